Source: an optimization exercise on an open RTL-to-GDS flow (aim: a short achievable clock period and few clock cycles). Production flows keep margins and buffers that such runs may drop.
At most, simulation tests tie the RTL to the original design; equivalence was not proved.
Runs are listed by start time; runs that overlapped did not see each other's results, and the first one shown may already differ from the original design.
The series may have gaps, and a smaller design here may also do less where the tests do not look.
No functional check of the RTL was part of runs 1 to 4 and 6 to 9.
Power and IR drop assume default switching activity.

==> flow/design.v <==
`timescale 1ns/100ps
`timescale 1ns/100ps
`timescale 1ns/100ps
`timescale 1ns/100ps
`timescale 1ns/100ps
`timescale 1ns/100ps
`timescale 1ns/100ps
`default_nettype none
module core_top #(
  parameter logic [31:0] RESET_PC = '0
) (
  input  wire          clk_i,
  input  wire          reset_i,
  input  wire          stall_i,
  output logic         rom_en_o,
  output logic [31:0]  rom_addr_o,
  input  wire  [31:0]  rom_data_i,
  output logic         ram_en_o,
  output logic         ram_we_o,
  output logic [31:0]  ram_addr_o,
  output logic [31:0]  ram_wdata_o,
  input  wire  [31:0]  ram_rdata_i,
  output logic         debug_wb_en_o,
  output logic [4:0]   debug_wb_addr_o,
  output logic [31:0]  debug_wb_data_o,
  output logic [31:0]  debug_pc_o
);
  logic [31:0] pc_q;
  logic        if_valid_q;
  logic [31:0] if_pc_q;
  logic [31:0] if_inst_q;
  logic        ex_valid_q;       
  logic        ex_wen_q;         
  logic [4:0]  ex_waddr_q;
  logic        ex_load_q;
  logic        ex_store_q;
  logic        ex_branch_q;
  logic        ex_bne_q;
  logic        ex_pred_q;        
  logic [31:0] ex_recover_q;     
  logic [31:0] ex_a_q;
  logic [31:0] ex_b_q;
  logic [31:0] ex_s_q;           
  logic        ex_fa_q;          
  logic        ex_fb_q;          
  logic        ex_fs_q;          
  logic        ex_sub_q;
  logic        ex_op_add_q;
  logic        ex_op_and_q;
  logic        ex_op_or_q;
  logic        ex_op_xor_q;
  logic        ex_op_slt_q;
  logic        ex_op_sll_q;
  logic        ex_op_srl_q;
  logic [4:0]  ex_shamt_q;
  logic [31:0] ex_pc_q;
  logic        mem_wen_q;
  logic [4:0]  mem_waddr_q;
  logic        mem_load_q;
  logic        mem_store_q;
  logic [31:0] mem_result_q;
  logic [31:0] mem_sdata_q;
  logic [31:0] mem_pc_q;
  logic        wb_wen_q;
  logic [4:0]  wb_waddr_q;
  logic [31:0] wb_data_q;
  logic [31:0] wb_pc_q;
  logic [31:0] regs [1:31];
  logic [31:0] mem_data;
  assign mem_data = mem_load_q ? ram_rdata_i : mem_result_q;
  logic [5:0]  id_op;
  logic [5:0]  id_fn;
  logic [4:0]  id_rs;
  logic [4:0]  id_rt;
  logic [4:0]  id_rd;
  logic [31:0] id_imm_s;
  logic [31:0] id_imm_z;
  logic        id_special;
  logic        id_r_alu;
  logic        id_addiu;
  logic        id_andi;
  logic        id_ori;
  logic        id_lui;
  logic        id_lw;
  logic        id_sw;
  logic        id_beq;
  logic        id_bne;
  logic        id_branch;
  logic        id_writes;
  logic [4:0]  id_waddr;
  assign id_op    = if_inst_q[31:26];
  assign id_fn    = if_inst_q[5:0];
  assign id_rs    = if_inst_q[25:21];
  assign id_rt    = if_inst_q[20:16];
  assign id_rd    = if_inst_q[15:11];
  assign id_imm_s = {{16{if_inst_q[15]}}, if_inst_q[15:0]};
  assign id_imm_z = {16'h0000, if_inst_q[15:0]};
  assign id_special = (id_op == 6'h00);
  assign id_r_alu   = id_special &&
                      (id_fn == 6'h21 || id_fn == 6'h23 || id_fn == 6'h24 ||
                       id_fn == 6'h25 || id_fn == 6'h26 || id_fn == 6'h2a ||
                       id_fn == 6'h00 || id_fn == 6'h02);
  assign id_addiu   = (id_op == 6'h09);
  assign id_andi    = (id_op == 6'h0c);
  assign id_ori     = (id_op == 6'h0d);
  assign id_lui     = (id_op == 6'h0f);
  assign id_lw      = (id_op == 6'h23);
  assign id_sw      = (id_op == 6'h2b);
  assign id_beq     = (id_op == 6'h04);
  assign id_bne     = (id_op == 6'h05);
  assign id_branch  = id_beq | id_bne;
  assign id_waddr  = id_special ? id_rd : id_rt;
  assign id_writes = (id_r_alu | id_addiu | id_andi | id_ori | id_lui | id_lw) &&
                     (id_waddr != 5'd0);
  logic        rs_dep_ex;
  logic        rt_dep_ex;
  logic        rs_dep_mem;
  logic        rt_dep_mem;
  logic [31:0] rs_val;
  logic [31:0] rt_val;
  assign rs_dep_ex  = ex_wen_q  && (ex_waddr_q  == id_rs);
  assign rt_dep_ex  = ex_wen_q  && (ex_waddr_q  == id_rt);
  assign rs_dep_mem = mem_wen_q && (mem_waddr_q == id_rs);
  assign rt_dep_mem = mem_wen_q && (mem_waddr_q == id_rt);
  always_comb begin
    if (id_rs == 5'd0)   rs_val = '0;
    else if (rs_dep_mem) rs_val = mem_data;
    else                 rs_val = regs[id_rs];
  end
  always_comb begin
    if (id_rt == 5'd0)   rt_val = '0;
    else if (rt_dep_mem) rt_val = mem_data;
    else                 rt_val = regs[id_rt];
  end
  logic        id_same;
  logic        id_pred;
  logic [31:0] id_pc4;
  logic [31:0] id_target;
  logic [31:0] id_pc8;
  assign id_same   = (id_rs == id_rt);
  assign id_pred   = id_same ? id_beq : (id_bne | if_inst_q[15]);
  assign id_pc4    = if_pc_q + 32'd4;
  assign id_target = id_pc4 + {id_imm_s[29:0], 2'b00};
  assign id_pc8    = pc_q + 32'd4;
  logic [31:0] ex_a;
  logic [31:0] ex_b;
  logic [31:0] ex_s;
  logic [31:0] ex_b_inv;
  logic [32:0] ex_sum;
  logic        ex_lt;
  logic [31:0] ex_result;
  logic        ex_eq;
  logic        ex_taken;
  logic        ex_mispredict;
  assign ex_a = ex_fa_q ? mem_data : ex_a_q;
  assign ex_b = ex_fb_q ? mem_data : ex_b_q;
  assign ex_s = ex_fs_q ? mem_data : ex_s_q;
  assign ex_b_inv = ex_sub_q ? ~ex_b : ex_b;
  assign ex_sum   = {1'b0, ex_a} + {1'b0, ex_b_inv} + {32'd0, ex_sub_q};
  assign ex_lt    = (ex_a[31] ^ ex_b[31]) ? ex_a[31] : ex_sum[31];
  always_comb begin
    ex_result = '0;
    if (ex_op_add_q) ex_result = ex_result | ex_sum[31:0];
    if (ex_op_and_q) ex_result = ex_result | (ex_a & ex_b);
    if (ex_op_or_q)  ex_result = ex_result | (ex_a | ex_b);
    if (ex_op_xor_q) ex_result = ex_result | (ex_a ^ ex_b);
    if (ex_op_slt_q) ex_result = ex_result | {31'd0, ex_lt};
    if (ex_op_sll_q) ex_result = ex_result | (ex_b << ex_shamt_q);
    if (ex_op_srl_q) ex_result = ex_result | (ex_b >> ex_shamt_q);
  end
  assign ex_eq         = (ex_a == ex_s);
  assign ex_taken      = ex_bne_q ? ~ex_eq : ex_eq;
  assign ex_mispredict = ex_valid_q & ex_branch_q & (ex_taken ^ ex_pred_q);
  logic id_hold;
  logic id_go;
  assign id_hold = if_valid_q & id_branch & ex_valid_q & ex_branch_q;
  assign id_go   = if_valid_q & ~id_hold;
  always_ff @(posedge clk_i) begin
    if (reset_i) begin
      pc_q       <= RESET_PC;
      if_valid_q <= 1'b0;
    end else if (!stall_i) begin
      if (ex_mispredict)              pc_q <= ex_recover_q;
      else if (id_hold)               pc_q <= pc_q;
      else if (id_go && id_branch && id_pred) pc_q <= id_target;
      else                            pc_q <= pc_q + 32'd4;
      if (!id_hold) begin
        if_valid_q <= ~ex_mispredict;
        if_pc_q    <= pc_q;
        if_inst_q  <= rom_data_i;
      end
    end
  end
  assign rom_en_o   = 1'b1;
  assign rom_addr_o = pc_q;
  always_ff @(posedge clk_i) begin
    if (reset_i) begin
      ex_valid_q  <= 1'b0;
      ex_wen_q    <= 1'b0;
      ex_load_q   <= 1'b0;
      ex_store_q  <= 1'b0;
      ex_branch_q <= 1'b0;
    end else if (!stall_i) begin
      ex_valid_q  <= id_go;
      ex_wen_q    <= id_go & id_writes;
      ex_load_q   <= id_go & id_lw;
      ex_store_q  <= id_go & id_sw;
      ex_branch_q <= id_go & id_branch;
    end
  end
  always_ff @(posedge clk_i) begin
    if (!stall_i) begin
      ex_waddr_q   <= id_waddr;
      ex_bne_q     <= id_bne;
      ex_pred_q    <= id_pred;
      ex_recover_q <= id_pred ? id_pc8 : id_target;
      ex_pc_q      <= if_pc_q;
      ex_shamt_q   <= if_inst_q[10:6];
      ex_a_q  <= id_lui ? 32'd0 : rs_val;
      ex_fa_q <= ~id_lui & (id_rs != 5'd0) & rs_dep_ex;
      if (id_special | id_branch) begin
        ex_b_q  <= rt_val;
        ex_fb_q <= (id_rt != 5'd0) & rt_dep_ex;
      end else begin
        ex_b_q  <= id_lui ? {if_inst_q[15:0], 16'h0000} :
                   (id_andi | id_ori) ? id_imm_z : id_imm_s;
        ex_fb_q <= 1'b0;
      end
      ex_s_q  <= rt_val;
      ex_fs_q <= (id_rt != 5'd0) & rt_dep_ex;
      ex_sub_q    <= id_special & ((id_fn == 6'h23) | (id_fn == 6'h2a));
      ex_op_add_q <= (id_special & ((id_fn == 6'h21) | (id_fn == 6'h23))) |
                     id_addiu | id_lw | id_sw;
      ex_op_and_q <= (id_special & (id_fn == 6'h24)) | id_andi;
      ex_op_or_q  <= (id_special & (id_fn == 6'h25)) | id_ori | id_lui;
      ex_op_xor_q <= id_special & (id_fn == 6'h26);
      ex_op_slt_q <= id_special & (id_fn == 6'h2a);
      ex_op_sll_q <= id_special & (id_fn == 6'h00);
      ex_op_srl_q <= id_special & (id_fn == 6'h02);
    end
  end
  always_ff @(posedge clk_i) begin
    if (reset_i) begin
      mem_wen_q   <= 1'b0;
      mem_load_q  <= 1'b0;
      mem_store_q <= 1'b0;
    end else if (!stall_i) begin
      mem_wen_q   <= ex_wen_q;
      mem_load_q  <= ex_load_q;
      mem_store_q <= ex_store_q;
    end
  end
  always_ff @(posedge clk_i) begin
    if (!stall_i) begin
      mem_waddr_q  <= ex_waddr_q;
      mem_result_q <= ex_result;
      mem_sdata_q  <= ex_s;
      mem_pc_q     <= ex_pc_q;
    end
  end
  assign ram_en_o    = mem_load_q | mem_store_q;
  assign ram_we_o    = mem_store_q & ~stall_i;
  assign ram_addr_o  = mem_result_q;
  assign ram_wdata_o = mem_sdata_q;
  always_ff @(posedge clk_i) begin
    if (!reset_i && !stall_i && mem_wen_q) begin
      regs[mem_waddr_q] <= mem_data;
    end
  end
  always_ff @(posedge clk_i) begin
    if (reset_i) begin
      wb_wen_q <= 1'b0;
    end else if (!stall_i) begin
      wb_wen_q <= mem_wen_q;
    end
  end
  always_ff @(posedge clk_i) begin
    if (!stall_i) begin
      wb_waddr_q <= mem_waddr_q;
      wb_data_q  <= mem_data;
      wb_pc_q    <= mem_pc_q;
    end
  end
  assign debug_wb_en_o   = wb_wen_q & ~stall_i;
  assign debug_wb_addr_o = wb_waddr_q;
  assign debug_wb_data_o = wb_data_q;
  assign debug_pc_o      = wb_pc_q;
endmodule
`default_nettype wire
==> flow/run.sh <==
#!/bin/bash
# synth_recipe.tcl (not shown) runs the flow's synth.tcl, then flattens the netlist and writes it again
# the make line also repeats each setting of config.mk as NAME=value (left out here)
make -C /OpenROAD-flow-scripts/flow DESIGN_CONFIG=/design/flow/config.mk WORK_HOME=/design/flow/orfs CLKGATE_MAP_FILE= SYNTH_SCRIPT=/design/flow/synth_recipe.tcl finish
==> flow/config.mk <==
export PLATFORM = sky130hd
export DESIGN_NAME = core_top
export DESIGN_NICKNAME = core_top
export VERILOG_FILES = /design/flow/design.v
export SDC_FILE = /design/flow/constraint.sdc
export NUM_CORES = 4
export LEC_CHECK = 0
export ABC_CLOCK_PERIOD_IN_PS = 3500
export CAP_MARGIN = 20
export CORE_MARGIN = 2
export CORE_UTILIZATION = 50
export SETUP_SLACK_MARGIN = 5
export SLEW_MARGIN = 20
==> flow/constraint.sdc <==
create_clock -name core_clock -period 9.0 [get_ports {clk_i}]
set_input_delay 1.8000 -clock core_clock [delete_from_list [all_inputs] [get_ports {clk_i}]]
set_output_delay 1.8000 -clock core_clock [all_outputs]
set_load 0.01 [all_outputs]
==> out/metrics.csv, run 1 <==
metric,value,unit
dieWidth,391,µm
path_clk_slew,60,ps
setup_viol,0,
worstSetupStartpoint,ram_rdata_i[2],
slew_viol_final,0,
die_height,391,µm
ys_ff_latch,1461,
synth_edf_count,1409,
wl_per_cell,34.4,µm
core_region_area,148000,µm²
critPathMostFrequentCell,buf_4,
clock_latency,820,ps
synthesis.nets,5081,
tightest_slew,1120,ps
outcome,"complete, no violations",
fmax,213,MHz
syn_area_per_cell,15.4,µm²
cpLargestDelayFamily,compound AO/OA/AOI/OAI gates,
die_area,153000,µm²
hp-start,mem_pc_q[17],
final.setup.tns,0,ps
synthTopCellsByArea,"edfxtp_1 57%, mux4_2 17%, mux2i_1 3.5%",
clockBufferDepth,3,
syn_area,74700,µm²
numPortBuffers,234,
n_fill_cell,10953,
yosysWarnings,1,
cellPowerDensity,202,nW/µm²
cts_tree,built,
worstPathArrival,5210,ps
synth_top_area_share,56.6,%
p_leak,30.6,nW
htree_levels,4,
yosysSeqAreaShare,58.0,%
layout.nets,5570,
drtAntennaViolNets,0,
floorplan.initialDensity,50.5,%
rsz0062_at_grt,true,
viasPerCell,6.77,
syn2layout_area_growth,20.5,%
drc,0,
cp-end-kind,flip-flop,
grt_first_pass_wirelength,359,mm
cp_cell_sequence,buf_2 > mux2i_4 > buf_12 > inv_8 > mux2i_4 > inv_2 > ha_4 > nor2b_4 > o31a_1 > buf_4 > o21a_1 > o2111a_2 > nor4_4 > o31a_1 > o211ai_1 > buf_4 > buf_4 > a31oi_1 > o21ai_0 > a21o_1,
grt_pass1_vias,48864,
worst_ep_required_time,9520,ps
drt_iter0_markers,6620,
drive_gt1_share,30.0,%
start_kind,primary input,
vias,50182,
grt_overflow,0,
path_buf_inv,7,
root_buffer,clkbuf_16,
ir_worst_vdd,0.180,mV
yosysUniqueCellTypes,93,
hold_class,flip-flop to flip-flop,
rows,141,
dp_hpwl,148,mm
synth_common_cells,"1409 x edfxtp_1, 570 x mux4_2, 319 x a211oi_1",
cp_slowest_cell,o31a_1,
yosysTopAreaCell,edfxtp_1,
finalWirelength,255,mm
cap_violations,0,
fin_worst_skew,57.5,ps
track_usage,33.2,%
cts_num_sinks,1461,
num_io_pins,236,
synthFlopType,edfxtp_1,
antenna_found_initial,8,
slew_headroom,25.1,%
async_flop_share,0,%
numCtsBuffers,159,
cp_max_fo,3,
worst-setup-path-type,primary input to flip-flop,
fin_ws,4320,ps
hold_viol_final,0,
r2r_start,mem_load_q,
gp_congestion,0.966,
yosysMostFrequentCell,edfxtp_1,
grt_max_degree,199,
postCtsHoldBufs,0,
dr.pass1.iters,5,
finalCriticalPeriod,4680,ps
pre_cts_ws,2460,ps
synthCells,4860,
fin_crit_sh,52.1,%
max_stage_delay,320,ps
==> worst register-to-register path: stages (launching register included) <==
cell      delay, ps
dfxtp_4         390
buf_12          260
mux2i_4         420
buf_12          140
inv_8            30
mux2i_4         170
inv_2            90
ha_4            250
nor2b_4         130
o31a_1          320
buf_4           150
o21a_1          160
o2111a_2        270
nor4_4          230
o31a_1          280
o211ai_1        160
buf_4           180
buf_4           120
a31oi_1         150
o21ai_0          90
a21o_1          180
==> layer usage <==
metal | up-vias | GRT usage [%] | part of all wire, %
met1 | 26062 | 47.6 | 40
met5 | - | 0 | 0.017
met4 | 8 | 12.2 | 4.1
met2 | 2967 | 49.7 | 45
met3 | 504 | 7.97 | 11
li1 | 20641 | - | -
==> power by group <==
| group | internal, W | total [W] | switching [W] | leakage [nW] |
|---|---|---|---|---|
| Combinational | 0.00161 | 0.00376 | 0.00215 | 14.7 |
| Clock | 0.00360 | 0.00643 | 0.00283 | 2.45 |
| Sequential | 0.00783 | 0.00804 | 0.000209 | 13.4 |
==> cell usage in the layout (no fill, tap or decap), types with 17 or more instances in the layout <==
master	netlist	layout
o211ai_1	20	20
clkdlybuf4s50_1	0	202
buf_12	0	43
nand4_1	21	21
nor2_4	1	38
a21o_1	56	41
clkbuf_1	259	36
and3_1	23	18
a211oi_1	319	301
a21oi_1	175	143
xnor2_2	0	20
a21oi_2	0	18
buf_6	3	88
mux2_2	25	20
nor2_1	276	238
xnor2_1	121	94
mux4_2	570	570
dfxtp_1	52	41
ha_1	152	136
clkbuf_16	0	161
nor3_1	35	26
mux2i_4	10	46
clkinv_2	0	23
o21ai_0	124	102
buf_4	2	303
xor2_1	69	67
edfxtp_1	1409	1409
mux2i_1	258	219
clkinv_1	2	39
and2_1	21	19
nand2b_1	19	17
inv_1	139	108
nand2_1	238	236
nand3_1	67	59
==> kinds of logic (layout without fill, tap and decap cells) <==
| group | after synthesis | count (layout) | synth area share (%) |
|---|---|---|---|
| DFF | 1461 | 1461 | 58.0 |
| xor gates and xnor gates | 192 | 192 | 2.29 |
| other | 1 | 2 | 0.00502 |
| buffers and inverters | 513 | 1124 | 2.69 |
| adders and majority gates | 154 | 154 | 2.60 |
| muxes | 875 | 877 | 21.5 |
| AOI/OAI and AO/OA | 884 | 884 | 8.11 |
| and+or+nand+nor | 780 | 783 | 4.75 |
==> metrics by stage <==
| step | hold slack (ps) | utilization (%) | cells | area [µm²] | power [W] |
|---|---|---|---|---|---|
| floorplan | 400 | - | 4860 | 75400 | 0.0101 |
| global placement | 402 | 54.1 | 6788 | 80000 | 0.0112 |
| detailed placement | 405 | 54.1 | 6791 | 80100 | 0.0112 |
| CTS | 415 | 60.4 | 7368 | 89400 | 0.0181 |
| global route | 419 | 60.8 | 7406 | 90000 | 0.0188 |
| finish | 411 | 60.8 | 7407 | 90100 | 0.0182 |
==> path summary, 6_finish.rpt <==
path	to	slack, ps	cells past startpoint
worst min-delay path	wb_pc_q[17]	410	0
worst min register to register	wb_pc_q[17]	410	0
worst max register to register	mem_result_q[22]	4530	20
worst max-delay path	mem_result_q[22]	4320	20
==> layout make-up <==
| type | instances | area, µm² | share of cell area [%] |
|---|---|---|---|
| diodes | 1 | 2.50 | 0.00278 |
| clock buffers | 197 | 4150 | 4.61 |
| clock inverters | 91 | 926 | 1.03 |
| inverters | 146 | 737 | 0.818 |
| multi-input cells | 2891 | 31700 | 35.2 |
| flip-flops and latches | 1461 | 43400 | 48.2 |
| well taps | 1930 | 2410 | 2.68 |
| repair buffers | 673 | 6640 | 7.37 |
| repair inverters | 17 | 110 | 0.122 |
==> registers in the layout (all words and copies together), names as in the netlist, 5 cells and up, named ones only <==
register	flops
ex_waddr_q	5
pc_q	32
mem_pc_q	32
ex_pc_q	32
mem_waddr_q	5
wb_waddr_q	5
if_inst_q	32
ex_recover_q	32
wb_pc_q	32
ex_s_q	32
mem_sdata_q	32
if_pc_q	32
ex_a_q	32
mem_result_q	32
ex_b_q	32
wb_data_q	32
regs	992
ex_shamt_q	5
==> timing repair <==
item	4_1_cts	5_1_grt
setup endpoints to repair	656	347
pin swaps	132	55
setup buffers	264	34
hold endpoints to repair	0	0
gates cloned	25	1
resized for setup	451	64
==> run 2, diff against run 1 <==
--- a/flow/design.v
+++ b/flow/design.v
@@ -31,2 +31,4 @@
   logic [31:0] if_inst_q;
+  logic [31:0] rf_rs_q;          
+  logic [31:0] rf_rt_q;
   logic        ex_valid_q;       
@@ -39,3 +41,4 @@
   logic        ex_pred_q;        
-  logic [31:0] ex_recover_q;     
+  logic [31:0] ex_target_q;      
+  logic [31:0] ex_fall_q;        
   logic [31:0] ex_a_q;
@@ -43,5 +46,5 @@
   logic [31:0] ex_s_q;           
-  logic        ex_fa_q;          
-  logic        ex_fb_q;          
-  logic        ex_fs_q;          
+  logic        ex_fa_own_q, ex_fa_alu_q, ex_fa_ld_q;
+  logic        ex_fb_own_q, ex_fb_alu_q, ex_fb_ld_q;
+  logic        ex_fs_own_q, ex_fs_alu_q, ex_fs_ld_q;
   logic        ex_sub_q;
@@ -118,4 +121,10 @@
   logic        rt_dep_mem;
+  logic        rs_dep_wb;
+  logic        rt_dep_wb;
   logic [31:0] rs_val;
   logic [31:0] rt_val;
+  logic [4:0]  rom_rs;
+  logic [4:0]  rom_rt;
+  logic [31:0] rf_rs;
+  logic [31:0] rf_rt;
   assign rs_dep_ex  = ex_wen_q  && (ex_waddr_q  == id_rs);
@@ -124,2 +133,4 @@
   assign rt_dep_mem = mem_wen_q && (mem_waddr_q == id_rt);
+  assign rs_dep_wb  = wb_wen_q  && (wb_waddr_q  == id_rs);
+  assign rt_dep_wb  = wb_wen_q  && (wb_waddr_q  == id_rt);
   always_comb begin
@@ -127,3 +138,4 @@
     else if (rs_dep_mem) rs_val = mem_data;
-    else                 rs_val = regs[id_rs];
+    else if (rs_dep_wb)  rs_val = wb_data_q;
+    else                 rs_val = rf_rs_q;
   end
@@ -132,6 +144,13 @@
     else if (rt_dep_mem) rt_val = mem_data;
-    else                 rt_val = regs[id_rt];
+    else if (rt_dep_wb)  rt_val = wb_data_q;
+    else                 rt_val = rf_rt_q;
   end
+  assign rom_rs = rom_data_i[25:21];
+  assign rom_rt = rom_data_i[20:16];
+  assign rf_rs  = (rom_rs == 5'd0) ? 32'd0 : regs[rom_rs];
+  assign rf_rt  = (rom_rt == 5'd0) ? 32'd0 : regs[rom_rt];
   logic        id_same;
   logic        id_pred;
+  logic [31:0] ex_a;
+  logic [31:0] ex_b;
   logic [31:0] id_pc4;
@@ -139,4 +158,52 @@
   logic [31:0] id_pc8;
-  assign id_same   = (id_rs == id_rt);
-  assign id_pred   = id_same ? id_beq : (id_bne | if_inst_q[15]);
+  logic        id_dep;
+  logic        id_ex_easy;
+  logic        id_resolved;
+  logic [31:0] id_other;
+  logic [31:0] ex_bx;
+  logic [31:0] ex_logic;
+  logic [31:0] id_carry;
+  logic        id_eq_add;
+  logic        id_eq_logic;
+  logic        id_eq;
+  logic        id_memld;
+  logic [31:0] rs_cmp;
+  logic [31:0] rt_cmp;
+  logic [31:0] ex_a_r;
+  logic [31:0] ex_b_r;
+  logic [31:0] ex_br_r;
+  always_comb begin
+    if (id_rs == 5'd0)   rs_cmp = '0;
+    else if (rs_dep_mem) rs_cmp = mem_result_q;
+    else if (rs_dep_wb)  rs_cmp = wb_data_q;
+    else                 rs_cmp = rf_rs_q;
+  end
+  always_comb begin
+    if (id_rt == 5'd0)   rt_cmp = '0;
+    else if (rt_dep_mem) rt_cmp = mem_result_q;
+    else if (rt_dep_wb)  rt_cmp = wb_data_q;
+    else                 rt_cmp = rf_rt_q;
+  end
+  assign ex_a_r  = ({32{ex_fa_own_q}} & ex_a_q) | ({32{ex_fa_alu_q}} & mem_result_q);
+  assign ex_b_r  = ({32{ex_fb_own_q}} & ex_b_q) | ({32{ex_fb_alu_q}} & mem_result_q);
+  assign ex_br_r = ex_sub_q ? ~ex_b_r : ex_b_r;
+  assign id_memld    = mem_load_q & (rs_dep_mem | rt_dep_mem);
+  assign id_same     = (id_rs == id_rt);
+  assign id_dep      = rs_dep_ex | rt_dep_ex;
+  assign id_ex_easy  = (ex_op_add_q | ex_op_and_q | ex_op_or_q | ex_op_xor_q) &
+                       ~ex_fa_ld_q & ~ex_fb_ld_q;
+  assign id_resolved = ~id_memld & (~id_dep | id_ex_easy);
+  assign id_other    = rs_dep_ex ? rt_cmp : rs_cmp;
+  assign ex_bx    = ex_sub_q ? ~ex_b : ex_b;
+  assign id_carry = {(ex_a_r[30:0] & ex_br_r[30:0]) |
+                     ((ex_a_r[30:0] ^ ex_br_r[30:0]) & ~id_other[30:0]),
+                     ex_sub_q};
+  assign id_eq_add = ((ex_a_r ^ ex_br_r ^ id_other) == id_carry);
+  assign ex_logic  = ex_op_and_q ? (ex_a_r & ex_b_r) :
+                     ex_op_or_q  ? (ex_a_r | ex_b_r) : (ex_a_r ^ ex_b_r);
+  assign id_eq_logic = (ex_logic == id_other);
+  assign id_eq = ~id_dep      ? (rs_cmp == rt_cmp) :
+                 ex_op_add_q  ? id_eq_add : id_eq_logic;
+  assign id_pred = id_same     ? id_beq :
+                   id_resolved ? (id_bne ^ id_eq) : (id_bne | if_inst_q[15]);
   assign id_pc4    = if_pc_q + 32'd4;
@@ -144,4 +211,2 @@
   assign id_pc8    = pc_q + 32'd4;
-  logic [31:0] ex_a;
-  logic [31:0] ex_b;
   logic [31:0] ex_s;
@@ -154,7 +219,27 @@
   logic        ex_mispredict;
-  assign ex_a = ex_fa_q ? mem_data : ex_a_q;
-  assign ex_b = ex_fb_q ? mem_data : ex_b_q;
-  assign ex_s = ex_fs_q ? mem_data : ex_s_q;
-  assign ex_b_inv = ex_sub_q ? ~ex_b : ex_b;
-  assign ex_sum   = {1'b0, ex_a} + {1'b0, ex_b_inv} + {32'd0, ex_sub_q};
+  assign ex_a = ({32{ex_fa_own_q}} & ex_a_q) | ({32{ex_fa_alu_q}} & mem_result_q) |
+                ({32{ex_fa_ld_q}} & ram_rdata_i);
+  assign ex_b = ({32{ex_fb_own_q}} & ex_b_q) | ({32{ex_fb_alu_q}} & mem_result_q) |
+                ({32{ex_fb_ld_q}} & ram_rdata_i);
+  assign ex_s = ({32{ex_fs_own_q}} & ex_s_q) | ({32{ex_fs_alu_q}} & mem_result_q) |
+                ({32{ex_fs_ld_q}} & ram_rdata_i);
+  assign ex_b_inv = ex_bx;
+  logic [32:0] ks_g [0:6];
+  logic [32:0] ks_p [0:6];
+  logic [31:0] ks_x;
+  assign ks_x    = ex_a ^ ex_b_inv;
+  assign ks_g[0] = {ex_a & ex_b_inv, ex_sub_q};
+  assign ks_p[0] = {ks_x, 1'b0};
+  for (genvar l = 0; l < 6; l++) begin : g_ks
+    for (genvar i = 0; i < 33; i++) begin : g_bit
+      if (i >= (1 << l)) begin : g_op
+        assign ks_g[l+1][i] = ks_g[l][i] | (ks_p[l][i] & ks_g[l][i - (1 << l)]);
+        assign ks_p[l+1][i] = ks_p[l][i] & ks_p[l][i - (1 << l)];
+      end else begin : g_pass
+        assign ks_g[l+1][i] = ks_g[l][i];
+        assign ks_p[l+1][i] = ks_p[l][i];
+      end
+    end
+  end
+  assign ex_sum = {ks_g[6][32], ks_x ^ ks_g[6][31:0]};
   assign ex_lt    = (ex_a[31] ^ ex_b[31]) ? ex_a[31] : ex_sum[31];
@@ -170,3 +255,5 @@
   end
-  assign ex_eq         = (ex_a == ex_s);
+  logic [31:0] ex_s_r;
+  assign ex_s_r        = ({32{ex_fs_own_q}} & ex_s_q) | ({32{ex_fs_alu_q}} & mem_result_q);
+  assign ex_eq         = (ex_a_r == ex_s_r);
   assign ex_taken      = ex_bne_q ? ~ex_eq : ex_eq;
@@ -175,3 +262,4 @@
   logic id_go;
-  assign id_hold = if_valid_q & id_branch & ex_valid_q & ex_branch_q;
+  assign id_hold = if_valid_q & id_branch &
+                   ((ex_valid_q & ex_branch_q) | (ex_load_q & id_dep));
   assign id_go   = if_valid_q & ~id_hold;
@@ -182,3 +270,3 @@
     end else if (!stall_i) begin
-      if (ex_mispredict)              pc_q <= ex_recover_q;
+      if (ex_mispredict)              pc_q <= ex_pred_q ? ex_fall_q : ex_target_q;
       else if (id_hold)               pc_q <= pc_q;
@@ -190,2 +278,7 @@
         if_inst_q  <= rom_data_i;
+        rf_rs_q    <= rf_rs;
+        rf_rt_q    <= rf_rt;
+      end else begin
+        rf_rs_q    <= rs_val;
+        rf_rt_q    <= rt_val;
       end
@@ -215,17 +308,26 @@
       ex_pred_q    <= id_pred;
-      ex_recover_q <= id_pred ? id_pc8 : id_target;
+      ex_target_q  <= id_target;
+      ex_fall_q    <= id_pc8;
       ex_pc_q      <= if_pc_q;
       ex_shamt_q   <= if_inst_q[10:6];
-      ex_a_q  <= id_lui ? 32'd0 : rs_val;
-      ex_fa_q <= ~id_lui & (id_rs != 5'd0) & rs_dep_ex;
+      ex_a_q      <= id_lui ? 32'd0 : rs_val;
+      ex_fa_own_q <= id_lui | ~rs_dep_ex;
+      ex_fa_alu_q <= ~id_lui & rs_dep_ex & ~ex_load_q;
+      ex_fa_ld_q  <= ~id_lui & rs_dep_ex & ex_load_q;
       if (id_special | id_branch) begin
-        ex_b_q  <= rt_val;
-        ex_fb_q <= (id_rt != 5'd0) & rt_dep_ex;
+        ex_b_q      <= rt_val;
+        ex_fb_own_q <= ~rt_dep_ex;
+        ex_fb_alu_q <= rt_dep_ex & ~ex_load_q;
+        ex_fb_ld_q  <= rt_dep_ex & ex_load_q;
       end else begin
-        ex_b_q  <= id_lui ? {if_inst_q[15:0], 16'h0000} :
-                   (id_andi | id_ori) ? id_imm_z : id_imm_s;
-        ex_fb_q <= 1'b0;
+        ex_b_q      <= id_lui ? {if_inst_q[15:0], 16'h0000} :
+                       (id_andi | id_ori) ? id_imm_z : id_imm_s;
+        ex_fb_own_q <= 1'b1;
+        ex_fb_alu_q <= 1'b0;
+        ex_fb_ld_q  <= 1'b0;
       end
-      ex_s_q  <= rt_val;
-      ex_fs_q <= (id_rt != 5'd0) & rt_dep_ex;
+      ex_s_q      <= rt_val;
+      ex_fs_own_q <= ~rt_dep_ex;
+      ex_fs_alu_q <= rt_dep_ex & ~ex_load_q;
+      ex_fs_ld_q  <= rt_dep_ex & ex_load_q;
       ex_sub_q    <= id_special & ((id_fn == 6'h23) | (id_fn == 6'h2a));
==> out/metrics.csv, run 2 <==
metric,value,unit
final.setup.tns,0,ps
ir_worst_vdd,0.222,mV
path_buf_inv,1,
dr.pass1.iters,8,
finalCriticalPeriod,5270,ps
syn2layout_area_growth,19.3,%
wl_per_cell,36.5,µm
layout.nets,7246,
yosysSeqAreaShare,55.1,%
finalWirelength,339,mm
synth_common_cells,"1509 x edfxtp_1, 433 x nor2_1, 425 x nand2_1",
whs,411,ps
cts_num_sinks,1551,
reg2reg_depth,17,
clock_latency,870,ps
grt_overflow,0,
yosysUniqueCellTypes,96,
rsz0062_at_grt,true,
dieWidth,413,µm
worstSetupStartpoint,if_inst_q[25],
rows,150,
fin_crit_sh,58.6,%
antenna_found_initial,26,
hold_path_depth,0,
num_io_pins,236,
cap_violations,0,
drc,0,
floorplan.initialDensity,50.2,%
synth_edf_count,1509,
p_leak,35.5,nW
final_common_cell,edfxtp_1,
top_register,regs,
max_stage_delay,560,ps
power,0.0185,W
vias,63658,
drtAntennaViolNets,0,
placed_cells,8601,
outcome,"complete, no violations",
grt_pass1_vias,60414,
hold_viol_final,0,
viasPerCell,6.86,
tightest_slew,1210,ps
setup_viol,0,
ys_ff_latch,1551,
cellPowerDensity,185,nW/µm²
die_height,413,µm
numCtsBuffers,170,
final_cell_mix,"1509 x edfxtp_1, 415 x buf_4, 389 x nand2_1",
cp_max_fo,7,
hp-start,mem_pc_q[4],
start_kind,flip-flop,
yosysTopAreaCell,edfxtp_1,
synthCells,6453,
track_usage,39.1,%
cp-end-kind,flip-flop,
htree_levels,4,
worstPathArrival,5980,ps
worst-setup-path-type,flip-flop to flip-flop,
grt_max_degree,147,
gp_congestion,0.981,
syn_area,83700,µm²
synthFlopType,edfxtp_1,
yosysWarnings,3,
cpLargestDelayFamily,simple AND/OR/NAND/NOR gates,
worst_ep_required_time,9710,ps
core_region_area,167000,µm²
clockBufferDepth,3,
root_buffer,clkbuf_16,
cp_cell_sequence,buf_4 > xor2_2 > nor2_2 > nand3_1 > a31oi_4 > a22o_4 > fa_1 > xnor2_2 > nand4_1 > nor4_2 > nand2_1 > nor4_4 > a41o_4 > nor3b_4 > or3_4 > mux2_4 > a22o_1,
dp_hpwl,222,mm
cts_tree,built,
path_clk_slew,60,ps
hold_class,flip-flop to flip-flop,
cp.depth,17,
async_flop_share,0,%
slew_viol_final,0,
fmax,190,MHz
cp_slowest_cell,edfxtp_1,
synthesis.nets,6768,
yosysMostFrequentCell,edfxtp_1,
synthTopCellsByArea,"edfxtp_1 54%, mux4_2 10%, mux2i_1 4.7%",
largest_register_ffs,992,
slew_headroom,18.7,%
grt_first_pass_wirelength,466,mm
fin_worst_skew,55.1,ps
r2r_start,if_inst_q[25],
numPortBuffers,234,
syn_area_per_cell,13.0,µm²
final_cells,9282,
die_area,171000,µm²
drive_gt1_share,23.4,%
drt_iter0_markers,9556,
synth_top_area_share,54.1,%
## run 2: cell count changes after synthesis, moves of 92 or more
cell      before   now
a21oi_1      175   404
a211oi_1     319    99
o21ai_0      124   340
nand2_1      238   425
mux4_2       570   385
nor2_1       276   433
o22ai_1       17   158
mux2i_1      258   392
edfxtp_1    1409  1509
xnor2_1      121   213
## run 2: per-layer routing
layer	share of wire [%]	GRT usage (%)	up-vias
li1	-	-	26202
met1	38	52.1	32337
met2	45	60.4	4152
met3	11	8.38	947
met4	6.0	20.5	20
met5	0.046	0	-
## run 2: path summary, 6_finish.rpt
path,to,slack [ps]
max,pc_q[2],3730
min,wb_pc_q[4],410
max reg2reg,pc_q[2],3730
min reg2reg,wb_pc_q[4],410
## run 2: layout make-up
cell class,instances,area [µm²]
clock buffer,199,4370
multi-input combinational,4231,37200
fill,13108,66800
clock inverter,113,1080
timing repair buffer,768,7490
antenna,7,17.5
tap,2204,2760
sequential,1551,46200
inverter,209,793
## run 2: logic make-up after synthesis
group	count (synthesis)	synth area share, %
AOI/OAI and AO/OA	1558	12.0
xor gates and xnor gates	286	3.01
DFF	1551	55.1
and+or+nand+nor	1306	6.97
muxes	823	15.7
adders and majority gates	249	4.01
other	1	0.00448
buffers and inverters	679	3.18
## run 2: repair_timing
action | CTS | global route
hold buffers | 0 | 0
setup endpoints to repair | 938 | 613
resized for setup | 507 | 194
gates cloned | 14 | 3
pin swaps | 143 | 86
setup buffers | 281 | 64
## run 2: metrics by stage
stage | setup WS (ps) | area [µm²] | util [%]
2_1_floorplan | 807 | 83900 | -
3_3_place_gp | 1870 | 88700 | 53.2
3_5_place_dp | 1850 | 88800 | 53.3
4_1_cts | 3860 | 98600 | 59.2
5_1_grt | 3700 | 99800 | 59.9
6_report | 3730 | 99900 | 59.9
## run 2: power by group
| part | switching [W] | internal (W) | leakage, nW | total, W |
|---|---|---|---|---|
| sequential | 0.000134 | 0.00822 | 14.3 | 0.00836 |
| clock | 0.00303 | 0.00388 | 2.65 | 0.00691 |
| combinational | 0.00206 | 0.00118 | 18.5 | 0.00324 |
| total | 0.00522 | 0.0133 | 35.5 | 0.0185 |
==> run 3, diff against run 2 <==
==> flow/design.v (replaced) <==
`timescale 1ns/100ps
`timescale 1ns/100ps
`timescale 1ns/100ps
`timescale 1ns/100ps
`timescale 1ns/100ps
`timescale 1ns/100ps
`timescale 1ns/100ps
`default_nettype none
module core_top #(
  parameter logic [31:0] RESET_PC = '0
) (
  input  wire          clk_i,
  input  wire          reset_i,
  input  wire          stall_i,
  output logic         rom_en_o,
  output logic [31:0]  rom_addr_o,
  input  wire  [31:0]  rom_data_i,
  output logic         ram_en_o,
  output logic         ram_we_o,
  output logic [31:0]  ram_addr_o,
  output logic [31:0]  ram_wdata_o,
  input  wire  [31:0]  ram_rdata_i,
  output logic         debug_wb_en_o,
  output logic [4:0]   debug_wb_addr_o,
  output logic [31:0]  debug_wb_data_o,
  output logic [31:0]  debug_pc_o
);
  logic [31:0] pc_q;
  logic        if_valid_q;
  logic [31:0] if_pc_q;
  logic [31:0] if_inst_q;
  logic [31:0] rf_rs_q;          
  logic [31:0] rf_rt_q;
  logic        rs_ex_q;          
  logic        rs_mem_q;         
  logic        rs_wb_q;          
  logic        rs_rf_q;          
  logic        rt_ex_q;
  logic        rt_mem_q;
  logic        rt_wb_q;
  logic        rt_rf_q;
  logic        id_br_q;          
  logic        id_bne_q;
  logic        id_same_q;        
  logic        id_guess_q;       
  logic        ex_valid_q;
  logic        ex_wen_q;         
  logic [4:0]  ex_waddr_q;
  logic        ex_load_q;
  logic        ex_store_q;
  logic        ex_branch_q;
  logic        ex_bne_q;
  logic        ex_pred_q;        
  logic [31:0] ex_target_q;      
  logic [31:0] ex_fall_q;        
  logic [31:0] ex_a_q;
  logic [31:0] ex_b_q;
  logic [31:0] ex_s_q;           
  logic        ex_fa_own_q, ex_fa_alu_q, ex_fa_ld_q;
  logic        ex_fb_own_q, ex_fb_alu_q, ex_fb_ld_q, ex_fb_nalu_q, ex_fb_nld_q;
  logic        ex_fs_own_q, ex_fs_alu_q, ex_fs_ld_q;
  logic        ex_sub_q;
  logic        ex_op_add_q;
  logic        ex_op_and_q;
  logic        ex_op_or_q;
  logic        ex_op_xor_q;
  logic        ex_op_slt_q;
  logic        ex_op_sll_q;
  logic        ex_op_srl_q;
  logic        ex_easy_q;        
  logic [4:0]  ex_shamt_q;
  logic [31:0] ex_pc_q;
  logic        mem_wen_q;
  logic [4:0]  mem_waddr_q;
  logic        mem_load_q;
  logic        mem_store_q;
  logic [31:0] mem_result_q;
  logic [31:0] mem_sdata_q;
  logic [31:0] mem_pc_q;
  logic        wb_wen_q;
  logic [4:0]  wb_waddr_q;
  logic [31:0] wb_data_q;
  logic [31:0] wb_pc_q;
  logic [31:0] regs [1:31];
  logic [31:0] mem_data;
  assign mem_data = mem_load_q ? ram_rdata_i : mem_result_q;
  logic [5:0]  id_op;
  logic [5:0]  id_fn;
  logic [4:0]  id_rs;
  logic [4:0]  id_rt;
  logic [4:0]  id_rd;
  logic [31:0] id_imm_s;
  logic [31:0] id_imm_z;
  logic        id_special;
  logic        id_r_alu;
  logic        id_addiu;
  logic        id_andi;
  logic        id_ori;
  logic        id_lui;
  logic        id_lw;
  logic        id_sw;
  logic        id_writes;
  logic [4:0]  id_waddr;
  assign id_op    = if_inst_q[31:26];
  assign id_fn    = if_inst_q[5:0];
  assign id_rs    = if_inst_q[25:21];
  assign id_rt    = if_inst_q[20:16];
  assign id_rd    = if_inst_q[15:11];
  assign id_imm_s = {{16{if_inst_q[15]}}, if_inst_q[15:0]};
  assign id_imm_z = {16'h0000, if_inst_q[15:0]};
  assign id_special = (id_op == 6'h00);
  assign id_r_alu   = id_special &&
                      (id_fn == 6'h21 || id_fn == 6'h23 || id_fn == 6'h24 ||
                       id_fn == 6'h25 || id_fn == 6'h26 || id_fn == 6'h2a ||
                       id_fn == 6'h00 || id_fn == 6'h02);
  assign id_addiu   = (id_op == 6'h09);
  assign id_andi    = (id_op == 6'h0c);
  assign id_ori     = (id_op == 6'h0d);
  assign id_lui     = (id_op == 6'h0f);
  assign id_lw      = (id_op == 6'h23);
  assign id_sw      = (id_op == 6'h2b);
  assign id_waddr  = id_special ? id_rd : id_rt;
  assign id_writes = (id_r_alu | id_addiu | id_andi | id_ori | id_lui | id_lw) &&
                     (id_waddr != 5'd0);
  logic [31:0] rs_val;
  logic [31:0] rt_val;
  logic [31:0] rs_cmp;           
  logic [31:0] rt_cmp;
  assign rs_val = ({32{rs_mem_q}} & mem_data) | ({32{rs_wb_q}} & wb_data_q) |
                  ({32{rs_rf_q}} & rf_rs_q);
  assign rt_val = ({32{rt_mem_q}} & mem_data) | ({32{rt_wb_q}} & wb_data_q) |
                  ({32{rt_rf_q}} & rf_rt_q);
  assign rs_cmp = ({32{rs_mem_q}} & mem_result_q) | ({32{rs_wb_q}} & wb_data_q) |
                  ({32{rs_rf_q}} & rf_rs_q);
  assign rt_cmp = ({32{rt_mem_q}} & mem_result_q) | ({32{rt_wb_q}} & wb_data_q) |
                  ({32{rt_rf_q}} & rf_rt_q);
  logic [31:0] ex_a;
  logic [31:0] ex_bx;            
  logic [31:0] ex_s;
  logic [31:0] ex_a_r;           
  logic [31:0] ex_br_r;
  logic [31:0] ex_s_r;
  logic [32:0] ex_sum;
  logic        ex_lt;
  logic [31:0] ex_result;
  logic        ex_eq;
  logic        ex_taken;
  logic        ex_mispredict;
  assign ex_a = ({32{ex_fa_own_q}} & ex_a_q) | ({32{ex_fa_alu_q}} & mem_result_q) |
                ({32{ex_fa_ld_q}} & ram_rdata_i);
  assign ex_bx = ({32{ex_fb_own_q}} & ex_b_q) |
                 ({32{ex_fb_alu_q}} & mem_result_q) | ({32{ex_fb_nalu_q}} & ~mem_result_q) |
                 ({32{ex_fb_ld_q}} & ram_rdata_i) | ({32{ex_fb_nld_q}} & ~ram_rdata_i);
  assign ex_s = ({32{ex_fs_own_q}} & ex_s_q) | ({32{ex_fs_alu_q}} & mem_result_q) |
                ({32{ex_fs_ld_q}} & ram_rdata_i);
  assign ex_a_r = ({32{ex_fa_own_q}} & ex_a_q) | ({32{ex_fa_alu_q}} & mem_result_q);
  assign ex_br_r = ({32{ex_fb_own_q}} & ex_b_q) |
                   ({32{ex_fb_alu_q}} & mem_result_q) | ({32{ex_fb_nalu_q}} & ~mem_result_q);
  assign ex_s_r = ({32{ex_fs_own_q}} & ex_s_q) | ({32{ex_fs_alu_q}} & mem_result_q);
  logic [32:0] ks_g [0:6];
  logic [32:0] ks_p [0:6];
  logic [31:0] ks_x;
  assign ks_x    = ex_a ^ ex_bx;
  assign ks_g[0] = {ex_a & ex_bx, ex_sub_q};
  assign ks_p[0] = {ks_x, 1'b0};
  for (genvar l = 0; l < 6; l++) begin : g_ks
    for (genvar i = 0; i < 33; i++) begin : g_bit
      if (i >= (1 << l)) begin : g_op
        assign ks_g[l+1][i] = ks_g[l][i] | (ks_p[l][i] & ks_g[l][i - (1 << l)]);
        assign ks_p[l+1][i] = ks_p[l][i] & ks_p[l][i - (1 << l)];
      end else begin : g_pass
        assign ks_g[l+1][i] = ks_g[l][i];
        assign ks_p[l+1][i] = ks_p[l][i];
      end
    end
  end
  assign ex_sum = {ks_g[6][32], ks_x ^ ks_g[6][31:0]};
  assign ex_lt  = (ex_a[31] ^ ~ex_bx[31]) ? ex_a[31] : ex_sum[31];
  always_comb begin
    ex_result = '0;
    if (ex_op_add_q) ex_result = ex_result | ex_sum[31:0];
    if (ex_op_and_q) ex_result = ex_result | (ex_a & ex_bx);
    if (ex_op_or_q)  ex_result = ex_result | (ex_a | ex_bx);
    if (ex_op_xor_q) ex_result = ex_result | (ex_a ^ ex_bx);
    if (ex_op_slt_q) ex_result = ex_result | {31'd0, ex_lt};
    if (ex_op_sll_q) ex_result = ex_result | (ex_bx << ex_shamt_q);
    if (ex_op_srl_q) ex_result = ex_result | (ex_bx >> ex_shamt_q);
  end
  assign ex_eq         = (ex_a_r == ex_s_r);
  assign ex_taken      = ex_bne_q ? ~ex_eq : ex_eq;
  assign ex_mispredict = ex_valid_q & ex_branch_q & (ex_taken ^ ex_pred_q);
  function automatic logic sum_equals(input logic [31:0] a, input logic [31:0] b,
                                      input logic cin, input logic [31:0] c);
    logic [31:0] carry;
    carry = {(a[30:0] & b[30:0]) | ((a[30:0] ^ b[30:0]) & ~c[30:0]), cin};
    sum_equals = ((a ^ b ^ c) == carry);
  endfunction
  logic [31:0] ex_logic;
  logic        eq_plain;
  logic        eq_rs_ex;         
  logic        eq_rt_ex;         
  logic        id_eq;
  logic        id_memld;
  logic        id_dep_ex;
  logic        id_resolved;
  logic        id_pred;
  assign ex_logic = ex_op_and_q ? (ex_a_r & ex_br_r) :
                    ex_op_or_q  ? (ex_a_r | ex_br_r) : (ex_a_r ^ ex_br_r);
  assign eq_plain = (rs_cmp == rt_cmp);
  assign eq_rs_ex = ex_op_add_q ? sum_equals(ex_a_r, ex_br_r, ex_sub_q, rt_cmp) :
                                  (ex_logic == rt_cmp);
  assign eq_rt_ex = ex_op_add_q ? sum_equals(ex_a_r, ex_br_r, ex_sub_q, rs_cmp) :
                                  (ex_logic == rs_cmp);
  assign id_eq    = rs_ex_q ? eq_rs_ex : rt_ex_q ? eq_rt_ex : eq_plain;
  assign id_memld    = mem_load_q & (rs_mem_q | rt_mem_q);
  assign id_dep_ex   = rs_ex_q | rt_ex_q;
  assign id_resolved = ~id_memld & (~id_dep_ex | ex_easy_q);
  assign id_pred     = id_same_q   ? ~id_bne_q :
                       id_resolved ? (id_bne_q ^ id_eq) : id_guess_q;
  logic [31:0] id_target;
  logic [31:0] id_fall;
  assign id_target = if_pc_q + 32'd4 + {id_imm_s[29:0], 2'b00};
  assign id_fall   = pc_q + 32'd4;
  logic id_hold;
  logic id_go;
  assign id_hold = if_valid_q & id_br_q &
                   ((ex_valid_q & ex_branch_q) | (ex_load_q & id_dep_ex));
  assign id_go   = if_valid_q & ~id_hold;
  logic [4:0]  f_rs;
  logic [4:0]  f_rt;
  logic [5:0]  f_op;
  logic        f_beq;
  logic        f_bne;
  logic        f_same;
  logic [31:0] f_rf_rs;
  logic [31:0] f_rf_rt;
  logic        f_rs_ex, f_rs_mem, f_rs_wb;
  logic        f_rt_ex, f_rt_mem, f_rt_wb;
  logic        id_wen;
  logic        take_target;
  logic [31:0] pc_alt;
  assign f_op   = rom_data_i[31:26];
  assign f_rs   = rom_data_i[25:21];
  assign f_rt   = rom_data_i[20:16];
  assign f_beq  = (f_op == 6'h04);
  assign f_bne  = (f_op == 6'h05);
  assign f_same = (f_rs == f_rt);
  assign f_rf_rs = (f_rs == 5'd0) ? 32'd0 : regs[f_rs];
  assign f_rf_rt = (f_rt == 5'd0) ? 32'd0 : regs[f_rt];
  assign id_wen   = if_valid_q & id_writes;
  assign f_rs_ex  = id_wen    & (id_waddr    == f_rs);
  assign f_rt_ex  = id_wen    & (id_waddr    == f_rt);
  assign f_rs_mem = ex_wen_q  & (ex_waddr_q  == f_rs);
  assign f_rt_mem = ex_wen_q  & (ex_waddr_q  == f_rt);
  assign f_rs_wb  = mem_wen_q & (mem_waddr_q == f_rs);
  assign f_rt_wb  = mem_wen_q & (mem_waddr_q == f_rt);
  assign take_target = ~ex_mispredict & ~id_hold & if_valid_q & id_br_q & id_pred;
  assign pc_alt      = ex_mispredict ? (ex_pred_q ? ex_fall_q : ex_target_q) :
                       id_hold ? pc_q : pc_q + 32'd4;
  always_ff @(posedge clk_i) begin
    if (reset_i) begin
      pc_q       <= RESET_PC;
      if_valid_q <= 1'b0;
    end else if (!stall_i) begin
      pc_q <= take_target ? id_target : pc_alt;
      if (!id_hold) begin
        if_valid_q <= ~ex_mispredict;
      end
    end
  end
  always_ff @(posedge clk_i) begin
    if (!stall_i) begin
      if (!id_hold) begin
        if_pc_q    <= pc_q;
        if_inst_q  <= rom_data_i;
        rf_rs_q    <= f_rf_rs;
        rf_rt_q    <= f_rf_rt;
        rs_ex_q    <= f_rs_ex;
        rs_mem_q   <= f_rs_mem;
        rs_wb_q    <= f_rs_wb & ~f_rs_mem;
        rs_rf_q    <= ~f_rs_mem & ~f_rs_wb;
        rt_ex_q    <= f_rt_ex;
        rt_mem_q   <= f_rt_mem;
        rt_wb_q    <= f_rt_wb & ~f_rt_mem;
        rt_rf_q    <= ~f_rt_mem & ~f_rt_wb;
        id_br_q    <= f_beq | f_bne;
        id_bne_q   <= f_bne;
        id_same_q  <= f_same;
        id_guess_q <= f_bne | rom_data_i[15];
      end else begin
        rf_rs_q    <= rs_val;
        rf_rt_q    <= rt_val;
        rs_ex_q    <= 1'b0;
        rs_mem_q   <= rs_ex_q;
        rs_wb_q    <= 1'b0;
        rs_rf_q    <= ~rs_ex_q;
        rt_ex_q    <= 1'b0;
        rt_mem_q   <= rt_ex_q;
        rt_wb_q    <= 1'b0;
        rt_rf_q    <= ~rt_ex_q;
      end
    end
  end
  assign rom_en_o   = 1'b1;
  assign rom_addr_o = pc_q;
  always_ff @(posedge clk_i) begin
    if (reset_i) begin
      ex_valid_q  <= 1'b0;
      ex_wen_q    <= 1'b0;
      ex_load_q   <= 1'b0;
      ex_store_q  <= 1'b0;
      ex_branch_q <= 1'b0;
    end else if (!stall_i) begin
      ex_valid_q  <= id_go;
      ex_wen_q    <= id_go & id_writes;
      ex_load_q   <= id_go & id_lw;
      ex_store_q  <= id_go & id_sw;
      ex_branch_q <= id_go & id_br_q;
    end
  end
  logic id_add;
  logic id_and;
  logic id_or;
  logic id_xor;
  logic id_fa_ld;
  logic id_fb_ld;
  logic id_sub;
  assign id_sub = id_special & ((id_fn == 6'h23) | (id_fn == 6'h2a));
  assign id_add = (id_special & ((id_fn == 6'h21) | (id_fn == 6'h23))) |
                  id_addiu | id_lw | id_sw;
  assign id_and = (id_special & (id_fn == 6'h24)) | id_andi;
  assign id_or  = (id_special & (id_fn == 6'h25)) | id_ori | id_lui;
  assign id_xor = id_special & (id_fn == 6'h26);
  assign id_fa_ld = ~id_lui & rs_ex_q & ex_load_q;
  assign id_fb_ld = (id_special | id_br_q) & rt_ex_q & ex_load_q;
  always_ff @(posedge clk_i) begin
    if (!stall_i) begin
      ex_waddr_q  <= id_waddr;
      ex_bne_q    <= id_bne_q;
      ex_pred_q   <= id_pred;
      ex_target_q <= id_target;
      ex_fall_q   <= id_fall;
      ex_pc_q     <= if_pc_q;
      ex_shamt_q  <= if_inst_q[10:6];
      ex_a_q      <= id_lui ? 32'd0 : rs_val;
      ex_fa_own_q <= id_lui | ~rs_ex_q;
      ex_fa_alu_q <= ~id_lui & rs_ex_q & ~ex_load_q;
      ex_fa_ld_q  <= id_fa_ld;
      if (id_special | id_br_q) begin
        ex_b_q       <= id_sub ? ~rt_val : rt_val;
        ex_fb_own_q  <= ~rt_ex_q;
        ex_fb_alu_q  <= rt_ex_q & ~ex_load_q & ~id_sub;
        ex_fb_ld_q   <= rt_ex_q & ex_load_q & ~id_sub;
        ex_fb_nalu_q <= rt_ex_q & ~ex_load_q & id_sub;
        ex_fb_nld_q  <= rt_ex_q & ex_load_q & id_sub;
      end else begin
        ex_b_q       <= id_lui ? {if_inst_q[15:0], 16'h0000} :
                        (id_andi | id_ori) ? id_imm_z : id_imm_s;
        ex_fb_own_q  <= 1'b1;
        ex_fb_alu_q  <= 1'b0;
        ex_fb_ld_q   <= 1'b0;
        ex_fb_nalu_q <= 1'b0;
        ex_fb_nld_q  <= 1'b0;
      end
      ex_s_q      <= rt_val;
      ex_fs_own_q <= ~rt_ex_q;
      ex_fs_alu_q <= rt_ex_q & ~ex_load_q;
      ex_fs_ld_q  <= rt_ex_q & ex_load_q;
      ex_sub_q    <= id_sub;
      ex_op_add_q <= id_add;
      ex_op_and_q <= id_and;
      ex_op_or_q  <= id_or;
      ex_op_xor_q <= id_xor;
      ex_op_slt_q <= id_special & (id_fn == 6'h2a);
      ex_op_sll_q <= id_special & (id_fn == 6'h00);
      ex_op_srl_q <= id_special & (id_fn == 6'h02);
      ex_easy_q   <= (id_add | id_and | id_or | id_xor) & ~id_lw & ~id_fa_ld & ~id_fb_ld;
    end
  end
  always_ff @(posedge clk_i) begin
    if (reset_i) begin
      mem_wen_q   <= 1'b0;
      mem_load_q  <= 1'b0;
      mem_store_q <= 1'b0;
    end else if (!stall_i) begin
      mem_wen_q   <= ex_wen_q;
      mem_load_q  <= ex_load_q;
      mem_store_q <= ex_store_q;
    end
  end
  always_ff @(posedge clk_i) begin
    if (!stall_i) begin
      mem_waddr_q  <= ex_waddr_q;
      mem_result_q <= ex_result;
      mem_sdata_q  <= ex_s;
      mem_pc_q     <= ex_pc_q;
    end
  end
  assign ram_en_o    = mem_load_q | mem_store_q;
  assign ram_we_o    = mem_store_q & ~stall_i;
  assign ram_addr_o  = mem_result_q;
  assign ram_wdata_o = mem_sdata_q;
  always_ff @(posedge clk_i) begin
    if (!reset_i && !stall_i && mem_wen_q) begin
      regs[mem_waddr_q] <= mem_data;
    end
  end
  always_ff @(posedge clk_i) begin
    if (reset_i) begin
      wb_wen_q <= 1'b0;
    end else if (!stall_i) begin
      wb_wen_q <= mem_wen_q;
    end
  end
  always_ff @(posedge clk_i) begin
    if (!stall_i) begin
      wb_waddr_q <= mem_waddr_q;
      wb_data_q  <= mem_data;
      wb_pc_q    <= mem_pc_q;
    end
  end
  assign debug_wb_en_o   = wb_wen_q & ~stall_i;
  assign debug_wb_addr_o = wb_waddr_q;
  assign debug_wb_data_o = wb_data_q;
  assign debug_pc_o      = wb_pc_q;
endmodule
`default_nettype wire
==> out/metrics.csv, run 3 <==
metric,value,unit
drtAntennaViolNets,0,
cp_slowest_cell,o41ai_4,
synth_edf_count,1519,
hold_viol_final,0,
power,0.0193,W
finalWirelength,304,mm
cts_tree,built,
synthCells,5767,
vias,57914,
path_buf_inv,3,
final_cell_mix,"1519 x edfxtp_1, 535 x mux4_2, 326 x mux2i_1",
rsz0062_at_grt,true,
fmax,210,MHz
top_register,regs,
grt_max_degree,152,
drt_iter0_markers,8197,
async_flop_share,0,%
start_kind,flip-flop,
synth.area.mux_share,20.1,%
die_area,171000,µm²
wl_per_cell,35.7,µm
final.setup.tns,0,ps
grt_pass1_vias,55904,
synth_adder_area_share,4.32,%
cellPowerDensity,195,nW/µm²
viasPerCell,6.80,
postCtsHoldBufs,0,
synth_common_cells,"1519 x edfxtp_1, 535 x mux4_2, 361 x mux2i_1",
synth_simple_gate_area_share,5.28,%
tightest_slew,1140,ps
num_io_pins,236,
yosysSeqAreaShare,55.3,%
cp.depth,16,
yosysMostFrequentCell,edfxtp_1,
switchingPower,0.00555,W
syn_area,83900,µm²
drc,0,
power.internal,0.0137,W
dpl-instance-area,89000,µm²
cts_num_sinks,1561,
final_cells,8520,
clock_latency,860,ps
outcome,"complete, no violations",
synth-compound-area-share,8.43,%
gp_congestion,1.01,
die_height,414,µm
cp_max_fo,32,
synthTopCellsByArea,"edfxtp_1 54%, mux4_2 14%, mux2i_1 4.3%",
synthesis.nets,6085,
yosysWarnings,3,
synthFlopType,edfxtp_1,
worstPathArrival,5490,ps
grt_overflow,0,
layout.nets,6497,
yosysUniqueCellTypes,82,
hold_class,flip-flop to flip-flop,
r2r_start,ex_fb_alu_q,
cp_cell_sequence,clkbuf_8 > mux2i_1 > nand2_1 > ha_1 > nor2b_1 > o31ai_2 > xnor2_1 > nand4_1 > nor4_1 > a21oi_2 > o41ai_4 > a21oi_4 > buf_12 > clkbuf_16 > a22o_1 > a221o_1,
crit_end,pc_q[0],
ir_worst_vdd,0.227,mV
htree_levels,4,
core_region_area,167000,µm²
fin_crit_sh,53.0,%
pwr-share-comb,19.8,%
final_common_cell,edfxtp_1,
dr.pass1.iters,12,
worstSetupStartpoint,ex_fb_alu_q,
seqPwrFrac,44.4,%
drive_gt1_share,25.6,%
clockBufferDepth,3,
root_buffer,clkbuf_16,
cpLargestDelayFamily,compound AO/OA/AOI/OAI gates,
cp-end-kind,flip-flop,
synth_top_area_share,54.3,%
syn2layout_area_growth,17.7,%
antenna_found_initial,13,
postLayoutCellArea,98800,µm²
numPortBuffers,234,
dp_hpwl,196,mm
synth_xor_area_share,3.44,%
slew_headroom,23.7,%
setup_viol,0,
r2r_slack,4230,ps
ys_ff_latch,1561,
grt_first_pass_wirelength,419,mm
r2r_end,pc_q[0],
swShare,28.8,%
floorplan.initialDensity,50.3,%
reg2reg_depth,16,
worst_ep_required_time,9720,ps
cap_violations,0,
synth_comb_area_leader,multiplexers,
max_stage_delay,470,ps
slew_viol_final,0,
yosysTopAreaCell,edfxtp_1,
largest_register_ffs,992,
clkPwrFrac,35.9,%
track_usage,34.7,%
p_leak,34.3,nW
syn_area_per_cell,14.6,µm²
placed_cells,7937,
finalCriticalPeriod,4770,ps
path_clk_slew,60,ps
rows,150,
worst-setup-path-type,flip-flop to flip-flop,
hold_path_depth,0,
fin_worst_skew,57.8,ps
fin_util,59.1,%
dieWidth,414,µm
numCtsBuffers,168,
run 3: power by group through the flow:
| stage | registers, W | clock network [W] | logic, W |
|---|---|---|---|
| 6_report | 0.00855 | 0.00691 | 0.00381 |
| 5_1_grt | 0.00856 | 0.00729 | 0.00401 |
| 4_1_cts | 0.00854 | 0.00702 | 0.00361 |
| 3_3_place_gp | 0.00875 | 0 | 0.00327 |
| 3_5_place_dp | 0.00875 | 0 | 0.00327 |
| 2_1_floorplan | 0.00867 | 0 | 0.00207 |
run 3: layout make-up:
type                            instances  area, µm²
Multi-Input combinational cell       3545      36500
Inverter                              263        993
Clock buffer                          204       4360
Timing Repair Buffer                  640       6560
Sequential cell                      1561      46500
Clock inverter                         98       1100
Antenna cell                            5       12.5
Fill cell                           13182      68300
Tap cell                             2204       2760
run 3: routing by layer:
layer / track usage (%) / up-vias / part of all wire, %
met5: 0 / - / 0.052
met4: 15.7 / 22 / 5.3
met3: 6.47 / 684 / 9.6
met2: 54.2 / 3521 / 46
met1: 47.6 / 29855 / 39
li1: - / 23832 / -
run 3: repair_timing:
action	CTS	global route
endpoints found under the setup margin	726	273
resized for setup	291	145
setup buffers	188	64
pin swaps	99	62
gates cloned	7	17
run 3: logic make-up after synthesis:
family                     after synthesis
AOI/OAI and AO/OA                     1016
xor gates and xnor gates               330
adders and majority gates              251
buffers and inverters                  661
DFF                                   1561
muxes                                 1003
other                                    1
and+or+nand+nor                        944
run 3: through the flow:
stage / setup WS [ps] / hold WS, ps
final: 4230 / 414
after global routing: 4100 / 420
after CTS: 4310 / 417
after detailed placement: 2440 / 405
after global placement: 2480 / 401
after floorplan: -360 / 400
run 3: worst reg2reg max path, delay by kind of cell (launching register included):
family                     cells  cell delay, ps
buffers and inverters          3             600
adders and majority gates      1             340
muxes                          1             430
and+or+nand+nor                4             930
AOI/OAI and AO/OA              6            1700
DFF                            1             380
xor gates and xnor gates       1             260
run 3: worst min-delay path by stage:
stage	from	end	slack (ps)
3_3_place_gp	ex_pc_q[17]	mem_pc_q[17]	400
4_1_cts	mem_pc_q[25]	wb_pc_q[25]	420
3_5_place_dp	ex_pc_q[10]	mem_pc_q[10]	400
5_1_grt	mem_pc_q[25]	wb_pc_q[25]	420
2_1_floorplan	ex_pc_q[10]	mem_pc_q[10]	400
6_report	mem_pc_q[25]	wb_pc_q[25]	410
==> run 4, diff against run 3 <==
--- a/flow/design.v
+++ b/flow/design.v
@@ -70,2 +70,4 @@
   logic        ex_easy_q;        
+  logic [31:0] ex_x_q;           
+  logic [31:0] ex_g_q;           
   logic [4:0]  ex_shamt_q;
@@ -140,3 +142,2 @@
   logic [31:0] ex_a_r;           
-  logic [31:0] ex_br_r;
   logic [31:0] ex_s_r;
@@ -156,4 +157,2 @@
   assign ex_a_r = ({32{ex_fa_own_q}} & ex_a_q) | ({32{ex_fa_alu_q}} & mem_result_q);
-  assign ex_br_r = ({32{ex_fb_own_q}} & ex_b_q) |
-                   ({32{ex_fb_alu_q}} & mem_result_q) | ({32{ex_fb_nalu_q}} & ~mem_result_q);
   assign ex_s_r = ({32{ex_fs_own_q}} & ex_s_q) | ({32{ex_fs_alu_q}} & mem_result_q);
@@ -191,30 +190,20 @@
   assign ex_mispredict = ex_valid_q & ex_branch_q & (ex_taken ^ ex_pred_q);
-  function automatic logic sum_equals(input logic [31:0] a, input logic [31:0] b,
-                                      input logic cin, input logic [31:0] c);
-    logic [31:0] carry;
-    carry = {(a[30:0] & b[30:0]) | ((a[30:0] ^ b[30:0]) & ~c[30:0]), cin};
-    sum_equals = ((a ^ b ^ c) == carry);
-  endfunction
-  logic [31:0] ex_logic;
+  logic [31:0] id_carry;
   logic        eq_plain;
-  logic        eq_rs_ex;         
-  logic        eq_rt_ex;         
-  logic        id_eq;
+  logic        eq_add;
   logic        id_memld;
   logic        id_dep_ex;
-  logic        id_resolved;
+  logic        id_res_plain;
+  logic        id_res_add;
   logic        id_pred;
-  assign ex_logic = ex_op_and_q ? (ex_a_r & ex_br_r) :
-                    ex_op_or_q  ? (ex_a_r | ex_br_r) : (ex_a_r ^ ex_br_r);
   assign eq_plain = (rs_cmp == rt_cmp);
-  assign eq_rs_ex = ex_op_add_q ? sum_equals(ex_a_r, ex_br_r, ex_sub_q, rt_cmp) :
-                                  (ex_logic == rt_cmp);
-  assign eq_rt_ex = ex_op_add_q ? sum_equals(ex_a_r, ex_br_r, ex_sub_q, rs_cmp) :
-                                  (ex_logic == rs_cmp);
-  assign id_eq    = rs_ex_q ? eq_rs_ex : rt_ex_q ? eq_rt_ex : eq_plain;
-  assign id_memld    = mem_load_q & (rs_mem_q | rt_mem_q);
-  assign id_dep_ex   = rs_ex_q | rt_ex_q;
-  assign id_resolved = ~id_memld & (~id_dep_ex | ex_easy_q);
-  assign id_pred     = id_same_q   ? ~id_bne_q :
-                       id_resolved ? (id_bne_q ^ id_eq) : id_guess_q;
+  assign id_carry = {ex_g_q[30:0] | (ex_x_q[30:0] & ~rt_cmp[30:0]), ex_sub_q};
+  assign eq_add   = ((ex_x_q ^ rt_cmp) == id_carry);
+  assign id_memld     = mem_load_q & (rs_mem_q | rt_mem_q);
+  assign id_dep_ex    = rs_ex_q | rt_ex_q;
+  assign id_res_plain = ~id_memld & ~id_dep_ex;
+  assign id_res_add   = ~id_memld & rs_ex_q & ~rt_ex_q & ex_easy_q;
+  assign id_pred      = id_same_q    ? ~id_bne_q :
+                        id_res_plain ? (id_bne_q ^ eq_plain) :
+                        id_res_add   ? (id_bne_q ^ eq_add) : id_guess_q;
   logic [31:0] id_target;
@@ -327,2 +316,8 @@
   logic id_sub;
+  logic [31:0] id_a;
+  logic [31:0] id_b;
+  assign id_a = id_lui ? 32'd0 : rs_val;
+  assign id_b = (id_special | id_br_q) ? (id_sub ? ~rt_val : rt_val) :
+                id_lui ? {if_inst_q[15:0], 16'h0000} :
+                (id_andi | id_ori) ? id_imm_z : id_imm_s;
   assign id_sub = id_special & ((id_fn == 6'h23) | (id_fn == 6'h2a));
@@ -344,3 +339,5 @@
       ex_shamt_q  <= if_inst_q[10:6];
-      ex_a_q      <= id_lui ? 32'd0 : rs_val;
+      ex_a_q      <= id_a;
+      ex_x_q      <= id_a ^ id_b;
+      ex_g_q      <= id_a & id_b;
       ex_fa_own_q <= id_lui | ~rs_ex_q;
@@ -348,4 +345,4 @@
       ex_fa_ld_q  <= id_fa_ld;
+      ex_b_q       <= id_b;
       if (id_special | id_br_q) begin
-        ex_b_q       <= id_sub ? ~rt_val : rt_val;
         ex_fb_own_q  <= ~rt_ex_q;
@@ -356,4 +353,2 @@
       end else begin
-        ex_b_q       <= id_lui ? {if_inst_q[15:0], 16'h0000} :
-                        (id_andi | id_ori) ? id_imm_z : id_imm_s;
         ex_fb_own_q  <= 1'b1;
@@ -376,3 +371,4 @@
       ex_op_srl_q <= id_special & (id_fn == 6'h02);
-      ex_easy_q   <= (id_add | id_and | id_or | id_xor) & ~id_lw & ~id_fa_ld & ~id_fb_ld;
+      ex_easy_q   <= (id_special & ((id_fn == 6'h21) | (id_fn == 6'h23)) & ~rs_ex_q & ~rt_ex_q) |
+                     (id_addiu & ~rs_ex_q);
     end
==> out/metrics.csv, run 4 <==
metric,value,unit
rows,149,
setup_viol,0,
finalCriticalPeriod,5070,ps
track_usage,35.1,%
ys_ff_latch,1624,
grt_max_degree,165,
drc,0,
num_io_pins,236,
drt_iter0_markers,10111,
yosysSeqAreaShare,58.3,%
synth_xor_area_share,2.08,%
whs,416,ps
cts_tree,built,
rsz0062_at_grt,true,
yosysWarnings,3,
die_area,169000,µm²
fmax,197,MHz
slew_viol_final,0,
worstSetupStartpoint,ram_rdata_i[0],
synthFlopType,edfxtp_1,
p_leak,34.0,nW
cp-end-kind,flip-flop,
fin_crit_sh,56.3,%
yosysTopAreaCell,edfxtp_1,
start_kind,primary input,
final_common_cell,edfxtp_1,
use_met1,47.9,%
fin_worst_skew,49.1,ps
dieWidth,411,µm
cp_slowest_cell,fa_2,
vias,57553,
synth_simple_gate_area_share,5.01,%
syn_area_per_cell,15.1,µm²
path_clk_slew,60,ps
root_buffer,clkbuf_16,
top_register,regs,
synthTopCellsByArea,"edfxtp_1 57%, mux4_2 15%, mux2i_1 4.1%",
synth_comb_area_leader,multiplexers,
cts_num_sinks,1624,
hold_viol_final,0,
htree_levels,4,
numPortBuffers,234,
cp_cell_sequence,buf_6 > a222oi_1 > inv_1 > fa_2 > a21o_1 > a21o_1 > a21oi_4 > o21ai_4 > a211oi_4 > o31ai_4 > o41ai_2 > buf_4 > o21ai_4 > a21oi_2 > o21bai_2 > fa_2 > a221o_1 > a31oi_1 > o21ai_1,
finalWirelength,301,mm
cp_max_fo,4,
wl_per_cell,36.6,µm
layout.nets,6157,
syn_area,82900,µm²
dp_hpwl,185,mm
worstPathArrival,5650,ps
seqPwrFrac,46.1,%
grt_pass1_vias,54630,
cap_violations,0,
yosysUniqueCellTypes,82,
clock_latency,860,ps
slew_headroom,24.1,%
outcome,"complete, no violations",
syn2layout_area_growth,18.2,%
synthCells,5488,
r2r_start,ex_fa_alu_q,
grt_overflow,0,
core_region_area,165000,µm²
synth_top_area_share,57.3,%
final_cell_mix,"1582 x edfxtp_1, 547 x mux4_2, 334 x buf_4",
synthesis.nets,5742,
synth_edf_count,1582,
grt_use_met3,8.50,%
floorplan.initialDensity,50.3,%
clkPwrFrac,37.9,%
hold_class,flip-flop to flip-flop,
cellPowerDensity,196,nW/µm²
drive_gt1_share,26.0,%
worst-setup-path-type,primary input to flip-flop,
synth_adder_area_share,2.85,%
max_stage_delay,460,ps
synth-compound-area-share,9.20,%
pwr-share-comb,16.1,%
grt_busiest_layer,met2,
die_height,411,µm
synth_common_cells,"1582 x edfxtp_1, 547 x mux4_2, 337 x mux2i_1",
hp-start,mem_pc_q[19],
fin_util,59.4,%
power.internal,0.0141,W
ir_worst_vdd,0.223,mV
dr.pass1.iters,17,
yosysMostFrequentCell,edfxtp_1,
swShare,26.9,%
switchingPower,0.00517,W
antenna_found_initial,21,
largest_register_ffs,992,
numCtsBuffers,173,
met2_usage,52.7,%
grt_first_pass_wirelength,416,mm
worst_ep_required_time,9590,ps
clockBufferDepth,3,
async_flop_share,0,%
viasPerCell,6.99,
tightest_slew,1140,ps
synth.area.mux_share,19.8,%
gp_congestion,1.01,
drtAntennaViolNets,0,
run 4: cell types whose count changed in the layout (fill, tap and decap cells not counted), moves of 22 or more:
cell and delta:
xnor2_1 -110, inv_1 -98, edfxtp_1 +63, fa_1 -61
a21oi_1 -46, mux2_2 -46, a211oi_1 -43, nand2_1 -34
o22ai_1 +30, a22oi_1 +29, buf_4 +23, o21ai_1 +22
run 4: power by group through the flow:
stage / clock (W) / sequential [W] / combinational (W)
final: 0.00728 / 0.00886 / 0.00309
after global routing: 0.00764 / 0.00887 / 0.00322
after CTS: 0.00735 / 0.00885 / 0.00288
after detailed placement: 0 / 0.00906 / 0.00254
after global placement: 0 / 0.00906 / 0.00253
after floorplan: 0 / 0.00897 / 0.00158
run 4: final timing paths:
kind                                    endpoint  slack, ps  depth (start not counted)
worst max-delay path            mem_result_q[31]       3930                         19
worst min-delay path                 wb_pc_q[19]        420                          0
worst max register to register  mem_result_q[31]       4110                         20
worst min register to register       wb_pc_q[19]        420                          0
run 4: worst max-delay path: cells and delay by family:
kind | cells | cell delay (ps)
adder cells (fa/ha/maj) | 2 | 830
buffers and inverters | 3 | 440
AO/OA/AOI/OAI | 14 | 2560
run 4: what timing repair did:
| item | in CTS | in global routing |
|---|---|---|
| hold buffers | 0 | 0 |
| gates resized for setup | 333 | 116 |
| setup endpoints to repair | 1412 | 174 |
| hold endpoints to repair | 0 | 0 |
| setup buffers | 230 | 46 |
| pin swaps | 133 | 47 |
| gates cloned | 16 | 3 |
run 4: logic make-up (layout without fill, tap and decap cells):
logic type               after synthesis  count (layout)
XOR/XNOR                             197             197
flip-flops                          1624            1624
AND/OR/NAND/NOR                      877             877
buffers and inverters                577            1133
AO/OA/AOI/OAI                       1078            1078
other                                  1               6
multiplexers                         947             948
adder cells (fa/ha/maj)              187             187
run 4: cell type report:
cell class	instances	area (µm²)
tap	2189	2740
timing repair buffer	667	6740
timing repair inverter	1	5.00
antenna	5	12.5
inverter	148	559
clock inverter	106	1110
multi-input combinational	3288	33900
sequential	1624	48400
fill	12665	66800
clock buffer	211	4570
run 4: routing by layer:
metal | up-vias | wire [µm]
met5 | - | 28
met4 | 6 | 17600
li1 | 23287 | -
met1 | 29553 | 114000
met2 | 3895 | 135000
met3 | 812 | 34400
run 4: per-stage QoR:
stage / worst slack [ps] / setup TNS (ps) / cell area, µm² / cells / total power [W]
5_1_grt: 3810 / 0 / 98000 / 8235 / 0.0197
3_3_place_gp: 2140 / 0 / 87800 / 7615 / 0.0116
6_report: 3930 / 0 / 98000 / 8239 / 0.0192
2_1_floorplan: -1980 / -821610 / 83000 / 5488 / 0.0106
4_1_cts: 4080 / 0 / 97000 / 8183 / 0.0191
3_5_place_dp: 2130 / 0 / 87900 / 7620 / 0.0116
==> run 5, diff against run 4 <==
--- a/flow/design.v
+++ b/flow/design.v
@@ -59,3 +59,3 @@
   logic        ex_fa_own_q, ex_fa_alu_q, ex_fa_ld_q;
-  logic        ex_fb_own_q, ex_fb_alu_q, ex_fb_ld_q, ex_fb_nalu_q, ex_fb_nld_q;
+  logic        ex_fb_own_q, ex_fb_alu_q, ex_fb_ld_q;
   logic        ex_fs_own_q, ex_fs_alu_q, ex_fs_ld_q;
@@ -70,4 +70,2 @@
   logic        ex_easy_q;        
-  logic [31:0] ex_x_q;           
-  logic [31:0] ex_g_q;           
   logic [4:0]  ex_shamt_q;
@@ -139,6 +137,9 @@
   logic [31:0] ex_a;
-  logic [31:0] ex_bx;            
+  logic [31:0] ex_b;
   logic [31:0] ex_s;
   logic [31:0] ex_a_r;           
+  logic [31:0] ex_b_r;
   logic [31:0] ex_s_r;
+  logic [31:0] ex_bx;
+  logic [31:0] ex_br_r;
   logic [32:0] ex_sum;
@@ -151,5 +152,4 @@
                 ({32{ex_fa_ld_q}} & ram_rdata_i);
-  assign ex_bx = ({32{ex_fb_own_q}} & ex_b_q) |
-                 ({32{ex_fb_alu_q}} & mem_result_q) | ({32{ex_fb_nalu_q}} & ~mem_result_q) |
-                 ({32{ex_fb_ld_q}} & ram_rdata_i) | ({32{ex_fb_nld_q}} & ~ram_rdata_i);
+  assign ex_b = ({32{ex_fb_own_q}} & ex_b_q) | ({32{ex_fb_alu_q}} & mem_result_q) |
+                ({32{ex_fb_ld_q}} & ram_rdata_i);
   assign ex_s = ({32{ex_fs_own_q}} & ex_s_q) | ({32{ex_fs_alu_q}} & mem_result_q) |
@@ -157,3 +157,6 @@
   assign ex_a_r = ({32{ex_fa_own_q}} & ex_a_q) | ({32{ex_fa_alu_q}} & mem_result_q);
+  assign ex_b_r = ({32{ex_fb_own_q}} & ex_b_q) | ({32{ex_fb_alu_q}} & mem_result_q);
   assign ex_s_r = ({32{ex_fs_own_q}} & ex_s_q) | ({32{ex_fs_alu_q}} & mem_result_q);
+  assign ex_bx   = ex_sub_q ? ~ex_b : ex_b;
+  assign ex_br_r = ex_sub_q ? ~ex_b_r : ex_b_r;
   logic [32:0] ks_g [0:6];
@@ -176,3 +179,3 @@
   assign ex_sum = {ks_g[6][32], ks_x ^ ks_g[6][31:0]};
-  assign ex_lt  = (ex_a[31] ^ ~ex_bx[31]) ? ex_a[31] : ex_sum[31];
+  assign ex_lt  = (ex_a[31] ^ ex_b[31]) ? ex_a[31] : ex_sum[31];
   always_comb begin
@@ -180,8 +183,8 @@
     if (ex_op_add_q) ex_result = ex_result | ex_sum[31:0];
-    if (ex_op_and_q) ex_result = ex_result | (ex_a & ex_bx);
-    if (ex_op_or_q)  ex_result = ex_result | (ex_a | ex_bx);
-    if (ex_op_xor_q) ex_result = ex_result | (ex_a ^ ex_bx);
+    if (ex_op_and_q) ex_result = ex_result | (ex_a & ex_b);
+    if (ex_op_or_q)  ex_result = ex_result | (ex_a | ex_b);
+    if (ex_op_xor_q) ex_result = ex_result | (ex_a ^ ex_b);
     if (ex_op_slt_q) ex_result = ex_result | {31'd0, ex_lt};
-    if (ex_op_sll_q) ex_result = ex_result | (ex_bx << ex_shamt_q);
-    if (ex_op_srl_q) ex_result = ex_result | (ex_bx >> ex_shamt_q);
+    if (ex_op_sll_q) ex_result = ex_result | (ex_b << ex_shamt_q);
+    if (ex_op_srl_q) ex_result = ex_result | (ex_b >> ex_shamt_q);
   end
@@ -190,20 +193,30 @@
   assign ex_mispredict = ex_valid_q & ex_branch_q & (ex_taken ^ ex_pred_q);
-  logic [31:0] id_carry;
+  function automatic logic sum_equals(input logic [31:0] a, input logic [31:0] b,
+                                      input logic cin, input logic [31:0] c);
+    logic [31:0] carry;
+    carry = {(a[30:0] & b[30:0]) | ((a[30:0] ^ b[30:0]) & ~c[30:0]), cin};
+    sum_equals = ((a ^ b ^ c) == carry);
+  endfunction
+  logic [31:0] ex_logic;
   logic        eq_plain;
-  logic        eq_add;
+  logic        eq_rs_ex;         
+  logic        eq_rt_ex;         
+  logic        id_eq;
   logic        id_memld;
   logic        id_dep_ex;
-  logic        id_res_plain;
-  logic        id_res_add;
+  logic        id_resolved;
   logic        id_pred;
+  assign ex_logic = ex_op_and_q ? (ex_a_r & ex_b_r) :
+                    ex_op_or_q  ? (ex_a_r | ex_b_r) : (ex_a_r ^ ex_b_r);
   assign eq_plain = (rs_cmp == rt_cmp);
-  assign id_carry = {ex_g_q[30:0] | (ex_x_q[30:0] & ~rt_cmp[30:0]), ex_sub_q};
-  assign eq_add   = ((ex_x_q ^ rt_cmp) == id_carry);
-  assign id_memld     = mem_load_q & (rs_mem_q | rt_mem_q);
-  assign id_dep_ex    = rs_ex_q | rt_ex_q;
-  assign id_res_plain = ~id_memld & ~id_dep_ex;
-  assign id_res_add   = ~id_memld & rs_ex_q & ~rt_ex_q & ex_easy_q;
-  assign id_pred      = id_same_q    ? ~id_bne_q :
-                        id_res_plain ? (id_bne_q ^ eq_plain) :
-                        id_res_add   ? (id_bne_q ^ eq_add) : id_guess_q;
+  assign eq_rs_ex = ex_op_add_q ? sum_equals(ex_a_r, ex_br_r, ex_sub_q, rt_cmp) :
+                                  (ex_logic == rt_cmp);
+  assign eq_rt_ex = ex_op_add_q ? sum_equals(ex_a_r, ex_br_r, ex_sub_q, rs_cmp) :
+                                  (ex_logic == rs_cmp);
+  assign id_eq    = rs_ex_q ? eq_rs_ex : rt_ex_q ? eq_rt_ex : eq_plain;
+  assign id_memld    = mem_load_q & (rs_mem_q | rt_mem_q);
+  assign id_dep_ex   = rs_ex_q | rt_ex_q;
+  assign id_resolved = ~id_memld & (~id_dep_ex | ex_easy_q);
+  assign id_pred     = id_same_q   ? ~id_bne_q :
+                       id_resolved ? (id_bne_q ^ id_eq) : id_guess_q;
   logic [31:0] id_target;
@@ -315,10 +328,2 @@
   logic id_fb_ld;
-  logic id_sub;
-  logic [31:0] id_a;
-  logic [31:0] id_b;
-  assign id_a = id_lui ? 32'd0 : rs_val;
-  assign id_b = (id_special | id_br_q) ? (id_sub ? ~rt_val : rt_val) :
-                id_lui ? {if_inst_q[15:0], 16'h0000} :
-                (id_andi | id_ori) ? id_imm_z : id_imm_s;
-  assign id_sub = id_special & ((id_fn == 6'h23) | (id_fn == 6'h2a));
   assign id_add = (id_special & ((id_fn == 6'h21) | (id_fn == 6'h23))) |
@@ -339,5 +344,3 @@
       ex_shamt_q  <= if_inst_q[10:6];
-      ex_a_q      <= id_a;
-      ex_x_q      <= id_a ^ id_b;
-      ex_g_q      <= id_a & id_b;
+      ex_a_q      <= id_lui ? 32'd0 : rs_val;
       ex_fa_own_q <= id_lui | ~rs_ex_q;
@@ -345,15 +348,13 @@
       ex_fa_ld_q  <= id_fa_ld;
-      ex_b_q       <= id_b;
       if (id_special | id_br_q) begin
-        ex_fb_own_q  <= ~rt_ex_q;
-        ex_fb_alu_q  <= rt_ex_q & ~ex_load_q & ~id_sub;
-        ex_fb_ld_q   <= rt_ex_q & ex_load_q & ~id_sub;
-        ex_fb_nalu_q <= rt_ex_q & ~ex_load_q & id_sub;
-        ex_fb_nld_q  <= rt_ex_q & ex_load_q & id_sub;
+        ex_b_q      <= rt_val;
+        ex_fb_own_q <= ~rt_ex_q;
+        ex_fb_alu_q <= rt_ex_q & ~ex_load_q;
+        ex_fb_ld_q  <= rt_ex_q & ex_load_q;
       end else begin
-        ex_fb_own_q  <= 1'b1;
-        ex_fb_alu_q  <= 1'b0;
-        ex_fb_ld_q   <= 1'b0;
-        ex_fb_nalu_q <= 1'b0;
-        ex_fb_nld_q  <= 1'b0;
+        ex_b_q      <= id_lui ? {if_inst_q[15:0], 16'h0000} :
+                       (id_andi | id_ori) ? id_imm_z : id_imm_s;
+        ex_fb_own_q <= 1'b1;
+        ex_fb_alu_q <= 1'b0;
+        ex_fb_ld_q  <= 1'b0;
       end
@@ -363,3 +364,3 @@
       ex_fs_ld_q  <= rt_ex_q & ex_load_q;
-      ex_sub_q    <= id_sub;
+      ex_sub_q    <= id_special & ((id_fn == 6'h23) | (id_fn == 6'h2a));
       ex_op_add_q <= id_add;
@@ -371,4 +372,3 @@
       ex_op_srl_q <= id_special & (id_fn == 6'h02);
-      ex_easy_q   <= (id_special & ((id_fn == 6'h21) | (id_fn == 6'h23)) & ~rs_ex_q & ~rt_ex_q) |
-                     (id_addiu & ~rs_ex_q);
+      ex_easy_q   <= (id_add | id_and | id_or | id_xor) & ~id_lw & ~id_fa_ld & ~id_fb_ld;
     end
==> out/metrics.csv, run 5 <==
metric,value,unit
outcome,"complete, no violations",
clockBufferDepth,3,
critPathMostFrequentCell,buf_12,
die_height,413,µm
pre_cts_ws,2970,ps
synth_edf_count,1517,
yosysSeqAreaShare,55.3,%
root_buffer,clkbuf_16,
synthesis.nets,6233,
slew_headroom,27.3,%
hold_class,flip-flop to flip-flop,
cpLargestDelayFamily,compound AO/OA/AOI/OAI gates,
dieWidth,413,µm
synthFlopType,edfxtp_1,
antenna_found_initial,19,
finalCriticalPeriod,4500,ps
fin_crit_sh,50.0,%
worst_ep_required_time,9720,ps
fin_worst_skew,80.6,ps
syn_area,83800,µm²
drive_gt1_share,24.2,%
async_flop_share,0,%
worst-setup-path-type,flip-flop to flip-flop,
final_common_cell,edfxtp_1,
syn_area_per_cell,14.2,µm²
power.internal,0.0138,W
top_register,regs,
rsz0062_at_grt,true,
fin_ws,4500,ps
seqPwrFrac,44.0,%
num_io_pins,236,
floorplan.initialDensity,50.2,%
fmax,222,MHz
synth_top_area_share,54.3,%
switchingPower,0.00567,W
gp_congestion,1.00,
grt_first_pass_wirelength,414,mm
yosysMostFrequentCell,edfxtp_1,
ys_ff_latch,1559,
wl_per_cell,34.5,µm
core_region_area,167000,µm²
whs,416,ps
start_kind,flip-flop,
worstPathArrival,5220,ps
dr.pass1.iters,12,
dp_hpwl,189,mm
numPortBuffers,234,
cp-end-kind,flip-flop,
swShare,29.1,%
p_leak,34.6,nW
postCtsHoldBufs,0,
slew_viol_final,0,
layout.nets,6653,
power,0.0195,W
path_clk_slew,60,ps
clkPwrFrac,35.5,%
path_buf_inv,2,
cts_tree,built,
die_area,171000,µm²
cp_slowest_cell,nor4_1,
htree_levels,4,
viasPerCell,6.70,
grt_max_degree,163,
final_cell_mix,"1517 x edfxtp_1, 534 x mux4_2, 430 x nand2_1",
grt_overflow,0,
cellPowerDensity,198,nW/µm²
synth_common_cells,"1517 x edfxtp_1, 534 x mux4_2, 443 x nand2_1",
yosysTopAreaCell,edfxtp_1,
grt_pass1_vias,55758,
numCtsBuffers,170,
cp_max_fo,59,
clock_latency,850,ps
syn2layout_area_growth,17.6,%
synthTopCellsByArea,"edfxtp_1 54%, mux4_2 14%, ha_1 3.2%",
setup_viol,0,
synthCells,5887,
largest_register_ffs,992,
pwr-share-comb,20.5,%
tightest_slew,1090,ps
drtAntennaViolNets,0,
max_stage_delay,660,ps
drc,0,
rows,150,
yosysUniqueCellTypes,86,
cp_cell_sequence,buf_12 > a222oi_1 > xor2_1 > nor4_1 > nand4_1 > o21ai_0 > a311o_2 > a31oi_4 > buf_12 > a22o_1 > a221o_1,
cap_violations,0,
yosysWarnings,3,
drt_iter0_markers,8766,
hold_viol_final,0,
track_usage,34.4,%
ir_worst_vdd,0.208,mV
vias,57992,
finalWirelength,298,mm
cts_num_sinks,1559,
## run 5: layer usage
layer / up-vias / part of all wire, % / track usage (%) / wire (µm)
li1: 24143 / - / - / -
met1: 29920 / 38 / 46.5 / 114000
met2: 3267 / 47 / 54.1 / 140000
met3: 658 / 8.9 / 5.70 / 26500
met4: 4 / 6.0 / 17.3 / 18000
met5: - / 0.0087 / 0 / 26
## run 5: metrics by stage
step | cells | instance area (µm²) | TNS [ps] | utilization [%]
floorplan | 5887 | 84100 | -32200 | -
global placement | 8039 | 88800 | 0 | 53.2
detailed placement | 8039 | 88800 | 0 | 53.2
CTS | 8567 | 97300 | 0 | 58.3
global route | 8655 | 98600 | 0 | 59.1
finish | 8659 | 98600 | 0 | 59.1
## run 5: kinds of logic (layout without fill, tap and decap cells)
| group | count (synthesis) | after routing | synth area share, % |
|---|---|---|---|
| AO/OA/AOI/OAI | 1094 | 1095 | 9.26 |
| XOR/XNOR | 372 | 372 | 3.89 |
| adder cells (fa/ha/maj) | 280 | 280 | 4.74 |
| buffers and inverters | 664 | 1222 | 3.09 |
| flip-flops | 1559 | 1559 | 55.3 |
| multiplexers | 809 | 809 | 17.7 |
| other | 1 | 10 | 0.00447 |
| AND/OR/NAND/NOR | 1108 | 1108 | 5.94 |
## run 5: what timing repair did
| action | 4_1_cts | 5_1_grt |
|---|---|---|
| setup buffers | 207 | 77 |
| setup endpoints to repair | 952 | 288 |
| gates cloned | 10 | 6 |
| pin swaps | 114 | 69 |
| resized for setup | 276 | 126 |
| hold endpoints to repair | 0 | 0 |
## run 5: power groups by stage
stage               clock network (W)  registers, W  logic [W]
floorplan                           0       0.00868    0.00213
global placement                    0       0.00876    0.00340
detailed placement                  0       0.00877    0.00341
CTS                           0.00699       0.00859    0.00376
global route                  0.00727       0.00858    0.00421
finish                        0.00692       0.00857    0.00400
## run 5: area by class of cell
cell class | instances | area [µm²]
Antenna cell | 9 | 22.5
Clock buffer | 203 | 4420
Clock inverter | 108 | 1070
Fill cell | 13047 | 68200
Inverter | 250 | 956
Multi-Input combinational cell | 3665 | 36500
Sequential cell | 1559 | 46400
Tap cell | 2204 | 2760
Timing Repair Buffer | 661 | 6470
## run 5: final timing paths
check                from           to  slack, ps  cells past startpoint
max reg2reg      rs_mem_q      pc_q[1]       4500                     11
max              rs_mem_q      pc_q[1]       4500                     11
min reg2reg  mem_pc_q[11]  wb_pc_q[11]        420                      0
min          mem_pc_q[11]  wb_pc_q[11]        420                      0
Testbench counts for the RTL of run 5, summed over its fixed seeds: cycles 21,188.
==> run 6, diff against run 5 <==
--- a/flow/design.v
+++ b/flow/design.v
@@ -5,2 +5,50 @@
 `timescale 1ns/100ps
+`default_nettype none
+module alu (
+  input  wire  [31:0] a_i,
+  input  wire  [31:0] bx_i,
+  input  wire         sub_i,
+  input  wire         add_i,
+  input  wire         and_i,
+  input  wire         or_i,
+  input  wire         xor_i,
+  input  wire         slt_i,
+  input  wire         sll_i,
+  input  wire         srl_i,
+  input  wire  [4:0]  shamt_i,
+  output logic [31:0] result_o
+);
+  logic [32:0] ks_g [0:6];
+  logic [32:0] ks_p [0:6];
+  logic [31:0] ks_x;
+  logic [31:0] sum;
+  logic        lt;
+  assign ks_x    = a_i ^ bx_i;
+  assign ks_g[0] = {a_i & bx_i, sub_i};
+  assign ks_p[0] = {ks_x, 1'b0};
+  for (genvar l = 0; l < 6; l++) begin : g_ks
+    for (genvar i = 0; i < 33; i++) begin : g_bit
+      if (i >= (1 << l)) begin : g_op
+        assign ks_g[l+1][i] = ks_g[l][i] | (ks_p[l][i] & ks_g[l][i - (1 << l)]);
+        assign ks_p[l+1][i] = ks_p[l][i] & ks_p[l][i - (1 << l)];
+      end else begin : g_pass
+        assign ks_g[l+1][i] = ks_g[l][i];
+        assign ks_p[l+1][i] = ks_p[l][i];
+      end
+    end
+  end
+  assign sum = ks_x ^ ks_g[6][31:0];
+  assign lt  = (a_i[31] ^ ~bx_i[31]) ? a_i[31] : sum[31];
+  always_comb begin
+    result_o = '0;
+    if (add_i) result_o = result_o | sum;
+    if (and_i) result_o = result_o | (a_i & bx_i);
+    if (or_i)  result_o = result_o | (a_i | bx_i);
+    if (xor_i) result_o = result_o | (a_i ^ bx_i);
+    if (slt_i) result_o = result_o | {31'd0, lt};
+    if (sll_i) result_o = result_o | (bx_i << shamt_i);
+    if (srl_i) result_o = result_o | (bx_i >> shamt_i);
+  end
+endmodule
+`default_nettype wire
 `timescale 1ns/100ps
@@ -59,3 +107,3 @@
   logic        ex_fa_own_q, ex_fa_alu_q, ex_fa_ld_q;
-  logic        ex_fb_own_q, ex_fb_alu_q, ex_fb_ld_q;
+  logic        ex_fb_own_q, ex_fb_alu_q, ex_fb_ld_q, ex_fb_nalu_q, ex_fb_nld_q;
   logic        ex_fs_own_q, ex_fs_alu_q, ex_fs_ld_q;
@@ -70,2 +118,4 @@
   logic        ex_easy_q;        
+  logic [31:0] ex_x_q;           
+  logic [31:0] ex_g_q;           
   logic [4:0]  ex_shamt_q;
@@ -137,11 +187,6 @@
   logic [31:0] ex_a;
-  logic [31:0] ex_b;
+  logic [31:0] ex_bx;            
   logic [31:0] ex_s;
   logic [31:0] ex_a_r;           
-  logic [31:0] ex_b_r;
   logic [31:0] ex_s_r;
-  logic [31:0] ex_bx;
-  logic [31:0] ex_br_r;
-  logic [32:0] ex_sum;
-  logic        ex_lt;
   logic [31:0] ex_result;
@@ -152,4 +197,5 @@
                 ({32{ex_fa_ld_q}} & ram_rdata_i);
-  assign ex_b = ({32{ex_fb_own_q}} & ex_b_q) | ({32{ex_fb_alu_q}} & mem_result_q) |
-                ({32{ex_fb_ld_q}} & ram_rdata_i);
+  assign ex_bx = ({32{ex_fb_own_q}} & ex_b_q) |
+                 ({32{ex_fb_alu_q}} & mem_result_q) | ({32{ex_fb_nalu_q}} & ~mem_result_q) |
+                 ({32{ex_fb_ld_q}} & ram_rdata_i) | ({32{ex_fb_nld_q}} & ~ram_rdata_i);
   assign ex_s = ({32{ex_fs_own_q}} & ex_s_q) | ({32{ex_fs_alu_q}} & mem_result_q) |
@@ -157,35 +203,17 @@
   assign ex_a_r = ({32{ex_fa_own_q}} & ex_a_q) | ({32{ex_fa_alu_q}} & mem_result_q);
-  assign ex_b_r = ({32{ex_fb_own_q}} & ex_b_q) | ({32{ex_fb_alu_q}} & mem_result_q);
   assign ex_s_r = ({32{ex_fs_own_q}} & ex_s_q) | ({32{ex_fs_alu_q}} & mem_result_q);
-  assign ex_bx   = ex_sub_q ? ~ex_b : ex_b;
-  assign ex_br_r = ex_sub_q ? ~ex_b_r : ex_b_r;
-  logic [32:0] ks_g [0:6];
-  logic [32:0] ks_p [0:6];
-  logic [31:0] ks_x;
-  assign ks_x    = ex_a ^ ex_bx;
-  assign ks_g[0] = {ex_a & ex_bx, ex_sub_q};
-  assign ks_p[0] = {ks_x, 1'b0};
-  for (genvar l = 0; l < 6; l++) begin : g_ks
-    for (genvar i = 0; i < 33; i++) begin : g_bit
-      if (i >= (1 << l)) begin : g_op
-        assign ks_g[l+1][i] = ks_g[l][i] | (ks_p[l][i] & ks_g[l][i - (1 << l)]);
-        assign ks_p[l+1][i] = ks_p[l][i] & ks_p[l][i - (1 << l)];
-      end else begin : g_pass
-        assign ks_g[l+1][i] = ks_g[l][i];
-        assign ks_p[l+1][i] = ks_p[l][i];
-      end
-    end
-  end
-  assign ex_sum = {ks_g[6][32], ks_x ^ ks_g[6][31:0]};
-  assign ex_lt  = (ex_a[31] ^ ex_b[31]) ? ex_a[31] : ex_sum[31];
-  always_comb begin
-    ex_result = '0;
-    if (ex_op_add_q) ex_result = ex_result | ex_sum[31:0];
-    if (ex_op_and_q) ex_result = ex_result | (ex_a & ex_b);
-    if (ex_op_or_q)  ex_result = ex_result | (ex_a | ex_b);
-    if (ex_op_xor_q) ex_result = ex_result | (ex_a ^ ex_b);
-    if (ex_op_slt_q) ex_result = ex_result | {31'd0, ex_lt};
-    if (ex_op_sll_q) ex_result = ex_result | (ex_b << ex_shamt_q);
-    if (ex_op_srl_q) ex_result = ex_result | (ex_b >> ex_shamt_q);
-  end
+  alu u_alu (
+    .a_i      (ex_a),
+    .bx_i     (ex_bx),
+    .sub_i    (ex_sub_q),
+    .add_i    (ex_op_add_q),
+    .and_i    (ex_op_and_q),
+    .or_i     (ex_op_or_q),
+    .xor_i    (ex_op_xor_q),
+    .slt_i    (ex_op_slt_q),
+    .sll_i    (ex_op_sll_q),
+    .srl_i    (ex_op_srl_q),
+    .shamt_i  (ex_shamt_q),
+    .result_o (ex_result)
+  );
   assign ex_eq         = (ex_a_r == ex_s_r);
@@ -193,30 +221,20 @@
   assign ex_mispredict = ex_valid_q & ex_branch_q & (ex_taken ^ ex_pred_q);
-  function automatic logic sum_equals(input logic [31:0] a, input logic [31:0] b,
-                                      input logic cin, input logic [31:0] c);
-    logic [31:0] carry;
-    carry = {(a[30:0] & b[30:0]) | ((a[30:0] ^ b[30:0]) & ~c[30:0]), cin};
-    sum_equals = ((a ^ b ^ c) == carry);
-  endfunction
-  logic [31:0] ex_logic;
+  logic [31:0] id_carry;
   logic        eq_plain;
-  logic        eq_rs_ex;         
-  logic        eq_rt_ex;         
-  logic        id_eq;
+  logic        eq_add;
   logic        id_memld;
   logic        id_dep_ex;
-  logic        id_resolved;
+  logic        id_res_plain;
+  logic        id_res_add;
   logic        id_pred;
-  assign ex_logic = ex_op_and_q ? (ex_a_r & ex_b_r) :
-                    ex_op_or_q  ? (ex_a_r | ex_b_r) : (ex_a_r ^ ex_b_r);
   assign eq_plain = (rs_cmp == rt_cmp);
-  assign eq_rs_ex = ex_op_add_q ? sum_equals(ex_a_r, ex_br_r, ex_sub_q, rt_cmp) :
-                                  (ex_logic == rt_cmp);
-  assign eq_rt_ex = ex_op_add_q ? sum_equals(ex_a_r, ex_br_r, ex_sub_q, rs_cmp) :
-                                  (ex_logic == rs_cmp);
-  assign id_eq    = rs_ex_q ? eq_rs_ex : rt_ex_q ? eq_rt_ex : eq_plain;
-  assign id_memld    = mem_load_q & (rs_mem_q | rt_mem_q);
-  assign id_dep_ex   = rs_ex_q | rt_ex_q;
-  assign id_resolved = ~id_memld & (~id_dep_ex | ex_easy_q);
-  assign id_pred     = id_same_q   ? ~id_bne_q :
-                       id_resolved ? (id_bne_q ^ id_eq) : id_guess_q;
+  assign id_carry = {ex_g_q[30:0] | (ex_x_q[30:0] & ~rt_cmp[30:0]), ex_sub_q};
+  assign eq_add   = ((ex_x_q ^ rt_cmp) == id_carry);
+  assign id_memld     = mem_load_q & (rs_mem_q | rt_mem_q);
+  assign id_dep_ex    = rs_ex_q | rt_ex_q;
+  assign id_res_plain = ~id_memld & ~id_dep_ex;
+  assign id_res_add   = ~id_memld & rs_ex_q & ~rt_ex_q & ex_easy_q;
+  assign id_pred      = id_same_q    ? ~id_bne_q :
+                        id_res_plain ? (id_bne_q ^ eq_plain) :
+                        id_res_add   ? (id_bne_q ^ eq_add) : id_guess_q;
   logic [31:0] id_target;
@@ -328,2 +346,10 @@
   logic id_fb_ld;
+  logic id_sub;
+  logic [31:0] id_a;
+  logic [31:0] id_b;
+  assign id_a = id_lui ? 32'd0 : rs_val;
+  assign id_b = (id_special | id_br_q) ? (id_sub ? ~rt_val : rt_val) :
+                id_lui ? {if_inst_q[15:0], 16'h0000} :
+                (id_andi | id_ori) ? id_imm_z : id_imm_s;
+  assign id_sub = id_special & ((id_fn == 6'h23) | (id_fn == 6'h2a));
   assign id_add = (id_special & ((id_fn == 6'h21) | (id_fn == 6'h23))) |
@@ -344,3 +370,5 @@
       ex_shamt_q  <= if_inst_q[10:6];
-      ex_a_q      <= id_lui ? 32'd0 : rs_val;
+      ex_a_q      <= id_a;
+      ex_x_q      <= id_a ^ id_b;
+      ex_g_q      <= id_a & id_b;
       ex_fa_own_q <= id_lui | ~rs_ex_q;
@@ -348,13 +376,15 @@
       ex_fa_ld_q  <= id_fa_ld;
+      ex_b_q       <= id_b;
       if (id_special | id_br_q) begin
-        ex_b_q      <= rt_val;
-        ex_fb_own_q <= ~rt_ex_q;
-        ex_fb_alu_q <= rt_ex_q & ~ex_load_q;
-        ex_fb_ld_q  <= rt_ex_q & ex_load_q;
+        ex_fb_own_q  <= ~rt_ex_q;
+        ex_fb_alu_q  <= rt_ex_q & ~ex_load_q & ~id_sub;
+        ex_fb_ld_q   <= rt_ex_q & ex_load_q & ~id_sub;
+        ex_fb_nalu_q <= rt_ex_q & ~ex_load_q & id_sub;
+        ex_fb_nld_q  <= rt_ex_q & ex_load_q & id_sub;
       end else begin
-        ex_b_q      <= id_lui ? {if_inst_q[15:0], 16'h0000} :
-                       (id_andi | id_ori) ? id_imm_z : id_imm_s;
-        ex_fb_own_q <= 1'b1;
-        ex_fb_alu_q <= 1'b0;
-        ex_fb_ld_q  <= 1'b0;
+        ex_fb_own_q  <= 1'b1;
+        ex_fb_alu_q  <= 1'b0;
+        ex_fb_ld_q   <= 1'b0;
+        ex_fb_nalu_q <= 1'b0;
+        ex_fb_nld_q  <= 1'b0;
       end
@@ -364,3 +394,3 @@
       ex_fs_ld_q  <= rt_ex_q & ex_load_q;
-      ex_sub_q    <= id_special & ((id_fn == 6'h23) | (id_fn == 6'h2a));
+      ex_sub_q    <= id_sub;
       ex_op_add_q <= id_add;
@@ -372,3 +402,4 @@
       ex_op_srl_q <= id_special & (id_fn == 6'h02);
-      ex_easy_q   <= (id_add | id_and | id_or | id_xor) & ~id_lw & ~id_fa_ld & ~id_fb_ld;
+      ex_easy_q   <= (id_special & ((id_fn == 6'h21) | (id_fn == 6'h23)) & ~rs_ex_q & ~rt_ex_q) |
+                     (id_addiu & ~rs_ex_q);
     end
--- a/flow/config.mk
+++ b/flow/config.mk
@@ -7,3 +7,2 @@
 export LEC_CHECK = 0
-export ABC_CLOCK_PERIOD_IN_PS = 3500
 export CAP_MARGIN = 20
@@ -13 +12,3 @@
 export SLEW_MARGIN = 20
+export SYNTH_HIERARCHICAL = 1
+export SYNTH_MINIMUM_KEEP_SIZE = 0
==> out/metrics.csv, run 6 <==
metric,value,unit
outcome,"complete, no violations",
hold_class,flip-flop to flip-flop,
power,0.0192,W
ir_worst_vdd,0.221,mV
cts_tree,built,
rsz0062_at_grt,true,
r2r_start,ex_fa_own_q,
dieWidth,413,µm
fmax,228,MHz
synth_common_cells,"1582 x edfxtp_1, 576 x mux4_2, 356 x nand2_1",
pre_cts_ws,2910,ps
viasPerCell,6.90,
numPortBuffers,234,
die_area,171000,µm²
n_fill_cell,12898,
cp_slowest_cell,fa_2,
hp-start,ex_pc_q[27],
grt_overflow,0,
yosysWarnings,10,
r2r_end,mem_result_q[31],
drive_gt1_share,25.8,%
drc,0,
grt_max_degree,158,
cp_max_fo,4,
ys_ff_latch,1624,
antenna_found_initial,24,
grt_busiest_layer,met2,
largest_register_ffs,992,
die_height,413,µm
start_kind,primary input,
hold_path_depth,0,
cp_cell_sequence,clkdlybuf4s15_2 > mux2i_2 > nand3_2 > inv_2 > ha_4 > o21a_1 > o211ai_1 > a31oi_4 > o211ai_1 > buf_4 > a21oi_4 > a21oi_4 > o21a_1 > o21ai_2 > fa_2 > a221oi_2 > nand3_1,
reg2reg_depth,17,
cellPowerDensity,195,nW/µm²
synthCells,5694,
yosysSeqAreaShare,57.7,%
slew_headroom,31.8,%
worst-setup-path-type,primary input to flip-flop,
finalCriticalPeriod,4390,ps
synth.area.mux_share,19.4,%
met2_usage,52.4,%
cts_num_sinks,1624,
grt_pass1_vias,55005,
floorplan.initialDensity,50.2,%
fin_crit_sh,48.8,%
drtAntennaViolNets,0,
max_stage_delay,450,ps
fin_ws,4610,ps
syn_area,83800,µm²
num_io_pins,236,
top_register,regs,
root_buffer,clkbuf_16,
synth_comb_area_leader,multiplexers,
rows,150,
yosysUniqueCellTypes,90,
synthesis.nets,5948,
slew_viol_final,0,
hold_end,mem_pc_q[27],
cp-end-kind,flip-flop,
use_met1,47.9,%
synth_edf_count,1582,
finalWirelength,295,mm
clock_latency,850,ps
fin_worst_skew,27.7,ps
dp_hpwl,190,mm
final_cell_mix,"1582 x edfxtp_1, 576 x mux4_2, 349 x nand2_1",
gp_congestion,0.975,
layout.nets,6279,
clockBufferDepth,3,
numCtsBuffers,177,
cap_violations,0,
worst_ep_required_time,9580,ps
vias,57852,
grt_first_pass_wirelength,412,mm
p_leak,33.7,nW
synth_xor_area_share,2.03,%
r2r_slack,4700,ps
worstPathArrival,4970,ps
synth_simple_gate_area_share,5.82,%
drt_iter0_markers,8777,
path_clk_slew,60,ps
syn2layout_area_growth,17.3,%
core_region_area,167000,µm²
syn_area_per_cell,14.7,µm²
htree_levels,4,
async_flop_share,0,%
hold_viol_final,0,
whs,414,ps
grt_use_met3,6.08,%
synthTopCellsByArea,"edfxtp_1 57%, mux4_2 15%, mux2i_1 3.1%",
synth_top_area_share,56.7,%
synth_adder_area_share,2.83,%
tightest_slew,1020,ps
final.setup.tns,0,ps
synth-compound-area-share,9.31,%
final_common_cell,edfxtp_1,
yosysMostFrequentCell,edfxtp_1,
track_usage,34.1,%
yosysTopAreaCell,edfxtp_1,
dr.pass1.iters,13,
wl_per_cell,35.2,µm
setup_viol,0,
synthFlopType,edfxtp_1,
run 6: changes by cell type after synthesis, sizes merged, moves of 34 or more:
cell    change
mux2i      +50
inv       -111
xnor2     -114
edfxtp     +65
nand3      +64
o211ai     -36
mux4       +42
xor2       -64
a21oi      +39
fa         -60
nor2       +34
nor3       +37
nand2      -87
buf        +34
run 6: worst max-delay path, delay by kind of cell:
| kind | cells | cell delay [ps] |
|---|---|---|
| adders and majority gates | 2 | 720 |
| muxes | 1 | 160 |
| AOI/OAI and AO/OA | 9 | 1600 |
| buffers and inverters | 3 | 450 |
| and+or+nand+nor | 2 | 240 |
run 6: area by class of cell:
class	count	area, µm²	area share [%]
clock buffers	218	4660	4.74
repair buffers	613	6180	6.29
flip-flops and latches	1624	48300	49.2
inverters	138	523	0.532
well taps	2204	2760	2.80
clock inverters	106	1060	1.08
multi-input cells	3471	34800	35.4
diodes	9	22.5	0.0229
run 6: through the flow:
step,instance area (µm²),std cells,util (%)
after global routing,98300,8381,58.9
final,98300,8383,58.9
after floorplan,84200,5694,-
after global placement,88600,7810,53.1
after detailed placement,88600,7810,53.1
after CTS,97300,8324,58.3
run 6: worst max-delay path by stage:
stage                         start          endpoint  slack (ps)
floorplan                   stall_i         ex_a_q[0]       -1300
CTS                  ram_rdata_i[0]  mem_result_q[31]        4750
finish               ram_rdata_i[6]  mem_result_q[31]        4610
global route        ram_rdata_i[11]  mem_result_q[31]        4550
global placement    ram_rdata_i[12]  mem_result_q[31]        2960
detailed placement  ram_rdata_i[12]  mem_result_q[31]        2910
run 6: Yosys stat by module, one instance, submodules excluded:
module    times used  cells inside  flops+latches  area (µm²)
core_top           1          4764           1624       77300
alu                1           930              0        6560
run 6: what timing repair did:
item,4_1_cts,5_1_grt
endpoints found under the setup margin,771,236
hold buffers,0,0
cloned,16,1
resized for setup,315,124
pin swaps,117,65
setup buffers,174,49
run 6: routing by layer:
metal,up-vias,wire length [µm]
li1,23829,-
met1,29837,115000
met5,-,66
met4,10,14800
met2,3566,135000
met3,610,30300
run 6: cell families after synthesis:
| kind of cell | Yosys count |
|---|---|
| compound gates | 1102 |
| xor+xnor | 194 |
| fa+ha+maj | 188 |
| buf+inv | 599 |
| flops | 1624 |
| mux | 899 |
| other cells | 1 |
| simple gates | 1087 |
run 6: power by group:
group	internal [W]	switching, W	total (W)
logic	0.00120	0.00189	0.00308
clock network	0.00412	0.00312	0.00724
registers	0.00869	0.000184	0.00888
==> run 7, diff against run 6 <==
==> flow/flow/run.sh (new file) <==
#!/bin/bash
# The standard layout (standard.sh), with one change: ports are buffered
# with buf_8 cells rather than the cell buffer_ports picks by itself (a
# slow delay buffer), so that I/O paths start from a strong, fast buffer.
set -euo pipefail
export BUFFER_PORTS_ARGS="-buffer_cell sky130_fd_sc_hd__buf_8"
bash standard.sh > standard.log 2>&1
==> flow/standard.sh (new file) <==
#!/bin/bash
# synth_recipe.tcl (not shown) runs the flow's synth.tcl, then flattens the netlist and writes it again
# the make line also repeats each setting of config.mk as NAME=value (left out here)
make -C /OpenROAD-flow-scripts/flow DESIGN_CONFIG=/design/flow/config.mk WORK_HOME=/design/flow/orfs CLKGATE_MAP_FILE= SYNTH_SCRIPT=/design/flow/synth_recipe.tcl "${@:-finish}"
removed: flow/run.sh
==> out/metrics.csv, run 7 <==
metric,value,unit
yosysMostFrequentCell,edfxtp_1,
grt_first_pass_wirelength,417,mm
synthCells,5694,
yosysTopAreaCell,edfxtp_1,
final_cell_mix,"1582 x edfxtp_1, 576 x mux4_2, 351 x nand2_1",
path_buf_inv,3,
clock_latency,840,ps
synthTopCellsByArea,"edfxtp_1 57%, mux4_2 15%, mux2i_1 3.1%",
rows,150,
cp_slowest_cell,fa_2,
gp_congestion,1.03,
synth_simple_gate_area_share,5.82,%
slew_viol_final,0,
synth_xor_area_share,2.03,%
dpl-instance-area,89800,µm²
pre_cts_ws,3400,ps
vias,57812,
async_flop_share,0,%
synth_top_area_share,56.7,%
wl_per_cell,36.5,µm
cp-end-kind,flip-flop,
numCtsBuffers,175,
fin_ws,4630,ps
grt_overflow,0,
cts_tree,built,
core_region_area,167000,µm²
synthFlopType,edfxtp_1,
worstPathArrival,4910,ps
drc,0,
dr.pass1.iters,14,
final.setup.tns,0,ps
antenna_found_initial,11,
cpLargestDelayFamily,compound AO/OA/AOI/OAI gates,
grt_pass1_vias,54149,
synth.area.mux_share,19.4,%
drtAntennaViolNets,0,
finalCriticalPeriod,4370,ps
drt_iter0_markers,9608,
power,0.0192,W
fin_worst_skew,56.9,ps
ir_worst_vdd,0.224,mV
die_area,171000,µm²
final_common_cell,edfxtp_1,
cts_num_sinks,1624,
syn_area,83800,µm²
root_buffer,clkbuf_16,
dp_hpwl,192,mm
rsz0062_at_grt,true,
synth_edf_count,1582,
viasPerCell,6.99,
cap_violations,0,
fin_util,58.8,%
hold_viol_final,0,
drive_gt1_share,26.5,%
yosysSeqAreaShare,57.7,%
postCtsHoldBufs,0,
max_stage_delay,460,ps
dieWidth,413,µm
synth_common_cells,"1582 x edfxtp_1, 576 x mux4_2, 356 x nand2_1",
largest_register_ffs,992,
htree_levels,4,
yosysWarnings,10,
grt_max_degree,174,
synthesis.nets,5948,
start_kind,primary input,
syn_area_per_cell,14.7,µm²
synth_adder_area_share,2.83,%
clockBufferDepth,3,
track_usage,34.7,%
numPortBuffers,234,
yosysUniqueCellTypes,90,
floorplan.initialDensity,50.2,%
worst-setup-path-type,primary input to flip-flop,
slew_headroom,23.1,%
cp_max_fo,5,
path_clk_slew,60,ps
syn2layout_area_growth,17.0,%
tightest_slew,1150,ps
num_io_pins,236,
layout.nets,6176,
worst_ep_required_time,9540,ps
top_register,regs,
finalWirelength,302,mm
hold_class,flip-flop to flip-flop,
outcome,"complete, no violations",
fmax,229,MHz
fin_crit_sh,48.6,%
cellPowerDensity,196,nW/µm²
synth_comb_area_leader,multiplexers,
postLayoutCellArea,98100,µm²
synth-compound-area-share,9.31,%
ys_ff_latch,1624,
cp_cell_sequence,buf_8 > mux2i_1 > nand3_2 > inv_2 > fa_2 > nand2b_4 > a21o_4 > a31oi_4 > o211ai_1 > buf_4 > a21oi_4 > a21oi_4 > o21a_1 > o21ai_2 > fa_2 > a221oi_2 > nand3_1,
p_leak,33.8,nW
die_height,413,µm
setup_viol,0,
## run 7: routing by layer
layer | global-route usage (%) | routed length, µm | vias to the layer above
met5 | 0 | 14 | -
met4 | 14.5 | 14600 | 2
met3 | 5.34 | 29400 | 621
met2 | 53.7 | 139000 | 3702
met1 | 49.3 | 118000 | 29860
li1 | - | - | 23627
## run 7: repair_timing
item                                    4_1_cts  5_1_grt
gates cloned                                  9       12
resized for setup                           123      106
pin swaps                                    82       58
endpoints found under the setup margin      127      172
setup buffers                                85       34
## run 7: layout make-up
class / count / area, µm²
Tap cell: 2204 / 2760
Multi-Input combinational cell: 3471 / 34300
Clock buffer: 218 / 4600
Clock inverter: 103 / 1100
Fill cell: 12799 / 68800
Sequential cell: 1624 / 48400
Inverter: 138 / 522
Timing Repair Buffer: 512 / 6440
Antenna cell: 2 / 5.00
## run 7: path summary, 6_finish.rpt
check	start	to	slack (ps)	cells after the start
setup reg to reg	ex_fa_own_q	mem_result_q[31]	4680	17
hold / removal	mem_pc_q[6]	wb_pc_q[6]	410	0
setup / recovery	ram_rdata_i[0]	mem_result_q[31]	4630	17
hold reg to reg	mem_pc_q[6]	wb_pc_q[6]	410	0
## run 7: modules after synthesis, one instance, submodules excluded
module / area, µm² / flops+latches / cells inside / copies in the design
alu: 6560 / 0 / 930 / 1
core_top: 77300 / 1624 / 4764 / 1
## run 7: logic make-up after synthesis
family,Yosys count
AOI/OAI and AO/OA,1102
xor gates and xnor gates,194
adders and majority gates,188
buffers and inverters,599
DFF,1624
muxes,899
other,1
and+or+nand+nor,1087
## run 7: metrics by stage
step / std cells / hold slack (ps)
2_1_floorplan: 5694 / 400
3_3_place_gp: 7809 / 403
3_5_place_dp: 7809 / 405
4_1_cts: 8224 / 409
5_1_grt: 8270 / 422
6_report: 8272 / 412
## run 7: worst reg2reg max path, delay by kind of cell, from the launching register on
family / cells / cell delay [ps]
AOI/OAI and AO/OA: 8 / 1440
buffers and inverters: 3 / 600
and+or+nand+nor: 4 / 790
DFF: 1 / 360
adders and majority gates: 2 / 850
## run 7: where the power goes
group	total, W	switching, W	internal [W]
Combinational	0.00300	0.00181	0.00119
Clock	0.00725	0.00310	0.00416
Sequential	0.00895	0.000253	0.00869
Total	0.0192	0.00516	0.0140
==> run 8, diff against run 7 <==
--- a/flow/design.v
+++ b/flow/design.v
@@ -10,3 +10,2 @@
   input  wire         sub_i,
-  input  wire         add_i,
   input  wire         and_i,
@@ -18,3 +17,4 @@
   input  wire  [4:0]  shamt_i,
-  output logic [31:0] result_o
+  output logic [31:0] sum_o,      
+  output logic [31:0] oth_o       
 );
@@ -41,11 +41,11 @@
   assign lt  = (a_i[31] ^ ~bx_i[31]) ? a_i[31] : sum[31];
+  assign sum_o = sum;
   always_comb begin
-    result_o = '0;
-    if (add_i) result_o = result_o | sum;
-    if (and_i) result_o = result_o | (a_i & bx_i);
-    if (or_i)  result_o = result_o | (a_i | bx_i);
-    if (xor_i) result_o = result_o | (a_i ^ bx_i);
-    if (slt_i) result_o = result_o | {31'd0, lt};
-    if (sll_i) result_o = result_o | (bx_i << shamt_i);
-    if (srl_i) result_o = result_o | (bx_i >> shamt_i);
+    oth_o = '0;
+    if (and_i) oth_o = oth_o | (a_i & bx_i);
+    if (or_i)  oth_o = oth_o | (a_i | bx_i);
+    if (xor_i) oth_o = oth_o | (a_i ^ bx_i);
+    if (slt_i) oth_o = oth_o | {31'd0, lt};
+    if (sll_i) oth_o = oth_o | (bx_i << shamt_i);
+    if (srl_i) oth_o = oth_o | (bx_i >> shamt_i);
   end
@@ -92,2 +92,3 @@
   logic        id_same_q;        
+  logic        id_rtz_q;         
   logic        id_guess_q;       
@@ -106,5 +107,5 @@
   logic [31:0] ex_s_q;           
-  logic        ex_fa_own_q, ex_fa_alu_q, ex_fa_ld_q;
-  logic        ex_fb_own_q, ex_fb_alu_q, ex_fb_ld_q, ex_fb_nalu_q, ex_fb_nld_q;
-  logic        ex_fs_own_q, ex_fs_alu_q, ex_fs_ld_q;
+  logic        ex_fa_own_q, ex_fa_sum_q, ex_fa_oth_q, ex_fa_ld_q;
+  logic        ex_fb_own_q, ex_fb_sum_q, ex_fb_oth_q, ex_fb_ld_q, ex_fb_nld_q;
+  logic        ex_fs_own_q, ex_fs_sum_q, ex_fs_oth_q, ex_fs_ld_q;
   logic        ex_sub_q;
@@ -126,3 +127,5 @@
   logic        mem_store_q;
-  logic [31:0] mem_result_q;
+  logic        mem_add_q;        
+  logic [31:0] mem_sum_q;
+  logic [31:0] mem_oth_q;        
   logic [31:0] mem_sdata_q;
@@ -134,4 +137,6 @@
   logic [31:0] regs [1:31];
+  logic [31:0] mem_result;
   logic [31:0] mem_data;
-  assign mem_data = mem_load_q ? ram_rdata_i : mem_result_q;
+  assign mem_result = mem_add_q ? mem_sum_q : mem_oth_q;
+  assign mem_data   = mem_load_q ? ram_rdata_i : mem_result;
   logic [5:0]  id_op;
@@ -176,4 +181,2 @@
   logic [31:0] rt_val;
-  logic [31:0] rs_cmp;           
-  logic [31:0] rt_cmp;
   assign rs_val = ({32{rs_mem_q}} & mem_data) | ({32{rs_wb_q}} & wb_data_q) |
@@ -182,6 +185,2 @@
                   ({32{rt_rf_q}} & rf_rt_q);
-  assign rs_cmp = ({32{rs_mem_q}} & mem_result_q) | ({32{rs_wb_q}} & wb_data_q) |
-                  ({32{rs_rf_q}} & rf_rs_q);
-  assign rt_cmp = ({32{rt_mem_q}} & mem_result_q) | ({32{rt_wb_q}} & wb_data_q) |
-                  ({32{rt_rf_q}} & rf_rt_q);
   logic [31:0] ex_a;
@@ -191,3 +190,4 @@
   logic [31:0] ex_s_r;
-  logic [31:0] ex_result;
+  logic [31:0] ex_sum;
+  logic [31:0] ex_oth;
   logic        ex_eq;
@@ -195,11 +195,17 @@
   logic        ex_mispredict;
-  assign ex_a = ({32{ex_fa_own_q}} & ex_a_q) | ({32{ex_fa_alu_q}} & mem_result_q) |
-                ({32{ex_fa_ld_q}} & ram_rdata_i);
-  assign ex_bx = ({32{ex_fb_own_q}} & ex_b_q) |
-                 ({32{ex_fb_alu_q}} & mem_result_q) | ({32{ex_fb_nalu_q}} & ~mem_result_q) |
-                 ({32{ex_fb_ld_q}} & ram_rdata_i) | ({32{ex_fb_nld_q}} & ~ram_rdata_i);
-  assign ex_s = ({32{ex_fs_own_q}} & ex_s_q) | ({32{ex_fs_alu_q}} & mem_result_q) |
-                ({32{ex_fs_ld_q}} & ram_rdata_i);
-  assign ex_a_r = ({32{ex_fa_own_q}} & ex_a_q) | ({32{ex_fa_alu_q}} & mem_result_q);
-  assign ex_s_r = ({32{ex_fs_own_q}} & ex_s_q) | ({32{ex_fs_alu_q}} & mem_result_q);
+  logic [31:0] mem_sum_x;
+  logic [31:0] mem_oth_x;
+  assign mem_sum_x = mem_sum_q ^ {32{ex_sub_q}};
+  assign mem_oth_x = mem_oth_q ^ {32{ex_sub_q}};
+  assign ex_a   = ({32{ex_fa_own_q}} & ex_a_q) | ({32{ex_fa_sum_q}} & mem_sum_q) |
+                  ({32{ex_fa_oth_q}} & mem_oth_q) | ({32{ex_fa_ld_q}} & ram_rdata_i);
+  assign ex_bx  = ({32{ex_fb_own_q}} & ex_b_q) | ({32{ex_fb_sum_q}} & mem_sum_x) |
+                  ({32{ex_fb_oth_q}} & mem_oth_x) |
+                  ({32{ex_fb_ld_q}} & ram_rdata_i) | ({32{ex_fb_nld_q}} & ~ram_rdata_i);
+  assign ex_s   = ({32{ex_fs_own_q}} & ex_s_q) | ({32{ex_fs_sum_q}} & mem_sum_q) |
+                  ({32{ex_fs_oth_q}} & mem_oth_q) | ({32{ex_fs_ld_q}} & ram_rdata_i);
+  assign ex_a_r = ({32{ex_fa_own_q}} & ex_a_q) | ({32{ex_fa_sum_q}} & mem_sum_q) |
+                  ({32{ex_fa_oth_q}} & mem_oth_q);
+  assign ex_s_r = ({32{ex_fs_own_q}} & ex_s_q) | ({32{ex_fs_sum_q}} & mem_sum_q) |
+                  ({32{ex_fs_oth_q}} & mem_oth_q);
   alu u_alu (
@@ -208,3 +214,2 @@
     .sub_i    (ex_sub_q),
-    .add_i    (ex_op_add_q),
     .and_i    (ex_op_and_q),
@@ -216,3 +221,4 @@
     .shamt_i  (ex_shamt_q),
-    .result_o (ex_result)
+    .sum_o    (ex_sum),
+    .oth_o    (ex_oth)
   );
@@ -221,20 +227,11 @@
   assign ex_mispredict = ex_valid_q & ex_branch_q & (ex_taken ^ ex_pred_q);
-  logic [31:0] id_carry;
-  logic        eq_plain;
-  logic        eq_add;
-  logic        id_memld;
+  logic        eq_zero;
   logic        id_dep_ex;
-  logic        id_res_plain;
   logic        id_res_add;
   logic        id_pred;
-  assign eq_plain = (rs_cmp == rt_cmp);
-  assign id_carry = {ex_g_q[30:0] | (ex_x_q[30:0] & ~rt_cmp[30:0]), ex_sub_q};
-  assign eq_add   = ((ex_x_q ^ rt_cmp) == id_carry);
-  assign id_memld     = mem_load_q & (rs_mem_q | rt_mem_q);
-  assign id_dep_ex    = rs_ex_q | rt_ex_q;
-  assign id_res_plain = ~id_memld & ~id_dep_ex;
-  assign id_res_add   = ~id_memld & rs_ex_q & ~rt_ex_q & ex_easy_q;
-  assign id_pred      = id_same_q    ? ~id_bne_q :
-                        id_res_plain ? (id_bne_q ^ eq_plain) :
-                        id_res_add   ? (id_bne_q ^ eq_add) : id_guess_q;
+  assign eq_zero    = (ex_x_q == {ex_g_q[30:0] | ex_x_q[30:0], ex_sub_q});
+  assign id_dep_ex  = rs_ex_q | rt_ex_q;
+  assign id_res_add = rs_ex_q & id_rtz_q & ex_easy_q;
+  assign id_pred    = id_same_q  ? ~id_bne_q :
+                      id_res_add ? (id_bne_q ^ eq_zero) : id_guess_q;
   logic [31:0] id_target;
@@ -308,2 +305,3 @@
         id_same_q  <= f_same;
+        id_rtz_q   <= (f_rt == 5'd0);
         id_guess_q <= f_bne | rom_data_i[15];
@@ -374,3 +372,4 @@
       ex_fa_own_q <= id_lui | ~rs_ex_q;
-      ex_fa_alu_q <= ~id_lui & rs_ex_q & ~ex_load_q;
+      ex_fa_sum_q <= ~id_lui & rs_ex_q & ~ex_load_q & ex_op_add_q;
+      ex_fa_oth_q <= ~id_lui & rs_ex_q & ~ex_load_q & ~ex_op_add_q;
       ex_fa_ld_q  <= id_fa_ld;
@@ -379,5 +378,5 @@
         ex_fb_own_q  <= ~rt_ex_q;
-        ex_fb_alu_q  <= rt_ex_q & ~ex_load_q & ~id_sub;
+        ex_fb_sum_q  <= rt_ex_q & ~ex_load_q & ex_op_add_q;
+        ex_fb_oth_q  <= rt_ex_q & ~ex_load_q & ~ex_op_add_q;
         ex_fb_ld_q   <= rt_ex_q & ex_load_q & ~id_sub;
-        ex_fb_nalu_q <= rt_ex_q & ~ex_load_q & id_sub;
         ex_fb_nld_q  <= rt_ex_q & ex_load_q & id_sub;
@@ -385,5 +384,5 @@
         ex_fb_own_q  <= 1'b1;
-        ex_fb_alu_q  <= 1'b0;
+        ex_fb_sum_q  <= 1'b0;
+        ex_fb_oth_q  <= 1'b0;
         ex_fb_ld_q   <= 1'b0;
-        ex_fb_nalu_q <= 1'b0;
         ex_fb_nld_q  <= 1'b0;
@@ -392,3 +391,4 @@
       ex_fs_own_q <= ~rt_ex_q;
-      ex_fs_alu_q <= rt_ex_q & ~ex_load_q;
+      ex_fs_sum_q <= rt_ex_q & ~ex_load_q & ex_op_add_q;
+      ex_fs_oth_q <= rt_ex_q & ~ex_load_q & ~ex_op_add_q;
       ex_fs_ld_q  <= rt_ex_q & ex_load_q;
@@ -420,3 +420,5 @@
       mem_waddr_q  <= ex_waddr_q;
-      mem_result_q <= ex_result;
+      mem_add_q    <= ex_op_add_q;
+      mem_sum_q    <= ex_sum;
+      mem_oth_q    <= ex_oth;
       mem_sdata_q  <= ex_s;
@@ -427,3 +429,3 @@
   assign ram_we_o    = mem_store_q & ~stall_i;
-  assign ram_addr_o  = mem_result_q;
+  assign ram_addr_o  = mem_sum_q;
   assign ram_wdata_o = mem_sdata_q;
==> flow/run.sh (new file) <==
#!/bin/bash
# synth_recipe.tcl (not shown) runs the flow's synth.tcl, then flattens the netlist and writes it again
# the make line also repeats each setting of config.mk as NAME=value (left out here)
make -C /OpenROAD-flow-scripts/flow DESIGN_CONFIG=/design/flow/config.mk WORK_HOME=/design/flow/orfs CLKGATE_MAP_FILE= SYNTH_SCRIPT=/design/flow/synth_recipe.tcl finish
removed: flow/flow/run.sh
removed: flow/standard.sh
==> out/metrics.csv, run 8 <==
metric,value,unit
cellPowerDensity,207,nW/µm²
yosysMostFrequentCell,edfxtp_1,
n_fill_cell,12934,
reg2reg_depth,19,
cp_max_fo,7,
slew_headroom,27.8,%
hold_end,wb_pc_q[3],
ys_ff_latch,1660,
swShare,27.4,%
multiInputGateArea,32600,µm²
fin_worst_skew,44.0,ps
worst_ep_required_time,9650,ps
hold_class,flip-flop to flip-flop,
drc,0,
top_register,regs,
whs,415,ps
power.internal,0.0144,W
hold_viol_final,0,
synth_edf_count,1618,
pwr-share-comb,16.1,%
floorplan.initialDensity,50.3,%
die_height,411,µm
worst-setup-path-type,primary input to flip-flop,
finalCriticalPeriod,4310,ps
finalWirelength,279,mm
cts_num_sinks,1660,
dieWidth,411,µm
dr.pass1.iters,8,
tightest_slew,1080,ps
layout.nets,6122,
dpl-instance-area,88100,µm²
synthCells,5595,
grt_overflow,0,
core_region_area,165000,µm²
clkPwrFrac,36.4,%
clock_latency,850,ps
fin_util,58.3,%
worstPathArrival,4960,ps
final_cell_mix,"1618 x edfxtp_1, 502 x mux4_2, 476 x nand2_1",
largest_register_ffs,992,
switchingPower,0.00544,W
path_clk_slew,60,ps
r2r_start,ex_fb_oth_q,
gp_congestion,0.976,
fin_ws,4690,ps
viasPerCell,6.71,
numCtsBuffers,177,
seqCellArea,49400,µm²
yosysWarnings,10,
cap_violations,0,
hold_path_depth,0,
grt_pass1_vias,53020,
hp-start,mem_pc_q[3],
antenna_found_initial,14,
r2r_end,mem_oth_q[0],
r2r_slack,4780,ps
yosysTopAreaCell,edfxtp_1,
fin_crit_sh,47.9,%
ir_worst_vdd,0.234,mV
synthesis.nets,5818,
async_flop_share,0,%
wl_per_cell,33.8,µm
rsz0062_at_grt,true,
synthTopCellsByArea,"edfxtp_1 59%, mux4_2 14%, mux2i_1 4.1%",
syn_area_per_cell,14.8,µm²
postCtsHoldBufs,0,
pre_cts_ws,2390,ps
cp-end-kind,flip-flop,
yosysSeqAreaShare,59.6,%
seqPwrFrac,47.5,%
drtAntennaViolNets,0,
grt_first_pass_wirelength,392,mm
setup_viol,0,
start_kind,primary input,
p_leak,33.1,nW
slew_viol_final,0,
drt_iter0_markers,7852,
syn2layout_area_growth,15.7,%
drive_gt1_share,23.0,%
synth_common_cells,"1618 x edfxtp_1, 502 x mux4_2, 481 x nand2_1",
synthFlopType,edfxtp_1,
synth_top_area_share,58.6,%
die_area,169000,µm²
postLayoutCellArea,96000,µm²
num_io_pins,236,
syn_area,83000,µm²
outcome,"complete, no violations",
grt_max_degree,178,
dp_hpwl,180,mm
track_usage,32.5,%
cts_tree,built,
numPortBuffers,234,
fmax,232,MHz
yosysUniqueCellTypes,95,
htree_levels,4,
rows,149,
vias,55231,
final_common_cell,edfxtp_1,
root_buffer,clkbuf_16,
clockBufferDepth,3,
[run 8: cell type report]
type | instances | share of cell area [%]
clock inverter | 93 | 0.917
tap | 2189 | 2.85
inverter | 118 | 0.483
clock buffer | 229 | 4.93
multi-input combinational | 3408 | 34.0
antenna | 4 | 0.0104
timing repair buffer | 534 | 5.35
sequential | 1660 | 51.5
[run 8: power by group through the flow]
| stage | Clock [W] | Combinational, W | Sequential (W) |
|---|---|---|---|
| CTS | 0.00731 | 0.00307 | 0.00943 |
| floorplan | 0 | 0.00168 | 0.00950 |
| global route | 0.00758 | 0.00338 | 0.00945 |
| detailed placement | 0 | 0.00290 | 0.00959 |
| global placement | 0 | 0.00289 | 0.00959 |
| finish | 0.00722 | 0.00320 | 0.00943 |
[run 8: repair_timing]
action                     4_1_cts  5_1_grt
pin swaps                       57       43
setup endpoints to repair     1419      320
gates resized for setup        252      103
setup buffers                   79       51
gates cloned                     6        6
[run 8: modules after synthesis, one instance, submodules excluded]
module    times used  cells inside  area, µm²  flops+latches
alu                1           871       5870              0
core_top           1          4724      77100           1660
[run 8: kinds of logic (layout without fill, tap and decap cells)]
| kind of cell | count (synthesis) | count (layout) | share of synthesized area, % |
|---|---|---|---|
| adder cells (fa/ha/maj) | 156 | 156 | 2.38 |
| other | 1 | 5 | 0.00452 |
| XOR/XNOR | 197 | 197 | 2.10 |
| buffers and inverters | 528 | 974 | 2.58 |
| AND/OR/NAND/NOR | 1055 | 1056 | 5.57 |
| multiplexers | 881 | 881 | 18.3 |
| flip-flops | 1660 | 1660 | 59.6 |
| AO/OA/AOI/OAI | 1117 | 1117 | 9.52 |
[run 8: layer usage]
layer  track usage, %  wire (µm)  vias to the layer above
met5                0         91                        -
met4             12.7      11600                       14
met3             6.62      27200                      542
met2             50.5     129000                     3068
met1             45.1     110000                    28397
li1                 -          -                    23210
[run 8: critical path, stage by stage]
cell and delay (ps):
clkbuf_4 170, a221oi_4 300, o21ai_2 100, inv_1 120, ha_4 240, a21o_1 200, a21oi_2 150, o21ai_2 80
a221oi_4 390, a31oi_4 160, a31oi_4 260, o2bb2ai_4 150, o21ai_4 80, fa_2 430, o22ai_2 150, a221oi_2 60
o311ai_1 100
[run 8: metrics by stage]
stage,power (W),instances,TNS (ps)
2_1_floorplan,0.0112,5595,-2888800
3_3_place_gp,0.0125,7767,0
3_5_place_dp,0.0125,7767,0
4_1_cts,0.0198,8174,0
5_1_grt,0.0204,8231,0
6_report,0.0198,8235,0
[run 8: how the worst max path moves through the flow]
stage,startpoint,end,slack [ps],cells after the start
after floorplan,stall_i,regs[15][0],-2040,5
after global placement,ram_rdata_i[1],mem_oth_q[0],2520,19
after detailed placement,ram_rdata_i[0],mem_oth_q[0],2390,18
after CTS,ram_rdata_i[1],mem_oth_q[0],4720,18
after global routing,ram_rdata_i[6],mem_oth_q[0],4660,17
final,ram_rdata_i[6],mem_oth_q[0],4690,17
==> run 9, diff against run 8 <==
--- a/flow/design.v
+++ b/flow/design.v
@@ -13,3 +13,2 @@
   input  wire         xor_i,
-  input  wire         slt_i,
   input  wire         sll_i,
@@ -18,3 +17,4 @@
   output logic [31:0] sum_o,      
-  output logic [31:0] oth_o       
+  output logic [31:0] oth_o,      
+  output logic        lt_o        
 );
@@ -42,2 +42,3 @@
   assign sum_o = sum;
+  assign lt_o  = lt;
   always_comb begin
@@ -47,3 +48,2 @@
     if (xor_i) oth_o = oth_o | (a_i ^ bx_i);
-    if (slt_i) oth_o = oth_o | {31'd0, lt};
     if (sll_i) oth_o = oth_o | (bx_i << shamt_i);
@@ -130,2 +130,4 @@
   logic [31:0] mem_oth_q;        
+  logic        mem_slt_q;        
+  logic        mem_lt_q;
   logic [31:0] mem_sdata_q;
@@ -137,5 +139,7 @@
   logic [31:0] regs [1:31];
+  logic [31:0] mem_oth;
   logic [31:0] mem_result;
   logic [31:0] mem_data;
-  assign mem_result = mem_add_q ? mem_sum_q : mem_oth_q;
+  assign mem_oth    = {mem_oth_q[31:1], mem_oth_q[0] | (mem_slt_q & mem_lt_q)};
+  assign mem_result = mem_add_q ? mem_sum_q : mem_oth;
   assign mem_data   = mem_load_q ? ram_rdata_i : mem_result;
@@ -192,2 +196,3 @@
   logic [31:0] ex_oth;
+  logic        ex_lt;
   logic        ex_eq;
@@ -198,5 +203,5 @@
   assign mem_sum_x = mem_sum_q ^ {32{ex_sub_q}};
-  assign mem_oth_x = mem_oth_q ^ {32{ex_sub_q}};
+  assign mem_oth_x = mem_oth ^ {32{ex_sub_q}};
   assign ex_a   = ({32{ex_fa_own_q}} & ex_a_q) | ({32{ex_fa_sum_q}} & mem_sum_q) |
-                  ({32{ex_fa_oth_q}} & mem_oth_q) | ({32{ex_fa_ld_q}} & ram_rdata_i);
+                  ({32{ex_fa_oth_q}} & mem_oth) | ({32{ex_fa_ld_q}} & ram_rdata_i);
   assign ex_bx  = ({32{ex_fb_own_q}} & ex_b_q) | ({32{ex_fb_sum_q}} & mem_sum_x) |
@@ -205,7 +210,7 @@
   assign ex_s   = ({32{ex_fs_own_q}} & ex_s_q) | ({32{ex_fs_sum_q}} & mem_sum_q) |
-                  ({32{ex_fs_oth_q}} & mem_oth_q) | ({32{ex_fs_ld_q}} & ram_rdata_i);
+                  ({32{ex_fs_oth_q}} & mem_oth) | ({32{ex_fs_ld_q}} & ram_rdata_i);
   assign ex_a_r = ({32{ex_fa_own_q}} & ex_a_q) | ({32{ex_fa_sum_q}} & mem_sum_q) |
-                  ({32{ex_fa_oth_q}} & mem_oth_q);
+                  ({32{ex_fa_oth_q}} & mem_oth);
   assign ex_s_r = ({32{ex_fs_own_q}} & ex_s_q) | ({32{ex_fs_sum_q}} & mem_sum_q) |
-                  ({32{ex_fs_oth_q}} & mem_oth_q);
+                  ({32{ex_fs_oth_q}} & mem_oth);
   alu u_alu (
@@ -217,3 +222,2 @@
     .xor_i    (ex_op_xor_q),
-    .slt_i    (ex_op_slt_q),
     .sll_i    (ex_op_sll_q),
@@ -222,3 +226,4 @@
     .sum_o    (ex_sum),
-    .oth_o    (ex_oth)
+    .oth_o    (ex_oth),
+    .lt_o     (ex_lt)
   );
@@ -423,2 +428,4 @@
       mem_oth_q    <= ex_oth;
+      mem_slt_q    <= ex_op_slt_q;
+      mem_lt_q     <= ex_lt;
       mem_sdata_q  <= ex_s;
==> out/metrics.csv, run 9 <==
metric,value,unit
hp-start,mem_pc_q[25],
cap_violations,0,
floorplan.initialDensity,50.4,%
tightest_slew,1220,ps
rsz0062_at_grt,true,
final_cell_mix,"1620 x edfxtp_1, 515 x mux4_2, 456 x nand2_1",
yosysTopAreaCell,edfxtp_1,
cts_tree,built,
worst_ep_required_time,9570,ps
fmax,235,MHz
synth_xor_area_share,2.12,%
final_common_cell,edfxtp_1,
vias,57910,
drc,0,
worstPathArrival,4820,ps
clockBufferDepth,3,
cp-end-kind,flip-flop,
synth_top_area_share,58.4,%
ys_ff_latch,1662,
r2r_end,mem_sum_q[31],
hold_viol_final,0,
antenna_found_initial,18,
synthesis.nets,5923,
yosysUniqueCellTypes,84,
grt_max_degree,189,
rows,149,
cellPowerDensity,207,nW/µm²
synth_comb_area_leader,multiplexers,
postLayoutCellArea,97500,µm²
synth_adder_area_share,2.37,%
fin_worst_skew,51.2,ps
dr.pass1.iters,8,
die_area,170000,µm²
track_usage,34.9,%
start_kind,flip-flop,
drive_gt1_share,24.1,%
finalCriticalPeriod,4250,ps
yosysMostFrequentCell,edfxtp_1,
root_buffer,clkbuf_16,
finalWirelength,304,mm
die_height,412,µm
drt_iter0_markers,8763,
slew_headroom,18.2,%
p_leak,33.2,nW
n_fill_cell,12942,
synth-compound-area-share,9.70,%
grt_overflow,0,
whs,414,ps
cts_num_sinks,1662,
grt_pass1_vias,55032,
top_register,regs,
setup_viol,0,
dp_hpwl,189,mm
numCtsBuffers,178,
hold_path_depth,0,
slew_viol_final,0,
clock_latency,850,ps
synth_edf_count,1620,
fin_crit_sh,47.2,%
htree_levels,4,
largest_register_ffs,992,
dieWidth,412,µm
synth_simple_gate_area_share,6.05,%
worst-setup-path-type,flip-flop to flip-flop,
r2r_slack,4750,ps
num_io_pins,236,
drtAntennaViolNets,0,
hold_end,wb_pc_q[25],
cp_max_fo,32,
dpl-instance-area,88500,µm²
synth.area.mux_share,17.7,%
core_region_area,165000,µm²
final.setup.tns,0,ps
synthTopCellsByArea,"edfxtp_1 58%, mux4_2 14%, mux2i_1 3.6%",
hold_class,flip-flop to flip-flop,
ir_worst_vdd,0.239,mV
syn2layout_area_growth,17.0,%
yosysWarnings,10,
grt_first_pass_wirelength,418,mm
outcome,"complete, no violations",
synthCells,5700,
gp_congestion,0.985,
yosysSeqAreaShare,59.4,%
wl_per_cell,36.2,µm
layout.nets,6265,
reg2reg_depth,13,
power,0.0202,W
syn_area,83300,µm²
synth_common_cells,"1620 x edfxtp_1, 515 x mux4_2, 464 x nand2_1",
r2r_start,ex_fb_oth_q,
synthFlopType,edfxtp_1,
numPortBuffers,234,
viasPerCell,6.91,
async_flop_share,0,%
path_clk_slew,60,ps
syn_area_per_cell,14.6,µm²
-- run 9: cell count changes after synthesis, sizes merged, moves of 18 or more --
cell    delta
mux2      -31
mux2i     -36
nand2     -18
xor2      -23
xnor2     +25
a211oi    -38
a21oi     +81
nand3     +24
-- run 9: metrics by stage --
step | cells | util, % | worst slack (ps)
CTS | 8289 | 58.1 | 4690
finish | 8383 | 59.0 | 4750
floorplan | 5700 | - | 4450
global placement | 7856 | 53.6 | 3070
global route | 8380 | 59.0 | 4750
detailed placement | 7857 | 53.6 | 3040
-- run 9: logic make-up (layout without fill, tap and decap cells) --
group,count (synthesis),after routing
xor+xnor,200,200
buf+inv,541,1027
fa+ha+maj,156,156
flops,1662,1662
compound gates,1183,1186
mux,829,829
simple gates,1128,1129
other cells,1,5
-- run 9: power by group --
group	leakage (nW)	internal, W	switching, W	total (W)
Clock	2.83	0.00420	0.00319	0.00739
Sequential	15.4	0.00911	0.000349	0.00946
Combinational	15.0	0.00124	0.00209	0.00333
Total	33.2	0.0146	0.00562	0.0202
-- run 9: final cells by class --
| class | instances | area [µm²] | area share (%) |
|---|---|---|---|
| flip-flops and latches | 1662 | 49500 | 50.8 |
| diodes | 4 | 10.0 | 0.0103 |
| multi-input cells | 3501 | 33200 | 34.1 |
| inverters | 115 | 478 | 0.490 |
| clock buffers | 222 | 4650 | 4.77 |
| well taps | 2189 | 2740 | 2.81 |
| repair buffers | 583 | 5710 | 5.85 |
| clock inverters | 106 | 1180 | 1.21 |
| repair inverters | 1 | 5.00 | 0.00513 |
-- run 9: routing by layer --
| metal | global-route usage (%) | share of wire (%) |
|---|---|---|
| met4 | 16.3 | 5.5 |
| met3 | 6.97 | 10 |
| met1 | 48.1 | 38 |
| met5 | 0 | 0.018 |
| met2 | 53.8 | 46 |
-- run 9: modules after synthesis (local to each module, per instance) --
module / cells / flip-flops and latches / times used
core_top: 4826 / 1662 / 1
alu: 874 / 0 / 1
-- run 9: worst max-delay path by stage --
stage                     depth (start not counted)       startpoint       endpoint
after CTS                                        14   ram_rdata_i[0]  mem_sum_q[31]
after floorplan                                  13   ram_rdata_i[0]  mem_sum_q[31]
after detailed placement                         14  ram_rdata_i[12]  mem_sum_q[31]
after global placement                           14  ram_rdata_i[12]  mem_sum_q[31]
final                                            13      ex_fb_oth_q  mem_sum_q[31]
after global routing                             13   ram_rdata_i[2]  mem_sum_q[31]
-- run 9: worst max-delay path, cell delays in order, from the launching register on --
cell,delay [ps]
edfxtp_1,370
buf_4,550
a221oi_1,190
o21ai_2,220
inv_2,70
fa_2,370
nor2b_4,120
o211ai_1,120
a21o_1,270
o211ai_1,480
a311oi_2,220
o41a_1,410
o21ai_2,160
fa_1,400
-- run 9: what timing repair did --
item                                    in CTS  in global routing
pin swaps                                   58                 69
cloned                                       6                 15
setup buffers                               98                 75
resized for setup                          259                203
endpoints found under the setup margin    1094                245
hold buffers                                 0                  0
==> run 10, diff against run 9 <==
--- a/flow/design.v
+++ b/flow/design.v
@@ -124,2 +124,3 @@
   logic        mem_wen_q;
+  logic [31:1] mem_wsel_q;       
   logic [4:0]  mem_waddr_q;
@@ -425,2 +426,5 @@
       mem_waddr_q  <= ex_waddr_q;
+      for (int r = 1; r < 32; r++) begin
+        mem_wsel_q[r] <= ex_wen_q && (ex_waddr_q == r[4:0]);
+      end
       mem_add_q    <= ex_op_add_q;
@@ -438,5 +442,9 @@
   assign ram_wdata_o = mem_sdata_q;
-  always_ff @(posedge clk_i) begin
-    if (!reset_i && !stall_i && mem_wen_q) begin
-      regs[mem_waddr_q] <= mem_data;
+  logic rf_run;
+  assign rf_run = ~reset_i & ~stall_i;
+  for (genvar r = 1; r < 32; r++) begin : g_rf
+    always_ff @(posedge clk_i) begin
+      if (rf_run && mem_wsel_q[r]) begin
+        regs[r] <= mem_data;
+      end
     end
--- a/flow/config.mk
+++ b/flow/config.mk
@@ -14 +14,2 @@
 export SYNTH_MINIMUM_KEEP_SIZE = 0
+export TNS_END_PERCENT = 5
==> out/metrics.csv, run 10 <==
metric,value,unit
drive_gt1_share,16.7,%
vias,66063,
die_area,163000,µm²
hp-start,ex_pc_q[24],
syn_area_per_cell,13.1,µm²
path_clk_slew,60,ps
yosysTopAreaCell,edfxtp_1,
top_register,regs,
grt_pass1_vias,61380,
core_region_area,158000,µm²
ys_ff_latch,1693,
critPathMostFrequentCell,or3_1,
setup_viol,0,
path_buf_inv,2,
cap_violations,0,
synth_common_cells,"1651 x edfxtp_1, 499 x a22oi_1, 428 x nand2_1",
finalWirelength,361,mm
clock_latency,830,ps
drtAntennaViolNets,0,
grt_max_degree,190,
synth_top_area_share,62.2,%
yosysUniqueCellTypes,86,
synth_edf_count,1651,
cts_num_sinks,1693,
syn_area,79700,µm²
finalCriticalPeriod,4280,ps
r2r_start,ex_fs_oth_q,
worst-setup-path-type,primary input to flip-flop,
hold_class,flip-flop to flip-flop,
outcome,"complete, no violations",
cpLargestDelayFamily,simple AND/OR/NAND/NOR gates,
slew_viol_final,0,
track_usage,43.2,%
fmax,234,MHz
dpl-instance-area,85200,µm²
p_leak,31.8,nW
cp_slowest_cell,nor4_1,
cts_tree,built,
rows,146,
placed_cells,8147,
synthesis.nets,6299,
grt_first_pass_wirelength,490,mm
fin_worst_skew,40.4,ps
largest_register_ffs,992,
numPortBuffers,234,
gp_congestion,1.02,
die_height,403,µm
root_buffer,clkbuf_16,
dr.pass1.iters,15,
worstPathArrival,4810,ps
max_stage_delay,680,ps
viasPerCell,7.62,
reg2reg_depth,14,
antenna_found_initial,15,
start_kind,primary input,
cp_max_fo,32,
yosysMostFrequentCell,edfxtp_1,
fin_util,59.3,%
synthTopCellsByArea,"edfxtp_1 62%, a22oi_1 4.7%, a221oi_1 2.9%",
numCtsBuffers,177,
final_cell_mix,"1651 x edfxtp_1, 499 x a22oi_1, 424 x nand2_1",
drt_iter0_markers,14216,
layout.nets,6662,
cp-end-kind,flip-flop,
worst_ep_required_time,9530,ps
whs,418,ps
htree_levels,4,
yosysSeqAreaShare,63.2,%
ir_worst_vdd,0.228,mV
synthCells,6076,
pre_cts_ws,3020,ps
async_flop_share,0,%
synthFlopType,edfxtp_1,
tightest_slew,1200,ps
grt_overflow,0,
dieWidth,403,µm
final_cells,8672,
n_fill_cell,12421,
syn2layout_area_growth,17.8,%
cp_cell_sequence,clkdlybuf4s15_2 > or3_1 > nor2_4 > buf_4 > a22o_1 > a221oi_1 > nand3_1 > nor4_1 > or3_1 > o21ai_0,
fin_ws,4720,ps
wl_per_cell,41.6,µm
fin_crit_sh,47.6,%
num_io_pins,236,
clockBufferDepth,3,
yosysWarnings,43,
final_common_cell,edfxtp_1,
hold_viol_final,0,
floorplan.initialDensity,50.3,%
drc,0,
hold_end,mem_pc_q[24],
hold_path_depth,0,
dp_hpwl,211,mm
rsz0062_at_grt,true,
slew_headroom,20.1,%
r2r_end,pc_q[2],
r2r_slack,4740,ps
cellPowerDensity,225,nW/µm²
postLayoutCellArea,93900,µm²
==> run 10: changes by cell type in the layout (fill, tap and decap cells not counted), sizes merged, moves of 154 or more <==
cell,change
mux2i,-183
nand4,+154
a221oi,+169
a22o,+190
a22oi,+410
mux4,-467
==> run 10: Yosys stat by module (local to each module, per instance) <==
| module | flops+latches | cell area, µm² | copies in the design |
|---|---|---|---|
| core_top | 1693 | 73500 | 1 |
| alu | 0 | 6210 | 1 |
==> run 10: cells by family after synthesis <==
group | share of synthesized area (%)
adder cells (fa/ha/maj) | 2.48
AO/OA/AOI/OAI | 17.8
flip-flops | 63.2
other | 0.00470
multiplexers | 3.13
AND/OR/NAND/NOR | 8.37
XOR/XNOR | 2.19
buffers and inverters | 2.81
==> run 10: worst max path at each step <==
| stage | startpoint | endpoint | slack, ps | cells after the start |
|---|---|---|---|---|
| 2_1_floorplan | stall_i | pc_q[18] | -2670 | 5 |
| 3_3_place_gp | ram_rdata_i[10] | mem_sum_q[31] | 2970 | 12 |
| 3_5_place_dp | ram_rdata_i[0] | mem_sum_q[31] | 3020 | 14 |
| 4_1_cts | ram_rdata_i[8] | mem_sum_q[31] | 4810 | 15 |
| 5_1_grt | ram_rdata_i[2] | mem_sum_q[31] | 4750 | 13 |
| 6_report | rom_data_i[24] | rf_rs_q[22] | 4720 | 10 |
==> run 10: worst register-to-register path, delay by kind of cell (launching register included) <==
kind	cells	cell delay [ps]
AND/OR/NAND/NOR	3	1260
buffers and inverters	5	1230
AO/OA/AOI/OAI	4	790
multiplexers	1	350
flip-flops	1	330
XOR/XNOR	1	220
==> run 10: power breakdown <==
group          switching (W)  internal (W)
logic                0.00232       0.00120
registers           0.000470       0.00954
clock network        0.00325       0.00435
total                0.00604        0.0151
==> run 10: timing repair <==
action | in CTS | in global routing
endpoints found under the setup margin | 171 | 175
hold buffers | 0 | 0
pin swaps | 66 | 38
setup buffers | 132 | 44
resized for setup | 260 | 127
gates cloned | 5 | 3
==> run 10: metrics by stage <==
stage	power [W]	setup TNS [ps]
floorplan	0.0117	-1253290
global placement	0.0132	0
detailed placement	0.0133	0
CTS	0.0209	0
global route	0.0216	0
finish	0.0211	0
==> run 10: layout make-up <==
class	instances	area [µm²]	share of cell area, %
Clock inverter	114	1270	1.36
Tap cell	2072	2590	2.76
Inverter	105	403	0.429
Antenna cell	12	30.0	0.0320
Multi-Input combinational cell	3829	28800	30.7
Timing Repair Buffer	633	5720	6.09
Clock buffer	214	4670	4.97
Sequential cell	1693	50400	53.7
==> run 10: layer usage <==
layer	vias up	share of wire, %	GRT usage [%]
met2	6584	42	63.2
met4	23	8.9	28.2
met3	1983	15	15.7
met5	-	0.070	0.297
li1	25494	-	-
met1	31979	34	54.1
Testbench counts for the RTL of run 10, summed over its fixed seeds: cycles 21,214.
==> run 11, diff against run 10 <==
--- a/flow/config.mk
+++ b/flow/config.mk
@@ -14,2 +14 @@
 export SYNTH_MINIMUM_KEEP_SIZE = 0
-export TNS_END_PERCENT = 5
==> out/metrics.csv, run 11 <==
metric,value,unit
worst_ep_required_time,9570,ps
clkPwrFrac,34.9,%
numCtsBuffers,176,
cp-end-kind,flip-flop,
fin_ws,4890,ps
yosysSeqAreaShare,63.2,%
top_register,regs,
path_clk_slew,70,ps
clockBufferDepth,3,
yosysTopAreaCell,edfxtp_1,
synthFlopType,edfxtp_1,
slew_headroom,19.4,%
rows,146,
grt_overflow,0,
setup_viol,0,
synth_common_cells,"1651 x edfxtp_1, 499 x a22oi_1, 428 x nand2_1",
met2_usage,61.9,%
start_kind,primary input,
fin_worst_skew,55.3,ps
dieWidth,403,µm
finalCriticalPeriod,4110,ps
cts_num_sinks,1693,
cap_violations,0,
cp_slowest_cell,o41a_1,
drc,0,
power,0.0209,W
floorplan.initialDensity,50.3,%
die_area,163000,µm²
num_io_pins,236,
synthesis.nets,6299,
wl_per_cell,41.4,µm
die_height,403,µm
grt_first_pass_wirelength,486,mm
worstPathArrival,4680,ps
layout.nets,6652,
postCtsHoldBufs,0,
fin_util,59.5,%
htree_levels,4,
worst-setup-path-type,primary input to flip-flop,
cellPowerDensity,222,nW/µm²
p_leak,31.8,nW
largest_register_ffs,992,
vias,65804,
drive_gt1_share,17.5,%
grt_max_degree,161,
drt_iter0_markers,13683,
fin_crit_sh,45.7,%
final_common_cell,edfxtp_1,
final_cell_mix,"1651 x edfxtp_1, 497 x a22oi_1, 424 x nand2_1",
hold_class,flip-flop to flip-flop,
numPortBuffers,234,
tightest_slew,1200,ps
grt_pass1_vias,61275,
outcome,"complete, no violations",
use_met1,53.6,%
pwr-share-comb,17.2,%
cp_cell_sequence,buf_2 > nor2b_2 > a221oi_2 > o21ai_2 > inv_1 > ha_4 > nand2_2 > o211ai_1 > o2111ai_1 > o211ai_1 > buf_4 > a311oi_2 > o41a_1 > o21ai_2 > fa_1,
syn_area_per_cell,13.1,µm²
dp_hpwl,208,mm
yosysUniqueCellTypes,86,
antenna_found_initial,15,
ys_ff_latch,1693,
fmax,243,MHz
viasPerCell,7.60,
rsz0062_at_grt,true,
synthCells,6076,
root_buffer,clkbuf_16,
clock_latency,860,ps
gp_congestion,1.01,
synth_edf_count,1651,
power.internal,0.0148,W
swShare,29.1,%
dr.pass1.iters,14,
yosysWarnings,43,
core_region_area,158000,µm²
switchingPower,0.00607,W
track_usage,42.8,%
synth_top_area_share,62.2,%
cts_tree,built,
ir_worst_vdd,0.219,mV
hold_viol_final,0,
syn_area,79700,µm²
pre_cts_ws,2880,ps
drtAntennaViolNets,0,
yosysMostFrequentCell,edfxtp_1,
cp_max_fo,6,
seqPwrFrac,47.9,%
finalWirelength,358,mm
grt_busiest_layer,met2,
grt_use_met3,15.0,%
synthTopCellsByArea,"edfxtp_1 62%, a22oi_1 4.7%, a221oi_1 2.9%",
syn2layout_area_growth,18.2,%
async_flop_share,0,%
slew_viol_final,0,
max_stage_delay,430,ps
==> run 11: cell types whose count changed in the layout (fill, tap and decap cells not counted), moves of 10 or more <==
cell       previous run  this run
a221oi_1            246       233
buf_4               356       336
bufinv_16            22        12
nor3_1               60        50
nor3_4                4        15
o21ai_0             155       145
==> run 11: Yosys stat by module, one instance, submodules excluded <==
module	copies in the design	flip-flops and latches
alu	1	0
core_top	1	1693
==> run 11: what timing repair did <==
item                       in CTS  in global routing
pin swaps                      80                 48
setup endpoints to repair     164                107
setup buffers                 156                 41
gates resized for setup       337                125
cloned                          4                  3
==> run 11: through the flow <==
stage	TNS [ps]	std cells	hold slack [ps]	instance area (µm²)
2_1_floorplan	-1252790	6076	400	80000
3_3_place_gp	0	8119	400	85200
3_5_place_dp	0	8119	405	85200
4_1_cts	0	8604	418	93400
5_1_grt	0	8649	420	94200
6_report	0	8654	416	94200
==> run 11: cells by family (layout without fill, tap and decap cells) <==
kind of cell | Yosys count | after routing | share of synthesized area (%)
adder cells (fa/ha/maj) | 156 | 156 | 2.48
buffers and inverters | 556 | 1054 | 2.81
AO/OA/AOI/OAI | 1895 | 1895 | 17.8
other | 1 | 7 | 0.00470
multiplexers | 184 | 185 | 3.13
XOR/XNOR | 199 | 199 | 2.19
flip-flops | 1693 | 1693 | 63.2
AND/OR/NAND/NOR | 1392 | 1393 | 8.37
==> run 11: worst paths after layout <==
check / startpoint / end / slack (ps) / cells after the start
worst min-delay path: mem_pc_q[15] / wb_pc_q[15] / 420 / 0
worst min register to register: mem_pc_q[15] / wb_pc_q[15] / 420 / 0
worst max register to register: mem_lt_q / mem_sum_q[31] / 4950 / 15
worst max-delay path: ram_rdata_i[7] / mem_sum_q[31] / 4890 / 15
==> run 11: power by group through the flow <==
stage	combinational [W]	sequential, W	clock, W
after floorplan	0.00171	0.0100	0
after global placement	0.00308	0.0101	0
after detailed placement	0.00310	0.0101	0
after CTS	0.00336	0.00998	0.00729
after global routing	0.00374	0.0100	0.00760
final	0.00359	0.0100	0.00729
==> run 11: final cells by class <==
class | instances | area [µm²]
Antenna cell | 6 | 15.0
Clock buffer | 219 | 4640
Clock inverter | 106 | 1010
Fill cell | 12411 | 64100
Inverter | 105 | 398
Multi-Input combinational cell | 3829 | 29400
Sequential cell | 1693 | 50400
Tap cell | 2072 | 2590
Timing Repair Buffer | 624 | 5770
==> run 11: metal layers <==
metal / vias up / part of all wire (%)
met1: 31936 / 34
met4: 12 / 9.1
met2: 6557 / 42
met3: 1799 / 15
met5: - / 0.022
li1: 25500 / -
==> run 11: worst max-delay path: cells and delay by family <==
family | cells | cell delay, ps
adders and majority gates | 2 | 740
buffers and inverters | 3 | 430
AOI/OAI and AO/OA | 8 | 1490
and+or+nand+nor | 2 | 210
==> run 12, diff against run 11 <==
--- a/flow/config.mk
+++ b/flow/config.mk
@@ -9,3 +9,3 @@
 export CORE_MARGIN = 2
-export CORE_UTILIZATION = 50
+export CORE_UTILIZATION = 42
 export SETUP_SLACK_MARGIN = 5
==> out/metrics.csv, run 12 <==
metric,value,unit
outcome,"complete, no violations",
yosysMostFrequentCell,edfxtp_1,
slew_headroom,21.6,%
die_area,193000,µm²
antenna_found_initial,23,
finalCriticalPeriod,4140,ps
hold_path_depth,0,
yosysTopAreaCell,edfxtp_1,
fmax,242,MHz
fin_crit_sh,46.0,%
viasPerCell,7.24,
num_io_pins,236,
yosysSeqAreaShare,63.2,%
grt_max_degree,128,
grt_overflow,0,
synth_top_area_share,62.2,%
yosysWarnings,43,
clockBufferDepth,3,
postLayoutCellArea,94900,µm²
yosysUniqueCellTypes,86,
tightest_slew,1180,ps
floorplan.initialDensity,42.4,%
cts_tree,built,
drtAntennaViolNets,0,
top_register,regs,
synthesis.nets,6299,
track_usage,35.3,%
r2r_start,ex_fb_sum_q,
grt_pass1_vias,60502,
numCtsBuffers,175,
core_region_area,188000,µm²
wl_per_cell,38.9,µm
synth_common_cells,"1651 x edfxtp_1, 499 x a22oi_1, 428 x nand2_1",
drt_iter0_markers,13935,
worst-setup-path-type,primary input to flip-flop,
drc,0,
ys_ff_latch,1693,
grt_first_pass_wirelength,479,mm
pre_cts_ws,2960,ps
numPortBuffers,234,
hold_end,wb_pc_q[28],
n_fill_cell,16027,
gp_congestion,1.01,
syn2layout_area_growth,19.1,%
final.setup.tns,0,ps
dpl-instance-area,85800,µm²
cap_violations,0,
htree_levels,4,
dp_hpwl,206,mm
hold_class,flip-flop to flip-flop,
worst_ep_required_time,9570,ps
layout.nets,6673,
start_kind,primary input,
worstPathArrival,4710,ps
syn_area_per_cell,13.1,µm²
finalWirelength,355,mm
drive_gt1_share,17.5,%
ir_worst_vdd,0.212,mV
final_cell_mix,"1651 x edfxtp_1, 499 x a22oi_1, 424 x nand2_1",
path_clk_slew,60,ps
synthCells,6076,
whs,414,ps
largest_register_ffs,992,
setup_viol,0,
cp-end-kind,flip-flop,
synthFlopType,edfxtp_1,
r2r_end,mem_sum_q[31],
root_buffer,clkbuf_16,
vias,66057,
cp_max_fo,10,
fin_ws,4860,ps
clock_latency,860,ps
cellPowerDensity,222,nW/µm²
dr.pass1.iters,11,
async_flop_share,0,%
syn_area,79700,µm²
fin_worst_skew,64.1,ps
die_height,440,µm
rsz0062_at_grt,true,
reg2reg_depth,16,
hold_viol_final,0,
dieWidth,440,µm
hp-start,mem_pc_q[28],
slew_viol_final,0,
rows,159,
cts_num_sinks,1693,
p_leak,32.0,nW
r2r_slack,4900,ps
synthTopCellsByArea,"edfxtp_1 62%, a22oi_1 4.7%, a221oi_1 2.9%",
synth_edf_count,1651,
final_common_cell,edfxtp_1,
run 12: changes by cell type in the layout (fill, tap and decap cells not counted), sizes merged:
cell,delta
diode,+18
buf,+17
clkinv,-12
clkbuf,+9
bufinv,+7
inv,+5
clkdlybuf4s15,+3
dlymetal6s2s,-3
bufbuf,-2
a21o,+1
clkdlybuf4s50,+1
clkinvlp,-1
dlygate4sd2,-1
nor2,-1
run 12: cell type report:
cell class              instances  area (µm²)  area share, %
diodes                         24        60.1         0.0633
clock buffers                 221        4660           4.91
clock inverters               105        1210           1.28
inverters                     105         405          0.427
multi-input cells            3829       29100           30.7
flip-flops and latches       1693       50400           53.1
well taps                    2495        3120           3.29
repair buffers                646        5910           6.23
run 12: power breakdown:
part           switching [W]  internal (W)  total, W
registers           0.000451       0.00954   0.00999
logic                0.00233       0.00122   0.00355
clock network        0.00325       0.00426   0.00750
run 12: cell families (layout without fill, tap and decap cells):
group           after synthesis  in the layout  share of synthesized area, %
simple gates               1392           1392                          8.37
compound gates             1895           1896                          17.8
buf+inv                     556           1077                          2.81
xor+xnor                    199            199                          2.19
mux                         184            185                          3.13
flops                      1693           1693                          63.2
fa+ha+maj                   156            156                          2.48
other cells                   1             25                       0.00470
run 12: per-module statistics from Yosys (local to each module, per instance):
module / flops+latches / cell area [µm²]
alu: 0 / 6210
core_top: 1693 / 73500
run 12: worst max-delay path by stage:
stage | to | depth (start not counted) | slack, ps | from
floorplan | pc_q[18] | 5 | -2670 | stall_i
global placement | rf_rs_q[29] | 10 | 2950 | rom_data_i[22]
detailed placement | rf_rs_q[29] | 10 | 2960 | rom_data_i[22]
CTS | mem_sum_q[31] | 16 | 4780 | ex_fb_sum_q
global route | mem_sum_q[31] | 15 | 4830 | ram_rdata_i[14]
finish | mem_sum_q[31] | 15 | 4860 | ram_rdata_i[14]
run 12: worst max-delay path, stage by stage:
cell and delay, ps:
clkdlybuf4s15_2 260, nor2b_2 180, a221oi_4 50, o21ai_4 170, inv_1 120, ha_4 350
nand2_1 90, o21ai_1 250, nor3_2 80, o211ai_1 100, buf_4 180, a311oi_2 100
o41a_1 360, o21ai_2 170, fa_1 420
run 12: through the flow:
step | utilization (%) | std cells | power, W
after floorplan | - | 6076 | 0.0117
after global placement | 45.6 | 8548 | 0.0132
after detailed placement | 45.6 | 8550 | 0.0132
after CTS | 49.9 | 9031 | 0.0208
after global routing | 50.4 | 9100 | 0.0215
final | 50.4 | 9118 | 0.0210
run 12: routing by layer:
layer	wire (µm)	global-route usage, %	vias up
met3	51700	12.5	1979
met5	352	0.546	-
met2	149000	51.5	6622
met4	33100	24.0	15
li1	-	-	25545
met1	120000	43.7	31896
run 12: timing repair:
item / in CTS / in global routing
setup buffers: 154 / 57
cloned: 1 / 5
hold endpoints to repair: 0 / 0
resized for setup: 263 / 119
setup endpoints to repair: 258 / 130
pin swaps: 77 / 35
hold buffers: 0 / 0

-- what the ideal ports hide --
The results above use ideal ports. As a check the final layouts listed here were re-extracted and re-timed, cells and wires unchanged.
Step 1 assumes that a clkbuf_16 drives the clock port and a buf_2 every other input.
Step 2 also shifts input and output timing later by t, the mid clock arrival at the registers, as if the neighbouring blocks saw the same clock.
Slacks: ideal / step 1 / step 2; pairs: ideal / step 1.
| run | shift t [ns] | slack for setup (ns) | worst data-port slew with drivers (ns) |
|---|---|---|---|
| run 1 | 0.875 | 4.315 / 4.370 / 3.495 | 0.06 |
| run 2 | 0.933 | 3.726 / 3.726 / 3.726 | 0.25 |
| run 3 | 0.914 | 4.232 / 4.232 / 3.416 | 0.38 |
| run 4 | 0.924 | 3.935 / 3.985 / 3.061 | 0.23 |
| run 5 | 0.898 | 4.497 / 4.497 / 3.860 | 0.27 |
| run 6 | 0.919 | 4.611 / 4.576 / 3.658 | 0.23 |
| run 7 | 0.891 | 4.630 / 4.597 / 3.706 | 0.19 |
| run 8 | 0.918 | 4.693 / 4.764 / 3.846 | 0.19 |
| run 9 | 0.910 | 4.749 / 4.746 / 3.835 | 0.26 |
| run 10 | 0.902 | 4.720 / 4.738 / 3.886 | 0.10 |
| run 11 | 0.921 | 4.888 / 4.862 / 4.025 | 0.11 |
| run 12 | 0.917 | 4.860 / 4.846 / 3.956 | 0.12 |
After both steps every run listed still meets setup and hold. The setup slack of run 6, which loses most, moves by -0.035 ns with the drivers and by -0.953 ns with both steps.
